What follows belongs to an exercise in optimizing a design on an open flow for small area, a short achievable clock period and few clock cycles per item; a production flow would make more cautious choices.
Where RTL was checked, it was by simulation tests only, not by an equivalence proof against the original.
Order is by start time. A run may have started before the one above it ended, and the first run may already hold edits.
Some runs may be left out. An edit can pass the tests and still lose a function that they never use.
Function not checked in runs 2 to 4: the RTL went through the layout flow alone.
No activity file was given, so power comes from the tool's default toggle rates.

==> design/flow/config.mk <==
export PLATFORM = sky130hd
export DESIGN_NAME = adjacency_matrix_dfs
export DESIGN_NICKNAME = adjacency_matrix_dfs
export VERILOG_FILES = /design/flow/design.v
export SDC_FILE = /design/flow/constraint.sdc
export NUM_CORES = 4
export LEC_CHECK = 0
export CAP_MARGIN = 20
export CORE_MARGIN = 2
export CORE_UTILIZATION = 40
export SLEW_MARGIN = 20
==> design/flow/run.sh <==
#!/bin/bash
# synth_recipe.tcl (not shown) runs the flow's synth.tcl, then flattens the netlist and writes it again
# the make line also repeats each setting of config.mk as NAME=value (left out here)
make -C /OpenROAD-flow-scripts/flow DESIGN_CONFIG=/design/flow/config.mk WORK_HOME=/design/flow/orfs CLKGATE_MAP_FILE= SYNTH_SCRIPT=/design/flow/synth_recipe.tcl finish
==> design/flow/constraint.sdc <==
create_clock -name core_clock -period 10.0 [get_ports {clk}]
set_input_delay 2.0000 -clock core_clock [delete_from_list [all_inputs] [get_ports {clk}]]
set_output_delay 2.0000 -clock core_clock [all_outputs]
set_load 0.01 [all_outputs]
==> design/flow/design.v <==
module amd_ram #(
  parameter int Width = 16,
  parameter int Depth = 16
) (
  input  logic                     clk,
  input  logic                     we,
  input  logic [$clog2(Depth)-1:0] addr,
  input  logic [Width-1:0]         wdata,
  output logic [Width-1:0]         rdata
);
  logic [Width-1:0] mem [Depth];
  always_ff @(posedge clk) begin
    if (we) begin
      mem[addr] <= wdata;
    end
    rdata <= mem[addr];
  end
endmodule
module adjacency_matrix_dfs (
  input  logic        clk,
  input  logic        rst_n,
  input  logic        start,
  output logic        busy,
  input  logic [49:0] in_word,
  output logic        out_valid,
  output logic [18:0] out_word
);
  localparam int N = 16;
  localparam logic [1:0] REQ_ADD_VERTEX = 2'd0;
  localparam logic [1:0] REQ_ADD_EDGE = 2'd1;
  localparam logic [1:0] REQ_WALK = 2'd2;
  localparam logic [1:0] ST_OK = 2'd0;
  localparam logic [1:0] ST_FULL = 2'd1;
  localparam logic [1:0] ST_EXISTS = 2'd2;
  localparam logic [1:0] ST_NOT_FOUND = 2'd3;
  logic [49:0] req_r;
  logic req_v_r;
  logic [1:0] rq_type;
  logic [15:0] rq_a, rq_b, rq_w;
  assign rq_type = req_r[49:48];
  assign rq_a = req_r[47:32];
  assign rq_b = req_r[31:16];
  assign rq_w = req_r[15:0];
  logic [15:0] labels_r [N];
  logic [N-1:0] used_r;           
  logic [N-1:0] dup_r;            
  logic [N-1:0] adj_r [N];        
  logic walk_r;                   
  logic [N-1:0] vis_r;            
  logic [N-1:0] held_r;           
  logic [N-1:0] later_r [N];      
  logic [N-1:0] sa, sb;
  logic fa, fb;
  always_comb begin
    for (int i = 0; i < N; i++) begin
      sa[i] = used_r[i] && !dup_r[i] && labels_r[i] == rq_a;
      sb[i] = used_r[i] && !dup_r[i] && labels_r[i] == rq_b;
    end
  end
  assign fa = |sa;
  assign fb = |sb;
  logic do_req;
  assign do_req = req_v_r && !walk_r;
  logic [N-1:0] vis_e, avail, cont, src, row, cand, q;
  logic found;
  always_comb begin
    vis_e = walk_r ? vis_r : sa;
    for (int v = 0; v < N; v++) begin
      avail[v] = |(adj_r[v] & ~vis_e);
    end
    cont = vis_e & avail;
    for (int v = 0; v < N; v++) begin
      logic ok;
      ok = cont[v];
      for (int u = 0; u < N; u++) begin
        if (u > v) ok = ok && (!cont[u] || !later_r[u][v]);
        if (u < v) ok = ok && (!cont[u] || later_r[v][u]);
      end
      src[v] = ok;
    end
    if (!walk_r) src = sa;
    row = '0;
    for (int v = 0; v < N; v++) begin
      row = row | (adj_r[v] & {N{src[v]}});
    end
    cand = row & ~vis_e;
    q = '0;
    for (int v = N - 1; v >= 0; v--) begin
      if (cand[v]) q = N'(1) << v;
    end
  end
  assign found = |cand;
  logic exists;
  assign exists = |(row & sb);
  logic [N-1:0] wslot;
  logic full;
  always_comb begin
    for (int i = 0; i < N; i++) begin
      wslot[i] = !used_r[i] && (i == 0 || used_r[(i == 0) ? 0 : i - 1]);
    end
  end
  assign full = used_r[N-1];
  logic [15:0] held_label;
  always_comb begin
    held_label = '0;
    for (int v = 0; v < N; v++) begin
      held_label = held_label | (labels_r[v] & {16{held_r[v]}});
    end
  end
  logic out_v_nxt;
  logic [18:0] out_nxt;
  logic walk_nxt;
  logic set_edge, add_vert;
  always_comb begin
    out_v_nxt = 1'b0;
    out_nxt = {16'd0, 1'b1, ST_OK};
    walk_nxt = 1'b0;
    set_edge = 1'b0;
    add_vert = 1'b0;
    if (walk_r) begin
      out_v_nxt = 1'b1;
      out_nxt = {held_label, !found, ST_OK};
      walk_nxt = found;
    end else if (req_v_r) begin
      out_v_nxt = 1'b1;
      case (rq_type)
        REQ_ADD_VERTEX: begin
          if (full) out_nxt[1:0] = ST_FULL;
          else add_vert = 1'b1;
        end
        REQ_ADD_EDGE: begin
          if (!fa || !fb) out_nxt[1:0] = ST_NOT_FOUND;
          else if (exists) out_nxt[1:0] = ST_EXISTS;
          else set_edge = rq_w != 16'd0;
        end
        REQ_WALK: begin
          if (!fa) out_nxt[1:0] = ST_NOT_FOUND;
          else begin
            out_nxt = {rq_a, !found, ST_OK};
            walk_nxt = found;
          end
        end
        default: ;
      endcase
    end
  end
  always_ff @(posedge clk) begin
    if (!walk_r) req_r <= in_word;
    if (!rst_n) begin
      req_v_r <= 1'b0;
      walk_r <= 1'b0;
      used_r <= '0;
      out_valid <= 1'b0;
    end else begin
      if (!walk_r) req_v_r <= start;
      walk_r <= walk_nxt;
      if (add_vert) used_r <= used_r | wslot;
      out_valid <= out_v_nxt;
    end
    out_word <= out_nxt;
    vis_r <= vis_e | q;
    held_r <= q;
    for (int i = 0; i < N; i++) begin
      if (add_vert && wslot[i]) begin
        labels_r[i] <= rq_a;
        dup_r[i] <= fa;
      end
      for (int j = 0; j < N; j++) begin
        if (!rst_n) adj_r[i][j] <= 1'b0;
        else if (set_edge && sa[i] && sb[j]) adj_r[i][j] <= 1'b1;
      end
      for (int j = 0; j < i; j++) begin
        if (q[i]) later_r[i][j] <= 1'b1;
        else if (q[j]) later_r[i][j] <= 1'b0;
      end
    end
  end
  assign busy = walk_r;
endmodule
==> reports/metrics.cfg, run 1 <==
[worst_hold_path]
holdPathEnd=later_r[9][8]$_SDFFE_PP1P_
whs_path_depth=1
hold_class=register to register
min_from=later_r[9][8]$_SDFFE_PP1P_

[floorplanning]
dieArea_sq_um=102000
die_w_microns=319
start_util_pct=40.4
coreArea_sq_um=98400
die_y_microns=319
rows=115
pin_count=74

[clocking]
postCtsSetupBuffers=0
root_buffer=clkbuf_16
cts_hold_buf=0
clk_latency_ns=0.72
ctsResizeCount=0
clkTransAtPathRegs_ns=0.06
cts_max_path_buffers=3
cts.sinks=768
htree_levels=3
cts_buffers=88
cts_tree=done

[power_and_ir_drop]
powerDensity_nw_per_um2=154
worst_ir_drop_vdd_v=0.000133
leakagePower_nw=17.1

[sta]
tns_ns=0
holdWs_ns=0.456
layout_min_cycle_time_ns=9.45
timing_worst_slew_pin_value_ns=1.34
fin_worst_skew_ns=0.0327
finalHoldViolCount=0
final.period_utilization_pct=94.5
slew_headroom_pct=9.85
rsz0062_at_grt=no
finalMaxSlewViolations=0
finalSetupViolations=0
fmax_mhz=106

[critical_path]
worstPathArrival_ns=10.04
end_kind=register
worst_setup_path_start_kind=register
required_ns=10.59
reg2regPathDepth=20
crit_fanout=19
path_class=register to register
r2r_slack_ns=0.55
regToRegEndpoint=later_r[15][7]$_SDFFE_PP1P_
r2r_start=req_r[34]$_DFFE_PN_

[grt]
first_global_vias=35200
track_usage_pct=43.8
antenna_found_initial=10
grt_overflow_total=0
grt_max_degree=123
grt_pass1_wl_microns=308000

[route]
dr.pass1.iters=8
viasPerCell=6.88
wirelength_microns=229000
vias=37400
ant_nets=0
avgRoutedWirePerCell_microns=42.1
drt_first_iter_violations=6351
drc_errors=0

[synth]
synth_cell_types=102
yosys_warnings=4
synth_nets=3956
synth_seq_area_share_pct=46.8
ys.flop_type=dfxtp_1
synthArstFlopShare_pct=0
synth_edf_count=322
synth_cells=3903
avgSynthCellArea_sq_um=10.2
synth_area_sq_um=39800
ys_ff_latch=768

[final_layout]
layout.cells.non_filler=5440
area_growth_pct=16.9
multi_input_area_sq_um=19500
fin_nets=4129
regArea_sq_um=18600
drive_gt1_share_pct=14.3
fin_area_sq_um=46500
finish.utilization_pct=47.3
nFillCells=9320

[status]
status=timing/DRC/antenna clean

[place]
gp_congestion=1.10
dp.cells=5269
place_area_sq_um=43300
io_buffers=73
place_hpwl_microns=171000

[flow_run]
maxCapViolCount=0

## cells in the mapped netlist (111+ instances only)
master	n	area, sq um
inv_1	123	462
a21oi_1	111	556
clkbuf_1	152	571
nor2_1	180	676
a22o_1	251	2200
nand2_1	307	1150
a22oi_1	163	1220
nand4_1	180	1130
edfxtp_1	322	9670
dfxtp_1	446	8930
xnor2_1	408	3570
o21ai_0	155	776
## per-stage QoR
stage                     worst slack, ns  power, W
after floorplan                      4.49   0.00354
after detailed placement             1.18   0.00367
after global routing                0.889   0.00730
final                               0.548   0.00717
after CTS                            1.10   0.00716
after global placement               1.09   0.00367
## per-layer routing
layer,routed length (microns),GRT usage [%],vias up
met4,23800,35.6,6
met2,96200,65.2,3100
met3,24800,11.2,963
li1,-,-,15000
met5,44,0,-
met1,83900,53.7,18300
## worst max-delay path, cell delays in order, from the launching register on
cell and delay, ns:
edfxtp_1 0.82, buf_4 0.47, xnor2_1 0.16, nand2_1 0.17
nor3_1 0.69, a21oi_2 0.39, a2111oi_0 1.02, nand3_1 0.85
o21bai_1 0.84, o22ai_1 0.22, nor4_1 0.77, a22o_1 0.54
buf_4 0.31, a221o_1 0.20, nor3_1 0.10, a31oi_1 0.71
nor2b_1 0.14, nand4b_1 0.17, or4_1 0.13, buf_4 0.29
a21bo_1 0.24
## power breakdown
group	internal [W]	total [W]	switching (W)	leakage (nW)
clock network	0.00209	0.00355	0.00146	1.53
registers	0.00327	0.00330	0.0000223	6.54
logic	0.000113	0.000325	0.000212	9.00
total	0.00547	0.00717	0.00169	17.1
## worst max-delay path by stage
stage / startpoint / to / slack, ns / cells after the start
after detailed placement: req_r[34]$_DFFE_PN_ / later_r[15][7]$_SDFFE_PP1P_ / 1.18 / 20
after floorplan: walk_r$_SDFF_PN0_ / adj_r[12][13]$_SDFFE_PN0P_ / 4.49 / 21
final: req_r[34]$_DFFE_PN_ / later_r[15][7]$_SDFFE_PP1P_ / 0.55 / 20
after global placement: req_r[34]$_DFFE_PN_ / later_r[15][7]$_SDFFE_PP1P_ / 1.09 / 20
after CTS: req_r[34]$_DFFE_PN_ / later_r[15][7]$_SDFFE_PP1P_ / 1.10 / 20
after global routing: req_r[34]$_DFFE_PN_ / later_r[15][8]$_SDFFE_PP1P_ / 0.89 / 20
## final cells by class
type | instances | share of cell area, %
inverter | 127 | 1.03
timing repair buffer | 356 | 6.92
sequential | 768 | 40.0
multi-input combinational | 2735 | 41.8
clock buffer | 125 | 5.61
tap | 1287 | 3.46
antenna | 3 | 0.0161
clock inverter | 39 | 1.13
## logic make-up (layout without fill, tap and decap cells)
| kind of cell | count (synthesis) | count (layout) | share of synthesized area [%] |
|---|---|---|---|
| XOR/XNOR | 512 | 512 | 11.4 |
| other | 0 | 3 | 0 |
| AND/OR/NAND/NOR | 1083 | 1083 | 15.1 |
| flip-flops | 768 | 768 | 46.8 |
| buffers and inverters | 400 | 647 | 4.96 |
| AO/OA/AOI/OAI | 1139 | 1139 | 21.8 |
| multiplexers | 1 | 1 | 0.0252 |
## cell usage in the layout (no fill, tap or decap), drive strengths merged, types with 100 or more instances in the layout
master / Yosys / final
buf: 120 / 283
clkbuf: 153 / 125
nand4: 182 / 182
edfxtp: 322 / 322
xor2: 100 / 100
a22o: 251 / 251
nand2: 308 / 308
a22oi: 163 / 163
o21ai: 163 / 163
dfxtp: 446 / 446
inv: 125 / 128
nor2: 181 / 181
xnor2: 412 / 412
a21oi: 122 / 122
## flip-flops by register name, summed over array words and instances (netlist names)
signal,cells
out_valid,1
walk_r,1
used_r,16
req_v_r,1
vis_r,16
dup_r,16
labels_r,256
out_word,19
adj_r,256
req_r,50
later_r,120
held_r,16
Testbench counts, summed over its fixed seeds: cycles 6,308, items 1,600.
==> inputs of run 2 (changes only) <==
==> design/flow/design.v (replaced) <==
module amd_ram #(
  parameter int Width = 16,
  parameter int Depth = 16
) (
  input  logic                     clk,
  input  logic                     we,
  input  logic [$clog2(Depth)-1:0] addr,
  input  logic [Width-1:0]         wdata,
  output logic [Width-1:0]         rdata
);
  logic [Width-1:0] mem [Depth];
  always_ff @(posedge clk) begin
    if (we) begin
      mem[addr] <= wdata;
    end
    rdata <= mem[addr];
  end
endmodule
module adjacency_matrix_dfs (
  input  logic        clk,
  input  logic        rst_n,
  input  logic        start,
  output logic        busy,
  input  logic [49:0] in_word,
  output logic        out_valid,
  output logic [18:0] out_word
);
  localparam int N = 16;
  localparam logic [1:0] REQ_ADD_VERTEX = 2'd0;
  localparam logic [1:0] REQ_ADD_EDGE = 2'd1;
  localparam logic [1:0] REQ_WALK = 2'd2;
  localparam logic [1:0] ST_OK = 2'd0;
  localparam logic [1:0] ST_FULL = 2'd1;
  localparam logic [1:0] ST_EXISTS = 2'd2;
  localparam logic [1:0] ST_NOT_FOUND = 2'd3;
  logic [15:0] labels_r [N];
  logic [N-1:0] used_r;           
  logic [N-1:0] dup_r;            
  logic [N-1:0] adj_r [N];        
  logic [49:0] r_word;
  logic r_v;
  logic [15:0] r_a, r_b;
  assign r_a = r_word[47:32];
  assign r_b = r_word[31:16];
  logic s_v;
  logic [1:0] s_type;
  logic [15:0] s_a;
  logic s_wnz;
  logic [N-1:0] s_sa, s_sb;
  logic walk_r;                   
  logic [N-1:0] vis_r;            
  logic [N-1:0] held_r;           
  logic [N-1:0] later_r [N];      
  logic s_adv, r_adv, x_go;
  assign s_adv = !s_v || !walk_r;
  assign r_adv = !r_v || s_adv;
  assign x_go = s_v && !walk_r;
  logic fa, fb, full, add_now;
  logic [N-1:0] wslot;
  assign fa = |s_sa;
  assign fb = |s_sb;
  assign full = used_r[N-1];
  always_comb begin
    for (int i = 0; i < N; i++) begin
      wslot[i] = !used_r[i] && (i == 0 || used_r[(i == 0) ? 0 : i - 1]);
    end
  end
  assign add_now = x_go && s_type == REQ_ADD_VERTEX && !full;
  logic [N-1:0] la, lb;
  always_comb begin
    for (int i = 0; i < N; i++) begin
      la[i] = used_r[i] && !dup_r[i] && labels_r[i] == r_a;
      lb[i] = used_r[i] && !dup_r[i] && labels_r[i] == r_b;
    end
    if (add_now && !fa && s_a == r_a) la = la | wslot;
    if (add_now && !fa && s_a == r_b) lb = lb | wslot;
  end
  logic [N-1:0] avail, cont, src, q;
  logic [N-1:0] nq [N];
  logic found;
  always_comb begin
    for (int v = 0; v < N; v++) begin
      logic [N-1:0] open_v;
      open_v = adj_r[v] & ~vis_r;
      avail[v] = |open_v;
      nq[v] = '0;
      for (int j = N - 1; j >= 0; j--) begin
        if (open_v[j]) nq[v] = N'(1) << j;
      end
    end
    cont = vis_r & avail;
    for (int v = 0; v < N; v++) begin
      logic ok;
      ok = cont[v];
      for (int u = 0; u < N; u++) begin
        if (u > v) ok = ok && (!cont[u] || !later_r[u][v]);
        if (u < v) ok = ok && (!cont[u] || later_r[v][u]);
      end
      src[v] = ok;
    end
    q = '0;
    for (int v = 0; v < N; v++) begin
      q = q | (nq[v] & {N{src[v]}});
    end
  end
  assign found = |cont;
  logic exists;
  always_comb begin
    exists = 1'b0;
    for (int v = 0; v < N; v++) begin
      exists = exists | (s_sa[v] && |(adj_r[v] & s_sb));
    end
  end
  logic [15:0] held_label;
  always_comb begin
    held_label = '0;
    for (int v = 0; v < N; v++) begin
      held_label = held_label | (labels_r[v] & {16{held_r[v]}});
    end
  end
  logic [18:0] out_nxt;
  logic walk_nxt;
  logic set_edge;
  always_comb begin
    out_nxt = {16'd0, 1'b1, ST_OK};
    walk_nxt = 1'b0;
    set_edge = 1'b0;
    if (walk_r) begin
      out_nxt = {held_label, !found, ST_OK};
      walk_nxt = found;
    end else begin
      case (s_type)
        REQ_ADD_VERTEX: begin
          if (full) out_nxt[1:0] = ST_FULL;
        end
        REQ_ADD_EDGE: begin
          if (!fa || !fb) out_nxt[1:0] = ST_NOT_FOUND;
          else if (exists) out_nxt[1:0] = ST_EXISTS;
          else set_edge = x_go && s_wnz;
        end
        REQ_WALK: begin
          if (!fa) out_nxt[1:0] = ST_NOT_FOUND;
          else begin
            out_nxt = {s_a, !found, ST_OK};
            walk_nxt = found && s_v;
          end
        end
        default: ;
      endcase
    end
  end
  logic r_v_nxt, s_v_nxt;
  logic [N-1:0] s_sa_nxt;
  assign r_v_nxt = r_adv ? (start && !busy) : r_v;
  assign s_v_nxt = s_adv ? r_v : s_v;
  assign s_sa_nxt = s_adv ? la : s_sa;
  always_ff @(posedge clk) begin
    if (!rst_n) begin
      r_v <= 1'b0;
      s_v <= 1'b0;
      walk_r <= 1'b0;
      busy <= 1'b0;
      used_r <= '0;
      out_valid <= 1'b0;
    end else begin
      r_v <= r_v_nxt;
      s_v <= s_v_nxt;
      walk_r <= walk_nxt;
      busy <= walk_nxt && s_v_nxt && r_v_nxt;
      if (add_now) used_r <= used_r | wslot;
      out_valid <= walk_r || s_v;
    end
    if (r_adv) r_word <= in_word;
    if (s_adv) begin
      s_type <= r_word[49:48];
      s_a <= r_a;
      s_wnz <= r_word[15:0] != 16'd0;
      s_sb <= lb;
    end
    s_sa <= s_sa_nxt;
    out_word <= out_nxt;
    vis_r <= walk_nxt ? (vis_r | q) : s_sa_nxt;
    held_r <= q;
    for (int i = 0; i < N; i++) begin
      if (add_now && wslot[i]) begin
        labels_r[i] <= s_a;
        dup_r[i] <= fa;
      end
      for (int j = 0; j < N; j++) begin
        if (!rst_n) adj_r[i][j] <= 1'b0;
        else if (set_edge && s_sa[i] && s_sb[j]) adj_r[i][j] <= 1'b1;
      end
      for (int j = 0; j < i; j++) begin
        if (q[i]) later_r[i][j] <= 1'b1;
        else if (q[j]) later_r[i][j] <= 1'b0;
      end
    end
  end
endmodule
--- a/design/flow/config.mk
+++ b/design/flow/config.mk
@@ -8,4 +8,5 @@
 export CAP_MARGIN = 20
 export CORE_MARGIN = 2
 export CORE_UTILIZATION = 40
+export SETUP_SLACK_MARGIN = 5
 export SLEW_MARGIN = 20
==> run 2 against run 1 <==
Net effect: critical path depth down 7; global-route usage up 3.9 points; die area up 11%; worst setup slack better by 4.3 ns; sequential power up 6.7%; highest routed layer unchanged.
==> reports/metrics.cfg, run 2 <==
[critical_path]
end_kind=register  ; unchanged
regToRegEndpoint=later_r[8][3]$_SDFFE_PP1P_  ; was later_r[15][7]$_SDFFE_PP1P_
r2r_start=vis_r[13]$_DFF_P_  ; was req_r[34]$_DFFE_PN_
cpMaxStageDelayCell=a311oi_1  ; was a2111oi_0
worst_setup_path_start_kind=register  ; unchanged
path_buf_inv=2  ; was 3
required_ns=10.59  ; about the same
crit_fanout=12  ; was 19
r2r_slack_ns=4.85  ; was 0.55 ns
path_class=register to register  ; unchanged
reg2regPathDepth=13  ; was 20
slowest_delay_ns=0.75  ; was 1.02 ns
worstPathArrival_ns=5.74  ; was 10.04 ns
worstPathCellList=buf_4 -> nand2b_1 -> and4_1 -> and3_2 -> a21o_2 -> o22ai_1 -> nor4b_1 -> buf_4 -> and2_2 -> a311oi_1 -> and4_1 -> a21bo_2 -> a21o_1  ; was buf_4 -> xnor2_1 -> nand2_1 -> nor3_1 -> a21oi_2 -> a2111oi_0 -> nand3_1 -> o21bai_1 -> o22ai_1 -> nor4_1 -> a22o_1 -> buf_4 -> a221o_1 -> nor3_1 -> a31oi_1 -> nor2b_1 -> nand4b_1 -> or4_1 -> buf_4 -> a21bo_1
cp_top_family=compound AO/OA/AOI/OAI gates  ; unchanged

[route]
avgRoutedWirePerCell_microns=43.9  ; was 42.1 microns
drt_first_iter_violations=6878  ; was 6351
viasPerCell=6.91  ; was 6.88
dr.pass1.iters=6  ; was 8
drc_errors=0  ; unchanged
ant_nets=0  ; unchanged
vias=43300  ; was 37400
wirelength_microns=275000  ; was 229000 microns

[clocking]
clk_latency_ns=0.73  ; was 0.72 ns
root_buffer=clkbuf_16  ; unchanged
cts_tree=done  ; unchanged
clkTransAtPathRegs_ns=0.07  ; was 0.06 ns
cts_max_path_buffers=3  ; unchanged
cts_buffers=91  ; was 88
cts_hold_buf=0  ; unchanged
cts.sinks=821  ; was 768
htree_levels=3  ; unchanged

[worst_hold_path]
whs_path_depth=0  ; was 1
min_from=r_word[48]$_DFFE_PN_  ; was later_r[9][8]$_SDFFE_PP1P_
hold_class=register to register  ; unchanged
holdPathEnd=s_type[0]$_DFFE_PN_  ; was later_r[9][8]$_SDFFE_PP1P_

[sta]
finalSetupViolations=0  ; unchanged
rsz0062_at_grt=yes  ; was no
fin_worst_skew_ns=0.0480  ; was 0.0327 ns
fmax_mhz=194  ; was 106 MHz
finalMaxSlewViolations=0  ; unchanged
layout_min_cycle_time_ns=5.15  ; was 9.45 ns
finalHoldViolCount=0  ; unchanged
final.period_utilization_pct=51.5  ; was 94.5%
tns_ns=0  ; unchanged
slew_headroom_pct=16.1  ; was 9.85%
fin_ws_ns=4.85  ; was 0.548 ns
timing_worst_slew_pin_value_ns=1.26  ; was 1.34 ns

[final_layout]
finish.utilization_pct=47.6  ; was 47.3%
nFillCells=10300  ; was 9320
drive_gt1_share_pct=13.2  ; was 14.3%
fin_nets=4762  ; was 4129
most-common-layout-cells=455 x dfxtp_1, 451 x xor2_1, 400 x nor2b_1  ; was 445 x dfxtp_1, 408 x xnor2_1, 322 x edfxtp_1
top_regs=adj_r: 256 flops, labels_r: 256 flops, later_r: 120 flops  ; unchanged
final_common_cell=dfxtp_1  ; unchanged
area_growth_pct=17.7  ; was 16.9%

[synth]
yosys-top-cells-area=edfxtp_1 24%, dfxtp_1 21%, xor2_1 8.9%, nor2b_1 5.8%, a21oi_1 3.9%  ; was edfxtp_1 24%, dfxtp_1 22%, xnor2_1 9.0%, a22o_1 5.5%, a22oi_1 3.1%
synth_cell_types=100  ; was 102
synth_cells=4587  ; was 3903
synth_commonest_cells=464 x dfxtp_1, 451 x xor2_1, 406 x nor2b_1  ; was 446 x dfxtp_1, 408 x xnor2_1, 322 x edfxtp_1
synth_most_common_cell=dfxtp_1  ; unchanged
yosys_warnings=5  ; was 4
synthArstFlopShare_pct=0  ; unchanged
ys.flop_type=dfxtp_1  ; unchanged
synth_area_sq_um=44200  ; was 39800 sq um
synth_top_cell_by_area=edfxtp_1  ; unchanged
avgSynthCellArea_sq_um=9.63  ; was 10.2 sq um
ys_ff_latch=821  ; was 768
synth_top_area_share_pct=24.3  ; about the same
synth_nets=4640  ; was 3956
synth_edf_count=357  ; was 322
synth_seq_area_share_pct=45.3  ; was 46.8%

[power_and_ir_drop]
internal_power_w=0.00567  ; was 0.00547 W
worst_ir_drop_vdd_v=0.000161  ; was 0.000133 V
powerDensity_nw_per_um2=143  ; was 154 nW/um^2
power.net_switching_w=0.00176  ; was 0.00169 W
leakagePower_nw=18.9  ; was 17.1 nW
clkPwrFrac_pct=48.6  ; was 49.5%
total_power_w=0.00743  ; was 0.00717 W
power_frac_comb_pct=3.9  ; was 4.5%
seqPwrFrac_pct=47.4  ; was 46.0%
swShare_pct=23.7  ; was 23.6%

[place]
io_buffers=73  ; unchanged
place_hpwl_microns=210000  ; was 171000 microns
pre_cts_ws_ns=3.01  ; was 1.18 ns
gp_congestion=1.17  ; was 1.10

[flow_run]
maxCapViolCount=0  ; unchanged

[grt]
grt_overflow_total=0  ; unchanged
antenna_found_initial=21  ; was 10
grt_max_degree=109  ; was 123
grt_pass1_wl_microns=364000  ; was 308000 microns
track_usage_pct=47.7  ; was 43.8%
first_global_vias=40400  ; was 35200

[floorplanning]
rows=121  ; was 115
coreArea_sq_um=109000  ; was 98400 sq um
pin_count=74  ; unchanged
die_w_microns=336  ; was 319 microns
dieArea_sq_um=113000  ; was 102000 sq um
start_util_pct=40.5  ; was 40.4%
die_y_microns=336  ; was 319 microns

[status]
status=timing/DRC/antenna clean  ; unchanged

run 2: layer usage:
layer | global-route usage, % | wire length (microns)
met1 | 54.4 | 95000
met5 | 0 | 135
met3 | 11.6 | 28300
met2 | 74.3 | 120000
met4 | 42.6 | 31500
run 2: stage by stage:
stage,instances,hold WS [ns],area (sq um)
floorplan,4587,0.400,44200
global placement,6040,0.413,47200
detailed placement,6040,0.405,47300
CTS,6251,0.426,51600
global route,6260,0.448,51900
finish,6271,0.428,52000
run 2: layout make-up:
type / instances / area, sq um / area share, %
multi-input combinational: 3382 / 23700 / 45.6
timing repair buffer: 331 / 2840 / 5.46
tap: 1476 / 1850 / 3.55
sequential: 821 / 20000 / 38.6
clock inverter: 48 / 574 / 1.11
clock buffer: 120 / 2620 / 5.05
antenna: 11 / 27.5 / 0.0530
inverter: 82 / 323 / 0.621
run 2: worst max-delay path by stage:
stage	from	to	slack, ns	cells past startpoint
2_1_floorplan	vis_r[8]$_DFF_P_	later_r[14][10]$_SDFFE_PP1P_	6.06	13
3_3_place_gp	vis_r[12]$_DFF_P_	later_r[14][6]$_SDFFE_PP1P_	2.75	15
3_5_place_dp	vis_r[2]$_DFF_P_	later_r[14][0]$_SDFFE_PP1P_	3.01	14
4_1_cts	vis_r[12]$_DFF_P_	later_r[4][0]$_SDFFE_PP1P_	4.98	14
5_1_grt	vis_r[8]$_DFF_P_	later_r[11][6]$_SDFFE_PP1P_	4.95	17
6_report	vis_r[13]$_DFF_P_	later_r[8][3]$_SDFFE_PP1P_	4.85	13
run 2: cell families after synthesis:
family / share of synthesized area (%)
and+or+nand+nor: 22.4
AOI/OAI and AO/OA: 18.1
DFF: 45.3
xor gates and xnor gates: 10.8
buffers and inverters: 3.42
run 2: worst register-to-register path, cell delays in order (launching register included):
cell      delay [ns]
dfxtp_2         0.42
buf_4           0.27
nand2b_1        0.23
and4_1          0.24
and3_2          0.37
a21o_2          0.41
o22ai_1         0.65
nor4b_1         0.17
buf_4           0.22
and2_2          0.32
a311oi_1        0.76
and4_1          0.34
a21bo_2         0.39
a21o_1          0.22
run 2: power groups by stage:
stage	registers (W)	clock network (W)	logic [W]
after global routing	0.00352	0.00375	0.000297
after detailed placement	0.00360	0	0.000279
after global placement	0.00360	0	0.000278
after floorplan	0.00360	0	0.000157
after CTS	0.00352	0.00362	0.000281
final	0.00352	0.00361	0.000293
run 2: timing repair:
item	in CTS	in global routing
hold endpoints to repair	0	0
setup buffers	43	9
pin swaps	32	10
gates resized for setup	160	53
endpoints found under the setup margin	153	144
==> inputs of run 3 (changes only) <==
--- a/design/flow/design.v
+++ b/design/flow/design.v
@@ -49,8 +49,8 @@
   logic [N-1:0] s_sa, s_sb;
   logic walk_r;                   
   logic [N-1:0] vis_r;            
-  logic [N-1:0] held_r;           
-  logic [N-1:0] later_r [N];      
+  logic [N-1:0] front_r;          
+  logic [N-1:0] pri_r [N];        
   logic s_adv, r_adv, x_go;
   assign s_adv = !s_v || !walk_r;
   assign r_adv = !r_v || s_adv;
@@ -75,35 +75,36 @@
     if (add_now && !fa && s_a == r_a) la = la | wslot;
     if (add_now && !fa && s_a == r_b) lb = lb | wslot;
   end
-  logic [N-1:0] avail, cont, src, q;
-  logic [N-1:0] nq [N];
-  logic found;
-  always_comb begin
-    for (int v = 0; v < N; v++) begin
-      logic [N-1:0] open_v;
-      open_v = adj_r[v] & ~vis_r;
-      avail[v] = |open_v;
-      nq[v] = '0;
-      for (int j = N - 1; j >= 0; j--) begin
-        if (open_v[j]) nq[v] = N'(1) << j;
-      end
-    end
-    cont = vis_r & avail;
-    for (int v = 0; v < N; v++) begin
+  logic [N-1:0] front, vis, q, newf, avail, open_v [N];
+  logic front_ge2, last, keep;
+  assign front = front_r | (s_sa & {N{!walk_r}});
+  assign vis = vis_r & {N{walk_r}};
+  assign keep = walk_r || (s_v && s_type == REQ_WALK);
+  always_comb begin
+    for (int w = 0; w < N; w++) begin
       logic ok;
-      ok = cont[v];
-      for (int u = 0; u < N; u++) begin
-        if (u > v) ok = ok && (!cont[u] || !later_r[u][v]);
-        if (u < v) ok = ok && (!cont[u] || later_r[v][u]);
-      end
-      src[v] = ok;
-    end
-    q = '0;
-    for (int v = 0; v < N; v++) begin
-      q = q | (nq[v] & {N{src[v]}});
-    end
-  end
-  assign found = |cont;
+      ok = front[w];
+      for (int x = 0; x < N; x++) begin
+        if (x > w) ok = ok && (!front[x] || pri_r[w][x]);
+        if (x < w) ok = ok && (!front[x] || !pri_r[x][w]);
+      end
+      q[w] = ok;
+    end
+    newf = '0;
+    for (int w = 0; w < N; w++) begin
+      open_v[w] = adj_r[w] & ~vis;
+      open_v[w][w] = 1'b0;
+      avail[w] = |open_v[w];
+      newf = newf | (open_v[w] & {N{q[w]}});
+    end
+    front_ge2 = 1'b0;
+    for (int w = 0; w < N; w++) begin
+      for (int x = w + 1; x < N; x++) begin
+        front_ge2 = front_ge2 | (front[w] & front[x]);
+      end
+    end
+    last = !(front_ge2 || |(q & avail));
+  end
   logic exists;
   always_comb begin
     exists = 1'b0;
@@ -111,11 +112,11 @@
       exists = exists | (s_sa[v] && |(adj_r[v] & s_sb));
     end
   end
-  logic [15:0] held_label;
-  always_comb begin
-    held_label = '0;
+  logic [15:0] q_label;
+  always_comb begin
+    q_label = '0;
     for (int v = 0; v < N; v++) begin
-      held_label = held_label | (labels_r[v] & {16{held_r[v]}});
+      q_label = q_label | (labels_r[v] & {16{q[v]}});
     end
   end
   logic [18:0] out_nxt;
@@ -126,8 +127,8 @@
     walk_nxt = 1'b0;
     set_edge = 1'b0;
     if (walk_r) begin
-      out_nxt = {held_label, !found, ST_OK};
-      walk_nxt = found;
+      out_nxt = {q_label, last, ST_OK};
+      walk_nxt = !last;
     end else begin
       case (s_type)
         REQ_ADD_VERTEX: begin
@@ -141,8 +142,8 @@
         REQ_WALK: begin
           if (!fa) out_nxt[1:0] = ST_NOT_FOUND;
           else begin
-            out_nxt = {s_a, !found, ST_OK};
-            walk_nxt = found && s_v;
+            out_nxt = {s_a, last, ST_OK};
+            walk_nxt = !last && s_v;
           end
         end
         default: ;
@@ -179,20 +180,20 @@
     end
     s_sa <= s_sa_nxt;
     out_word <= out_nxt;
-    vis_r <= walk_nxt ? (vis_r | q) : s_sa_nxt;
-    held_r <= q;
+    vis_r <= vis | q;
+    front_r <= ((front & ~q) | newf) & {N{keep}};
     for (int i = 0; i < N; i++) begin
       if (add_now && wslot[i]) begin
         labels_r[i] <= s_a;
         dup_r[i] <= fa;
       end
       for (int j = 0; j < N; j++) begin
-        if (!rst_n) adj_r[i][j] <= 1'b0;
+        if (add_now && (wslot[i] || wslot[j])) adj_r[i][j] <= 1'b0;
         else if (set_edge && s_sa[i] && s_sb[j]) adj_r[i][j] <= 1'b1;
       end
-      for (int j = 0; j < i; j++) begin
-        if (q[i]) later_r[i][j] <= 1'b1;
-        else if (q[j]) later_r[i][j] <= 1'b0;
+      for (int j = i + 1; j < N; j++) begin
+        if (newf[i]) pri_r[i][j] <= 1'b1;
+        else if (newf[j]) pri_r[i][j] <= 1'b0;
       end
     end
   end
==> run 3 against run 2 <==
Net effect: cell count is 9.6% lower; sequential cell count did not move; critical path depth is 3 lower; still clean on timing, DRC and antenna; largest cell class is now sequential cells; hold slack about the same; via count fell by 7.2%; synthesized area is 6.9% lower; global-route usage decreased by 4.8 points.
==> reports/metrics.cfg, run 3 <==
[synth]
yosys_warnings=5  ; unchanged
avgSynthCellArea_sq_um=9.80  ; was 9.63 sq um
synth_seq_area_share_pct=49.0  ; was 45.3%
synth_nets=4250  ; was 4640
synth_top_cell_by_area=edfxtp_1  ; unchanged
yosys-top-cells-area=edfxtp_1 27%, dfxtp_1 22%, xor2_1 11%, o21ai_0 5.0%, nand2_1 5.0%  ; was edfxtp_1 24%, dfxtp_1 21%, xor2_1 8.9%, nor2b_1 5.8%, a21oi_1 3.9%
synth_edf_count=373  ; was 357
synth_area_sq_um=41100  ; was 44200 sq um
synth_cells=4197  ; was 4587
synth_top_area_share_pct=27.2  ; was 24.3%
ys_ff_latch=821  ; unchanged
synth_most_common_cell=nand2_1  ; was dfxtp_1
synthArstFlopShare_pct=0  ; unchanged
synth_commonest_cells=550 x nand2_1, 512 x xor2_1, 448 x dfxtp_1  ; was 464 x dfxtp_1, 451 x xor2_1, 406 x nor2b_1
synth_cell_types=65  ; was 100
ys.flop_type=dfxtp_1  ; unchanged

[sta]
fmax_mhz=200  ; was 194 MHz
tns_ns=0  ; unchanged
finalHoldViolCount=0  ; unchanged
timing_worst_slew_pin_value_ns=1.27  ; was 1.26 ns
fin_worst_skew_ns=0.0825  ; was 0.0480 ns
final.period_utilization_pct=50.0  ; was 51.5%
layout_min_cycle_time_ns=5.00  ; was 5.15 ns
rsz0062_at_grt=no  ; was yes
finalSetupViolations=0  ; unchanged
finalMaxSlewViolations=0  ; unchanged
slew_headroom_pct=14.8  ; was 16.1%
fin_ws_ns=5.00  ; was 4.85 ns

[floorplanning]
pin_count=74  ; unchanged
rows=117  ; was 121
coreArea_sq_um=102000  ; was 109000 sq um
die_y_microns=325  ; was 336 microns
die_w_microns=325  ; was 336 microns
dieArea_sq_um=105000  ; was 113000 sq um
start_util_pct=40.4  ; was 40.5%

[final_layout]
area_growth_pct=14.4  ; was 17.7%
most-common-layout-cells=549 x nand2_1, 510 x xor2_1, 447 x dfxtp_1  ; was 455 x dfxtp_1, 451 x xor2_1, 400 x nor2b_1
fin_nets=4274  ; was 4762
drive_gt1_share_pct=9.28  ; was 13.2%
top_regs=adj_r: 256 flops, labels_r: 256 flops, pri_r: 120 flops  ; was adj_r: 256 flops, labels_r: 256 flops, later_r: 120 flops
final_common_cell=nand2_1  ; was dfxtp_1

[critical_path]
worstPathArrival_ns=5.65  ; was 5.74 ns
crit_fanout=55  ; was 12
required_ns=10.65  ; was 10.59 ns
end_kind=register  ; unchanged
path_class=register to register  ; unchanged
worst_setup_path_start_kind=register  ; unchanged

[power_and_ir_drop]
leakagePower_nw=16.6  ; was 18.9 nW
powerDensity_nw_per_um2=158  ; was 143 nW/um^2
worst_ir_drop_vdd_v=0.000145  ; was 0.000161 V
total_power_w=0.00742  ; was 0.00743 W

[clocking]
clkTransAtPathRegs_ns=0.06  ; was 0.07 ns
cts.sinks=821  ; unchanged
postCtsSetupBuffers=0  ; was 43
cts_buffers=92  ; was 91
root_buffer=clkbuf_16  ; unchanged
cts_tree=done  ; unchanged
clk_latency_ns=0.75  ; was 0.73 ns
cts_max_path_buffers=3  ; unchanged
htree_levels=3  ; unchanged

[flow_run]
maxCapViolCount=0  ; unchanged

[place]
place_hpwl_microns=156000  ; was 210000 microns
io_buffers=73  ; unchanged
pre_cts_ws_ns=5.23  ; was 3.01 ns
gp_congestion=1.09  ; was 1.17

[route]
avgRoutedWirePerCell_microns=41.2  ; was 43.9 microns
vias=40200  ; was 43300
ant_nets=0  ; unchanged
drc_errors=0  ; unchanged
dr.pass1.iters=9  ; was 6
viasPerCell=7.09  ; was 6.91
wirelength_microns=234000  ; was 275000 microns
drt_first_iter_violations=7495  ; was 6878

[grt]
grt_pass1_wl_microns=316000  ; was 364000 microns
track_usage_pct=42.9  ; was 47.7%
grt_overflow_total=0  ; unchanged
grt_max_degree=56  ; was 109
antenna_found_initial=15  ; was 21
first_global_vias=37000  ; was 40400

[worst_hold_path]
hold_class=register to register  ; unchanged

[status]
status=timing/DRC/antenna clean  ; unchanged

-- run 3: cell types whose count changed after synthesis, moves of 63 or more --
cell	change
nand2_1	+372
nor2b_1	-371
o21ai_0	+333
a21oi_1	-280
nand2b_1	-122
nor3_1	-87
nand3_1	-65
o2111ai_1	+63
-- run 3: logic make-up (layout without fill, tap and decap cells) --
kind of cell	Yosys count	count (layout)	synth area share, %
flip-flops	821	821	49.0
AO/OA/AOI/OAI	1279	1279	21.9
buffers and inverters	331	432	3.23
AND/OR/NAND/NOR	1221	1221	14.2
adder cells (fa/ha/maj)	1	1	0.0243
XOR/XNOR	544	544	11.6
other	0	3	0
-- run 3: final cells by class --
type	instances	area, sq um
Antenna cell	3	7.51
Clock buffer	117	2440
Clock inverter	54	722
Fill cell	9763	54800
Inverter	48	180
Multi-Input combinational cell	3045	20000
Sequential cell	821	20200
Tap cell	1368	1710
Timing Repair Buffer	213	1780
-- run 3: layer usage --
| metal | wire length, microns | up-vias | track usage, % |
|---|---|---|---|
| met5 | 98 | - | 0.0453 |
| met3 | 30000 | 1161 | 13.1 |
| met2 | 96400 | 3833 | 62.8 |
| li1 | - | 15800 | - |
| met4 | 24500 | 14 | 34.1 |
| met1 | 82700 | 19400 | 52.3 |
-- run 3: what timing repair did --
item / 4_1_cts / 5_1_grt
hold buffers: 0 / 0
gates resized for setup: 0 / 1
endpoints found under the setup margin: 0 / 1
-- run 3: worst paths after layout --
path	start	end	slack, ns	cells past startpoint
worst max-delay path	walk_r$_SDFF_PN0_	front_r[2]$_DFF_P_	5.00	10
worst min-delay path	r_word[48]$_DFFE_PN_	s_type[0]$_DFFE_PN_	0.43	0
worst min register to register	r_word[48]$_DFFE_PN_	s_type[0]$_DFFE_PN_	0.43	0
worst max register to register	walk_r$_SDFF_PN0_	front_r[2]$_DFF_P_	5.00	10
-- run 3: where the power goes --
| group | leakage (nW) | switching, W | internal, W |
|---|---|---|---|
| Clock | 1.52 | 0.00153 | 0.00208 |
| Sequential | 7.15 | 0.0000119 | 0.00352 |
| Combinational | 7.98 | 0.000189 | 0.0000903 |
| Total | 16.6 | 0.00174 | 0.00569 |
-- run 3: through the flow --
stage,hold slack (ns),cells,util (%),cell area [sq um]
after floorplan,0.400,4197,-,41100
after global placement,0.403,5493,43.0,43800
after detailed placement,0.412,5493,43.0,43800
after CTS,0.427,5664,46.1,47000
after global routing,0.437,5666,46.2,47000
final,0.428,5669,46.2,47100
-- run 3: critical path, stage by stage, from the launching register on --
cell	delay [ns]
dfxtp_4	0.95
nor2b_1	0.15
buf_4	0.24
nor2_2	0.80
o2111ai_1	0.27
nor4_4	0.32
buf_4	0.55
a222oi_1	0.23
nand3_1	0.13
o31a_1	0.85
o21ba_2	0.27
==> inputs of run 4 (changes only) <==
--- a/design/flow/design.v
+++ b/design/flow/design.v
@@ -37,14 +37,13 @@
   logic [N-1:0] used_r;           
   logic [N-1:0] dup_r;            
   logic [N-1:0] adj_r [N];        
-  logic [49:0] r_word;
+  logic [1:0] r_type;
+  logic [15:0] r_a, r_b;
+  logic r_wnz;
   logic r_v;
-  logic [15:0] r_a, r_b;
-  assign r_a = r_word[47:32];
-  assign r_b = r_word[31:16];
   logic s_v;
   logic [1:0] s_type;
-  logic [15:0] s_a;
+  logic s_full;                   
   logic s_wnz;
   logic [N-1:0] s_sa, s_sb;
   logic walk_r;                   
@@ -55,26 +54,25 @@
   assign s_adv = !s_v || !walk_r;
   assign r_adv = !r_v || s_adv;
   assign x_go = s_v && !walk_r;
-  logic fa, fb, full, add_now;
-  logic [N-1:0] wslot;
-  assign fa = |s_sa;
-  assign fb = |s_sb;
-  assign full = used_r[N-1];
-  always_comb begin
-    for (int i = 0; i < N; i++) begin
-      wslot[i] = !used_r[i] && (i == 0 || used_r[(i == 0) ? 0 : i - 1]);
-    end
-  end
-  assign add_now = x_go && s_type == REQ_ADD_VERTEX && !full;
   logic [N-1:0] la, lb;
   always_comb begin
     for (int i = 0; i < N; i++) begin
       la[i] = used_r[i] && !dup_r[i] && labels_r[i] == r_a;
       lb[i] = used_r[i] && !dup_r[i] && labels_r[i] == r_b;
     end
-    if (add_now && !fa && s_a == r_a) la = la | wslot;
-    if (add_now && !fa && s_a == r_b) lb = lb | wslot;
-  end
+  end
+  logic full, add_now;
+  logic [N-1:0] wslot;
+  assign full = used_r[N-1];
+  always_comb begin
+    for (int i = 0; i < N; i++) begin
+      wslot[i] = !used_r[i] && (i == 0 || used_r[(i == 0) ? 0 : i - 1]);
+    end
+  end
+  assign add_now = r_v && s_adv && r_type == REQ_ADD_VERTEX && !full;
+  logic fa, fb;
+  assign fa = |s_sa;
+  assign fb = |s_sb;
   logic [N-1:0] front, vis, q, newf, avail, open_v [N];
   logic front_ge2, last, keep;
   assign front = front_r | (s_sa & {N{!walk_r}});
@@ -132,7 +130,7 @@
     end else begin
       case (s_type)
         REQ_ADD_VERTEX: begin
-          if (full) out_nxt[1:0] = ST_FULL;
+          if (s_full) out_nxt[1:0] = ST_FULL;
         end
         REQ_ADD_EDGE: begin
           if (!fa || !fb) out_nxt[1:0] = ST_NOT_FOUND;
@@ -142,7 +140,7 @@
         REQ_WALK: begin
           if (!fa) out_nxt[1:0] = ST_NOT_FOUND;
           else begin
-            out_nxt = {s_a, last, ST_OK};
+            out_nxt = {q_label, last, ST_OK};
             walk_nxt = !last && s_v;
           end
         end
@@ -171,11 +169,16 @@
       if (add_now) used_r <= used_r | wslot;
       out_valid <= walk_r || s_v;
     end
-    if (r_adv) r_word <= in_word;
+    if (r_adv) begin
+      r_type <= in_word[49:48];
+      r_a <= in_word[47:32];
+      r_b <= in_word[31:16];
+      r_wnz <= in_word[15:0] != 16'd0;
+    end
     if (s_adv) begin
-      s_type <= r_word[49:48];
-      s_a <= r_a;
-      s_wnz <= r_word[15:0] != 16'd0;
+      s_type <= r_type;
+      s_full <= full;
+      s_wnz <= r_wnz;
       s_sb <= lb;
     end
     s_sa <= s_sa_nxt;
@@ -184,11 +187,11 @@
     front_r <= ((front & ~q) | newf) & {N{keep}};
     for (int i = 0; i < N; i++) begin
       if (add_now && wslot[i]) begin
-        labels_r[i] <= s_a;
-        dup_r[i] <= fa;
+        labels_r[i] <= r_a;
+        dup_r[i] <= |la;
       end
       for (int j = 0; j < N; j++) begin
-        if (add_now && (wslot[i] || wslot[j])) adj_r[i][j] <= 1'b0;
+        if (add_now && wslot[i]) adj_r[i][j] <= 1'b0;
         else if (set_edge && s_sa[i] && s_sb[j]) adj_r[i][j] <= 1'b1;
       end
       for (int j = i + 1; j < N; j++) begin
==> design/flow/flow/run.sh (new file) <==
#!/bin/bash
set -euo pipefail
bash standard.sh SETUP_SLACK_MARGIN=6.5 finish > make.log 2>&1
==> design/flow/standard.sh (new file) <==
#!/bin/bash
# synth_recipe.tcl (not shown) runs the flow's synth.tcl, then flattens the netlist and writes it again
# the make line also repeats each setting of config.mk as NAME=value (left out here)
make -C /OpenROAD-flow-scripts/flow DESIGN_CONFIG=/design/flow/config.mk WORK_HOME=/design/flow/orfs CLKGATE_MAP_FILE= SYNTH_SCRIPT=/design/flow/synth_recipe.tcl "${@:-finish}"
--- a/design/flow/config.mk
+++ b/design/flow/config.mk
@@ -8,5 +8,4 @@
 export CAP_MARGIN = 20
 export CORE_MARGIN = 2
 export CORE_UTILIZATION = 40
-export SETUP_SLACK_MARGIN = 5
 export SLEW_MARGIN = 20
removed: design/flow/run.sh
==> run 4 against run 3 <==
Net effect: still clean on timing, DRC and antenna; synthesized cell count down 16%; hold slack better by 0.027 ns; sequential power down 4%; cell area down 6.7%; register-to-register slack better by 1.3 ns; first-iteration DRC count down 27%; count of clock-buffer cells in the layout up 8; sequential cell count down 30; clock power down about 10%; core utilization about the same; synthesized area down 6.6%; cell count down 14%; largest power group is now sequential cells.
==> reports/metrics.cfg, run 4 <==
[status]
status=timing/DRC/antenna clean  ; unchanged

[sta]
tns_ns=0  ; unchanged
final.period_utilization_pct=37.1  ; was 50.0%
layout_min_cycle_time_ns=3.71  ; was 5.00 ns
slew_headroom_pct=26.9  ; was 14.8%
timing_worst_slew_pin_value_ns=1.10  ; was 1.27 ns
rsz0062_at_grt=yes  ; was no
finalMaxSlewViolations=0  ; unchanged
finalSetupViolations=0  ; unchanged
fin_worst_skew_ns=0.0246  ; was 0.0825 ns
finalHoldViolCount=0  ; unchanged
fin_ws_ns=6.29  ; was 5.00 ns
fmax_mhz=270  ; was 200 MHz

[floorplanning]
die_w_microns=314  ; was 325 microns
dieArea_sq_um=98500  ; was 105000 sq um
start_util_pct=40.4  ; about the same
coreArea_sq_um=95000  ; was 102000 sq um
pin_count=74  ; unchanged
rows=113  ; was 117
die_y_microns=314  ; was 325 microns

[grt]
grt_pass1_wl_microns=236000  ; was 316000 microns
track_usage_pct=33.0  ; was 42.9%
grt_overflow_total=0  ; unchanged
antenna_found_initial=12  ; was 15
grt_max_degree=47  ; was 56
first_global_vias=30900  ; was 37000

[critical_path]
required_ns=10.55  ; was 10.65 ns
reg2regPathDepth=10  ; unchanged
r2r_slack_ns=6.29  ; was 5.00 ns
regToRegEndpoint=front_r[11]$_DFF_P_  ; was front_r[2]$_DFF_P_
worstPathCellList=nor2b_4 -> nor2_4 -> o2111ai_1 -> nor4_4 -> buf_4 -> a222oi_1 -> nand3_1 -> o31ai_2 -> buf_4 -> a21oi_1  ; was nor2b_1 -> buf_4 -> nor2_2 -> o2111ai_1 -> nor4_4 -> buf_4 -> a222oi_1 -> nand3_1 -> o31a_1 -> o21ba_2
worst_setup_path_start_kind=register  ; unchanged
r2r_start=s_sa[13]$_DFFE_PN_  ; was walk_r$_SDFF_PN0_
crit_fanout=34  ; was 55
slowest_delay_ns=0.69  ; was 0.95 ns
worstPathArrival_ns=4.25  ; was 5.65 ns
cpMaxStageDelayCell=edfxtp_1  ; was dfxtp_4
end_kind=register  ; unchanged
path_class=register to register  ; unchanged
crit_top_cell=buf_4  ; unchanged

[place]
gp_congestion=1.04  ; was 1.09
pre_cts_ws_ns=5.48  ; was 5.23 ns
place_hpwl_microns=110000  ; was 156000 microns
dp.cells=4670  ; was 5493
io_buffers=73  ; unchanged

[worst_hold_path]
min_from=pri_r[10][11]$_SDFFE_PP1P_  ; was r_word[48]$_DFFE_PN_
whs_path_depth=2  ; was 0
hold_class=register to register  ; unchanged
holdPathEnd=pri_r[10][11]$_SDFFE_PP1P_  ; was s_type[0]$_DFFE_PN_

[clocking]
root_buffer=clkbuf_16  ; unchanged
htree_levels=3  ; unchanged
clk_latency_ns=0.67  ; was 0.75 ns
cts_buffers=87  ; was 92
cts_hold_buf=0  ; unchanged
cts_max_path_buffers=3  ; unchanged
cts.sinks=791  ; was 821
clkTransAtPathRegs_ns=0.06  ; about the same
cts_tree=done  ; unchanged

[route]
drc_errors=0  ; unchanged
ant_nets=0  ; unchanged
avgRoutedWirePerCell_microns=34.2  ; was 41.2 microns
drt_first_iter_violations=5465  ; was 7495
viasPerCell=6.73  ; was 7.09
vias=32900  ; was 40200
dr.pass1.iters=13  ; was 9
wirelength_microns=167000  ; was 234000 microns

[power_and_ir_drop]
power_frac_comb_pct=3.3  ; was 3.8%
worst_ir_drop_vdd_v=0.000122  ; was 0.000145 V
power.net_switching_w=0.00154  ; was 0.00174 W
swShare_pct=22.4  ; was 23.4%
seqPwrFrac_pct=49.5  ; was 47.5%
internal_power_w=0.00531  ; was 0.00569 W
leakagePower_nw=15.9  ; was 16.6 nW
clkPwrFrac_pct=47.3  ; was 48.7%
powerDensity_nw_per_um2=156  ; was 158 nW/um^2

[final_layout]
nFillCells=8952  ; was 9763
top_regs=adj_r: 256 flops, labels_r: 256 flops, pri_r: 120 flops  ; unchanged
fin_nets=3605  ; was 4274
final_common_cell=xor2_1  ; was nand2_1
layout.cells.non_filler=4886  ; was 5669
drive_gt1_share_pct=11.7  ; was 9.28%
area_growth_pct=14.3  ; was 14.4%
most-common-layout-cells=484 x xor2_1, 446 x dfxtp_1, 378 x a22o_1  ; was 549 x nand2_1, 510 x xor2_1, 447 x dfxtp_1

[synth]
synthArstFlopShare_pct=0  ; unchanged
synth_area_sq_um=38400  ; was 41100 sq um
synth_edf_count=343  ; was 373
avgSynthCellArea_sq_um=11.0  ; was 9.80 sq um
ys_ff_latch=791  ; was 821
synth_most_common_cell=xor2_1  ; was nand2_1
synth_cell_types=56  ; was 65
yosys-top-cells-area=edfxtp_1 27%, dfxtp_1 23%, xor2_1 11%, a22o_1 8.6%, a22oi_1 3.9%  ; was edfxtp_1 27%, dfxtp_1 22%, xor2_1 11%, o21ai_0 5.0%, nand2_1 5.0%
synth_cells=3505  ; was 4197
yosys_warnings=5  ; unchanged
synth_nets=3558  ; was 4250
ys.flop_type=dfxtp_1  ; unchanged
synth_commonest_cells=484 x xor2_1, 448 x dfxtp_1, 378 x a22o_1  ; was 550 x nand2_1, 512 x xor2_1, 448 x dfxtp_1
synth_seq_area_share_pct=50.2  ; was 49.0%
synth_top_cell_by_area=edfxtp_1  ; unchanged
synth_top_area_share_pct=26.8  ; was 27.2%

[flow_run]
maxCapViolCount=0  ; unchanged

==> run 4: cell types whose count changed in the layout (fill, tap and decap cells not counted), moves of 30 or more <==
cell | before | now
a21o_1 | 91 | 0
a22o_1 | 102 | 378
edfxtp_1 | 373 | 343
nand2_1 | 549 | 298
nor2_1 | 163 | 19
o21ai_0 | 413 | 134
o32ai_1 | 32 | 0
==> run 4: area by class of cell <==
class | count | area, sq um | share of cell area [%]
clock buffer | 125 | 2490 | 5.68
inverter | 35 | 169 | 0.385
timing repair buffer | 231 | 2290 | 5.21
multi-input combinational | 2406 | 17800 | 40.5
clock inverter | 31 | 318 | 0.724
sequential | 791 | 19300 | 43.9
antenna | 2 | 5.00 | 0.0114
tap | 1265 | 1580 | 3.61
==> run 4: timing repair <==
| action | CTS | global route |
|---|---|---|
| endpoints found under the setup margin | 704 | 486 |
| endpoints found under the hold margin | 0 | 0 |
| pin swaps | 29 | 10 |
| gates resized for setup | 83 | 23 |
| setup buffers | 45 | 13 |
==> run 4: critical path, delay by kind of cell (launching register included) <==
kind            cells  cell delay [ns]
simple gates        4             0.87
buf+inv             2             0.64
compound gates      4             1.34
flops               1             0.69
==> run 4: how the worst max path moves through the flow <==
| stage | slack, ns | start | to |
|---|---|---|---|
| after detailed placement | 5.48 | walk_r$_SDFF_PN0_ | front_r[4]$_DFF_P_ |
| after floorplan | 6.79 | walk_r$_SDFF_PN0_ | dup_r[1]$_DFFE_PP_ |
| final | 6.29 | s_sa[13]$_DFFE_PN_ | front_r[11]$_DFF_P_ |
| after global routing | 6.32 | s_sa[1]$_DFFE_PN_ | busy$_SDFF_PN0_ |
| after global placement | 5.41 | walk_r$_SDFF_PN0_ | front_r[0]$_DFF_P_ |
| after CTS | 6.50 | out_word[7]$_DFF_P_ | out_word[7] |
==> run 4: cell families (layout without fill, tap and decap cells) <==
logic type	after synthesis	after routing	synth area share, %
AOI/OAI and AO/OA	1087	1087	22.4
and+or+nand+nor	804	804	11.4
DFF	791	791	50.2
xor gates and xnor gates	512	512	11.7
buffers and inverters	308	422	4.20
adders and majority gates	3	3	0.0782
other	0	2	0
==> run 4: power by group through the flow <==
stage                     Sequential (W)  Clock [W]  Combinational, W
after floorplan                  0.00345          0          0.000119
after global placement           0.00346          0          0.000214
after detailed placement         0.00346          0          0.000216
after CTS                        0.00339    0.00326          0.000216
after global routing             0.00338    0.00339          0.000231
final                            0.00339    0.00324          0.000223
==> run 4: per-stage QoR <==
stage / hold WS [ns] / power, W / cell area, sq um / util, %
2_1_floorplan: 0.400 / 0.00357 / 38400 / -
3_3_place_gp: 0.440 / 0.00367 / 40100 / 42.2
3_5_place_dp: 0.444 / 0.00367 / 40100 / 42.2
4_1_cts: 0.455 / 0.00686 / 43700 / 46.0
5_1_grt: 0.472 / 0.00701 / 43900 / 46.2
6_report: 0.455 / 0.00685 / 43900 / 46.2
==> run 4: metal layers <==
| metal | GRT usage (%) | part of all wire, % | up-vias |
|---|---|---|---|
| li1 | - | - | 13600 |
| met1 | 43.2 | 38 | 16000 |
| met2 | 49.8 | 43 | 2603 |
| met3 | 8.05 | 12 | 667 |
| met4 | 19.0 | 7.1 | 14 |
| met5 | 0 | 0.054 | - |
==> inputs of run 5 (changes only) <==
--- a/design/flow/design.v
+++ b/design/flow/design.v
@@ -73,18 +73,18 @@
   logic fa, fb;
   assign fa = |s_sa;
   assign fb = |s_sb;
-  logic [N-1:0] front, vis, q, newf, avail, open_v [N];
+  logic [N-1:0] inj, vis, q, newf, avail, open_v [N], diag;
   logic front_ge2, last, keep;
-  assign front = front_r | (s_sa & {N{!walk_r}});
+  assign inj = s_sa & {N{!walk_r}};
   assign vis = vis_r & {N{walk_r}};
   assign keep = walk_r || (s_v && s_type == REQ_WALK);
   always_comb begin
     for (int w = 0; w < N; w++) begin
       logic ok;
-      ok = front[w];
+      ok = front_r[w] || inj[w];
       for (int x = 0; x < N; x++) begin
-        if (x > w) ok = ok && (!front[x] || pri_r[w][x]);
-        if (x < w) ok = ok && (!front[x] || !pri_r[x][w]);
+        if (x > w) ok = ok && (!front_r[x] || pri_r[w][x]);
+        if (x < w) ok = ok && (!front_r[x] || !pri_r[x][w]);
       end
       q[w] = ok;
     end
@@ -92,24 +92,20 @@
     for (int w = 0; w < N; w++) begin
       open_v[w] = adj_r[w] & ~vis;
       open_v[w][w] = 1'b0;
+      diag[w] = adj_r[w][w];
       avail[w] = |open_v[w];
       newf = newf | (open_v[w] & {N{q[w]}});
     end
     front_ge2 = 1'b0;
     for (int w = 0; w < N; w++) begin
       for (int x = w + 1; x < N; x++) begin
-        front_ge2 = front_ge2 | (front[w] & front[x]);
+        front_ge2 = front_ge2 | (front_r[w] & front_r[x]);
       end
     end
     last = !(front_ge2 || |(q & avail));
   end
   logic exists;
-  always_comb begin
-    exists = 1'b0;
-    for (int v = 0; v < N; v++) begin
-      exists = exists | (s_sa[v] && |(adj_r[v] & s_sb));
-    end
-  end
+  assign exists = |(newf & s_sb) || |(s_sa & s_sb & diag);
   logic [15:0] q_label;
   always_comb begin
     q_label = '0;
@@ -135,7 +131,7 @@
         REQ_ADD_EDGE: begin
           if (!fa || !fb) out_nxt[1:0] = ST_NOT_FOUND;
           else if (exists) out_nxt[1:0] = ST_EXISTS;
-          else set_edge = x_go && s_wnz;
+          set_edge = x_go && s_wnz;
         end
         REQ_WALK: begin
           if (!fa) out_nxt[1:0] = ST_NOT_FOUND;
@@ -160,6 +156,7 @@
       walk_r <= 1'b0;
       busy <= 1'b0;
       used_r <= '0;
+      front_r <= '0;
       out_valid <= 1'b0;
     end else begin
       r_v <= r_v_nxt;
@@ -167,6 +164,7 @@
       walk_r <= walk_nxt;
       busy <= walk_nxt && s_v_nxt && r_v_nxt;
       if (add_now) used_r <= used_r | wslot;
+      front_r <= ((front_r & ~q) | newf) & {N{keep}};
       out_valid <= walk_r || s_v;
     end
     if (r_adv) begin
@@ -184,7 +182,6 @@
     s_sa <= s_sa_nxt;
     out_word <= out_nxt;
     vis_r <= vis | q;
-    front_r <= ((front & ~q) | newf) & {N{keep}};
     for (int i = 0; i < N; i++) begin
       if (add_now && wslot[i]) begin
         labels_r[i] <= r_a;
--- a/design/flow/config.mk
+++ b/design/flow/config.mk
@@ -8,4 +8,7 @@
 export CAP_MARGIN = 20
 export CORE_MARGIN = 2
 export CORE_UTILIZATION = 40
+export CTS_BUF_LIST = sky130_fd_sc_hd__clkbuf_16
+export CTS_CLUSTER_DIAMETER = 60
+export CTS_CLUSTER_SIZE = 24
 export SLEW_MARGIN = 20
==> run 5 against run 4 <==
Net effect: global-route usage grew 2.7 points; via count is 3.7% lower; still clean on timing, DRC and antenna; die area shrank 6.2%; sequential share of layout area grew 3.2 points; sequential power is essentially flat; first-iteration DRC count rose by 12%; synthesized cell count decreased by 0.14%; wire length is 2.2% higher.
==> reports/metrics.cfg, run 5 <==
[status]
status=timing/DRC/antenna clean  ; unchanged

[synth]
synth_most_common_cell=xor2_1  ; unchanged
synthArstFlopShare_pct=0  ; unchanged
synth_seq_area_share_pct=53.5  ; was 50.2%
synth_commonest_cells=512 x xor2_1, 448 x dfxtp_1, 343 x edfxtp_1  ; was 484 x xor2_1, 448 x dfxtp_1, 378 x a22o_1
avgSynthCellArea_sq_um=10.3  ; was 11.0 sq um
yosys_warnings=5  ; unchanged
synth_top_area_share_pct=28.6  ; was 26.8%
synth_area_sq_um=36000  ; was 38400 sq um
synth_cell_types=75  ; was 56
ys.flop_type=dfxtp_1  ; unchanged
synth_cells=3500  ; was 3505
synth_top_cell_by_area=edfxtp_1  ; unchanged
synth_nets=3553  ; was 3558
yosys-top-cells-area=edfxtp_1 29%, dfxtp_1 25%, xor2_1 12%, a22oi_1 4.5%, a21oi_1 4.2%  ; was edfxtp_1 27%, dfxtp_1 23%, xor2_1 11%, a22o_1 8.6%, a22oi_1 3.9%
synth_edf_count=343  ; unchanged
ys_ff_latch=791  ; unchanged

[critical_path]
required_ns=10.59  ; was 10.55 ns
path_class=register to register  ; unchanged
worst_setup_path_start_kind=register  ; unchanged
endpoint=out_word[1]$_SDFF_PP0_  ; was front_r[11]$_DFF_P_
worstPathArrival_ns=4.18  ; was 4.25 ns
r2r_start=front_r[10]$_SDFF_PN0_  ; was s_sa[13]$_DFFE_PN_
end_kind=register  ; unchanged
reg2regPathDepth=11  ; was 10
crit_fanout=34  ; unchanged
r2r_slack_ns=6.41  ; was 6.29 ns
regToRegEndpoint=out_word[1]$_SDFF_PP0_  ; was front_r[11]$_DFF_P_
crit_path_start=front_r[10]$_SDFF_PN0_  ; was s_sa[13]$_DFFE_PN_

[place]
place_hpwl_microns=115000  ; was 110000 microns
gp_congestion=1.04  ; about the same
io_buffers=73  ; unchanged
pre_cts_ws_ns=5.71  ; was 5.48 ns

[grt]
grt_overflow_total=0  ; unchanged
track_usage_pct=35.8  ; was 33.0%
grt_max_degree=38  ; was 47
grt_pass1_wl_microns=234000  ; was 236000 microns
antenna_found_initial=8  ; was 12
first_global_vias=28700  ; was 30900

[power_and_ir_drop]
worst_ir_drop_vdd_v=0.000137  ; was 0.000122 V
leakagePower_nw=15.5  ; was 15.9 nW
powerDensity_nw_per_um2=160  ; was 156 nW/um^2
total_power_w=0.00656  ; was 0.00685 W

[sta]
timing_worst_slew_pin_value_ns=1.17  ; was 1.10 ns
tns_ns=0  ; unchanged
fmax_mhz=279  ; was 270 MHz
fin_worst_skew_ns=0.0354  ; was 0.0246 ns
layout_min_cycle_time_ns=3.59  ; was 3.71 ns
rsz0062_at_grt=yes  ; unchanged
finalHoldViolCount=0  ; unchanged
finalMaxSlewViolations=0  ; unchanged
slew_headroom_pct=21.8  ; was 26.9%
finalSetupViolations=0  ; unchanged
fin_ws_ns=6.41  ; was 6.29 ns
holdWs_ns=0.465  ; was 0.455 ns
final.period_utilization_pct=35.9  ; was 37.1%

[route]
viasPerCell=6.70  ; was 6.73
vias=31700  ; was 32900
dr.pass1.iters=8  ; was 13
drt_first_iter_violations=6116  ; was 5465
avgRoutedWirePerCell_microns=36.1  ; was 34.2 microns
drc_errors=0  ; unchanged
ant_nets=0  ; unchanged
wirelength_microns=171000  ; was 167000 microns

[clocking]
cts_buffers=69  ; was 87
root_buffer=clkbuf_16  ; unchanged
clkTransAtPathRegs_ns=0.07  ; was 0.06 ns
cts.sinks=791  ; unchanged
clk_latency_ns=0.69  ; was 0.67 ns
cts_hold_buf=0  ; unchanged
cts_max_path_buffers=3  ; unchanged
cts_tree=done  ; unchanged
htree_levels=3  ; unchanged

[worst_hold_path]
min_from=pri_r[6][15]$_SDFFE_PN1N_  ; was pri_r[10][11]$_SDFFE_PP1P_
whs_path_depth=2  ; unchanged
hold_class=register to register  ; unchanged

[floorplanning]
rows=110  ; was 113
start_util_pct=40.2  ; was 40.4%
pin_count=74  ; unchanged
coreArea_sq_um=89600  ; was 95000 sq um
dieArea_sq_um=92400  ; was 98500 sq um
die_y_microns=304  ; was 314 microns
die_w_microns=304  ; was 314 microns

[final_layout]
fin_nets=3546  ; was 3605
finish.utilization_pct=45.7  ; was 46.2%
top_regs=adj_r: 256 flops, labels_r: 256 flops, pri_r: 120 flops  ; unchanged
most-common-layout-cells=512 x xor2_1, 431 x dfxtp_1, 343 x edfxtp_1  ; was 484 x xor2_1, 446 x dfxtp_1, 378 x a22o_1
drive_gt1_share_pct=9.64  ; was 11.7%
final_common_cell=xor2_1  ; unchanged
nFillCells=8475  ; was 8952
area_growth_pct=13.7  ; was 14.3%

[flow_run]
maxCapViolCount=0  ; unchanged

run 5: changes by cell type after synthesis, moves of 31 or more:
cell	previous run	this run
o2111ai_1	55	14
nand2b_1	34	65
a221oi_1	126	69
nand2_1	310	254
a22o_1	378	71
o21bai_1	72	2
a21oi_1	36	304
clkbuf_1	111	185
nor2_1	24	292
o21ai_0	134	35
run 5: report_power, final:
part / internal [W] / switching [W] / total [W] / leakage (nW)
combinational: 0.0000752 / 0.000166 / 0.000241 / 7.52
sequential: 0.00337 / 0.00000705 / 0.00337 / 6.84
clock: 0.00144 / 0.00150 / 0.00295 / 1.19
run 5: layout make-up:
class | instances | area [sq um] | share of cell area (%)
clock buffers | 70 | 1750 | 4.28
flip-flops and latches | 791 | 19300 | 47.1
diodes | 4 | 10.0 | 0.0244
multi-input cells | 2401 | 15800 | 38.7
inverters | 41 | 171 | 0.419
clock inverters | 57 | 677 | 1.65
repair inverters | 1 | 7.51 | 0.0183
well taps | 1176 | 1470 | 3.59
repair buffers | 188 | 1710 | 4.19
run 5: kinds of logic (layout without fill, tap and decap cells):
kind of cell	count (synthesis)	in the layout	synth area share, %
AND/OR/NAND/NOR	1003	1003	13.5
other	0	4	0
adder cells (fa/ha/maj)	4	4	0.115
flip-flops	791	791	53.5
AO/OA/AOI/OAI	882	882	16.9
XOR/XNOR	512	512	12.5
buffers and inverters	308	357	3.53
run 5: worst min-delay path by stage:
stage                                            end  slack [ns]
after floorplan                      s_wnz$_DFFE_PN_        0.40
after global placement    adj_r[15][15]$_SDFFE_PP0P_        0.44
after detailed placement  adj_r[12][12]$_SDFFE_PP0P_        0.45
after CTS                  pri_r[6][15]$_SDFFE_PN1N_        0.46
after global routing       pri_r[5][10]$_SDFFE_PN1N_        0.48
final                      pri_r[6][15]$_SDFFE_PN1N_        0.47
run 5: worst max-delay path, cell delays in order (launching register included):
cell and delay, ns:
dfxtp_2 0.45, inv_1 0.25, o21ai_0 0.16, nor4_2 0.49
nor4b_4 0.37, buf_12 0.29, a22o_1 0.19, a221oi_1 0.07
a32o_4 0.47, o2111a_1 0.28, o2111a_1 0.14, a311oi_1 0.28
run 5: per-stage QoR:
step,cell area [sq um],std cells
finish,40900,4729
global route,40900,4725
CTS,40700,4718
detailed placement,38000,4583
global placement,38000,4582
floorplan,36000,3500
run 5: layer usage:
layer	share of wire (%)	vias up	global-route usage [%]
met2	40	2883	50.3
met1	40	15500	50.2
met4	4.4	4	12.1
met5	0.12	-	1.45
li1	-	12800	-
met3	15	513	13.4
run 5: repair_timing:
action,CTS,global route
pin swaps,2,6
setup buffers,8,5
endpoints found under the setup margin,158,52
endpoints found under the hold margin,0,0
gates cloned,0,2
resized for setup,79,37
Testbench counts for the RTL of run 5, summed over its fixed seeds: cycles 6,316, items 1,600.
==> inputs of run 6 (changes only) <==
==> design/flow/flow/run.sh (replaced) <==
#!/bin/bash
set -euo pipefail
bash standard.sh SETUP_SLACK_MARGIN=6.5 "BUFFER_PORTS_ARGS=-buffer_cell sky130_fd_sc_hd__buf_4" finish > make.log 2>&1
--- a/design/flow/config.mk
+++ b/design/flow/config.mk
@@ -7,7 +7,7 @@
 export LEC_CHECK = 0
 export CAP_MARGIN = 20
 export CORE_MARGIN = 2
-export CORE_UTILIZATION = 40
+export CORE_UTILIZATION = 55
 export CTS_BUF_LIST = sky130_fd_sc_hd__clkbuf_16
 export CTS_CLUSTER_DIAMETER = 60
 export CTS_CLUSTER_SIZE = 24
==> run 6 against run 5 <==
Net effect: largest cell class unchanged; worst setup slack better by 0.044 ns; synthesized cell count unchanged; critical path depth up 1; via count up 1.6%; global-route usage up 13 points.
==> reports/metrics.cfg, run 6 <==
[synth]
yosys_warnings=5  ; unchanged
yosys-top-cells-area=edfxtp_1 29%, dfxtp_1 25%, xor2_1 12%, a22oi_1 4.5%, a21oi_1 4.2%  ; unchanged
synth_commonest_cells=512 x xor2_1, 448 x dfxtp_1, 343 x edfxtp_1  ; unchanged
synth_cell_types=75  ; unchanged
synth_edf_count=343  ; unchanged
synth_most_common_cell=xor2_1  ; unchanged
synth_cells=3500  ; unchanged
synth_top_area_share_pct=28.6  ; unchanged
avgSynthCellArea_sq_um=10.3  ; unchanged
synth_top_cell_by_area=edfxtp_1  ; unchanged
synthArstFlopShare_pct=0  ; unchanged
synth_area_sq_um=36000  ; unchanged
synth_nets=3553  ; unchanged
ys_ff_latch=791  ; unchanged
synth_seq_area_share_pct=53.5  ; unchanged
ys.flop_type=dfxtp_1  ; unchanged

[clocking]
cts_tree=done  ; unchanged
htree_levels=2  ; was 3
cts_max_path_buffers=3  ; unchanged
cts_buffers=53  ; was 69
cts.sinks=791  ; unchanged
root_buffer=clkbuf_16  ; unchanged
clk_latency_ns=0.72  ; was 0.69 ns
clkTransAtPathRegs_ns=0.09  ; was 0.07 ns

[floorplanning]
die_y_microns=260  ; was 304 microns
rows=93  ; was 110
pin_count=74  ; unchanged
die_w_microns=260  ; was 304 microns
dieArea_sq_um=67500  ; was 92400 sq um
coreArea_sq_um=64600  ; was 89600 sq um
start_util_pct=55.8  ; was 40.2%

[route]
vias=32200  ; was 31700
avgRoutedWirePerCell_microns=38.0  ; was 36.1 microns
ant_nets=0  ; unchanged
viasPerCell=7.34  ; was 6.70
drc_errors=0  ; unchanged
dr.pass1.iters=10  ; was 8
wirelength_microns=167000  ; was 171000 microns
drt_first_iter_violations=6110  ; was 6116

[grt]
track_usage_pct=48.5  ; was 35.8%
grt_max_degree=38  ; unchanged
antenna_found_initial=8  ; unchanged
grt_overflow_total=0  ; unchanged
first_global_vias=30600  ; was 28700
grt_pass1_wl_microns=231000  ; was 234000 microns

[final_layout]
most-common-layout-cells=512 x xor2_1, 431 x dfxtp_1, 343 x edfxtp_1  ; unchanged
nFillCells=5286  ; was 8475
top_regs=adj_r: 256 flops, labels_r: 256 flops, pri_r: 120 flops  ; unchanged
fin_nets=3538  ; was 3546
final_common_cell=xor2_1  ; unchanged
area_growth_pct=11.0  ; was 13.7%
drive_gt1_share_pct=11.2  ; was 9.64%

[critical_path]
end_kind=register  ; unchanged
reg2regPathDepth=12  ; was 11
required_ns=10.55  ; was 10.59 ns
crit_fanout=33  ; was 34
r2r_slack_ns=6.45  ; was 6.41 ns
path_class=register to register  ; unchanged
worstPathArrival_ns=4.10  ; was 4.18 ns
regToRegEndpoint=out_word[1]$_SDFF_PP0_  ; unchanged
worst_setup_path_start_kind=register  ; unchanged
r2r_start=front_r[15]$_SDFF_PN0_  ; was front_r[10]$_SDFF_PN0_

[worst_hold_path]
whs_path_depth=0  ; was 2
min_from=r_wnz$_DFFE_PN_  ; was pri_r[6][15]$_SDFFE_PN1N_
holdPathEnd=s_wnz$_DFFE_PN_  ; was pri_r[6][15]$_SDFFE_PN1N_
hold_class=register to register  ; unchanged

[sta]
finalMaxSlewViolations=0  ; unchanged
fin_worst_skew_ns=0.0590  ; was 0.0354 ns
layout_min_cycle_time_ns=3.55  ; was 3.59 ns
finalHoldViolCount=0  ; unchanged
timing_worst_slew_pin_value_ns=1.32  ; was 1.17 ns
tns_ns=0  ; unchanged
finalSetupViolations=0  ; unchanged
slew_headroom_pct=12.3  ; was 21.8%
final.period_utilization_pct=35.5  ; was 35.9%
rsz0062_at_grt=yes  ; unchanged
fmax_mhz=282  ; was 279 MHz

[power_and_ir_drop]
power_frac_comb_pct=3.8  ; was 3.7%
powerDensity_nw_per_um2=153  ; was 160 nW/um^2
seqPwrFrac_pct=55.1  ; was 51.4%
clkPwrFrac_pct=41.1  ; was 44.9%
swShare_pct=24.8  ; was 25.5%
total_power_w=0.00612  ; was 0.00656 W
worst_ir_drop_vdd_v=0.000161  ; was 0.000137 V
internal_power_w=0.00461  ; was 0.00488 W
leakagePower_nw=15.3  ; was 15.5 nW
power.net_switching_w=0.00152  ; was 0.00168 W

[place]
place_hpwl_microns=109000  ; was 115000 microns
gp_congestion=1.08  ; was 1.04
io_buffers=73  ; unchanged

[status]
status=timing/DRC/antenna clean  ; unchanged

[flow_run]
maxCapViolCount=0  ; unchanged

==> run 6: repair_timing <==
item                       in CTS  in global routing
hold buffers                    0                  0
gates cloned                    1                  1
setup buffers                  22                  9
setup endpoints to repair     154                 36
hold endpoints to repair        0                  0
gates resized for setup        61                 46
pin swaps                       5                  9
==> run 6: kinds of logic (layout without fill, tap and decap cells) <==
logic type	Yosys count	in the layout	share of synthesized area (%)
flops	791	791	53.5
fa+ha+maj	4	4	0.115
simple gates	1003	1003	13.5
compound gates	882	882	16.9
xor+xnor	512	512	12.5
other cells	0	3	0
buf+inv	308	337	3.53
==> run 6: how the worst max path moves through the flow <==
stage	slack, ns	end	cells past startpoint	startpoint
final	6.45	out_word[1]$_SDFF_PP0_	12	front_r[15]$_SDFF_PN0_
after global routing	6.43	out_word[1]$_SDFF_PP0_	12	front_r[15]$_SDFF_PN0_
after CTS	6.48	out_word[1]$_SDFF_PP0_	13	walk_r$_SDFF_PN0_
after detailed placement	5.62	out_word[1]$_SDFF_PP0_	11	front_r[9]$_SDFF_PN0_
after global placement	5.60	out_word[1]$_SDFF_PP0_	11	front_r[9]$_SDFF_PN0_
after floorplan	6.90	dup_r[1]$_DFFE_PP_	9	walk_r$_SDFF_PN0_
==> run 6: per-layer routing <==
layer | routed length, microns | GRT usage (%) | vias up
met2 | 69800 | 71.7 | 3100
met3 | 23000 | 15.3 | 1061
met4 | 18700 | 39.8 | 10
li1 | - | - | 12700
met5 | 76 | 0.0712 | -
met1 | 55100 | 58.1 | 15300
==> run 6: per-stage QoR <==
step	util, %	worst slack [ns]	area [sq um]	instances	hold slack (ns)
2_1_floorplan	-	6.90	36000	3500	0.400
3_3_place_gp	57.8	5.60	37300	4250	0.414
3_5_place_dp	57.8	5.62	37300	4250	0.441
4_1_cts	61.4	6.48	39700	4372	0.465
5_1_grt	61.9	6.43	40000	4384	0.476
6_report	61.9	6.45	40000	4387	0.459
==> run 6: final cells by class <==
cell class / instances / area (sq um) / share of cell area [%]
antenna: 3 / 7.51 / 0.0188
clock buffer: 54 / 1350 / 3.38
clock inverter: 45 / 579 / 1.45
inverter: 41 / 179 / 0.448
multi-input combinational: 2401 / 15800 / 39.5
sequential: 791 / 19300 / 48.3
tap: 855 / 1070 / 2.68
timing repair buffer: 196 / 1660 / 4.15
timing repair inverter: 1 / 7.51 / 0.0188
==> run 6: critical path: stages, from the launching register on <==
cell	delay (ns)
dfxtp_4	0.46
clkinvlp_4	0.19
buf_4	0.17
o2111ai_1	0.31
nor2_1	0.09
and2_2	0.18
buf_6	0.22
a222oi_1	0.60
nand3_2	0.36
o211ai_1	0.28
o2111a_1	0.21
o2111a_1	0.19
a311oi_1	0.10
==> run 6: power by group through the flow <==
stage	clock network (W)	registers, W	logic (W)
2_1_floorplan	0	0.00345	0.000119
3_3_place_gp	0	0.00345	0.000216
3_5_place_dp	0	0.00345	0.000218
4_1_cts	0.00250	0.00337	0.000219
5_1_grt	0.00262	0.00337	0.000235
6_report	0.00252	0.00337	0.000233
==> inputs of run 7 (changes only) <==
==> design/flow/flow/run.sh (replaced) <==
#!/bin/bash
set -euo pipefail
bash standard.sh SETUP_SLACK_MARGIN=6.8 "BUFFER_PORTS_ARGS=-buffer_cell sky130_fd_sc_hd__buf_4" finish > make.log 2>&1
==> run 7 against run 6 <==
Net effect: still clean; combinational power is essentially flat; cell count rose by 1.1%; wire length increased by 1.3%; count of clock-buffer cells in the layout is the same; register-to-register slack improved by 0.07 ns; cell area is 2.0% higher; global-route usage grew 0.32 points; sequential cell count stayed put; fmax is 1.9% higher; die area unchanged; critical path type unchanged; largest cell class unchanged; largest power group unchanged; highest routed layer unchanged.
==> reports/metrics.cfg, run 7 <==
[status]
status=timing/DRC/antenna clean  ; unchanged

[route]
ant_nets=0  ; unchanged
viasPerCell=7.39  ; was 7.34
drc_errors=0  ; unchanged
wirelength_microns=169000  ; was 167000 microns
avgRoutedWirePerCell_microns=38.1  ; was 38.0 microns
drt_first_iter_violations=6265  ; was 6110
vias=32800  ; was 32200
dr.pass1.iters=13  ; was 10

[sta]
finalSetupViolations=0  ; unchanged
layout_min_cycle_time_ns=3.48  ; was 3.55 ns
fin_worst_skew_ns=0.0618  ; was 0.0590 ns
finalHoldViolCount=0  ; unchanged
tns_ns=0  ; unchanged
rsz0062_at_grt=yes  ; unchanged
slew_headroom_pct=7.86  ; was 12.3%
timing_worst_slew_pin_value_ns=1.38  ; was 1.32 ns
final.period_utilization_pct=34.8  ; was 35.5%
finalMaxSlewViolations=0  ; unchanged
fmax_mhz=287  ; was 282 MHz

[flow_run]
maxCapViolCount=0  ; unchanged

[floorplanning]
rows=93  ; unchanged
pin_count=74  ; unchanged
start_util_pct=55.8  ; unchanged
dieArea_sq_um=67500  ; unchanged
coreArea_sq_um=64600  ; unchanged
die_w_microns=260  ; unchanged
die_y_microns=260  ; unchanged

[synth]
ys_ff_latch=791  ; unchanged
synth_seq_area_share_pct=53.5  ; unchanged
synth_nets=3553  ; unchanged
yosys-top-cells-area=edfxtp_1 29%, dfxtp_1 25%, xor2_1 12%, a22oi_1 4.5%, a21oi_1 4.2%  ; unchanged
synth_cells=3500  ; unchanged
avgSynthCellArea_sq_um=10.3  ; unchanged
yosys_warnings=5  ; unchanged
ys.flop_type=dfxtp_1  ; unchanged
synth_most_common_cell=xor2_1  ; unchanged
synth_cell_types=75  ; unchanged
synth_commonest_cells=512 x xor2_1, 448 x dfxtp_1, 343 x edfxtp_1  ; unchanged
synth_area_sq_um=36000  ; unchanged
synth_top_cell_by_area=edfxtp_1  ; unchanged
synthArstFlopShare_pct=0  ; unchanged
synth_top_area_share_pct=28.6  ; unchanged
synth_edf_count=343  ; unchanged

[worst_hold_path]
whs_path_depth=0  ; unchanged
min_from=r_wnz$_DFFE_PN_  ; unchanged
hold_class=register to register  ; unchanged
holdPathEnd=s_wnz$_DFFE_PN_  ; unchanged

[final_layout]
drive_gt1_share_pct=13.1  ; was 11.2%
nFillCells=5221  ; was 5286
finish.utilization_pct=63.1  ; was 61.9%
most-common-layout-cells=512 x xor2_1, 431 x dfxtp_1, 343 x edfxtp_1  ; unchanged
area_growth_pct=13.2  ; was 11.0%
multi_input_area_sq_um=16000  ; was 15800 sq um
regArea_sq_um=19300  ; about the same
top_regs=adj_r: 256 flops, labels_r: 256 flops, pri_r: 120 flops  ; unchanged
fin_nets=3585  ; was 3538
final_common_cell=xor2_1  ; unchanged

[clocking]
cts_buffers=53  ; unchanged
cts_hold_buf=0  ; unchanged
htree_levels=2  ; unchanged
clkTransAtPathRegs_ns=0.09  ; about the same
clk_latency_ns=0.72  ; about the same
root_buffer=clkbuf_16  ; unchanged
cts.sinks=791  ; unchanged
cts_max_path_buffers=3  ; unchanged
cts_tree=done  ; unchanged

[place]
gp_congestion=1.08  ; unchanged
io_buffers=73  ; unchanged
place_hpwl_microns=109000  ; unchanged

[critical_path]
cpMaxStageDelayCell=o211ai_1  ; was a222oi_1
slowest_delay_ns=0.89  ; was 0.60 ns
required_ns=10.55  ; about the same
path_buf_inv=2  ; was 3
regToRegEndpoint=out_word[1]$_SDFF_PP0_  ; unchanged
worstPathArrival_ns=4.03  ; was 4.10 ns
r2r_slack_ns=6.52  ; was 6.45 ns
cp_top_family=compound AO/OA/AOI/OAI gates  ; unchanged
r2r_start=front_r[8]$_SDFF_PN0_  ; was front_r[15]$_SDFF_PN0_
crit_fanout=34  ; was 33
reg2regPathDepth=10  ; was 12
crit_top_cell=o211ai_1  ; was o2111a_1
end_kind=register  ; unchanged
worst_setup_path_start_kind=register  ; unchanged
path_class=register to register  ; unchanged
worstPathCellList=clkinvlp_4 -> o211ai_1 -> nor4_1 -> o2111a_2 -> clkbuf_8 -> a22oi_1 -> nand3_1 -> o211ai_1 -> o2111a_1 -> a311oi_1  ; was clkinvlp_4 -> buf_4 -> o2111ai_1 -> nor2_1 -> and2_2 -> buf_6 -> a222oi_1 -> nand3_2 -> o211ai_1 -> o2111a_1 -> o2111a_1 -> a311oi_1

[power_and_ir_drop]
powerDensity_nw_per_um2=150  ; was 153 nW/um^2
leakagePower_nw=15.7  ; was 15.3 nW
worst_ir_drop_vdd_v=0.000161  ; about the same

[grt]
first_global_vias=30600  ; about the same
antenna_found_initial=11  ; was 8
grt_overflow_total=0  ; unchanged
grt_max_degree=38  ; unchanged
track_usage_pct=48.9  ; was 48.5%
grt_pass1_wl_microns=233000  ; was 231000 microns

run 7: cell count changes in the layout (fill, tap and decap cells not counted), moves of 6 or more:
cell | before | now
nand2_4 | 1 | 7
nand2_2 | 12 | 3
o21ai_0 | 33 | 27
buf_12 | 6 | 12
buf_4 | 171 | 199
run 7: cell type report:
cell class	count	area share [%]
Antenna cell	3	0.0184
Clock buffer	54	3.31
Clock inverter	45	1.42
Inverter	41	0.439
Multi-Input combinational cell	2401	39.3
Sequential cell	791	47.4
Tap cell	855	2.62
Timing Repair Buffer	243	5.43
Timing Repair inverter	1	0.0184
run 7: per-stage QoR:
| step | hold slack [ns] | setup slack (ns) | instance area [sq um] | cells | total power (W) |
|---|---|---|---|---|---|
| 2_1_floorplan | 0.400 | 6.90 | 36000 | 3500 | 0.00357 |
| 3_3_place_gp | 0.414 | 5.60 | 37300 | 4250 | 0.00367 |
| 3_5_place_dp | 0.441 | 5.62 | 37300 | 4250 | 0.00367 |
| 4_1_cts | 0.470 | 6.49 | 39900 | 4376 | 0.00609 |
| 5_1_grt | 0.482 | 6.58 | 40800 | 4431 | 0.00622 |
| 6_report | 0.460 | 6.52 | 40800 | 4434 | 0.00613 |
run 7: where the power goes:
part,switching (W),internal [W],total (W)
Clock,0.00135,0.00117,0.00252
Sequential,0.00000882,0.00336,0.00337
Combinational,0.000164,0.0000698,0.000234
Total,0.00152,0.00461,0.00613
run 7: logic make-up after synthesis:
| kind of cell | synth area share (%) |
|---|---|
| and+or+nand+nor | 13.5 |
| DFF | 53.5 |
| xor gates and xnor gates | 12.5 |
| AOI/OAI and AO/OA | 16.9 |
| adders and majority gates | 0.115 |
| buffers and inverters | 3.53 |
run 7: worst register-to-register path: cells and delay by family, from the launching register on:
family,cells,cell delay [ns]
AO/OA/AOI/OAI,6,2.12
buffers and inverters,2,0.51
flip-flops,1,0.43
AND/OR/NAND/NOR,2,0.30
run 7: worst max-delay path by stage:
| stage | depth (start not counted) | slack [ns] | to | start |
|---|---|---|---|---|
| 2_1_floorplan | 9 | 6.90 | dup_r[1]$_DFFE_PP_ | walk_r$_SDFF_PN0_ |
| 3_3_place_gp | 11 | 5.60 | out_word[1]$_SDFF_PP0_ | front_r[9]$_SDFF_PN0_ |
| 3_5_place_dp | 11 | 5.62 | out_word[1]$_SDFF_PP0_ | front_r[9]$_SDFF_PN0_ |
| 4_1_cts | 12 | 6.49 | out_word[1]$_SDFF_PP0_ | front_r[13]$_SDFF_PN0_ |
| 5_1_grt | 12 | 6.58 | out_word[1]$_SDFF_PP0_ | front_r[15]$_SDFF_PN0_ |
| 6_report | 10 | 6.52 | out_word[1]$_SDFF_PP0_ | front_r[8]$_SDFF_PN0_ |
run 7: layer usage:
metal	share of wire [%]	GRT usage, %	routed length, microns	vias to the layer above
met3	14	16.4	24200	1076
met5	0.13	0.0712	221	-
met2	42	72.4	70700	3193
met1	33	58.2	55500	15600
met4	11	38.6	18200	14
li1	-	-	-	12900
run 7: timing repair:
item / in CTS / in global routing
setup buffers: 24 / 48
endpoints found under the setup margin: 173 / 141
pin swaps: 12 / 28
gates cloned: 3 / 4
resized for setup: 107 / 83
==> inputs of run 8 (changes only) <==
==> design/flow/flow/run.sh (replaced) <==
#!/bin/bash
set -euo pipefail
bash standard.sh SETUP_SLACK_MARGIN=6.8 \
  "BUFFER_PORTS_ARGS=-buffer_cell sky130_fd_sc_hd__buf_4" \
  "CTS_ARGS=-sink_clustering_enable -repair_clock_nets -sink_clustering_size 24 -sink_clustering_max_diameter 60 -buf_list sky130_fd_sc_hd__clkbuf_16 -dont_use_dummy_load" \
  finish > make.log 2>&1
==> run 8 against run 7 <==
Net effect: still clean on timing, DRC and antenna; hold slack gained 0.0064 ns; core utilization shrank 0.37 points; clock skew grew 0.066 ns; critical path type unchanged.
==> reports/metrics.cfg, run 8 <==
[synth]
avgSynthCellArea_sq_um=10.3  ; unchanged
synth_nets=3553  ; unchanged
synth_area_sq_um=36000  ; unchanged
ys.flop_type=dfxtp_1  ; unchanged
synth_cells=3500  ; unchanged
synth_commonest_cells=512 x xor2_1, 448 x dfxtp_1, 343 x edfxtp_1  ; unchanged
synth_top_area_share_pct=28.6  ; unchanged
yosys_warnings=5  ; unchanged
synth_edf_count=343  ; unchanged
synth_top_cell_by_area=edfxtp_1  ; unchanged
ys_ff_latch=791  ; unchanged
synth_most_common_cell=xor2_1  ; unchanged
synthArstFlopShare_pct=0  ; unchanged
synth_seq_area_share_pct=53.5  ; unchanged
yosys-top-cells-area=edfxtp_1 29%, dfxtp_1 25%, xor2_1 12%, a22oi_1 4.5%, a21oi_1 4.2%  ; unchanged
synth_cell_types=75  ; unchanged

[route]
wirelength_microns=169000  ; about the same
viasPerCell=7.39  ; about the same
dr.pass1.iters=13  ; unchanged
ant_nets=0  ; unchanged
drc_errors=0  ; unchanged
vias=32600  ; was 32800
drt_first_iter_violations=6260  ; was 6265
avgRoutedWirePerCell_microns=38.4  ; was 38.1 microns

[critical_path]
regToRegEndpoint=out_word[1]$_SDFF_PP0_  ; unchanged
path_class=register to register  ; unchanged
crit_fanout=28  ; was 34
r2r_slack_ns=6.57  ; was 6.52 ns
r2r_start=front_r[8]$_SDFF_PN0_  ; unchanged
reg2regPathDepth=10  ; unchanged
end_kind=register  ; unchanged
worstPathArrival_ns=3.92  ; was 4.03 ns
worst_setup_path_start_kind=register  ; unchanged
required_ns=10.49  ; was 10.55 ns

[status]
status=timing/DRC/antenna clean  ; unchanged

[clocking]
root_buffer=clkbuf_16  ; unchanged
htree_levels=2  ; unchanged
clkTransAtPathRegs_ns=0.08  ; was 0.09 ns
cts_hold_buf=0  ; unchanged
clk_latency_ns=0.71  ; was 0.72 ns
cts_buffers=53  ; unchanged
cts_max_path_buffers=3  ; unchanged
cts.sinks=791  ; unchanged
cts_tree=done  ; unchanged

[sta]
timing_worst_slew_pin_value_ns=1.37  ; was 1.38 ns
finalMaxSlewViolations=0  ; unchanged
finalHoldViolCount=0  ; unchanged
finalSetupViolations=0  ; unchanged
slew_headroom_pct=8.88  ; was 7.86%
rsz0062_at_grt=yes  ; unchanged
fin_worst_skew_ns=0.128  ; was 0.0618 ns
layout_min_cycle_time_ns=3.43  ; was 3.48 ns
fmax_mhz=292  ; was 287 MHz
tns_ns=0  ; unchanged
final.period_utilization_pct=34.3  ; was 34.8%

[grt]
grt_pass1_wl_microns=231000  ; was 233000 microns
track_usage_pct=48.6  ; was 48.9%
grt_overflow_total=0  ; unchanged
grt_max_degree=38  ; unchanged
antenna_found_initial=9  ; was 11
first_global_vias=30500  ; was 30600

[worst_hold_path]
min_from=pri_r[6][12]$_SDFFE_PN1N_  ; was r_wnz$_DFFE_PN_
whs_path_depth=2  ; was 0
hold_class=register to register  ; unchanged
holdPathEnd=pri_r[6][12]$_SDFFE_PN1N_  ; was s_wnz$_DFFE_PN_

[final_layout]
top_regs=adj_r: 256 flops, labels_r: 256 flops, pri_r: 120 flops  ; unchanged
fin_nets=3605  ; was 3585
area_growth_pct=12.5  ; was 13.2%
nFillCells=5248  ; was 5221
layout.cells.non_filler=4409  ; was 4434
drive_gt1_share_pct=13.2  ; was 13.1%
finish.utilization_pct=62.8  ; was 63.1%
most-common-layout-cells=512 x xor2_1, 431 x dfxtp_1, 343 x edfxtp_1  ; unchanged
final_common_cell=xor2_1  ; unchanged

[place]
dp.cells=4250  ; unchanged
gp_congestion=1.08  ; unchanged
place_hpwl_microns=109000  ; unchanged
io_buffers=73  ; unchanged

[floorplanning]
die_y_microns=260  ; unchanged
start_util_pct=55.8  ; unchanged
rows=93  ; unchanged
dieArea_sq_um=67500  ; unchanged
die_w_microns=260  ; unchanged
coreArea_sq_um=64600  ; unchanged
pin_count=74  ; unchanged

[power_and_ir_drop]
worst_ir_drop_vdd_v=0.000160  ; was 0.000161 V
powerDensity_nw_per_um2=139  ; was 150 nW/um^2
leakagePower_nw=15.6  ; was 15.7 nW

[flow_run]
maxCapViolCount=0  ; unchanged

## run 8: cell counts after synthesis
Identical to the previous run, type by type.
## run 8: worst max-delay path by stage
stage / end / start / slack, ns
6_report: out_word[1]$_SDFF_PP0_ / front_r[8]$_SDFF_PN0_ / 6.57
5_1_grt: out_word[1]$_SDFF_PP0_ / front_r[14]$_SDFF_PN0_ / 6.64
4_1_cts: out_word[1]$_SDFF_PP0_ / front_r[10]$_SDFF_PN0_ / 6.50
3_5_place_dp: out_word[1]$_SDFF_PP0_ / front_r[9]$_SDFF_PN0_ / 5.62
3_3_place_gp: out_word[1]$_SDFF_PP0_ / front_r[9]$_SDFF_PN0_ / 5.60
2_1_floorplan: dup_r[1]$_DFFE_PP_ / walk_r$_SDFF_PN0_ / 6.90
## run 8: worst max-delay path: stages, from the launching register on
cell	delay, ns
dfxtp_4	0.43
clkinvlp_4	0.22
o21ai_1	0.26
nor4_2	0.11
and2_4	0.23
buf_8	0.21
a222oi_1	0.77
nand3_1	0.20
o21a_2	0.33
a211oi_1	0.35
a311oi_2	0.16
## run 8: routing by layer
layer / global-route usage, % / part of all wire [%]
met5: 0 / 0.025
met4: 38.8 / 11
met3: 16.7 / 15
met2: 71.9 / 41
met1: 57.8 / 33
## run 8: power breakdown
group | total, W | switching (W) | internal (W) | leakage (nW)
logic | 0.000234 | 0.000164 | 0.0000699 | 8.14
clock network | 0.00204 | 0.00110 | 0.000933 | 0.653
registers | 0.00337 | 0.00000863 | 0.00337 | 6.84
## run 8: area by class of cell
| class | instances | area [sq um] | area share [%] |
|---|---|---|---|
| repair buffers | 263 | 2440 | 6.02 |
| clock buffers | 53 | 1330 | 3.27 |
| diodes | 4 | 10.0 | 0.0247 |
| multi-input cells | 2401 | 16200 | 39.9 |
| flip-flops and latches | 791 | 19300 | 47.7 |
| inverters | 41 | 184 | 0.454 |
| repair inverters | 1 | 7.51 | 0.0185 |
| well taps | 855 | 1070 | 2.64 |
## run 8: through the flow
stage / setup WS (ns) / hold slack, ns / power, W / cell area, sq um
global route: 6.64 / 0.482 / 0.00573 / 40500
global placement: 5.60 / 0.414 / 0.00367 / 37300
floorplan: 6.90 / 0.400 / 0.00357 / 36000
CTS: 6.50 / 0.460 / 0.00561 / 39200
finish: 6.57 / 0.466 / 0.00564 / 40500
detailed placement: 5.62 / 0.441 / 0.00367 / 37300
## run 8: repair_timing
action,in CTS,in global routing
setup buffers,20,70
endpoints found under the setup margin,173,117
resized for setup,102,131
gates cloned,2,8
pin swaps,8,35
## run 8: kinds of logic after synthesis
logic type                 share of synthesized area [%]
buffers and inverters                               3.53
adders and majority gates                          0.115
and+or+nand+nor                                     13.5
xor gates and xnor gates                            12.5
DFF                                                 53.5
AOI/OAI and AO/OA                                   16.9
==> inputs of run 9 (changes only) <==
==> design/flow/flow/run.sh (replaced) <==
#!/bin/bash
set -euo pipefail
bash standard.sh SETUP_SLACK_MARGIN=6.5 \
  "BUFFER_PORTS_ARGS=-buffer_cell sky130_fd_sc_hd__buf_2" \
  "CTS_ARGS=-sink_clustering_enable -repair_clock_nets -sink_clustering_size 24 -sink_clustering_max_diameter 60 -buf_list sky130_fd_sc_hd__clkbuf_16 -dont_use_dummy_load" \
  finish > make.log 2>&1
==> run 9 against run 8 <==
Net effect: sequential share of layout area rose by 1.7 points; cell count fell by 1.8%; highest routed layer unchanged; via count fell by 0.89%.
==> reports/metrics.cfg, run 9 <==
[synth]
synth_cell_types=75  ; unchanged
synthXorXnorAreaFrac_pct=12.5  ; unchanged
synthMuxAreaShare_pct=0  ; unchanged
avgSynthCellArea_sq_um=10.3  ; unchanged
yosys-top-cells-area=edfxtp_1 29%, dfxtp_1 25%, xor2_1 12%, a22oi_1 4.5%, a21oi_1 4.2%  ; unchanged
synth_fa_ha_area_share_pct=0.115  ; unchanged
synth-simple-area-share_pct=13.5  ; unchanged
synth_area_sq_um=36000  ; unchanged
synth_cells=3500  ; unchanged
yosys_warnings=5  ; unchanged
ys.flop_type=dfxtp_1  ; unchanged
synth_most_common_cell=xor2_1  ; unchanged
synth_seq_area_share_pct=53.5  ; unchanged
synth_commonest_cells=512 x xor2_1, 448 x dfxtp_1, 343 x edfxtp_1  ; unchanged
synth_comb_area_leader=compound AO/OA/AOI/OAI gates  ; unchanged
synth_top_cell_by_area=edfxtp_1  ; unchanged
synthArstFlopShare_pct=0  ; unchanged
synth_nets=3553  ; unchanged
synth_compound_area_share_pct=16.9  ; unchanged
synth_edf_count=343  ; unchanged
synth_top_area_share_pct=28.6  ; unchanged
ys_ff_latch=791  ; unchanged

[grt]
grt_overflow_total=0  ; unchanged
grt_pass1_wl_microns=232000  ; was 231000 microns
track_usage_pct=48.8  ; was 48.6%
first_global_vias=30300  ; was 30500
antenna_found_initial=1  ; was 9
grt_max_degree=39  ; was 38

[route]
vias=32300  ; was 32600
viasPerCell=7.46  ; was 7.39
drt_first_iter_violations=6359  ; was 6260
ant_nets=0  ; unchanged
wirelength_microns=167000  ; was 169000 microns
avgRoutedWirePerCell_microns=38.6  ; was 38.4 microns
dr.pass1.iters=11  ; was 13
drc_errors=0  ; unchanged

[critical_path]
r2r_slack_ns=6.35  ; was 6.57 ns
regToRegEndpoint=out_word[1]$_SDFF_PP0_  ; unchanged
r2r_start=front_r[11]$_SDFF_PN0_  ; was front_r[8]$_SDFF_PN0_
reg2regPathDepth=11  ; was 10
crit_top_cell=o2111a_1
path_class=register to register  ; unchanged
worstPathCellList=inv_1 -> o221ai_1 -> nor4_2 -> and2_1 -> buf_8 -> a222oi_1 -> and3_1 -> a32o_4 -> o2111a_1 -> o2111a_1 -> a311oi_1  ; was clkinvlp_4 -> o21ai_1 -> nor4_2 -> and2_4 -> buf_8 -> a222oi_1 -> nand3_1 -> o21a_2 -> a211oi_1 -> a311oi_2
cpMaxStageDelayCell=a222oi_1  ; unchanged
end_kind=register  ; unchanged
worst_setup_path_start_kind=register  ; unchanged
crit_fanout=33  ; was 28
worstPathArrival_ns=4.14  ; was 3.92 ns
slowest_delay_ns=0.57  ; was 0.77 ns
required_ns=10.48  ; was 10.49 ns

[final_layout]
finish.utilization_pct=60.5  ; was 62.8%
most-common-layout-cells=512 x xor2_1, 431 x dfxtp_1, 343 x edfxtp_1  ; unchanged
area_growth_pct=8.48  ; was 12.5%
top_regs=adj_r: 256 flops, labels_r: 256 flops, pri_r: 120 flops  ; unchanged
final_common_cell=xor2_1  ; unchanged
drive_gt1_share_pct=9.82  ; was 13.2%
fin_nets=3529  ; was 3605
nFillCells=5378  ; was 5248

[sta]
slew_headroom_pct=15.1  ; was 8.88%
layout_min_cycle_time_ns=3.65  ; was 3.43 ns
finalMaxSlewViolations=0  ; unchanged
rsz0062_at_grt=yes  ; unchanged
timing_worst_slew_pin_value_ns=1.27  ; was 1.37 ns
finalHoldViolCount=0  ; unchanged
finalSetupViolations=0  ; unchanged
tns_ns=0  ; unchanged
final.period_utilization_pct=36.5  ; was 34.3%
fmax_mhz=274  ; was 292 MHz
fin_worst_skew_ns=0.0758  ; was 0.128 ns

[clocking]
htree_levels=2  ; unchanged
cts_max_path_buffers=3  ; unchanged
clkTransAtPathRegs_ns=0.08  ; about the same
cts_tree=done  ; unchanged
cts_buffers=53  ; unchanged
root_buffer=clkbuf_16  ; unchanged
cts_hold_buf=0  ; unchanged
clk_latency_ns=0.69  ; was 0.71 ns
cts.sinks=791  ; unchanged

[power_and_ir_drop]
powerDensity_nw_per_um2=144  ; was 139 nW/um^2
worst_ir_drop_vdd_v=0.000217  ; was 0.000160 V
leakagePower_nw=14.9  ; was 15.6 nW
total_power_w=0.00564  ; about the same

[worst_hold_path]
holdPathEnd=s_wnz$_DFFE_PN_  ; was pri_r[6][12]$_SDFFE_PN1N_
whs_path_depth=0  ; was 2
min_from=r_wnz$_DFFE_PN_  ; was pri_r[6][12]$_SDFFE_PN1N_
hold_class=register to register  ; unchanged

[status]
status=timing/DRC/antenna clean  ; unchanged

[flow_run]
maxCapViolCount=0  ; unchanged

[floorplanning]
pin_count=74  ; unchanged
die_y_microns=260  ; unchanged
rows=93  ; unchanged
die_w_microns=260  ; unchanged
dieArea_sq_um=67500  ; unchanged
coreArea_sq_um=64600  ; unchanged
start_util_pct=55.8  ; unchanged

[place]
io_buffers=73  ; unchanged
gp_congestion=1.15  ; was 1.08
place_hpwl_microns=110000  ; was 109000 microns

-- run 9: changes by cell type in the layout (fill, tap and decap cells not counted), moves of 7 or more --
cell / before / now
a22oi_1: 206 / 218
buf_4: 218 / 91
buf_2: 0 / 74
o21ai_0: 23 / 32
dfxtp_2: 1 / 10
buf_12: 16 / 4
o21ai_1: 14 / 7
dfxtp_4: 16 / 7
a22oi_2: 12 / 0
-- run 9: how the worst max path moves through the flow --
| stage | from | end | slack, ns | cells past startpoint |
|---|---|---|---|---|
| 6_report | front_r[11]$_SDFF_PN0_ | out_word[1]$_SDFF_PP0_ | 6.35 | 11 |
| 5_1_grt | front_r[9]$_SDFF_PN0_ | out_word[1]$_SDFF_PP0_ | 6.33 | 11 |
| 4_1_cts | walk_r$_SDFF_PN0_ | walk_r$_SDFF_PN0_ | 6.48 | 13 |
| 3_5_place_dp | front_r[9]$_SDFF_PN0_ | out_word[1]$_SDFF_PP0_ | 5.53 | 11 |
| 3_3_place_gp | front_r[8]$_SDFF_PN0_ | out_word[1]$_SDFF_PP0_ | 5.50 | 10 |
| 2_1_floorplan | walk_r$_SDFF_PN0_ | dup_r[1]$_DFFE_PP_ | 6.90 | 9 |
-- run 9: through the flow --
stage          instance area [sq um]  hold WS, ns  cells  setup WS [ns]
3_3_place_gp                   37100        0.411   4244           5.50
5_1_grt                        39100        0.454   4329           6.33
4_1_cts                        38900        0.456   4321           6.48
3_5_place_dp                   37200        0.437   4246           5.53
2_1_floorplan                  36000        0.400   3500           6.90
6_report                       39100        0.446   4330           6.35
-- run 9: logic make-up after synthesis --
logic type / after synthesis
AOI/OAI and AO/OA: 882
xor gates and xnor gates: 512
adders and majority gates: 4
buffers and inverters: 308
DFF: 791
and+or+nand+nor: 1003
-- run 9: cell type report --
type                            count  area (sq um)  share of cell area (%)
Timing Repair Buffer              187          1390                    3.55
Antenna cell                        1          2.50                 0.00641
Sequential cell                   791         19300                    49.4
Tap cell                          855          1070                    2.74
Inverter                           41           170                   0.436
Timing Repair inverter              1          5.00                  0.0128
Clock buffer                       53          1330                    3.39
Multi-Input combinational cell   2401         15800                    40.4
-- run 9: critical path, delay by kind of cell, from the launching register on --
family	cells	cell delay, ns
flops	1	0.56
simple gates	3	0.60
compound gates	6	1.84
buf+inv	2	0.47
-- run 9: routing by layer --
layer  global-route usage (%)  part of all wire (%)
met5                    0.855                 0.050
met4                     40.5                    11
met1                     58.6                    33
met2                     71.6                    42
met3                     15.2                    14
-- run 9: power by group --
| group | internal, W | leakage, nW | switching (W) |
|---|---|---|---|
| Clock | 0.000932 | 0.653 | 0.00110 |
| Sequential | 0.00337 | 6.84 | 0.00000718 |
| Combinational | 0.0000639 | 7.43 | 0.000164 |
-- run 9: repair_timing --
| action | in CTS | in global routing |
|---|---|---|
| cloned | 1 | 1 |
| resized for setup | 66 | 17 |
| pin swaps | 6 | 1 |
| setup endpoints to repair | 168 | 55 |
| setup buffers | 21 | 4 |
| endpoints found under the hold margin | 0 | 0 |
==> inputs of run 10 (changes only) <==
--- a/design/flow/design.v
+++ b/design/flow/design.v
@@ -73,8 +73,8 @@
   logic fa, fb;
   assign fa = |s_sa;
   assign fb = |s_sb;
-  logic [N-1:0] inj, vis, q, newf, avail, open_v [N], diag;
-  logic front_ge2, last, keep;
+  logic [N-1:0] inj, vis, q, newf, front_nxt, open_v [N], diag;
+  logic last, keep;
   assign inj = s_sa & {N{!walk_r}};
   assign vis = vis_r & {N{walk_r}};
   assign keep = walk_r || (s_v && s_type == REQ_WALK);
@@ -93,16 +93,10 @@
       open_v[w] = adj_r[w] & ~vis;
       open_v[w][w] = 1'b0;
       diag[w] = adj_r[w][w];
-      avail[w] = |open_v[w];
       newf = newf | (open_v[w] & {N{q[w]}});
     end
-    front_ge2 = 1'b0;
-    for (int w = 0; w < N; w++) begin
-      for (int x = w + 1; x < N; x++) begin
-        front_ge2 = front_ge2 | (front_r[w] & front_r[x]);
-      end
-    end
-    last = !(front_ge2 || |(q & avail));
+    front_nxt = (front_r & ~q) | newf;
+    last = !(|front_nxt);
   end
   logic exists;
   assign exists = |(newf & s_sb) || |(s_sa & s_sb & diag);
@@ -164,7 +158,7 @@
       walk_r <= walk_nxt;
       busy <= walk_nxt && s_v_nxt && r_v_nxt;
       if (add_now) used_r <= used_r | wslot;
-      front_r <= ((front_r & ~q) | newf) & {N{keep}};
+      front_r <= front_nxt & {N{keep}};
       out_valid <= walk_r || s_v;
     end
     if (r_adv) begin
==> design/flow/flow/run.sh (replaced) <==
#!/bin/bash
set -euo pipefail
bash standard.sh SETUP_SLACK_MARGIN=6.8 \
  "BUFFER_PORTS_ARGS=-buffer_cell sky130_fd_sc_hd__buf_4" \
  "CTS_ARGS=-sink_clustering_enable -repair_clock_nets -sink_clustering_size 24 -sink_clustering_max_diameter 60 -buf_list sky130_fd_sc_hd__clkbuf_16 -dont_use_dummy_load" \
  finish > make.log 2>&1
==> run 10 against run 9 <==
Net effect: count of clock-buffer cells in the layout decreased by 1; total power decreased by 0.41%; sequential share of layout area decreased by 0.20 points; die area decreased by 3.0%; non-clock buffer count increased by 66; clock skew increased by 0.022 ns; cell area increased by 0.49%; core utilization increased by 1.9 points; via count decreased by 8.0%; critical endpoint is now walk_r$_SDFF_PN0_; critical path depth increased by 2; global-route usage decreased by 2.1 points.
==> reports/metrics.cfg, run 10 <==
[status]
status=timing/DRC/antenna clean  ; unchanged

[floorplanning]
die_w_microns=256  ; was 260 microns
pin_count=74  ; unchanged
start_util_pct=55.4  ; was 55.8%
coreArea_sq_um=63000  ; was 64600 sq um
dieArea_sq_um=65500  ; was 67500 sq um
rows=92  ; was 93
die_y_microns=256  ; was 260 microns

[clocking]
root_buffer=clkbuf_16  ; unchanged
htree_levels=2  ; unchanged
clkTransAtPathRegs_ns=0.07  ; was 0.08 ns
cts_buffers=52  ; was 53
cts_tree=done  ; unchanged
clk_latency_ns=0.70  ; was 0.69 ns
cts.sinks=791  ; unchanged
cts_max_path_buffers=3  ; unchanged

[synth]
synthMuxAreaShare_pct=0  ; unchanged
synth_cells=3308  ; was 3500
synthXorXnorAreaFrac_pct=12.8  ; was 12.5%
synth_edf_count=343  ; unchanged
avgSynthCellArea_sq_um=10.6  ; was 10.3 sq um
synth_cell_types=75  ; unchanged
synth_compound_area_share_pct=14.8  ; was 16.9%
synth_top_area_share_pct=29.5  ; was 28.6%
synth_comb_area_leader=compound AO/OA/AOI/OAI gates  ; unchanged
synth_area_sq_um=34900  ; was 36000 sq um
ys_ff_latch=791  ; unchanged
synth_fa_ha_area_share_pct=0  ; was 0.115%
synth_most_common_cell=xor2_1  ; unchanged
ys.flop_type=dfxtp_1  ; unchanged
synth_top_cell_by_area=edfxtp_1  ; unchanged
yosys_warnings=5  ; unchanged
yosys-top-cells-area=edfxtp_1 30%, dfxtp_1 26%, xor2_1 13%, a21oi_1 4.2%, nor2_1 3.1%  ; was edfxtp_1 29%, dfxtp_1 25%, xor2_1 12%, a22oi_1 4.5%, a21oi_1 4.2%
synth-simple-area-share_pct=13.1  ; was 13.5%
synthArstFlopShare_pct=0  ; unchanged
synth_nets=3361  ; was 3553
synth_commonest_cells=512 x xor2_1, 448 x dfxtp_1, 343 x edfxtp_1  ; unchanged
synth_seq_area_share_pct=55.2  ; was 53.5%

[sta]
holdWs_ns=0.467  ; was 0.446 ns
final.period_utilization_pct=34.5  ; was 36.5%
layout_min_cycle_time_ns=3.45  ; was 3.65 ns
slew_headroom_pct=16.5  ; was 15.1%
finalSetupViolations=0  ; unchanged
timing_worst_slew_pin_value_ns=1.24  ; was 1.27 ns
finalMaxSlewViolations=0  ; unchanged
fin_worst_skew_ns=0.0977  ; was 0.0758 ns
fmax_mhz=290  ; was 274 MHz
finalHoldViolCount=0  ; unchanged
fin_ws_ns=6.55  ; was 6.35 ns
rsz0062_at_grt=yes  ; unchanged
tns_ns=0  ; unchanged

[route]
vias=29700  ; was 32300
dr.pass1.iters=10  ; was 11
drc_errors=0  ; unchanged
drt_first_iter_violations=5158  ; was 6359
viasPerCell=7.04  ; was 7.46
avgRoutedWirePerCell_microns=37.0  ; was 38.6 microns
ant_nets=0  ; unchanged
wirelength_microns=156000  ; was 167000 microns

[place]
place_hpwl_microns=98800  ; was 110000 microns
dp.cells=4058  ; was 4246
gp_congestion=1.06  ; was 1.15
pre_cts_ws_ns=5.38  ; was 5.53 ns
io_buffers=73  ; unchanged

[grt]
first_global_vias=28400  ; was 30300
grt_overflow_total=0  ; unchanged
grt_pass1_wl_microns=216000  ; was 232000 microns
antenna_found_initial=12  ; was 1
track_usage_pct=46.7  ; was 48.8%
grt_max_degree=37  ; was 39

[final_layout]
most-common-layout-cells=512 x xor2_1, 431 x dfxtp_1, 343 x edfxtp_1  ; unchanged
fin_nets=3424  ; was 3529
top_regs=adj_r: 256 flops, labels_r: 256 flops, pri_r: 120 flops  ; unchanged
regArea_sq_um=19300  ; about the same
final_common_cell=xor2_1  ; unchanged
drive_gt1_share_pct=13.7  ; was 9.82%
layout.cells.non_filler=4227  ; was 4330
nFillCells=5081  ; was 5378
multi_input_area_sq_um=14900  ; was 15800 sq um
area_growth_pct=12.5  ; was 8.48%

[power_and_ir_drop]
worst_ir_drop_vdd_v=0.000146  ; was 0.000217 V
powerDensity_nw_per_um2=143  ; was 144 nW/um^2
leakagePower_nw=15.3  ; was 14.9 nW
total_power_w=0.00562  ; was 0.00564 W

[critical_path]
crit_fanout=5  ; was 33
end_kind=register  ; unchanged
required_ns=10.53  ; was 10.48 ns
path_class=register to register  ; unchanged
worstPathArrival_ns=3.98  ; was 4.14 ns
worst_setup_path_start_kind=register  ; unchanged

[worst_hold_path]
hold_class=register to register  ; unchanged

[flow_run]
maxCapViolCount=0  ; unchanged

## run 10: cell count changes after synthesis, sizes merged, moves of 11 or more
cell | previous run | this run
o211ai | 13 | 2
nand3 | 38 | 27
nand2b | 65 | 40
clkbuf | 186 | 166
nand4 | 57 | 46
inv | 40 | 59
a22oi | 218 | 123
## run 10: per-stage QoR
step                      instance area (sq um)  utilization, %
after floorplan                           34900               -
after global placement                    36100            57.3
final                                     39300            62.4
after detailed placement                  36100            57.4
after CTS                                 38900            61.7
after global routing                      39200            62.3
## run 10: logic make-up (layout without fill, tap and decap cells)
group           after synthesis  after routing
compound gates              749            749
buf+inv                     308            365
flops                       791            791
xor+xnor                    512            512
simple gates                948            952
other cells                   0             12
## run 10: worst max-delay path, stage by stage, from the launching register on
cell and delay, ns:
dfxtp_4 0.42, clkinvlp_4 0.15, buf_4 0.16, o221ai_1 0.18, and4b_4 0.30, nand3_1 0.12, nand4_1 0.35, nand4b_1 0.35
o31ai_2 0.27, buf_6 0.16, o21ai_1 0.13, nor4_4 0.22, nand4_1 0.26, and3b_1 0.25
## run 10: timing repair
item	CTS	global route
cloned	7	3
pin swaps	36	35
hold buffers	0	0
setup buffers	81	13
resized for setup	150	38
endpoints found under the setup margin	171	51
## run 10: path summary, 6_finish.rpt
check	slack (ns)	end	start	cells after the start
max	6.55	walk_r$_SDFF_PN0_	front_r[8]$_SDFF_PN0_	13
max reg2reg	6.55	walk_r$_SDFF_PN0_	front_r[8]$_SDFF_PN0_	13
min	0.47	adj_r[14][14]$_SDFFE_PP0P_	adj_r[14][14]$_SDFFE_PP0P_	2
min reg2reg	0.47	adj_r[14][14]$_SDFFE_PP0P_	adj_r[14][14]$_SDFFE_PP0P_	2
## run 10: cell type report
class / instances / area share (%)
inverter: 60 / 0.672
clock buffer: 52 / 3.31
sequential: 791 / 49.2
antenna: 12 / 0.0765
tap: 846 / 2.70
multi-input combinational: 2213 / 38.0
timing repair buffer: 253 / 6.07
## run 10: report_power, final
| group | leakage [nW] | internal [W] | total [W] | switching [W] |
|---|---|---|---|---|
| combinational | 7.78 | 0.0000707 | 0.000240 | 0.000170 |
| sequential | 6.84 | 0.00337 | 0.00337 | 0.00000748 |
| clock | 0.641 | 0.000916 | 0.00200 | 0.00109 |
## run 10: routing by layer
metal / part of all wire, % / GRT usage, % / up-vias
li1: - / - / 11900
met1: 32 / 54.3 / 14200
met2: 43 / 71.9 / 2706
met3: 13 / 13.8 / 906
met4: 11 / 37.5 / 2
met5: 0.0083 / 0 / -
Testbench counts for the RTL of run 10, summed over its fixed seeds: cycles 6,316, items 1,600.
==> inputs of run 11 (changes only) <==
==> design/flow/flow/run.sh (replaced) <==
#!/bin/bash
set -euo pipefail
bash standard.sh SETUP_SLACK_MARGIN=6.8 \
  "BUFFER_PORTS_ARGS=-buffer_cell sky130_fd_sc_hd__buf_4" \
  "CTS_ARGS=-sink_clustering_enable -repair_clock_nets -sink_clustering_size 24 -sink_clustering_max_diameter 80 -buf_list sky130_fd_sc_hd__clkbuf_16 -dont_use_dummy_load" \
  finish > make.log 2>&1
==> run 11 against run 10 <==
Net effect: hold slack improved by 0.0068 ns; sequential cell count unchanged; die area unchanged; fmax increased by 1.8%; count of clock-buffer cells in the layout decreased by 8; non-clock buffer count decreased by 5; cell area decreased by 0.52%; via count decreased by 0.35%; critical endpoint is now busy$_SDFF_PN0_; still clean; clock power decreased by 9%; combinational power about the same.
==> reports/metrics.cfg, run 11 <==
[status]
status=timing/DRC/antenna clean  ; unchanged

[power_and_ir_drop]
powerDensity_nw_per_um2=139  ; was 143 nW/um^2
worst_ir_drop_vdd_v=0.000184  ; was 0.000146 V
leakagePower_nw=15.1  ; was 15.3 nW

[grt]
first_global_vias=28300  ; was 28400
track_usage_pct=46.0  ; was 46.7%
antenna_found_initial=10  ; was 12
grt_pass1_wl_microns=214000  ; was 216000 microns
grt_overflow_total=0  ; unchanged
grt_max_degree=37  ; unchanged

[synth]
synth_commonest_cells=512 x xor2_1, 448 x dfxtp_1, 343 x edfxtp_1  ; unchanged
synth_nets=3361  ; unchanged
yosys_warnings=5  ; unchanged
synth_area_sq_um=34900  ; unchanged
synth_edf_count=343  ; unchanged
yosys-top-cells-area=edfxtp_1 30%, dfxtp_1 26%, xor2_1 13%, a21oi_1 4.2%, nor2_1 3.1%  ; unchanged
synth_cell_types=75  ; unchanged
avgSynthCellArea_sq_um=10.6  ; unchanged
ys_ff_latch=791  ; unchanged
synth_cells=3308  ; unchanged
synthArstFlopShare_pct=0  ; unchanged
synth_top_cell_by_area=edfxtp_1  ; unchanged
synth_top_area_share_pct=29.5  ; unchanged
synth_most_common_cell=xor2_1  ; unchanged
synth_seq_area_share_pct=55.2  ; unchanged
ys.flop_type=dfxtp_1  ; unchanged

[sta]
fin_worst_skew_ns=0.0755  ; was 0.0977 ns
fmax_mhz=295  ; was 290 MHz
rsz0062_at_grt=yes  ; unchanged
fin_ws_ns=6.61  ; was 6.55 ns
finalMaxSlewViolations=0  ; unchanged
final.period_utilization_pct=33.9  ; was 34.5%
finalHoldViolCount=0  ; unchanged
tns_ns=0  ; unchanged
timing_worst_slew_pin_value_ns=1.22  ; was 1.24 ns
slew_headroom_pct=17.9  ; was 16.5%
finalSetupViolations=0  ; unchanged
layout_min_cycle_time_ns=3.39  ; was 3.45 ns

[floorplanning]
rows=92  ; unchanged
die_y_microns=256  ; unchanged
pin_count=74  ; unchanged
start_util_pct=55.4  ; unchanged
coreArea_sq_um=63000  ; unchanged
dieArea_sq_um=65500  ; unchanged
die_w_microns=256  ; unchanged

[final_layout]
top_regs=adj_r: 256 flops, labels_r: 256 flops, pri_r: 120 flops  ; unchanged
drive_gt1_share_pct=13.3  ; was 13.7%
final_common_cell=xor2_1  ; unchanged
area_growth_pct=11.9  ; was 12.5%
nFillCells=5091  ; was 5081
most-common-layout-cells=512 x xor2_1, 432 x dfxtp_1, 343 x edfxtp_1  ; was 512 x xor2_1, 431 x dfxtp_1, 343 x edfxtp_1
fin_nets=3411  ; was 3424

[route]
avgRoutedWirePerCell_microns=37.1  ; was 37.0 microns
drc_errors=0  ; unchanged
ant_nets=0  ; unchanged
wirelength_microns=156000  ; about the same
drt_first_iter_violations=4998  ; was 5158
viasPerCell=7.04  ; about the same
dr.pass1.iters=6  ; was 10
vias=29600  ; was 29700

[clocking]
cts_max_path_buffers=3  ; unchanged
cts.sinks=791  ; unchanged
clkTransAtPathRegs_ns=0.09  ; was 0.07 ns
root_buffer=clkbuf_16  ; unchanged
clk_latency_ns=0.65  ; was 0.70 ns
cts_buffers=44  ; was 52
cts_hold_buf=0  ; unchanged
cts_tree=done  ; unchanged
htree_levels=2  ; unchanged

[critical_path]
crit_fanout=8  ; was 5
r2r_start=front_r[9]$_SDFF_PN0_  ; was front_r[8]$_SDFF_PN0_
end_kind=register  ; unchanged
crit_path_start=front_r[9]$_SDFF_PN0_  ; was front_r[8]$_SDFF_PN0_
required_ns=10.51  ; was 10.53 ns
worst_setup_path_start_kind=register  ; unchanged
path_class=register to register  ; unchanged
worstPathArrival_ns=3.90  ; was 3.98 ns

[worst_hold_path]
hold_class=register to register  ; unchanged
min_from=adj_r[6][8]$_SDFFE_PP0P_  ; was adj_r[14][14]$_SDFFE_PP0P_

[place]
gp_congestion=1.06  ; unchanged
place_hpwl_microns=98800  ; unchanged
pre_cts_ws_ns=5.38  ; unchanged
io_buffers=73  ; unchanged

[flow_run]
maxCapViolCount=0  ; unchanged

run 11: cell counts after synthesis:
Identical to the previous run, type by type.
run 11: path summary, 6_finish.rpt:
check | to | slack (ns) | cells after the start
worst max-delay path | busy$_SDFF_PN0_ | 6.61 | 11
worst min-delay path | adj_r[6][8]$_SDFFE_PP0P_ | 0.47 | 2
worst max register to register | busy$_SDFF_PN0_ | 6.61 | 11
worst min register to register | adj_r[6][8]$_SDFFE_PP0P_ | 0.47 | 2
run 11: per-stage QoR:
stage / total power [W] / std cells / area [sq um] / utilization (%) / hold slack [ns]
2_1_floorplan: 0.00357 / 3308 / 34900 / - / 0.400
3_3_place_gp: 0.00367 / 4057 / 36100 / 57.3 / 0.441
3_5_place_dp: 0.00367 / 4058 / 36100 / 57.4 / 0.445
4_1_cts: 0.00542 / 4166 / 38400 / 61.0 / 0.467
5_1_grt: 0.00554 / 4202 / 39000 / 62.0 / 0.487
6_report: 0.00544 / 4208 / 39100 / 62.0 / 0.474
run 11: layout make-up:
cell class / count / area (sq um) / area share (%)
Sequential cell: 791 / 19300 / 49.5
Multi-Input combinational cell: 2213 / 14900 / 38.2
Timing Repair Buffer: 248 / 2390 / 6.12
Clock buffer: 44 / 1100 / 2.82
Tap cell: 846 / 1060 / 2.71
Inverter: 60 / 263 / 0.673
Antenna cell: 6 / 15.0 / 0.0384
run 11: cell families after synthesis:
logic type	count (synthesis)	synth area share, %
XOR/XNOR	512	12.8
buffers and inverters	308	4.01
flip-flops	791	55.2
AO/OA/AOI/OAI	749	14.8
AND/OR/NAND/NOR	948	13.1
run 11: report_power, final:
part | total, W | internal [W] | leakage [nW] | switching (W)
logic | 0.000240 | 0.0000704 | 7.75 | 0.000169
registers | 0.00337 | 0.00337 | 6.84 | 0.00000740
clock network | 0.00183 | 0.000784 | 0.542 | 0.00104
total | 0.00544 | 0.00422 | 15.1 | 0.00122
run 11: worst max-delay path: stages (launching register included):
cell,delay (ns)
dfxtp_4,0.43
clkbuf_4,0.24
a222oi_1,0.08
and4b_2,0.36
and2_4,0.28
a22o_1,0.28
a221oi_2,0.30
a32oi_4,0.19
o21bai_1,0.26
nor4_2,0.35
nand4_1,0.24
and4b_1,0.28
run 11: layer usage:
layer  up-vias  track usage [%]  share of wire (%)  wire length [microns]
met5         -                0               0.10                    163
met4        10             38.1                 11                  17500
met3       864             12.5                 13                  20100
met2      2713             71.1                 43                  67600
met1     14100             53.5                 33                  51000
li1      11900                -                  -                      -
run 11: what timing repair did:
item                       in CTS  in global routing
cloned                          5                  6
setup endpoints to repair     169                 42
pin swaps                      30                 38
hold endpoints to repair        0                  0
setup buffers                  59                 30
gates resized for setup       139                 60
==> inputs of run 12 (changes only) <==
--- a/design/flow/design.v
+++ b/design/flow/design.v
@@ -47,6 +47,7 @@
   logic s_wnz;
   logic [N-1:0] s_sa, s_sb;
   logic walk_r;                   
+  logic idle_r;                   
   logic [N-1:0] vis_r;            
   logic [N-1:0] front_r;          
   logic [N-1:0] pri_r [N];        
@@ -73,10 +74,10 @@
   logic fa, fb;
   assign fa = |s_sa;
   assign fb = |s_sb;
-  logic [N-1:0] inj, vis, q, newf, front_nxt, open_v [N], diag;
-  logic last, keep;
-  assign inj = s_sa & {N{!walk_r}};
-  assign vis = vis_r & {N{walk_r}};
+  logic [N-1:0] inj, vis, q, newf, avail, open_v [N], diag;
+  logic front_ge2, last, keep;
+  assign inj = s_sa & {N{idle_r}};
+  assign vis = vis_r & {N{!idle_r}};
   assign keep = walk_r || (s_v && s_type == REQ_WALK);
   always_comb begin
     for (int w = 0; w < N; w++) begin
@@ -93,44 +94,68 @@
       open_v[w] = adj_r[w] & ~vis;
       open_v[w][w] = 1'b0;
       diag[w] = adj_r[w][w];
+      avail[w] = |open_v[w];
       newf = newf | (open_v[w] & {N{q[w]}});
     end
-    front_nxt = (front_r & ~q) | newf;
-    last = !(|front_nxt);
-  end
-  logic exists;
-  assign exists = |(newf & s_sb) || |(s_sa & s_sb & diag);
-  logic [15:0] q_label;
-  always_comb begin
-    q_label = '0;
+    front_ge2 = 1'b0;
+    for (int w = 0; w < N; w++) begin
+      for (int x = w + 1; x < N; x++) begin
+        front_ge2 = front_ge2 | (front_r[w] & front_r[x]);
+      end
+    end
+    last = !(front_ge2 || |(q & avail));
+  end
+  logic [N-1:0] hit;
+  logic [3:0] hit_grp;
+  assign hit = (newf & s_sb) | (s_sa & s_sb & diag);
+  always_comb begin
+    for (int k = 0; k < 4; k++) begin
+      hit_grp[k] = |hit[4*k +: 4];
+    end
+  end
+  logic w_v;
+  logic w_last, w_ae;
+  logic [1:0] w_status;
+  logic [3:0] w_hit;
+  logic [N-1:0] w_vert;
+  logic [15:0] w_label;
+  always_comb begin
+    w_label = '0;
     for (int v = 0; v < N; v++) begin
-      q_label = q_label | (labels_r[v] & {16{q[v]}});
-    end
-  end
-  logic [18:0] out_nxt;
+      w_label = w_label | (labels_r[v] & {16{w_vert[v]}});
+    end
+  end
+  logic out_last, out_ae;
+  logic [1:0] out_status;
+  logic walk_word;
   logic walk_nxt;
   logic set_edge;
   always_comb begin
-    out_nxt = {16'd0, 1'b1, ST_OK};
+    out_last = 1'b1;
+    out_status = ST_OK;
+    out_ae = 1'b0;
+    walk_word = 1'b0;
     walk_nxt = 1'b0;
     set_edge = 1'b0;
     if (walk_r) begin
-      out_nxt = {q_label, last, ST_OK};
+      out_last = last;
+      walk_word = 1'b1;
       walk_nxt = !last;
     end else begin
       case (s_type)
         REQ_ADD_VERTEX: begin
-          if (s_full) out_nxt[1:0] = ST_FULL;
+          if (s_full) out_status = ST_FULL;
         end
         REQ_ADD_EDGE: begin
-          if (!fa || !fb) out_nxt[1:0] = ST_NOT_FOUND;
-          else if (exists) out_nxt[1:0] = ST_EXISTS;
+          if (!fa || !fb) out_status = ST_NOT_FOUND;
+          else out_ae = 1'b1;
           set_edge = x_go && s_wnz;
         end
         REQ_WALK: begin
-          if (!fa) out_nxt[1:0] = ST_NOT_FOUND;
+          if (!fa) out_status = ST_NOT_FOUND;
           else begin
-            out_nxt = {q_label, last, ST_OK};
+            out_last = last;
+            walk_word = 1'b1;
             walk_nxt = !last && s_v;
           end
         end
@@ -148,18 +173,22 @@
       r_v <= 1'b0;
       s_v <= 1'b0;
       walk_r <= 1'b0;
+      idle_r <= 1'b1;
       busy <= 1'b0;
       used_r <= '0;
       front_r <= '0;
+      w_v <= 1'b0;
       out_valid <= 1'b0;
     end else begin
       r_v <= r_v_nxt;
       s_v <= s_v_nxt;
       walk_r <= walk_nxt;
+      idle_r <= !walk_nxt;
       busy <= walk_nxt && s_v_nxt && r_v_nxt;
       if (add_now) used_r <= used_r | wslot;
-      front_r <= front_nxt & {N{keep}};
-      out_valid <= walk_r || s_v;
+      front_r <= ((front_r & ~q) | newf) & {N{keep}};
+      w_v <= walk_r || s_v;
+      out_valid <= w_v;
     end
     if (r_adv) begin
       r_type <= in_word[49:48];
@@ -174,7 +203,12 @@
       s_sb <= lb;
     end
     s_sa <= s_sa_nxt;
-    out_word <= out_nxt;
+    w_last <= out_last;
+    w_status <= out_status;
+    w_ae <= out_ae;
+    w_hit <= hit_grp;
+    w_vert <= q & {N{walk_word}};
+    out_word <= {w_label, w_last, (w_ae && |w_hit) ? ST_EXISTS : w_status};
     vis_r <= vis | q;
     for (int i = 0; i < N; i++) begin
       if (add_now && wslot[i]) begin
==> design/flow/flow/run.sh (replaced) <==
#!/bin/bash
set -euo pipefail
bash standard.sh SETUP_SLACK_MARGIN=6.8 \
  "BUFFER_PORTS_ARGS=-buffer_cell sky130_fd_sc_hd__buf_4" \
  "CTS_ARGS=-sink_clustering_enable -repair_clock_nets -sink_clustering_size 24 -sink_clustering_max_diameter 60 -buf_list sky130_fd_sc_hd__clkbuf_16 -dont_use_dummy_load" \
  finish > make.log 2>&1
==> run 12 against run 11 <==
Net effect: clock power rose by 17%; cell count rose by 5.3%; highest routed layer unchanged; combinational power hardly changed; register-to-register slack better by 0.13 ns; critical path type unchanged.
==> reports/metrics.cfg, run 12 <==
[sta]
fin_worst_skew_ns=0.0661  ; was 0.0755 ns
finalSetupViolations=0  ; unchanged
rsz0062_at_grt=no  ; was yes
tns_ns=0  ; unchanged
layout_min_cycle_time_ns=3.26  ; was 3.39 ns
holdWs_ns=0.441  ; was 0.474 ns
fmax_mhz=307  ; was 295 MHz
finalHoldViolCount=0  ; unchanged
slew_headroom_pct=14.9  ; was 17.9%
finalMaxSlewViolations=0  ; unchanged
final.period_utilization_pct=32.6  ; was 33.9%
timing_worst_slew_pin_value_ns=1.28  ; was 1.22 ns

[clocking]
cts_hold_buf=0  ; unchanged
htree_levels=2  ; unchanged
cts_tree=done  ; unchanged
cts.sinks=817  ; was 791
cts_max_path_buffers=3  ; unchanged
cts_buffers=57  ; was 44
root_buffer=clkbuf_16  ; unchanged
clk_latency_ns=0.70  ; was 0.65 ns
clkTransAtPathRegs_ns=0.09  ; about the same

[grt]
grt_overflow_total=0  ; unchanged
first_global_vias=30400  ; was 28300
antenna_found_initial=6  ; was 10
track_usage_pct=48.5  ; was 46.0%
grt_max_degree=40  ; was 37
grt_pass1_wl_microns=233000  ; was 214000 microns

[route]
drt_first_iter_violations=6264  ; was 4998
avgRoutedWirePerCell_microns=38.4  ; was 37.1 microns
ant_nets=0  ; unchanged
vias=32500  ; was 29600
viasPerCell=7.34  ; was 7.04
dr.pass1.iters=10  ; was 6
drc_errors=0  ; unchanged
wirelength_microns=170000  ; was 156000 microns

[critical_path]
slowest_delay_ns=0.53  ; was 0.43 ns
worst_setup_path_start_kind=register  ; unchanged
end_kind=register  ; unchanged
worstPathArrival_ns=3.83  ; was 3.90 ns
required_ns=10.57  ; was 10.51 ns
path_class=register to register  ; unchanged
crit_top_cell=a22oi_1
crit_fanout=13  ; was 8
cpMaxStageDelayCell=o2111a_2  ; was dfxtp_4
worstPathCellList=buf_4 -> a22oi_1 -> o211ai_1 -> a2111oi_4 -> o2111a_2 -> a22oi_1 -> and4_1 -> a32oi_4 -> inv_2 -> a21o_1  ; was clkbuf_4 -> a222oi_1 -> and4b_2 -> and2_4 -> a22o_1 -> a221oi_2 -> a32oi_4 -> o21bai_1 -> nor4_2 -> nand4_1 -> and4b_1

[power_and_ir_drop]
swShare_pct=22.6  ; was 22.4%
powerDensity_nw_per_um2=145  ; was 139 nW/um^2
worst_ir_drop_vdd_v=0.000193  ; was 0.000184 V
leakagePower_nw=15.7  ; was 15.1 nW
power.net_switching_w=0.00132  ; was 0.00122 W
clkPwrFrac_pct=36.6  ; was 33.6%
seqPwrFrac_pct=59.3  ; was 62.0%
power_frac_comb_pct=4.1  ; was 4.4%
internal_power_w=0.00454  ; was 0.00422 W

[flow_run]
maxCapViolCount=0  ; unchanged

[synth]
synth_most_common_cell=xor2_1  ; unchanged
synth_nets=3607  ; was 3361
synth_area_sq_um=36700  ; was 34900 sq um
yosys_warnings=5  ; unchanged
synth_cells=3554  ; was 3308
yosys-top-cells-area=edfxtp_1 28%, dfxtp_1 26%, xor2_1 12%, a21oi_1 4.2%, a22oi_1 3.5%  ; was edfxtp_1 30%, dfxtp_1 26%, xor2_1 13%, a21oi_1 4.2%, nor2_1 3.1%
avgSynthCellArea_sq_um=10.3  ; was 10.6 sq um
ys.flop_type=dfxtp_1  ; unchanged
synth_top_area_share_pct=28.1  ; was 29.5%
synthArstFlopShare_pct=0  ; unchanged
synth_seq_area_share_pct=54.0  ; was 55.2%
synth_edf_count=343  ; unchanged
synth_top_cell_by_area=edfxtp_1  ; unchanged
synth_commonest_cells=512 x xor2_1, 474 x dfxtp_1, 343 x edfxtp_1  ; was 512 x xor2_1, 448 x dfxtp_1, 343 x edfxtp_1
synth_cell_types=77  ; was 75
ys_ff_latch=817  ; was 791

[final_layout]
area_growth_pct=10.5  ; was 11.9%
final_common_cell=xor2_1  ; unchanged
drive_gt1_share_pct=11.2  ; was 13.3%
fin_nets=3620  ; was 3411
finish.utilization_pct=61.5  ; was 62.0%
top_regs=adj_r: 256 flops, labels_r: 256 flops, pri_r: 120 flops  ; unchanged
most-common-layout-cells=512 x xor2_1, 461 x dfxtp_1, 343 x edfxtp_1  ; was 512 x xor2_1, 432 x dfxtp_1, 343 x edfxtp_1

[place]
gp_congestion=1.10  ; was 1.06
place_hpwl_microns=113000  ; was 98800 microns
io_buffers=73  ; unchanged

[floorplanning]
coreArea_sq_um=65900  ; was 63000 sq um
die_y_microns=262  ; was 256 microns
pin_count=74  ; unchanged
start_util_pct=55.7  ; was 55.4%
dieArea_sq_um=68700  ; was 65500 sq um
die_w_microns=262  ; was 256 microns
rows=94  ; was 92

[status]
status=timing/DRC/antenna clean  ; unchanged

[worst_hold_path]
hold_class=register to register  ; unchanged

## run 12: changes by cell type after synthesis, moves of 16 or more
| cell | before | now |
|---|---|---|
| a22oi_1 | 122 | 170 |
| clkbuf_1 | 165 | 206 |
| nand2b_1 | 40 | 75 |
| and3_1 | 33 | 4 |
| nand3_1 | 27 | 54 |
| a22o_1 | 67 | 93 |
| dfxtp_1 | 448 | 474 |
| nand4_1 | 46 | 72 |
| a221oi_1 | 62 | 86 |
| buf_2 | 25 | 49 |
| a31oi_1 | 24 | 1 |
| nand2_1 | 256 | 273 |
| nor2_1 | 285 | 302 |
| buf_6 | 21 | 5 |
## run 12: logic make-up (layout without fill, tap and decap cells)
logic type               count (synthesis)  after routing  share of synthesized area (%)
other                                    0              2                              0
AND/OR/NAND/NOR                       1047           1052                           13.8
flip-flops                             817            817                           54.0
XOR/XNOR                               512            512                           12.2
adder cells (fa/ha/maj)                  1              1                         0.0273
AO/OA/AOI/OAI                          855            856                           16.3
buffers and inverters                  322            327                           3.62
## run 12: layout make-up
type,instances,area (sq um)
clock buffer,57,1430
timing repair buffer,228,1900
antenna,2,5.00
inverter,42,200
fill,5473,25400
multi-input combinational,2421,16100
sequential,817,19800
tap,864,1080
## run 12: worst max-delay path: cells and delay by family, from the launching register on
family | cells | cell delay, ns
AO/OA/AOI/OAI | 7 | 2.01
AND/OR/NAND/NOR | 1 | 0.34
flip-flops | 1 | 0.37
buffers and inverters | 2 | 0.44
## run 12: metal layers
| metal | routed length [microns] | track usage (%) | vias up |
|---|---|---|---|
| met5 | 13 | 0.139 | - |
| met4 | 19100 | 38.2 | 2 |
| met3 | 23800 | 14.4 | 1009 |
| met2 | 71600 | 72.5 | 3172 |
| met1 | 55800 | 58.6 | 15500 |
| li1 | - | - | 12900 |
## run 12: through the flow
step                      std cells  cell area (sq um)  setup slack (ns)  power (W)
final                          4431              40500              6.74    0.00587
after global placement         4306              38000              5.67    0.00378
after floorplan                3554              36700              6.92    0.00368
after CTS                      4398              39900              6.76    0.00583
after global routing           4429              40500              6.73    0.00596
after detailed placement       4309              38000              5.71    0.00378
## run 12: worst paths after layout
kind | endpoint | cells past startpoint | slack, ns | startpoint
setup / recovery | pri_r[2][3]$_SDFFE_PP1P_ | 10 | 6.74 | front_r[4]$_SDFF_PN0_
hold / removal | out_valid$_SDFF_PN0_ | 1 | 0.44 | w_v$_SDFF_PN0_
setup reg to reg | pri_r[2][3]$_SDFFE_PP1P_ | 10 | 6.74 | front_r[4]$_SDFF_PN0_
hold reg to reg | out_valid$_SDFF_PN0_ | 1 | 0.44 | w_v$_SDFF_PN0_
## run 12: what timing repair did
item | 4_1_cts | 5_1_grt
pin swaps | 14 | 21
setup buffers | 30 | 23
setup endpoints to repair | 180 | 266
cloned | 2 | 4
resized for setup | 59 | 56
## run 12: power groups by stage
stage	sequential, W	clock (W)	combinational (W)
3_5_place_dp	0.00356	0	0.000224
6_report	0.00348	0.00215	0.000240
5_1_grt	0.00348	0.00224	0.000244
4_1_cts	0.00348	0.00213	0.000226
3_3_place_gp	0.00356	0	0.000221
2_1_floorplan	0.00356	0	0.000121
Testbench counts for the RTL of run 12, summed over its fixed seeds: cycles 6,324, items 1,600.
==> inputs of run 13 (changes only) <==
==> design/flow/flow/run.sh (replaced) <==
#!/bin/bash
set -euo pipefail
bash standard.sh SETUP_SLACK_MARGIN=6.8 \
  "BUFFER_PORTS_ARGS=-buffer_cell sky130_fd_sc_hd__buf_4" \
  "CTS_ARGS=-sink_clustering_enable -repair_clock_nets -sink_clustering_size 24 -sink_clustering_max_diameter 80 -buf_list sky130_fd_sc_hd__clkbuf_16 -dont_use_dummy_load" \
  finish > make.log 2>&1
==> run 13 against run 12 <==
Net effect: highest routed layer unchanged; cell count is 0.27% lower; fmax is 2.9% lower; sequential cell count stayed put; sequential power hardly changed; via count is 1.6% lower.
==> reports/metrics.cfg, run 13 <==
[synth]
synth_cell_types=77  ; unchanged
synth_commonest_cells=512 x xor2_1, 474 x dfxtp_1, 343 x edfxtp_1  ; unchanged
synth-simple-area-share_pct=13.8  ; unchanged
synthXorXnorAreaFrac_pct=12.2  ; unchanged
ys_ff_latch=817  ; unchanged
ys.flop_type=dfxtp_1  ; unchanged
synth_comb_area_leader=compound AO/OA/AOI/OAI gates  ; unchanged
synthMuxAreaShare_pct=0  ; unchanged
synth_top_cell_by_area=edfxtp_1  ; unchanged
synth_area_sq_um=36700  ; unchanged
synth_seq_area_share_pct=54.0  ; unchanged
synthArstFlopShare_pct=0  ; unchanged
synth_edf_count=343  ; unchanged
synth_top_area_share_pct=28.1  ; unchanged
synth_cells=3554  ; unchanged
synth_most_common_cell=xor2_1  ; unchanged
synth_nets=3607  ; unchanged
synth_compound_area_share_pct=16.3  ; unchanged
avgSynthCellArea_sq_um=10.3  ; unchanged
yosys-top-cells-area=edfxtp_1 28%, dfxtp_1 26%, xor2_1 12%, a21oi_1 4.2%, a22oi_1 3.5%  ; unchanged
yosys_warnings=5  ; unchanged
synth_fa_ha_area_share_pct=0.0273  ; unchanged

[floorplanning]
die_y_microns=262  ; unchanged
dieArea_sq_um=68700  ; unchanged
coreArea_sq_um=65900  ; unchanged
die_w_microns=262  ; unchanged
rows=94  ; unchanged
pin_count=74  ; unchanged
start_util_pct=55.7  ; unchanged

[critical_path]
end_kind=register  ; unchanged
crit_fanout=32  ; was 13
crit_path_start=r_a[7]$_DFFE_PN_  ; was front_r[4]$_SDFF_PN0_
slowest_delay_ns=0.90  ; was 0.53 ns
regToRegEndpoint=dup_r[15]$_DFFE_PP_  ; was pri_r[2][3]$_SDFFE_PP1P_
path_class=register to register  ; unchanged
worstPathCellList=buf_4 -> xor2_1 -> nor4_2 -> nand4_1 -> nor3_1 -> nor4_1 -> nand4_1 -> buf_4  ; was buf_4 -> a22oi_1 -> o211ai_1 -> a2111oi_4 -> o2111a_2 -> a22oi_1 -> and4_1 -> a32oi_4 -> inv_2 -> a21o_1
worstPathArrival_ns=3.84  ; was 3.83 ns
required_ns=10.48  ; was 10.57 ns
r2r_start=r_a[7]$_DFFE_PN_  ; was front_r[4]$_SDFF_PN0_
endpoint=dup_r[15]$_DFFE_PP_  ; was pri_r[2][3]$_SDFFE_PP1P_
r2r_slack_ns=6.64  ; was 6.74 ns
worst_setup_path_start_kind=register  ; unchanged
cpMaxStageDelayCell=nor4_2  ; was o2111a_2
reg2regPathDepth=8  ; was 10

[route]
drt_first_iter_violations=6172  ; was 6264
vias=32000  ; was 32500
avgRoutedWirePerCell_microns=38.0  ; was 38.4 microns
drc_errors=0  ; unchanged
ant_nets=0  ; unchanged
wirelength_microns=168000  ; was 170000 microns
dr.pass1.iters=9  ; was 10
viasPerCell=7.25  ; was 7.34

[place]
place_hpwl_microns=113000  ; unchanged
dp.cells=4309  ; unchanged
io_buffers=73  ; unchanged
gp_congestion=1.10  ; unchanged

[final_layout]
top_regs=adj_r: 256 flops, labels_r: 256 flops, pri_r: 120 flops  ; unchanged
drive_gt1_share_pct=10.9  ; was 11.2%
area_growth_pct=9.45  ; was 10.5%
multi_input_area_sq_um=16000  ; was 16100 sq um
final_common_cell=xor2_1  ; unchanged
fin_nets=3609  ; was 3620
most-common-layout-cells=512 x xor2_1, 461 x dfxtp_1, 343 x edfxtp_1  ; unchanged
nFillCells=5508  ; was 5473
regArea_sq_um=19800  ; about the same
layout.cells.non_filler=4419  ; was 4431

[grt]
antenna_found_initial=10  ; was 6
first_global_vias=30300  ; was 30400
track_usage_pct=48.3  ; was 48.5%
grt_pass1_wl_microns=232000  ; was 233000 microns
grt_overflow_total=0  ; unchanged
grt_max_degree=40  ; unchanged

[clocking]
clkTransAtPathRegs_ns=0.09  ; about the same
cts.sinks=817  ; unchanged
cts_max_path_buffers=3  ; unchanged
cts_hold_buf=0  ; unchanged
root_buffer=clkbuf_16  ; unchanged
cts_buffers=43  ; was 57
htree_levels=2  ; unchanged
cts_tree=done  ; unchanged
clk_latency_ns=0.65  ; was 0.70 ns

[sta]
timing_worst_slew_pin_value_ns=1.31  ; was 1.28 ns
fin_worst_skew_ns=0.0417  ; was 0.0661 ns
layout_min_cycle_time_ns=3.36  ; was 3.26 ns
rsz0062_at_grt=yes  ; was no
slew_headroom_pct=12.7  ; was 14.9%
tns_ns=0  ; unchanged
finalHoldViolCount=0  ; unchanged
final.period_utilization_pct=33.6  ; was 32.6%
finalSetupViolations=0  ; unchanged
finalMaxSlewViolations=0  ; unchanged
fmax_mhz=298  ; was 307 MHz

[power_and_ir_drop]
powerDensity_nw_per_um2=139  ; was 145 nW/um^2
worst_ir_drop_vdd_v=0.000162  ; was 0.000193 V
leakagePower_nw=15.5  ; was 15.7 nW

[worst_hold_path]
hold_class=register to register  ; unchanged

[status]
status=timing/DRC/antenna clean  ; unchanged

[flow_run]
maxCapViolCount=0  ; unchanged

-- run 13: how the worst min path moves through the flow --
stage / from / endpoint / depth (start not counted)
after floorplan: w_last$_DFF_P_ / out_word[2]$_DFF_P_ / 0
after global placement: r_wnz$_DFFE_PN_ / s_wnz$_DFFE_PN_ / 0
after detailed placement: w_v$_SDFF_PN0_ / out_valid$_SDFF_PN0_ / 1
after CTS: w_v$_SDFF_PN0_ / out_valid$_SDFF_PN0_ / 1
after global routing: r_wnz$_DFFE_PN_ / s_wnz$_DFFE_PN_ / 0
final: w_v$_SDFF_PN0_ / out_valid$_SDFF_PN0_ / 1
-- run 13: cell families after synthesis --
| group | after synthesis |
|---|---|
| and+or+nand+nor | 1047 |
| buffers and inverters | 322 |
| AOI/OAI and AO/OA | 855 |
| DFF | 817 |
| xor gates and xnor gates | 512 |
| adders and majority gates | 1 |
-- run 13: power breakdown --
group | internal [W] | switching (W)
combinational | 0.0000720 | 0.000167
sequential | 0.00347 | 0.00000722
clock | 0.000768 | 0.00109
-- run 13: per-stage QoR --
step	worst slack [ns]	utilization [%]	power [W]	hold slack, ns	area [sq um]
after floorplan	6.92	-	0.00368	0.310	36700
after global placement	5.67	57.7	0.00378	0.409	38000
after detailed placement	5.71	57.8	0.00378	0.428	38000
after CTS	6.80	60.2	0.00555	0.449	39700
after global routing	6.75	60.9	0.00567	0.458	40100
final	6.64	60.9	0.00558	0.442	40100
-- run 13: final cells by class --
class | count | share of cell area (%)
Inverter | 42 | 0.480
Tap cell | 864 | 2.69
Timing Repair Buffer | 235 | 4.84
Sequential cell | 817 | 49.4
Clock buffer | 43 | 2.68
Multi-Input combinational cell | 2417 | 39.9
Antenna cell | 1 | 0.00624
-- run 13: layer usage --
layer	up-vias	wire (microns)	track usage (%)
met5	-	70	0
met3	918	22700	14.1
met4	10	17500	37.7
met2	3050	71500	72.6
met1	15200	55900	58.3
li1	12800	-	-
-- run 13: timing repair --
item	CTS	global route
cloned	1	1
setup endpoints to repair	194	105
hold endpoints to repair	0	0
setup buffers	37	20
pin swaps	14	18
resized for setup	65	44
-- run 13: worst max-delay path: cells and delay by family, from the launching register on --
| family | cells | cell delay (ns) |
|---|---|---|
| buffers and inverters | 2 | 0.76 |
| AND/OR/NAND/NOR | 5 | 1.84 |
| flip-flops | 1 | 0.34 |
| XOR/XNOR | 1 | 0.18 |
==> inputs of run 14 (changes only) <==
--- a/design/flow/design.v
+++ b/design/flow/design.v
@@ -47,7 +47,6 @@
   logic s_wnz;
   logic [N-1:0] s_sa, s_sb;
   logic walk_r;                   
-  logic idle_r;                   
   logic [N-1:0] vis_r;            
   logic [N-1:0] front_r;          
   logic [N-1:0] pri_r [N];        
@@ -74,10 +73,10 @@
   logic fa, fb;
   assign fa = |s_sa;
   assign fb = |s_sb;
-  logic [N-1:0] inj, vis, q, newf, avail, open_v [N], diag;
-  logic front_ge2, last, keep;
-  assign inj = s_sa & {N{idle_r}};
-  assign vis = vis_r & {N{!idle_r}};
+  logic [N-1:0] inj, vis, q, newf, front_nxt, avail, open_v [N], diag;
+  logic last, keep;
+  assign inj = s_sa & {N{!walk_r}};
+  assign vis = vis_r & {N{walk_r}};
   assign keep = walk_r || (s_v && s_type == REQ_WALK);
   always_comb begin
     for (int w = 0; w < N; w++) begin
@@ -97,65 +96,42 @@
       avail[w] = |open_v[w];
       newf = newf | (open_v[w] & {N{q[w]}});
     end
-    front_ge2 = 1'b0;
-    for (int w = 0; w < N; w++) begin
-      for (int x = w + 1; x < N; x++) begin
-        front_ge2 = front_ge2 | (front_r[w] & front_r[x]);
-      end
-    end
-    last = !(front_ge2 || |(q & avail));
+    front_nxt = (front_r & ~q) | newf;
+    last = !(|(front_r & ~q) || |(q & avail));
   end
-  logic [N-1:0] hit;
-  logic [3:0] hit_grp;
-  assign hit = (newf & s_sb) | (s_sa & s_sb & diag);
+  logic exists;
+  assign exists = |(newf & s_sb) || |(s_sa & s_sb & diag);
+  logic [15:0] q_label;
   always_comb begin
-    for (int k = 0; k < 4; k++) begin
-      hit_grp[k] = |hit[4*k +: 4];
+    q_label = '0;
+    for (int v = 0; v < N; v++) begin
+      q_label = q_label | (labels_r[v] & {16{q[v]}});
     end
   end
-  logic w_v;
-  logic w_last, w_ae;
-  logic [1:0] w_status;
-  logic [3:0] w_hit;
-  logic [N-1:0] w_vert;
-  logic [15:0] w_label;
-  always_comb begin
-    w_label = '0;
-    for (int v = 0; v < N; v++) begin
-      w_label = w_label | (labels_r[v] & {16{w_vert[v]}});
-    end
-  end
-  logic out_last, out_ae;
-  logic [1:0] out_status;
-  logic walk_word;
+  logic [18:0] out_nxt;
   logic walk_nxt;
   logic set_edge;
   always_comb begin
-    out_last = 1'b1;
-    out_status = ST_OK;
-    out_ae = 1'b0;
-    walk_word = 1'b0;
+    out_nxt = {16'd0, 1'b1, ST_OK};
     walk_nxt = 1'b0;
     set_edge = 1'b0;
     if (walk_r) begin
-      out_last = last;
-      walk_word = 1'b1;
+      out_nxt = {q_label, last, ST_OK};
       walk_nxt = !last;
     end else begin
       case (s_type)
         REQ_ADD_VERTEX: begin
-          if (s_full) out_status = ST_FULL;
+          if (s_full) out_nxt[1:0] = ST_FULL;
         end
         REQ_ADD_EDGE: begin
-          if (!fa || !fb) out_status = ST_NOT_FOUND;
-          else out_ae = 1'b1;
+          if (!fa || !fb) out_nxt[1:0] = ST_NOT_FOUND;
+          else if (exists) out_nxt[1:0] = ST_EXISTS;
           set_edge = x_go && s_wnz;
         end
         REQ_WALK: begin
-          if (!fa) out_status = ST_NOT_FOUND;
+          if (!fa) out_nxt[1:0] = ST_NOT_FOUND;
           else begin
-            out_last = last;
-            walk_word = 1'b1;
+            out_nxt = {q_label, last, ST_OK};
             walk_nxt = !last && s_v;
           end
         end
@@ -173,22 +149,18 @@
       r_v <= 1'b0;
       s_v <= 1'b0;
       walk_r <= 1'b0;
-      idle_r <= 1'b1;
       busy <= 1'b0;
       used_r <= '0;
       front_r <= '0;
-      w_v <= 1'b0;
       out_valid <= 1'b0;
     end else begin
       r_v <= r_v_nxt;
       s_v <= s_v_nxt;
       walk_r <= walk_nxt;
-      idle_r <= !walk_nxt;
       busy <= walk_nxt && s_v_nxt && r_v_nxt;
       if (add_now) used_r <= used_r | wslot;
-      front_r <= ((front_r & ~q) | newf) & {N{keep}};
-      w_v <= walk_r || s_v;
-      out_valid <= w_v;
+      front_r <= front_nxt & {N{keep}};
+      out_valid <= walk_r || s_v;
     end
     if (r_adv) begin
       r_type <= in_word[49:48];
@@ -203,12 +175,7 @@
       s_sb <= lb;
     end
     s_sa <= s_sa_nxt;
-    w_last <= out_last;
-    w_status <= out_status;
-    w_ae <= out_ae;
-    w_hit <= hit_grp;
-    w_vert <= q & {N{walk_word}};
-    out_word <= {w_label, w_last, (w_ae && |w_hit) ? ST_EXISTS : w_status};
+    out_word <= out_nxt;
     vis_r <= vis | q;
     for (int i = 0; i < N; i++) begin
       if (add_now && wslot[i]) begin
==> run 14 against run 13 <==
Net effect: cell area is 1.1% lower; count of clock-buffer cells in the layout is 1 lower; combinational power is 5% lower; total power is 3.1% lower; synthesized area is 1.2% lower; cell count is 0.54% lower; sequential power is 3% lower; register-to-register slack worse by 0.06 ns; global-route usage is 0.82 points lower; wire length is 1.7% lower; critical path depth is 3 higher; clock power is 3% lower; largest power group unchanged.
==> reports/metrics.cfg, run 14 <==
[critical_path]
worst_setup_path_start_kind=register  ; unchanged
worstPathArrival_ns=3.90  ; was 3.84 ns
endpoint=out_word[1]$_SDFF_PP0_  ; was dup_r[15]$_DFFE_PP_
path_class=register to register  ; unchanged
regToRegEndpoint=out_word[1]$_SDFF_PP0_  ; was dup_r[15]$_DFFE_PP_
required_ns=10.49  ; was 10.48 ns
end_kind=register  ; unchanged
r2r_slack_ns=6.58  ; was 6.64 ns
crit_path_start=front_r[14]$_SDFF_PN0_  ; was r_a[7]$_DFFE_PN_
reg2regPathDepth=11  ; was 8
crit_fanout=33  ; was 32
r2r_start=front_r[14]$_SDFF_PN0_  ; was r_a[7]$_DFFE_PN_

[sta]
final.period_utilization_pct=34.2  ; was 33.6%
slew_headroom_pct=9.17  ; was 12.7%
fin_worst_skew_ns=0.0537  ; was 0.0417 ns
finalHoldViolCount=0  ; unchanged
timing_worst_slew_pin_value_ns=1.36  ; was 1.31 ns
layout_min_cycle_time_ns=3.42  ; was 3.36 ns
fmax_mhz=293  ; was 298 MHz
finalMaxSlewViolations=0  ; unchanged
finalSetupViolations=0  ; unchanged
rsz0062_at_grt=yes  ; unchanged
tns_ns=0  ; unchanged

[synth]
ys.flop_type=dfxtp_1  ; unchanged
avgSynthCellArea_sq_um=10.3  ; about the same
synthArstFlopShare_pct=0  ; unchanged
synth_cell_types=69  ; was 77
synth_edf_count=343  ; unchanged
synth_cells=3528  ; was 3554
yosys-top-cells-area=edfxtp_1 28%, dfxtp_1 25%, xor2_1 12%, a22oi_1 4.1%, a21oi_1 4.1%  ; was edfxtp_1 28%, dfxtp_1 26%, xor2_1 12%, a21oi_1 4.2%, a22oi_1 3.5%
synth_nets=3581  ; was 3607
synth_most_common_cell=xor2_1  ; unchanged
ys_ff_latch=791  ; was 817
synth_top_area_share_pct=28.4  ; was 28.1%
synth_top_cell_by_area=edfxtp_1  ; unchanged
synth_area_sq_um=36200  ; was 36700 sq um
synth_commonest_cells=512 x xor2_1, 448 x dfxtp_1, 343 x edfxtp_1  ; was 512 x xor2_1, 474 x dfxtp_1, 343 x edfxtp_1
yosys_warnings=5  ; unchanged
synth_seq_area_share_pct=53.2  ; was 54.0%

[floorplanning]
pin_count=74  ; unchanged
dieArea_sq_um=67900  ; was 68700 sq um
rows=94  ; unchanged
start_util_pct=55.3  ; was 55.7%
die_w_microns=261  ; was 262 microns
die_y_microns=261  ; was 262 microns
coreArea_sq_um=65500  ; was 65900 sq um

[power_and_ir_drop]
leakagePower_nw=15.0  ; was 15.5 nW
total_power_w=0.00540  ; was 0.00558 W
worst_ir_drop_vdd_v=0.000127  ; was 0.000162 V
powerDensity_nw_per_um2=136  ; was 139 nW/um^2

[place]
gp_congestion=1.08  ; was 1.10
io_buffers=73  ; unchanged
place_hpwl_microns=108000  ; was 113000 microns

[final_layout]
nFillCells=5448  ; was 5508
area_growth_pct=9.55  ; was 9.45%
drive_gt1_share_pct=11.2  ; was 10.9%
most-common-layout-cells=512 x xor2_1, 430 x dfxtp_1, 343 x edfxtp_1  ; was 512 x xor2_1, 461 x dfxtp_1, 343 x edfxtp_1
fin_nets=3583  ; was 3609
top_regs=adj_r: 256 flops, labels_r: 256 flops, pri_r: 120 flops  ; unchanged
final_common_cell=xor2_1  ; unchanged

[route]
wirelength_microns=165000  ; was 168000 microns
drc_errors=0  ; unchanged
viasPerCell=7.33  ; was 7.25
drt_first_iter_violations=6208  ; was 6172
dr.pass1.iters=13  ; was 9
avgRoutedWirePerCell_microns=37.5  ; was 38.0 microns
ant_nets=0  ; unchanged
vias=32200  ; was 32000

[grt]
grt_max_degree=38  ; was 40
grt_overflow_total=0  ; unchanged
grt_pass1_wl_microns=228000  ; was 232000 microns
antenna_found_initial=9  ; was 10
first_global_vias=30200  ; was 30300
grt-busiest-layer=met2  ; unchanged
track_usage_pct=47.5  ; was 48.3%
grt_util_met1_pct=57.1  ; was 58.3%
gr-usage-met2_pct=70.3  ; was 72.6%
use_met3_pct=16.0  ; was 14.1%

[clocking]
cts.sinks=791  ; was 817
cts_buffers=42  ; was 43
clk_latency_ns=0.65  ; about the same
htree_levels=2  ; unchanged
cts_tree=done  ; unchanged
cts_max_path_buffers=3  ; unchanged
root_buffer=clkbuf_16  ; unchanged
clkTransAtPathRegs_ns=0.09  ; about the same

[worst_hold_path]
min_from=r_wnz$_DFFE_PN_  ; was w_v$_SDFF_PN0_
hold_class=register to register  ; unchanged

[flow_run]
maxCapViolCount=0  ; unchanged

[status]
status=timing/DRC/antenna clean  ; unchanged

-- run 14: changes by cell type after synthesis, moves of 12 or more --
| cell | previous run | this run |
|---|---|---|
| a31oi_1 | 1 | 21 |
| and3_1 | 4 | 22 |
| a21o_1 | 30 | 15 |
| nor2_1 | 302 | 283 |
| nand2_1 | 273 | 311 |
| a22oi_1 | 170 | 200 |
| clkbuf_1 | 206 | 134 |
| a22o_1 | 93 | 72 |
| a221oi_1 | 86 | 70 |
| buf_6 | 5 | 17 |
| a21oi_1 | 310 | 298 |
| dfxtp_1 | 474 | 448 |
| buf_2 | 49 | 76 |
-- run 14: what timing repair did --
item	in CTS	in global routing
pin swaps	19	20
resized for setup	78	75
setup endpoints to repair	173	173
cloned	3	3
setup buffers	29	22
hold buffers	0	0
-- run 14: worst min-delay path by stage --
stage / slack [ns] / cells past startpoint / endpoint
after floorplan: 0.40 / 0 / s_wnz$_DFFE_PN_
after global placement: 0.41 / 0 / s_wnz$_DFFE_PN_
after detailed placement: 0.41 / 0 / s_wnz$_DFFE_PN_
after CTS: 0.44 / 0 / s_wnz$_DFFE_PN_
after global routing: 0.45 / 0 / s_wnz$_DFFE_PN_
final: 0.44 / 0 / s_wnz$_DFFE_PN_
-- run 14: worst max-delay path, cell delays in order (launching register included) --
cell,delay (ns)
dfxtp_2,0.47
inv_2,0.19
o21ai_1,0.39
or4_4,0.24
nor2_4,0.04
buf_12,0.18
a222oi_1,0.68
and3_1,0.31
a31oi_4,0.16
o2bb2ai_1,0.18
a211oi_1,0.25
a31oi_1,0.13
-- run 14: cells by family after synthesis --
| logic type | after synthesis | synth area share, % |
|---|---|---|
| AO/OA/AOI/OAI | 843 | 16.1 |
| XOR/XNOR | 512 | 12.4 |
| buffers and inverters | 299 | 3.86 |
| adder cells (fa/ha/maj) | 1 | 0.0276 |
| AND/OR/NAND/NOR | 1082 | 14.4 |
| flip-flops | 791 | 53.2 |
-- run 14: final cells by class --
| class | instances | area, sq um | share of cell area [%] |
|---|---|---|---|
| clock buffer | 42 | 1050 | 2.65 |
| multi-input combinational | 2441 | 16100 | 40.6 |
| antenna | 3 | 7.51 | 0.0189 |
| timing repair buffer | 217 | 1940 | 4.90 |
| sequential | 791 | 19300 | 48.7 |
| inverter | 37 | 150 | 0.379 |
| tap | 864 | 1080 | 2.73 |
-- run 14: through the flow --
step / setup slack [ns] / utilization (%) / hold slack [ns] / cell area, sq um / cells
6_report: 6.58 / 60.6 / 0.442 / 39700 / 4395
2_1_floorplan: 7.06 / - / 0.400 / 36200 / 3528
3_3_place_gp: 5.22 / 57.0 / 0.412 / 37400 / 4289
5_1_grt: 6.68 / 60.5 / 0.454 / 39700 / 4392
4_1_cts: 6.64 / 59.6 / 0.436 / 39000 / 4363
3_5_place_dp: 5.24 / 57.0 / 0.414 / 37400 / 4289
-- run 14: per-layer routing --
metal	up-vias	part of all wire [%]	routed length [microns]
met5	-	0.053	87
met4	10	11	18300
met3	1022	14	23800
met2	3161	41	67800
met1	15200	33	54900
li1	12800	-	-
-- run 14: power breakdown --
group	switching, W	internal, W	leakage [nW]	total, W
sequential	0.00000624	0.00337	6.84	0.00337
combinational	0.000157	0.0000698	7.61	0.000227
clock	0.00105	0.000751	0.518	0.00180
Testbench counts for the RTL of run 14, summed over its fixed seeds: cycles 6,316, items 1,600.
==> inputs of run 15 (changes only) <==
==> design/flow/design.v: back to that of run 12 <==
==> design/flow/flow/run.sh (replaced) <==
#!/bin/bash
set -euo pipefail
bash standard.sh SETUP_SLACK_MARGIN=7.0 \
  "BUFFER_PORTS_ARGS=-buffer_cell sky130_fd_sc_hd__buf_4" \
  "CTS_ARGS=-sink_clustering_enable -repair_clock_nets -sink_clustering_size 24 -sink_clustering_max_diameter 80 -buf_list sky130_fd_sc_hd__clkbuf_16 -dont_use_dummy_load" \
  finish > make.log 2>&1
==> run 15 against run 14 <==
Net effect: clock skew about the same; worst setup slack improved by 0.26 ns; combinational power increased by 4%; global-route usage increased by 0.34 points; critical path type unchanged; critical endpoint is now w_hit[0]$_DFF_P_; highest routed layer unchanged.
==> reports/metrics.cfg, run 15 <==
[floorplanning]
die_y_microns=262  ; was 261 microns
start_util_pct=55.7  ; was 55.3%
dieArea_sq_um=68700  ; was 67900 sq um
rows=94  ; unchanged
coreArea_sq_um=65900  ; was 65500 sq um
pin_count=74  ; unchanged
die_w_microns=262  ; was 261 microns

[sta]
fin_ws_ns=6.84  ; was 6.58 ns
fin_worst_skew_ns=0.0535  ; was 0.0537 ns
tns_ns=0  ; unchanged
rsz0062_at_grt=yes  ; unchanged
layout_min_cycle_time_ns=3.16  ; was 3.42 ns
timing_worst_slew_pin_value_ns=1.44  ; was 1.36 ns
finalSetupViolations=0  ; unchanged
final.period_utilization_pct=31.6  ; was 34.2%
fmax_mhz=317  ; was 293 MHz
slew_headroom_pct=3.95  ; was 9.17%
finalMaxSlewViolations=0  ; unchanged
finalHoldViolCount=0  ; unchanged

[route]
wirelength_microns=171000  ; was 165000 microns
ant_nets=0  ; unchanged
drc_errors=0  ; unchanged
viasPerCell=7.46  ; was 7.33
dr.pass1.iters=12  ; was 13
avgRoutedWirePerCell_microns=37.9  ; was 37.5 microns
vias=33700  ; was 32200
drt_first_iter_violations=7685  ; was 6208

[grt]
gr-usage-met2_pct=64.2  ; was 70.3%
use_met3_pct=22.6  ; was 16.0%
grt_overflow_total=0  ; unchanged
track_usage_pct=47.8  ; was 47.5%
grt_util_met1_pct=64.5  ; was 57.1%
antenna_found_initial=10  ; was 9
grt_max_degree=40  ; was 38
grt_pass1_wl_microns=231000  ; was 228000 microns
grt-busiest-layer=met1  ; was met2
first_global_vias=30300  ; was 30200

[place]
gp_congestion=1.11  ; was 1.08
io_buffers=73  ; unchanged
place_hpwl_microns=113000  ; was 108000 microns
pre_cts_ws_ns=5.91  ; was 5.24 ns

[critical_path]
required_ns=10.48  ; was 10.49 ns
end_kind=register  ; unchanged
r2r_start=front_r[2]$_SDFF_PN0_  ; was front_r[14]$_SDFF_PN0_
reg2regPathDepth=12  ; was 11
worstPathArrival_ns=3.64  ; was 3.90 ns
worst_setup_path_start_kind=register  ; unchanged
path_class=register to register  ; unchanged
crit_fanout=15  ; was 33
regToRegEndpoint=w_hit[0]$_DFF_P_  ; was out_word[1]$_SDFF_PP0_
r2r_slack_ns=6.84  ; was 6.58 ns

[synth]
synth_cells=3554  ; was 3528
synth_area_sq_um=36700  ; was 36200 sq um
synth_seq_area_share_pct=54.0  ; was 53.2%
synth_edf_count=343  ; unchanged
ys.flop_type=dfxtp_1  ; unchanged
synth_commonest_cells=512 x xor2_1, 474 x dfxtp_1, 343 x edfxtp_1  ; was 512 x xor2_1, 448 x dfxtp_1, 343 x edfxtp_1
avgSynthCellArea_sq_um=10.3  ; about the same
synth_top_cell_by_area=edfxtp_1  ; unchanged
yosys_warnings=5  ; unchanged
synth_top_area_share_pct=28.1  ; was 28.4%
synthArstFlopShare_pct=0  ; unchanged
synth_most_common_cell=xor2_1  ; unchanged
synth_cell_types=77  ; was 69
synth_nets=3607  ; was 3581
yosys-top-cells-area=edfxtp_1 28%, dfxtp_1 26%, xor2_1 12%, a21oi_1 4.2%, a22oi_1 3.5%  ; was edfxtp_1 28%, dfxtp_1 25%, xor2_1 12%, a22oi_1 4.1%, a21oi_1 4.1%
ys_ff_latch=817  ; was 791

[clocking]
cts_hold_buf=0  ; unchanged
clkTransAtPathRegs_ns=0.10  ; was 0.09 ns
cts.sinks=817  ; was 791
clk_latency_ns=0.65  ; about the same
cts_tree=done  ; unchanged
htree_levels=2  ; unchanged
cts_max_path_buffers=3  ; unchanged
root_buffer=clkbuf_16  ; unchanged
cts_buffers=44  ; was 42

[final_layout]
fin_nets=3700  ; was 3583
most-common-layout-cells=512 x xor2_1, 439 x dfxtp_1, 343 x edfxtp_1  ; was 512 x xor2_1, 430 x dfxtp_1, 343 x edfxtp_1
multi_input_area_sq_um=16300  ; was 16100 sq um
drive_gt1_share_pct=14.5  ; was 11.2%
top_regs=adj_r: 256 flops, labels_r: 256 flops, pri_r: 120 flops  ; unchanged
final_common_cell=xor2_1  ; unchanged
regArea_sq_um=19900  ; was 19300 sq um
nFillCells=5338  ; was 5448
area_growth_pct=13.4  ; was 9.55%

[power_and_ir_drop]
total_power_w=0.00560  ; was 0.00540 W
internal_power_w=0.00433  ; was 0.00419 W
powerDensity_nw_per_um2=135  ; was 136 nW/um^2
power_frac_comb_pct=4.2  ; about the same
worst_ir_drop_vdd_v=0.000185  ; was 0.000127 V
leakagePower_nw=16.2  ; was 15.0 nW
seqPwrFrac_pct=62.1  ; was 62.4%
power.net_switching_w=0.00127  ; was 0.00122 W
clkPwrFrac_pct=33.7  ; was 33.4%
swShare_pct=22.7  ; was 22.5%

[worst_hold_path]
hold_class=register to register  ; unchanged
holdPathEnd=out_word[2]$_DFF_P_  ; was s_wnz$_DFFE_PN_
whs_path_depth=0  ; unchanged
min_from=w_last$_DFF_P_  ; was r_wnz$_DFFE_PN_

[flow_run]
maxCapViolCount=0  ; unchanged

[status]
status=timing/DRC/antenna clean  ; unchanged

==> run 15: cell types whose count changed after synthesis, sizes merged, moves of 18 or more <==
cell and delta:
a31oi -20, and3 -18, nand2 -41, a22o +21, dfxtp +26, clkbuf +72
a22oi -30, buf -54
==> run 15: worst max path at each step <==
stage                               start                        to  slack, ns  cells after the start
global placement    front_r[6]$_SDFF_PN0_  pri_r[1][2]$_SDFFE_PP1P_       5.88                      9
floorplan                           rst_n     front_r[2]$_SDFF_PN0_       7.00                      6
global route        front_r[5]$_SDFF_PN0_  pri_r[1][5]$_SDFFE_PP1P_       6.86                     12
detailed placement  front_r[6]$_SDFF_PN0_  pri_r[1][2]$_SDFFE_PP1P_       5.91                      9
CTS                  out_word[11]$_DFF_P_              out_word[11]       6.89                      1
finish              front_r[2]$_SDFF_PN0_          w_hit[0]$_DFF_P_       6.84                     12
==> run 15: routing by layer <==
metal  up-vias  part of all wire (%)
met5         -                  0.24
met4        16                   7.3
met3       911                    19
met2      3598                    38
met1     16100                    36
li1      13100                     -
==> run 15: repair_timing <==
item	in CTS	in global routing
setup endpoints to repair	572	379
gates resized for setup	156	93
gates cloned	2	12
pin swaps	28	33
setup buffers	86	55
==> run 15: cell type report <==
type                            count  area share (%)
Multi-Input combinational cell   2424            39.2
Tap cell                          864            2.60
Timing Repair Buffer              318            7.22
Clock buffer                       44            2.65
Antenna cell                        7          0.0421
Inverter                           42           0.512
Sequential cell                   817            47.8
==> run 15: critical path, cell delays in order, from the launching register on <==
cell,delay (ns)
dfxtp_1,0.38
buf_6,0.21
a22oi_1,0.11
nand2_1,0.19
nor4_4,0.07
and2_4,0.21
buf_4,0.21
a222oi_1,0.67
nand3_1,0.24
nor3_4,0.23
buf_12,0.16
a2bb2oi_1,0.18
nand3_1,0.16
==> run 15: power by group through the flow <==
stage	registers, W	clock network, W	logic (W)
finish	0.00348	0.00189	0.000237
global route	0.00348	0.00197	0.000240
CTS	0.00348	0.00186	0.000220
detailed placement	0.00356	0	0.000219
global placement	0.00356	0	0.000216
floorplan	0.00356	0	0.000121
==> run 15: logic make-up after synthesis <==
group	Yosys count	share of synthesized area (%)
compound gates	855	16.3
xor+xnor	512	12.2
flops	817	54.0
fa+ha+maj	1	0.0273
buf+inv	322	3.62
simple gates	1047	13.8
==> run 15: through the flow <==
step	util [%]	std cells	area [sq um]	hold slack, ns
final	63.1	4516	41600	0.332
after global routing	63.1	4511	41600	0.348
after CTS	61.3	4435	40400	0.332
after detailed placement	57.6	4303	38000	0.312
after global placement	57.6	4302	37900	0.329
after floorplan	-	3554	36700	0.310
Testbench counts for the RTL of run 15, summed over its fixed seeds: cycles 6,324, items 1,600.
==> inputs of run 16 (changes only) <==
==> design/flow/flow/run.sh (replaced) <==
#!/bin/bash
set -euo pipefail
bash standard.sh SETUP_SLACK_MARGIN=6.8 \
  "BUFFER_PORTS_ARGS=-buffer_cell sky130_fd_sc_hd__buf_4" \
  "CTS_ARGS=-sink_clustering_enable -repair_clock_nets -sink_clustering_size 24 -sink_clustering_max_diameter 60 -buf_list sky130_fd_sc_hd__clkbuf_16 -dont_use_dummy_load" \
  finish > make.log 2>&1
--- a/design/flow/config.mk
+++ b/design/flow/config.mk
@@ -7,7 +7,7 @@
 export LEC_CHECK = 0
 export CAP_MARGIN = 20
 export CORE_MARGIN = 2
-export CORE_UTILIZATION = 55
+export CORE_UTILIZATION = 60
 export CTS_BUF_LIST = sky130_fd_sc_hd__clkbuf_16
 export CTS_CLUSTER_DIAMETER = 60
 export CTS_CLUSTER_SIZE = 24
==> run 16 against run 15 <==
Net effect: count of clock-buffer cells in the layout rose by 7; wire length fell by 1.6%; sequential cell count did not move; register-to-register slack worse by 0.19 ns.
==> reports/metrics.cfg, run 16 <==
[sta]
timing_worst_slew_pin_value_ns=1.31  ; was 1.44 ns
finalHoldViolCount=0  ; unchanged
fin_worst_skew_ns=0.0709  ; was 0.0535 ns
layout_min_cycle_time_ns=3.35  ; was 3.16 ns
tns_ns=0  ; unchanged
finalSetupViolations=0  ; unchanged
rsz0062_at_grt=yes  ; unchanged
slew_headroom_pct=12.3  ; was 3.95%
final.period_utilization_pct=33.5  ; was 31.6%
fmax_mhz=299  ; was 317 MHz
finalMaxSlewViolations=0  ; unchanged

[critical_path]
required_ns=10.54  ; was 10.48 ns
end_kind=register  ; unchanged
path_class=register to register  ; unchanged
worst_setup_path_start_kind=register  ; unchanged
worstPathArrival_ns=3.89  ; was 3.64 ns
crit_fanout=16  ; was 15

[final_layout]
most-common-layout-cells=510 x xor2_1, 461 x dfxtp_1, 343 x edfxtp_1  ; was 512 x xor2_1, 439 x dfxtp_1, 343 x edfxtp_1
nFillCells=4612  ; was 5338
drive_gt1_share_pct=11.7  ; was 14.5%
final_common_cell=xor2_1  ; unchanged
regArea_sq_um=19800  ; was 19900 sq um
multi_input_area_sq_um=16100  ; was 16300 sq um
fin_nets=3628  ; was 3700
top_regs=adj_r: 256 flops, labels_r: 256 flops, pri_r: 120 flops  ; unchanged
layout.cells.non_filler=4361  ; was 4516
area_growth_pct=10.7  ; was 13.4%

[clocking]
clkTransAtPathRegs_ns=0.09  ; was 0.10 ns
cts_tree=done  ; unchanged
cts_max_path_buffers=3  ; unchanged
cts_buffers=51  ; was 44
htree_levels=2  ; unchanged
cts.sinks=817  ; unchanged
clk_latency_ns=0.68  ; was 0.65 ns
cts_hold_buf=0  ; unchanged
root_buffer=clkbuf_16  ; unchanged

[synth]
ys_ff_latch=817  ; unchanged
synth_top_cell_by_area=edfxtp_1  ; unchanged
synth_most_common_cell=xor2_1  ; unchanged
synthMuxAreaShare_pct=0  ; unchanged
synth_cell_types=77  ; unchanged
synthXorXnorAreaFrac_pct=12.2  ; unchanged
synth_top_area_share_pct=28.1  ; unchanged
synth_seq_area_share_pct=54.0  ; unchanged
synthArstFlopShare_pct=0  ; unchanged
synth_nets=3607  ; unchanged
ys.flop_type=dfxtp_1  ; unchanged
avgSynthCellArea_sq_um=10.3  ; unchanged
synth_area_sq_um=36700  ; unchanged
yosys-top-cells-area=edfxtp_1 28%, dfxtp_1 26%, xor2_1 12%, a21oi_1 4.2%, a22oi_1 3.5%  ; unchanged
synth_commonest_cells=512 x xor2_1, 474 x dfxtp_1, 343 x edfxtp_1  ; unchanged
synth_edf_count=343  ; unchanged
synth_cells=3554  ; unchanged
yosys_warnings=5  ; unchanged
synth_fa_ha_area_share_pct=0.0273  ; unchanged
synth_comb_area_leader=compound AO/OA/AOI/OAI gates  ; unchanged
synth_compound_area_share_pct=16.3  ; unchanged
synth-simple-area-share_pct=13.8  ; unchanged

[grt]
first_global_vias=30700  ; was 30300
grt_overflow_total=0  ; unchanged
grt_pass1_wl_microns=233000  ; was 231000 microns
grt_max_degree=40  ; unchanged
track_usage_pct=52.0  ; was 47.8%
antenna_found_initial=10  ; unchanged

[floorplanning]
die_w_microns=251  ; was 262 microns
start_util_pct=60.7  ; was 55.7%
rows=90  ; was 94
dieArea_sq_um=63100  ; was 68700 sq um
pin_count=74  ; unchanged
coreArea_sq_um=60400  ; was 65900 sq um
die_y_microns=251  ; was 262 microns

[route]
drt_first_iter_violations=6950  ; was 7685
wirelength_microns=168000  ; was 171000 microns
viasPerCell=7.65  ; was 7.46
avgRoutedWirePerCell_microns=38.6  ; was 37.9 microns
drc_errors=0  ; unchanged
vias=33300  ; was 33700
ant_nets=0  ; unchanged
dr.pass1.iters=10  ; was 12

[flow_run]
maxCapViolCount=0  ; unchanged

[status]
status=timing/DRC/antenna clean  ; unchanged

[worst_hold_path]
hold_class=register to register  ; unchanged

[place]
gp_congestion=1.08  ; was 1.11
io_buffers=73  ; unchanged
dp.cells=4236  ; was 4303
place_hpwl_microns=111000  ; was 113000 microns

[power_and_ir_drop]
leakagePower_nw=15.7  ; was 16.2 nW
powerDensity_nw_per_um2=141  ; was 135 nW/um^2
worst_ir_drop_vdd_v=0.000204  ; was 0.000185 V

run 16: cell counts after synthesis:
Identical to the previous run, type by type.
run 16: through the flow:
stage          power, W  hold WS, ns  setup slack [ns]  utilization [%]  instance area, sq um
6_report        0.00574        0.416              6.65             67.2                 40600
5_1_grt         0.00582        0.442              6.75             67.2                 40600
4_1_cts         0.00569        0.420              6.80             66.1                 39900
3_5_place_dp    0.00378        0.398              5.36             63.0                 38000
3_3_place_gp    0.00377        0.391              5.37             62.9                 37900
2_1_floorplan   0.00368        0.310              6.92                -                 36700
run 16: layout make-up:
| type | count | share of cell area [%] |
|---|---|---|
| antenna | 6 | 0.0370 |
| clock buffer | 51 | 3.15 |
| inverter | 42 | 0.475 |
| multi-input combinational | 2415 | 39.8 |
| sequential | 817 | 48.9 |
| tap | 782 | 2.41 |
| timing repair buffer | 247 | 5.28 |
| timing repair inverter | 1 | 0.0185 |
run 16: worst paths after layout:
kind,cells after the start,slack [ns],from,end
setup / recovery,10,6.65,front_r[8]$_SDFF_PN0_,pri_r[0][1]$_SDFFE_PP1P_
hold / removal,1,0.42,w_status[1]$_SDFF_PP0_,out_word[1]$_SDFF_PP1_
setup reg to reg,10,6.65,front_r[8]$_SDFF_PN0_,pri_r[0][1]$_SDFFE_PP1P_
hold reg to reg,1,0.42,w_status[1]$_SDFF_PP0_,out_word[1]$_SDFF_PP1_
run 16: worst max-delay path, cell delays in order, from the launching register on:
cell and delay (ns):
dfxtp_1 0.32, inv_1 0.37, o22ai_1 0.17, nor3_1 0.46, and3_1 0.23, buf_4 0.30, a22oi_1 0.19, nand4_1 0.38
o21a_4 0.30, clkinvlp_4 0.23, a21o_1 0.22
run 16: timing repair:
action,in CTS,in global routing
setup buffers,33,29
gates cloned,1,2
endpoints found under the setup margin,240,132
pin swaps,16,28
resized for setup,81,84
run 16: report_power, final:
part / internal, W / total, W / switching (W)
clock: 0.000902 / 0.00202 / 0.00112
sequential: 0.00347 / 0.00348 / 0.00000749
combinational: 0.0000717 / 0.000237 / 0.000165
total: 0.00444 / 0.00574 / 0.00129
run 16: routing by layer:
metal / up-vias / share of wire [%] / global-route usage (%)
met5: - / 0.017 / 0.0772
met4: 4 / 11 / 41.9
met3: 1136 / 16 / 18.1
met2: 3603 / 41 / 74.8
met1: 15700 / 32 / 63.5
li1: 12900 / - / -
run 16: kinds of logic after synthesis:
group | count (synthesis)
compound gates | 855
flops | 817
fa+ha+maj | 1
buf+inv | 322
xor+xnor | 512
simple gates | 1047

[afterwards: timing with drivers on the ports]
How much do the figures lean on ideal ports? The routed layouts below were timed once more, with nothing changed but the port constraints.
Step 1, drivers: a clkbuf_16 drives clk and a buf_2 each remaining input, both assumed.
Step 2 times the ports against the registers' clock, not the clock port: input delays grow and output delays shrink by t, the midpoint of the rising clock arrivals with the driver on.
Three values: ideal, step 1, step 2; two values: the first two.
run	shift t [ns]	setup WS [ns]	worst slew at a driven data input, ns
run 1	0.778	0.548 / 0.548 / 0.548	0.05
run 2	0.788	4.845 / 4.845 / 4.845	0.05
run 3	0.779	4.995 / 4.995 / 4.995	0.06
run 4	0.723	6.291 / 6.291 / 6.291	0.06
run 5	0.745	6.410 / 6.410 / 6.105	0.09
run 6	0.758	6.454 / 6.454 / 6.454	0.04
run 7	0.756	6.520 / 6.520 / 6.520	0.05
run 8	0.713	6.570 / 6.570 / 6.570	0.05
run 9	0.719	6.347 / 6.347 / 6.347	0.04
run 10	0.714	6.554 / 6.554 / 6.554	0.05
run 11	0.688	6.614 / 6.614 / 6.614	0.05
run 12	0.735	6.741 / 6.741 / 6.741	0.05
run 13	0.704	6.642 / 6.642 / 6.642	0.05
run 14	0.694	6.584 / 6.584 / 6.584	0.05
run 15	0.690	6.843 / 6.843 / 6.686	0.04
run 16	0.714	6.652 / 6.652 / 6.537	0.05
After both steps setup and hold are still met in every run listed. The setup slack of run 5, which loses most, moves by 0.000 ns with the drivers and by -0.305 ns with both steps.
